Background: an optimization exercise with open tools, aiming at small area, a short achievable clock period and few clock cycles per item. Do not read the settings as production practice. Only simulation tests tie the RTL to the original design; equivalence was not proved. Order is by start time. A run may have started before the one above it ended, and the first run may already hold edits. Not every run is shown, and edits may drop behaviour that the tests do not exercise.

--- design/flow/run.sh ---
#!/bin/bash
# synth_recipe.tcl (not shown) runs the flow's synth.tcl, then flattens the netlist and writes it again
# the make line also repeats each setting of config.mk as NAME=value (left out here)
make -C /OpenROAD-flow-scripts/flow DESIGN_CONFIG=/design/flow/config.mk WORK_HOME=/design/flow/orfs CLKGATE_MAP_FILE= SYNTH_SCRIPT=/design/flow/synth_recipe.tcl finish
--- design/flow/config.mk ---
export PLATFORM = sky130hd
export DESIGN_NAME = noisy_odometry_pose_integrator
export DESIGN_NICKNAME = noisy_odometry_pose_integrator
export VERILOG_FILES = /design/flow/design.v
export SDC_FILE = /design/flow/constraint.sdc
export NUM_CORES = 4
export LEC_CHECK = 0
export CAP_MARGIN = 20
export CORE_MARGIN = 2
export CORE_UTILIZATION = 40
export SETUP_SLACK_MARGIN = 1.0
export SLEW_MARGIN = 20
--- design/flow/constraint.sdc ---
create_clock -name core_clock -period 11.0 [get_ports {i_clk}]
set_input_delay 2.2000 -clock core_clock [delete_from_list [all_inputs] [get_ports {i_clk}]]
set_output_delay 2.2000 -clock core_clock [all_outputs]
set_load 0.01 [all_outputs]
--- design/flow/design.v ---
package nopi_pkg;
    localparam int CORDIC_STEPS_DEF = 24;
    localparam int MUL_BITS         = 40;
    localparam int PROD_W           = 80;
    localparam int CNT_W            = 6;
    localparam int CFG_IDX_W        = 4;
    localparam int CFG_DATA_W       = 16;
    localparam int CRD_W            = 36;
    localparam logic [CFG_IDX_W-1:0] REG_SPEED_RATIO = CFG_IDX_W'(0);
    localparam logic [CFG_IDX_W-1:0] REG_TURN_RATIO  = CFG_IDX_W'(1);
    localparam logic signed [PROD_W-1:0] PI_Q      = 80'sd843314857;
    localparam logic signed [PROD_W-1:0] TWO_PI_Q  = 80'sd1686629713;
    localparam logic signed [PROD_W-1:0] HALF_PI_Q = 80'sd421657428;
    localparam logic signed [PROD_W-1:0] S32_MAX   = 80'sd2147483647;
    localparam logic signed [PROD_W-1:0] S32_MIN   = -80'sd2147483648;
    localparam logic signed [PROD_W-1:0] D_MAX     = 80'sd4294967295;
    localparam logic [31:0]              INV_GAIN_Q32 = 32'h9B74EDA8;
    localparam logic signed [CRD_W-1:0]  INV_GAIN_Q30 = 36'sh026DD3B6A;
    localparam logic signed [PROD_W-1:0] ONE_Q28   = 80'sd268435456;
    typedef enum logic [2:0] {
        OP_GAIN, OP_SPD, OP_TURN, OP_HALF, OP_DIST, OP_DX, OP_DY
    } t_op;
    typedef enum logic [2:0] {
        S_IDLE, S_VEC, S_MINIT, S_MUL, S_WB, S_ROT, S_OUT
    } t_state;
    typedef struct packed {
        logic             capture;
        logic             cordic_step;
        logic             rot_mode;
        logic             mul_init;
        logic             mul_step;
        logic             mul_wb;
        t_op              op;
        logic [CNT_W-1:0] iter;
        logic             out_load;
    } t_cmd;
    typedef struct packed {
        logic out_full;
    } t_stat;
    function automatic logic signed [32:0] atan_q28(input logic [4:0] i);
        logic signed [32:0] r;
        case (i)
            5'd0:    r = 33'sd210828714;
            5'd1:    r = 33'sd124459457;
            5'd2:    r = 33'sd65760959;
            5'd3:    r = 33'sd33381290;
            5'd4:    r = 33'sd16755422;
            5'd5:    r = 33'sd8385879;
            5'd6:    r = 33'sd4193963;
            5'd7:    r = 33'sd2097109;
            5'd8:    r = 33'sd1048571;
            5'd9:    r = 33'sd524287;
            5'd29, 5'd30, 5'd31: r = 33'sd0;
            default: r = 33'sd1 <<< (5'd28 - i);
        endcase
        atan_q28 = r;
    endfunction
    function automatic logic signed [PROD_W-1:0] rnd_shr(
        input logic signed [PROD_W-1:0] v, input int s);
        logic signed [PROD_W-1:0] b;
        b = 80'sd1 <<< (s - 1);
        rnd_shr = (v + b) >>> s;
    endfunction
    function automatic logic signed [PROD_W-1:0] sat(
        input logic signed [PROD_W-1:0] v,
        input logic signed [PROD_W-1:0] lo,
        input logic signed [PROD_W-1:0] hi);
        logic signed [PROD_W-1:0] r;
        r = (v < lo) ? lo : ((v > hi) ? hi : v);
        sat = r;
    endfunction
endpackage
module nopi_mul #(
    parameter int WA = 32,
    parameter int WB = 32,
    parameter int WP = 64,
    parameter logic [WP-1:0] K = '0
) (
    input  logic [WA-1:0] a,
    input  logic [WB-1:0] b,
    input  logic          negp,
    output logic [WP-1:0] p
);
    localparam int NR = (WB + 1) / 2;
    logic [WB+1:0] be;
    assign be = {b[WB-1], b, 1'b0};
    always_comb begin
        logic [WP-1:0] acc, row, one_at, cor;
        logic [2:0]    t;
        logic          neg, one, two;
        logic [WA:0]   m;
        acc = K;
        for (int r = 0; r < NR; r++) begin
            t   = be[2*r +: 3];
            one = t[1] ^ t[0];
            two = (t == 3'b011) || (t == 3'b100);
            neg = (t[2] && !(t[1] && t[0])) ^ negp;
            m   = one ? {a[WA-1], a} : (two ? {a, 1'b0} : '0);
            m   = m ^ {(WA+1){neg}};
            row = '0;
            row[WA:0] = {~m[WA], m[WA-1:0]};
            one_at = '0;
            one_at[0] = neg;
            cor = '0;
            if (WA + 2*r < WP) cor[WA + 2*r] = 1'b1;
            acc = acc + (row << (2*r)) + (one_at << (2*r)) - cor;
        end
        p = acc;
    end
endmodule
module noisy_odometry_pose_integrator (
    input  logic                                i_clk,
    input  logic                                i_rst_n,
    input  logic                                i_valid,
    output logic                                o_ready,
    input  logic        [31:0]                  i_stamp,
    input  logic signed [31:0]                  i_vel_x,
    input  logic signed [31:0]                  i_vel_y,
    input  logic signed [31:0]                  i_yaw_rate,
    input  logic signed [15:0]                  i_noise_speed,
    input  logic signed [15:0]                  i_noise_turn,
    output logic                                o_valid,
    input  logic                                i_ready,
    output logic signed [31:0]                  o_pos_x,
    output logic signed [31:0]                  o_pos_y,
    output logic signed [30:0]                  o_heading,
    output logic signed [31:0]                  o_noisy_speed,
    output logic signed [31:0]                  o_noisy_turn,
    input  logic                                i_cfg_valid,
    output logic                                o_cfg_ready,
    input  logic [nopi_pkg::CFG_IDX_W-1:0]      i_cfg_index,
    input  logic [nopi_pkg::CFG_DATA_W-1:0]     i_cfg_data
);
    logic [nopi_pkg::CFG_DATA_W-1:0] r_speed_ratio, r_turn_ratio;
    logic adv;
    logic [15:0] v;
    logic [158:0] w_res;
    assign o_cfg_ready = 1'b1;
    always_ff @(posedge i_clk) begin
        if (!i_rst_n) begin
            r_speed_ratio <= '0;
            r_turn_ratio  <= '0;
        end else if (i_cfg_valid) begin
            if (i_cfg_index == nopi_pkg::REG_SPEED_RATIO) r_speed_ratio <= i_cfg_data;
            if (i_cfg_index == nopi_pkg::REG_TURN_RATIO)  r_turn_ratio  <= i_cfg_data;
        end
    end
    logic [31:0] r0_yw;
    logic [31:0] r0_dt;
    logic [31:0] r1_dt;
    logic [31:0] r2_dt;
    logic [31:0] r3_dt;
    logic [31:0] r4_dt;
    logic [31:0] r5_dt;
    logic [31:0] r6_dt;
    logic [31:0] r7_dt;
    logic [31:0] r8_dt;
    logic [31:0] r9_dt;
    logic [31:0] r10_dt;
    logic [31:0] r11_dt;
    logic [31:0] r12_dt;
    logic [31:0] r13_dt;
    logic [32:0] r0_vx1;
    logic [32:0] r0_vy1;
    logic [33:0] r0_fs;
    logic [33:0] r1_fs;
    logic [33:0] r2_fs;
    logic [33:0] r3_fs;
    logic [33:0] r4_fs;
    logic [33:0] r5_fs;
    logic [33:0] r6_fs;
    logic [33:0] r7_fs;
    logic [33:0] r8_fs;
    logic [33:0] r9_fs;
    logic [33:0] r10_fs;
    logic [33:0] r11_fs;
    logic [33:0] r12_fs;
    logic [33:0] r0_ft;
    logic [32:0] r1_vx3;
    logic [31:0] r1_vy3;
    logic [32:0] r2_vx5;
    logic [29:0] r2_vy5;
    logic [32:0] r3_vx7;
    logic [27:0] r3_vy7;
    logic [32:0] r4_vx9;
    logic [25:0] r4_vy9;
    logic [32:0] r5_vx11;
    logic [23:0] r5_vy11;
    logic [32:0] r6_vx13;
    logic [21:0] r6_vy13;
    logic [32:0] r7_vx15;
    logic [19:0] r7_vy15;
    logic [32:0] r8_vx17;
    logic [17:0] r8_vy17;
    logic [32:0] r9_vx19;
    logic [15:0] r9_vy19;
    logic [32:0] r10_vx21;
    logic [13:0] r10_vy21;
    logic [32:0] r11_vx24;
    logic [31:0] r12_gqs;
    logic [31:0] r12_gqc;
    logic [0:0] r12_gqk;
    logic [35:0] r13_vqs;
    logic [35:0] r13_vqc;
    logic [0:0] r13_vqk;
    logic [35:0] r1_wp;
    logic [29:0] r2_h;
    logic [31:0] r2_wn;
    logic [31:0] r3_wn;
    logic [31:0] r4_wn;
    logic [31:0] r5_wn;
    logic [31:0] r6_wn;
    logic [31:0] r7_wn;
    logic [31:0] r8_wn;
    logic [31:0] r9_wn;
    logic [31:0] r10_wn;
    logic [31:0] r11_wn;
    logic [31:0] r12_wn;
    logic [31:0] r13_wn;
    logic [31:0] r14_wn;
    logic [31:0] r15_wn;
    logic [0:0] r3_neg;
    logic [0:0] r4_neg;
    logic [0:0] r5_neg;
    logic [0:0] r6_neg;
    logic [0:0] r7_neg;
    logic [0:0] r8_neg;
    logic [0:0] r9_neg;
    logic [0:0] r10_neg;
    logic [0:0] r11_neg;
    logic [0:0] r12_neg;
    logic [0:0] r13_neg;
    logic [0:0] r14_neg;
    logic [30:0] r3_hn;
    logic [30:0] r4_hn;
    logic [30:0] r5_hn;
    logic [30:0] r6_hn;
    logic [30:0] r7_hn;
    logic [30:0] r8_hn;
    logic [30:0] r9_hn;
    logic [30:0] r10_hn;
    logic [30:0] r11_hn;
    logic [30:0] r12_hn;
    logic [30:0] r13_hn;
    logic [30:0] r14_hn;
    logic [30:0] r15_hn;
    logic [0:0] r3_rd0;
    logic [0:0] r4_rd0;
    logic [28:0] r3_z1;
    logic [0:0] r4_rd1;
    logic [0:0] r4_rd2;
    logic [0:0] r4_rd3;
    logic [25:0] r4_z4;
    logic [23:0] r5_z6;
    logic [0:0] r6_rd8;
    logic [20:0] r6_z9;
    logic [0:0] r7_rd10;
    logic [0:0] r7_rd11;
    logic [0:0] r7_rd12;
    logic [0:0] r8_rd12;
    logic [17:0] r7_z13;
    logic [0:0] r8_rd13;
    logic [0:0] r8_rd14;
    logic [0:0] r9_rd14;
    logic [0:0] r8_rd15;
    logic [0:0] r9_rd15;
    logic [0:0] r8_rd16;
    logic [0:0] r9_rd16;
    logic [0:0] r10_rd16;
    logic [0:0] r8_rd17;
    logic [0:0] r9_rd17;
    logic [0:0] r10_rd17;
    logic [12:0] r8_z18;
    logic [0:0] r9_rd18;
    logic [0:0] r10_rd18;
    logic [0:0] r11_rd18;
    logic [0:0] r9_rd19;
    logic [0:0] r10_rd19;
    logic [0:0] r11_rd19;
    logic [0:0] r9_rd20;
    logic [0:0] r10_rd20;
    logic [0:0] r11_rd20;
    logic [0:0] r12_rd20;
    logic [0:0] r9_rd21;
    logic [0:0] r10_rd21;
    logic [0:0] r11_rd21;
    logic [0:0] r12_rd21;
    logic [0:0] r9_rd22;
    logic [0:0] r10_rd22;
    logic [0:0] r11_rd22;
    logic [0:0] r12_rd22;
    logic [0:0] r13_rd22;
    logic [0:0] r9_rd23;
    logic [0:0] r10_rd23;
    logic [0:0] r11_rd23;
    logic [0:0] r12_rd23;
    logic [0:0] r13_rd23;
    logic [31:0] r5_rx6;
    logic [31:0] r5_ry6;
    logic [31:0] r6_rx8;
    logic [31:0] r6_ry8;
    logic [31:0] r7_rx10;
    logic [31:0] r7_ry10;
    logic [31:0] r8_rx12;
    logic [31:0] r8_ry12;
    logic [31:0] r9_rx14;
    logic [31:0] r9_ry14;
    logic [31:0] r10_rx16;
    logic [31:0] r10_ry16;
    logic [31:0] r11_rx18;
    logic [31:0] r11_ry18;
    logic [31:0] r12_rx20;
    logic [31:0] r12_ry20;
    logic [31:0] r13_rx22;
    logic [31:0] r13_ry22;
    logic [31:0] r14_rx24;
    logic [31:0] r14_ry24;
    logic [47:0] r14_dqs;
    logic [47:0] r14_dqc;
    logic [0:0] r14_dqk;
    logic [31:0] r14_vn;
    logic [31:0] r15_vn;
    logic [33:0] r15_exs;
    logic [33:0] r15_exc;
    logic [0:0] r15_exk;
    logic [33:0] r15_eys;
    logic [33:0] r15_eyc;
    logic [0:0] r15_eyk;
    logic [31:0] acc_prev;
    logic [30:0] acc_head;
    logic [31:0] acc_px;
    logic [31:0] acc_py;
    logic [31:0] c0_dt;
    logic [32:0] c0_vx1;
    logic [32:0] c0_vy1;
    logic [32:0] c0_fsqs;
    logic [32:0] c0_fsqc;
    logic [0:0] c0_fsqk;
    logic [33:0] c0_fs;
    logic [32:0] c0_ftqs;
    logic [32:0] c0_ftqc;
    logic [0:0] c0_ftqk;
    logic [33:0] c0_ft;
    logic [32:0] c1_vx2;
    logic [32:0] c1_vy2;
    logic [32:0] c1_vx3;
    logic [31:0] c1_vy3;
    logic [32:0] c2_vx4;
    logic [30:0] c2_vy4;
    logic [32:0] c2_vx5;
    logic [29:0] c2_vy5;
    logic [32:0] c3_vx6;
    logic [28:0] c3_vy6;
    logic [32:0] c3_vx7;
    logic [27:0] c3_vy7;
    logic [32:0] c4_vx8;
    logic [26:0] c4_vy8;
    logic [32:0] c4_vx9;
    logic [25:0] c4_vy9;
    logic [32:0] c5_vx10;
    logic [24:0] c5_vy10;
    logic [32:0] c5_vx11;
    logic [23:0] c5_vy11;
    logic [32:0] c6_vx12;
    logic [22:0] c6_vy12;
    logic [32:0] c6_vx13;
    logic [21:0] c6_vy13;
    logic [32:0] c7_vx14;
    logic [20:0] c7_vy14;
    logic [32:0] c7_vx15;
    logic [19:0] c7_vy15;
    logic [32:0] c8_vx16;
    logic [18:0] c8_vy16;
    logic [32:0] c8_vx17;
    logic [17:0] c8_vy17;
    logic [32:0] c9_vx18;
    logic [16:0] c9_vy18;
    logic [32:0] c9_vx19;
    logic [15:0] c9_vy19;
    logic [32:0] c10_vx20;
    logic [14:0] c10_vy20;
    logic [32:0] c10_vx21;
    logic [13:0] c10_vy21;
    logic [32:0] c11_vx22;
    logic [12:0] c11_vy22;
    logic [32:0] c11_vx23;
    logic [11:0] c11_vy23;
    logic [32:0] c11_vx24;
    logic [10:0] c11_vy24;
    logic [31:0] c12_gqs;
    logic [31:0] c12_gqc;
    logic [0:0] c12_gqk;
    logic [35:0] c13_vqs;
    logic [35:0] c13_vqc;
    logic [0:0] c13_vqk;
    logic [35:0] c1_wp;
    logic [29:0] c2_h;
    logic [31:0] c2_wn;
    logic [29:0] c3_z0;
    logic [0:0] c3_neg;
    logic [30:0] c3_hn;
    logic [0:0] c3_rd0;
    logic [28:0] c3_z1;
    logic [0:0] c4_rd1;
    logic [0:0] c4_rd2;
    logic [0:0] c4_rd3;
    logic [25:0] c4_z4;
    logic [0:0] c5_rd4;
    logic [24:0] c5_z5;
    logic [0:0] c5_rd5;
    logic [23:0] c5_z6;
    logic [0:0] c6_rd6;
    logic [0:0] c6_rd7;
    logic [0:0] c6_rd8;
    logic [20:0] c6_z9;
    logic [0:0] c7_rd9;
    logic [19:0] c7_z10;
    logic [0:0] c7_rd10;
    logic [19:0] c7_z11;
    logic [0:0] c7_rd11;
    logic [18:0] c7_z12;
    logic [0:0] c7_rd12;
    logic [17:0] c7_z13;
    logic [0:0] c8_rd13;
    logic [16:0] c8_z14;
    logic [0:0] c8_rd14;
    logic [15:0] c8_z15;
    logic [0:0] c8_rd15;
    logic [14:0] c8_z16;
    logic [0:0] c8_rd16;
    logic [13:0] c8_z17;
    logic [0:0] c8_rd17;
    logic [12:0] c8_z18;
    logic [0:0] c9_rd18;
    logic [11:0] c9_z19;
    logic [0:0] c9_rd19;
    logic [10:0] c9_z20;
    logic [0:0] c9_rd20;
    logic [9:0] c9_z21;
    logic [0:0] c9_rd21;
    logic [8:0] c9_z22;
    logic [0:0] c9_rd22;
    logic [7:0] c9_z23;
    logic [0:0] c9_rd23;
    logic [31:0] c5_rx4;
    logic [31:0] c5_ry4;
    logic [31:0] c5_rx5;
    logic [31:0] c5_ry5;
    logic [31:0] c5_rx6;
    logic [31:0] c5_ry6;
    logic [31:0] c6_rx7;
    logic [31:0] c6_ry7;
    logic [31:0] c6_rx8;
    logic [31:0] c6_ry8;
    logic [31:0] c7_rx9;
    logic [31:0] c7_ry9;
    logic [31:0] c7_rx10;
    logic [31:0] c7_ry10;
    logic [31:0] c8_rx11;
    logic [31:0] c8_ry11;
    logic [31:0] c8_rx12;
    logic [31:0] c8_ry12;
    logic [31:0] c9_rx13;
    logic [31:0] c9_ry13;
    logic [31:0] c9_rx14;
    logic [31:0] c9_ry14;
    logic [31:0] c10_rx15;
    logic [31:0] c10_ry15;
    logic [31:0] c10_rx16;
    logic [31:0] c10_ry16;
    logic [31:0] c11_rx17;
    logic [31:0] c11_ry17;
    logic [31:0] c11_rx18;
    logic [31:0] c11_ry18;
    logic [31:0] c12_rx19;
    logic [31:0] c12_ry19;
    logic [31:0] c12_rx20;
    logic [31:0] c12_ry20;
    logic [31:0] c13_rx21;
    logic [31:0] c13_ry21;
    logic [31:0] c13_rx22;
    logic [31:0] c13_ry22;
    logic [31:0] c14_rx23;
    logic [31:0] c14_ry23;
    logic [31:0] c14_rx24;
    logic [31:0] c14_ry24;
    logic [47:0] c14_dqs;
    logic [47:0] c14_dqc;
    logic [0:0] c14_dqk;
    logic [31:0] c14_vn;
    logic [33:0] c15_exs;
    logic [33:0] c15_exc;
    logic [0:0] c15_exk;
    logic [33:0] c15_eys;
    logic [33:0] c15_eyc;
    logic [0:0] c15_eyk;
    logic [31:0] c16_px;
    logic [31:0] c16_py;
assign c0_dt = i_stamp - acc_prev;
    logic [32:0] t1_ax, t1_ay;
    assign t1_ax = i_vel_x[31] ? 33'd0 - {1'b1, i_vel_x} : {1'b0, i_vel_x};
    assign t1_ay = i_vel_y[31] ? 33'd0 - {1'b1, i_vel_y} : {1'b0, i_vel_y};
    assign c0_vx1 = t1_ax + t1_ay;
    assign c0_vy1 = t1_ay - t1_ax;
    logic [16:0] t2_fsA; logic [15:0] t2_fsB;
    assign t2_fsA = {1'b0, r_speed_ratio};
    assign t2_fsB = i_noise_speed;
    logic [2:0] t2_fst0; logic t2_fso0, t2_fsw0, t2_fsn0; logic [17:0] t2_fsm0; logic [32:0] t2_fsr0;
    assign t2_fst0 = {t2_fsB[1], t2_fsB[0], 1'b0};
    assign t2_fso0 = t2_fst0[1] ^ t2_fst0[0];
    assign t2_fsw0 = (t2_fst0 == 3'b011) || (t2_fst0 == 3'b100);
    assign t2_fsn0 = (t2_fst0[2] && !(t2_fst0[1] && t2_fst0[0])) ^ 1'b0;
    assign t2_fsm0 = (t2_fso0 ? {t2_fsA[16], t2_fsA} : (t2_fsw0 ? {t2_fsA, 1'b0} : 18'd0)) ^ {18{t2_fsn0}};
    assign t2_fsr0 = {15'd0, ~t2_fsm0[17], t2_fsm0[16:0]};
    logic [2:0] t2_fst1; logic t2_fso1, t2_fsw1, t2_fsn1; logic [17:0] t2_fsm1; logic [32:0] t2_fsr1;
    assign t2_fst1 = {t2_fsB[3], t2_fsB[2], t2_fsB[1]};
    assign t2_fso1 = t2_fst1[1] ^ t2_fst1[0];
    assign t2_fsw1 = (t2_fst1 == 3'b011) || (t2_fst1 == 3'b100);
    assign t2_fsn1 = (t2_fst1[2] && !(t2_fst1[1] && t2_fst1[0])) ^ 1'b0;
    assign t2_fsm1 = (t2_fso1 ? {t2_fsA[16], t2_fsA} : (t2_fsw1 ? {t2_fsA, 1'b0} : 18'd0)) ^ {18{t2_fsn1}};
    assign t2_fsr1 = {13'd0, ~t2_fsm1[17], t2_fsm1[16:0], 2'd0};
    logic [2:0] t2_fst2; logic t2_fso2, t2_fsw2, t2_fsn2; logic [17:0] t2_fsm2; logic [32:0] t2_fsr2;
    assign t2_fst2 = {t2_fsB[5], t2_fsB[4], t2_fsB[3]};
    assign t2_fso2 = t2_fst2[1] ^ t2_fst2[0];
    assign t2_fsw2 = (t2_fst2 == 3'b011) || (t2_fst2 == 3'b100);
    assign t2_fsn2 = (t2_fst2[2] && !(t2_fst2[1] && t2_fst2[0])) ^ 1'b0;
    assign t2_fsm2 = (t2_fso2 ? {t2_fsA[16], t2_fsA} : (t2_fsw2 ? {t2_fsA, 1'b0} : 18'd0)) ^ {18{t2_fsn2}};
    assign t2_fsr2 = {11'd0, ~t2_fsm2[17], t2_fsm2[16:0], 4'd0};
    logic [2:0] t2_fst3; logic t2_fso3, t2_fsw3, t2_fsn3; logic [17:0] t2_fsm3; logic [32:0] t2_fsr3;
    assign t2_fst3 = {t2_fsB[7], t2_fsB[6], t2_fsB[5]};
    assign t2_fso3 = t2_fst3[1] ^ t2_fst3[0];
    assign t2_fsw3 = (t2_fst3 == 3'b011) || (t2_fst3 == 3'b100);
    assign t2_fsn3 = (t2_fst3[2] && !(t2_fst3[1] && t2_fst3[0])) ^ 1'b0;
    assign t2_fsm3 = (t2_fso3 ? {t2_fsA[16], t2_fsA} : (t2_fsw3 ? {t2_fsA, 1'b0} : 18'd0)) ^ {18{t2_fsn3}};
    assign t2_fsr3 = {9'd0, ~t2_fsm3[17], t2_fsm3[16:0], 6'd0};
    logic [2:0] t2_fst4; logic t2_fso4, t2_fsw4, t2_fsn4; logic [17:0] t2_fsm4; logic [32:0] t2_fsr4;
    assign t2_fst4 = {t2_fsB[9], t2_fsB[8], t2_fsB[7]};
    assign t2_fso4 = t2_fst4[1] ^ t2_fst4[0];
    assign t2_fsw4 = (t2_fst4 == 3'b011) || (t2_fst4 == 3'b100);
    assign t2_fsn4 = (t2_fst4[2] && !(t2_fst4[1] && t2_fst4[0])) ^ 1'b0;
    assign t2_fsm4 = (t2_fso4 ? {t2_fsA[16], t2_fsA} : (t2_fsw4 ? {t2_fsA, 1'b0} : 18'd0)) ^ {18{t2_fsn4}};
    assign t2_fsr4 = {7'd0, ~t2_fsm4[17], t2_fsm4[16:0], 8'd0};
    logic [2:0] t2_fst5; logic t2_fso5, t2_fsw5, t2_fsn5; logic [17:0] t2_fsm5; logic [32:0] t2_fsr5;
    assign t2_fst5 = {t2_fsB[11], t2_fsB[10], t2_fsB[9]};
    assign t2_fso5 = t2_fst5[1] ^ t2_fst5[0];
    assign t2_fsw5 = (t2_fst5 == 3'b011) || (t2_fst5 == 3'b100);
    assign t2_fsn5 = (t2_fst5[2] && !(t2_fst5[1] && t2_fst5[0])) ^ 1'b0;
    assign t2_fsm5 = (t2_fso5 ? {t2_fsA[16], t2_fsA} : (t2_fsw5 ? {t2_fsA, 1'b0} : 18'd0)) ^ {18{t2_fsn5}};
    assign t2_fsr5 = {5'd0, ~t2_fsm5[17], t2_fsm5[16:0], 10'd0};
    logic [2:0] t2_fst6; logic t2_fso6, t2_fsw6, t2_fsn6; logic [17:0] t2_fsm6; logic [32:0] t2_fsr6;
    assign t2_fst6 = {t2_fsB[13], t2_fsB[12], t2_fsB[11]};
    assign t2_fso6 = t2_fst6[1] ^ t2_fst6[0];
    assign t2_fsw6 = (t2_fst6 == 3'b011) || (t2_fst6 == 3'b100);
    assign t2_fsn6 = (t2_fst6[2] && !(t2_fst6[1] && t2_fst6[0])) ^ 1'b0;
    assign t2_fsm6 = (t2_fso6 ? {t2_fsA[16], t2_fsA} : (t2_fsw6 ? {t2_fsA, 1'b0} : 18'd0)) ^ {18{t2_fsn6}};
    assign t2_fsr6 = {3'd0, ~t2_fsm6[17], t2_fsm6[16:0], 12'd0};
    logic [2:0] t2_fst7; logic t2_fso7, t2_fsw7, t2_fsn7; logic [17:0] t2_fsm7; logic [32:0] t2_fsr7;
    assign t2_fst7 = {t2_fsB[15], t2_fsB[14], t2_fsB[13]};
    assign t2_fso7 = t2_fst7[1] ^ t2_fst7[0];
    assign t2_fsw7 = (t2_fst7 == 3'b011) || (t2_fst7 == 3'b100);
    assign t2_fsn7 = (t2_fst7[2] && !(t2_fst7[1] && t2_fst7[0])) ^ 1'b0;
    assign t2_fsm7 = (t2_fso7 ? {t2_fsA[16], t2_fsA} : (t2_fsw7 ? {t2_fsA, 1'b0} : 18'd0)) ^ {18{t2_fsn7}};
    assign t2_fsr7 = {1'd0, ~t2_fsm7[17], t2_fsm7[16:0], 14'd0};
    logic [32:0] t2_fsnr;
    assign t2_fsnr = {1'b0, 1'b0, 1'b0, 1'b0, 1'b0, 1'b0, 1'b0, 1'b0, 1'b0, 1'b0, 1'b0, 1'b0, 1'b0, 1'b0, 1'b0, 1'b0, 1'b0, 1'b0, t2_fsn7, 1'b0, t2_fsn6, 1'b0, t2_fsn5, 1'b0, t2_fsn4, 1'b0, t2_fsn3, 1'b0, t2_fsn2, 1'b0, t2_fsn1, 1'b0, t2_fsn0};
    logic [32:0] t2_fss0_0, t2_fsc0_0;
    assign t2_fss0_0 = t2_fsr0 ^ t2_fsr1 ^ t2_fsr2;
    assign t2_fsc0_0 = ((t2_fsr0 & t2_fsr1) | (t2_fsr0 & t2_fsr2) | (t2_fsr1 & t2_fsr2)) << 1;
    logic [32:0] t2_fss0_3, t2_fsc0_3;
    assign t2_fss0_3 = t2_fsr3 ^ t2_fsr4 ^ t2_fsr5;
    assign t2_fsc0_3 = ((t2_fsr3 & t2_fsr4) | (t2_fsr3 & t2_fsr5) | (t2_fsr4 & t2_fsr5)) << 1;
    logic [32:0] t2_fss0_6, t2_fsc0_6;
    assign t2_fss0_6 = t2_fsr6 ^ t2_fsr7 ^ t2_fsnr;
    assign t2_fsc0_6 = ((t2_fsr6 & t2_fsr7) | (t2_fsr6 & t2_fsnr) | (t2_fsr7 & t2_fsnr)) << 1;
    logic [32:0] t2_fss1_0, t2_fsc1_0;
    assign t2_fss1_0 = t2_fss0_0 ^ t2_fsc0_0 ^ t2_fss0_3;
    assign t2_fsc1_0 = ((t2_fss0_0 & t2_fsc0_0) | (t2_fss0_0 & t2_fss0_3) | (t2_fsc0_0 & t2_fss0_3)) << 1;
    logic [32:0] t2_fss1_3, t2_fsc1_3;
    assign t2_fss1_3 = t2_fsc0_3 ^ t2_fss0_6 ^ t2_fsc0_6;
    assign t2_fsc1_3 = ((t2_fsc0_3 & t2_fss0_6) | (t2_fsc0_3 & t2_fsc0_6) | (t2_fss0_6 & t2_fsc0_6)) << 1;
    logic [32:0] t2_fss2_0, t2_fsc2_0;
    assign t2_fss2_0 = t2_fss1_0 ^ t2_fsc1_0 ^ t2_fss1_3;
    assign t2_fsc2_0 = ((t2_fss1_0 & t2_fsc1_0) | (t2_fss1_0 & t2_fss1_3) | (t2_fsc1_0 & t2_fss1_3)) << 1;
    logic [32:0] t2_fss3_0, t2_fsc3_0;
    assign t2_fss3_0 = t2_fss2_0 ^ t2_fsc2_0 ^ t2_fsc1_3;
    assign t2_fsc3_0 = ((t2_fss2_0 & t2_fsc2_0) | (t2_fss2_0 & t2_fsc1_3) | (t2_fsc2_0 & t2_fsc1_3)) << 1;
    logic [32:0] t2_fss4_0, t2_fsc4_0;
    assign t2_fss4_0 = t2_fss3_0 ^ t2_fsc3_0 ^ 33'd5995102208;
    assign t2_fsc4_0 = ((t2_fss3_0 & t2_fsc3_0) | (t2_fss3_0 & 33'd5995102208) | (t2_fsc3_0 & 33'd5995102208)) << 1;
    assign c0_fsqk = 1'b0;
    assign c0_fsqs = t2_fss4_0[32:0];
    assign c0_fsqc = t2_fsc4_0[32:0];
    logic [32:0] t3_fsr;
    assign t3_fsr = c0_fsqs + c0_fsqc + {32'd0, c0_fsqk};
    assign c0_fs = {t3_fsr[32], t3_fsr};
    logic [16:0] t4_ftA; logic [15:0] t4_ftB;
    assign t4_ftA = {1'b0, r_turn_ratio};
    assign t4_ftB = i_noise_turn;
    logic [2:0] t4_ftt0; logic t4_fto0, t4_ftw0, t4_ftn0; logic [17:0] t4_ftm0; logic [32:0] t4_ftr0;
    assign t4_ftt0 = {t4_ftB[1], t4_ftB[0], 1'b0};
    assign t4_fto0 = t4_ftt0[1] ^ t4_ftt0[0];
    assign t4_ftw0 = (t4_ftt0 == 3'b011) || (t4_ftt0 == 3'b100);
    assign t4_ftn0 = (t4_ftt0[2] && !(t4_ftt0[1] && t4_ftt0[0])) ^ 1'b0;
    assign t4_ftm0 = (t4_fto0 ? {t4_ftA[16], t4_ftA} : (t4_ftw0 ? {t4_ftA, 1'b0} : 18'd0)) ^ {18{t4_ftn0}};
    assign t4_ftr0 = {15'd0, ~t4_ftm0[17], t4_ftm0[16:0]};
    logic [2:0] t4_ftt1; logic t4_fto1, t4_ftw1, t4_ftn1; logic [17:0] t4_ftm1; logic [32:0] t4_ftr1;
    assign t4_ftt1 = {t4_ftB[3], t4_ftB[2], t4_ftB[1]};
    assign t4_fto1 = t4_ftt1[1] ^ t4_ftt1[0];
    assign t4_ftw1 = (t4_ftt1 == 3'b011) || (t4_ftt1 == 3'b100);
    assign t4_ftn1 = (t4_ftt1[2] && !(t4_ftt1[1] && t4_ftt1[0])) ^ 1'b0;
    assign t4_ftm1 = (t4_fto1 ? {t4_ftA[16], t4_ftA} : (t4_ftw1 ? {t4_ftA, 1'b0} : 18'd0)) ^ {18{t4_ftn1}};
    assign t4_ftr1 = {13'd0, ~t4_ftm1[17], t4_ftm1[16:0], 2'd0};
    logic [2:0] t4_ftt2; logic t4_fto2, t4_ftw2, t4_ftn2; logic [17:0] t4_ftm2; logic [32:0] t4_ftr2;
    assign t4_ftt2 = {t4_ftB[5], t4_ftB[4], t4_ftB[3]};
    assign t4_fto2 = t4_ftt2[1] ^ t4_ftt2[0];
    assign t4_ftw2 = (t4_ftt2 == 3'b011) || (t4_ftt2 == 3'b100);
    assign t4_ftn2 = (t4_ftt2[2] && !(t4_ftt2[1] && t4_ftt2[0])) ^ 1'b0;
    assign t4_ftm2 = (t4_fto2 ? {t4_ftA[16], t4_ftA} : (t4_ftw2 ? {t4_ftA, 1'b0} : 18'd0)) ^ {18{t4_ftn2}};
    assign t4_ftr2 = {11'd0, ~t4_ftm2[17], t4_ftm2[16:0], 4'd0};
    logic [2:0] t4_ftt3; logic t4_fto3, t4_ftw3, t4_ftn3; logic [17:0] t4_ftm3; logic [32:0] t4_ftr3;
    assign t4_ftt3 = {t4_ftB[7], t4_ftB[6], t4_ftB[5]};
    assign t4_fto3 = t4_ftt3[1] ^ t4_ftt3[0];
    assign t4_ftw3 = (t4_ftt3 == 3'b011) || (t4_ftt3 == 3'b100);
    assign t4_ftn3 = (t4_ftt3[2] && !(t4_ftt3[1] && t4_ftt3[0])) ^ 1'b0;
    assign t4_ftm3 = (t4_fto3 ? {t4_ftA[16], t4_ftA} : (t4_ftw3 ? {t4_ftA, 1'b0} : 18'd0)) ^ {18{t4_ftn3}};
    assign t4_ftr3 = {9'd0, ~t4_ftm3[17], t4_ftm3[16:0], 6'd0};
    logic [2:0] t4_ftt4; logic t4_fto4, t4_ftw4, t4_ftn4; logic [17:0] t4_ftm4; logic [32:0] t4_ftr4;
    assign t4_ftt4 = {t4_ftB[9], t4_ftB[8], t4_ftB[7]};
    assign t4_fto4 = t4_ftt4[1] ^ t4_ftt4[0];
    assign t4_ftw4 = (t4_ftt4 == 3'b011) || (t4_ftt4 == 3'b100);
    assign t4_ftn4 = (t4_ftt4[2] && !(t4_ftt4[1] && t4_ftt4[0])) ^ 1'b0;
    assign t4_ftm4 = (t4_fto4 ? {t4_ftA[16], t4_ftA} : (t4_ftw4 ? {t4_ftA, 1'b0} : 18'd0)) ^ {18{t4_ftn4}};
    assign t4_ftr4 = {7'd0, ~t4_ftm4[17], t4_ftm4[16:0], 8'd0};
    logic [2:0] t4_ftt5; logic t4_fto5, t4_ftw5, t4_ftn5; logic [17:0] t4_ftm5; logic [32:0] t4_ftr5;
    assign t4_ftt5 = {t4_ftB[11], t4_ftB[10], t4_ftB[9]};
    assign t4_fto5 = t4_ftt5[1] ^ t4_ftt5[0];
    assign t4_ftw5 = (t4_ftt5 == 3'b011) || (t4_ftt5 == 3'b100);
    assign t4_ftn5 = (t4_ftt5[2] && !(t4_ftt5[1] && t4_ftt5[0])) ^ 1'b0;
    assign t4_ftm5 = (t4_fto5 ? {t4_ftA[16], t4_ftA} : (t4_ftw5 ? {t4_ftA, 1'b0} : 18'd0)) ^ {18{t4_ftn5}};
    assign t4_ftr5 = {5'd0, ~t4_ftm5[17], t4_ftm5[16:0], 10'd0};
    logic [2:0] t4_ftt6; logic t4_fto6, t4_ftw6, t4_ftn6; logic [17:0] t4_ftm6; logic [32:0] t4_ftr6;
    assign t4_ftt6 = {t4_ftB[13], t4_ftB[12], t4_ftB[11]};
    assign t4_fto6 = t4_ftt6[1] ^ t4_ftt6[0];
    assign t4_ftw6 = (t4_ftt6 == 3'b011) || (t4_ftt6 == 3'b100);
    assign t4_ftn6 = (t4_ftt6[2] && !(t4_ftt6[1] && t4_ftt6[0])) ^ 1'b0;
    assign t4_ftm6 = (t4_fto6 ? {t4_ftA[16], t4_ftA} : (t4_ftw6 ? {t4_ftA, 1'b0} : 18'd0)) ^ {18{t4_ftn6}};
    assign t4_ftr6 = {3'd0, ~t4_ftm6[17], t4_ftm6[16:0], 12'd0};
    logic [2:0] t4_ftt7; logic t4_fto7, t4_ftw7, t4_ftn7; logic [17:0] t4_ftm7; logic [32:0] t4_ftr7;
    assign t4_ftt7 = {t4_ftB[15], t4_ftB[14], t4_ftB[13]};
    assign t4_fto7 = t4_ftt7[1] ^ t4_ftt7[0];
    assign t4_ftw7 = (t4_ftt7 == 3'b011) || (t4_ftt7 == 3'b100);
    assign t4_ftn7 = (t4_ftt7[2] && !(t4_ftt7[1] && t4_ftt7[0])) ^ 1'b0;
    assign t4_ftm7 = (t4_fto7 ? {t4_ftA[16], t4_ftA} : (t4_ftw7 ? {t4_ftA, 1'b0} : 18'd0)) ^ {18{t4_ftn7}};
    assign t4_ftr7 = {1'd0, ~t4_ftm7[17], t4_ftm7[16:0], 14'd0};
    logic [32:0] t4_ftnr;
    assign t4_ftnr = {1'b0, 1'b0, 1'b0, 1'b0, 1'b0, 1'b0, 1'b0, 1'b0, 1'b0, 1'b0, 1'b0, 1'b0, 1'b0, 1'b0, 1'b0, 1'b0, 1'b0, 1'b0, t4_ftn7, 1'b0, t4_ftn6, 1'b0, t4_ftn5, 1'b0, t4_ftn4, 1'b0, t4_ftn3, 1'b0, t4_ftn2, 1'b0, t4_ftn1, 1'b0, t4_ftn0};
    logic [32:0] t4_fts0_0, t4_ftc0_0;
    assign t4_fts0_0 = t4_ftr0 ^ t4_ftr1 ^ t4_ftr2;
    assign t4_ftc0_0 = ((t4_ftr0 & t4_ftr1) | (t4_ftr0 & t4_ftr2) | (t4_ftr1 & t4_ftr2)) << 1;
    logic [32:0] t4_fts0_3, t4_ftc0_3;
    assign t4_fts0_3 = t4_ftr3 ^ t4_ftr4 ^ t4_ftr5;
    assign t4_ftc0_3 = ((t4_ftr3 & t4_ftr4) | (t4_ftr3 & t4_ftr5) | (t4_ftr4 & t4_ftr5)) << 1;
    logic [32:0] t4_fts0_6, t4_ftc0_6;
    assign t4_fts0_6 = t4_ftr6 ^ t4_ftr7 ^ t4_ftnr;
    assign t4_ftc0_6 = ((t4_ftr6 & t4_ftr7) | (t4_ftr6 & t4_ftnr) | (t4_ftr7 & t4_ftnr)) << 1;
    logic [32:0] t4_fts1_0, t4_ftc1_0;
    assign t4_fts1_0 = t4_fts0_0 ^ t4_ftc0_0 ^ t4_fts0_3;
    assign t4_ftc1_0 = ((t4_fts0_0 & t4_ftc0_0) | (t4_fts0_0 & t4_fts0_3) | (t4_ftc0_0 & t4_fts0_3)) << 1;
    logic [32:0] t4_fts1_3, t4_ftc1_3;
    assign t4_fts1_3 = t4_ftc0_3 ^ t4_fts0_6 ^ t4_ftc0_6;
    assign t4_ftc1_3 = ((t4_ftc0_3 & t4_fts0_6) | (t4_ftc0_3 & t4_ftc0_6) | (t4_fts0_6 & t4_ftc0_6)) << 1;
    logic [32:0] t4_fts2_0, t4_ftc2_0;
    assign t4_fts2_0 = t4_fts1_0 ^ t4_ftc1_0 ^ t4_fts1_3;
    assign t4_ftc2_0 = ((t4_fts1_0 & t4_ftc1_0) | (t4_fts1_0 & t4_fts1_3) | (t4_ftc1_0 & t4_fts1_3)) << 1;
    logic [32:0] t4_fts3_0, t4_ftc3_0;
    assign t4_fts3_0 = t4_fts2_0 ^ t4_ftc2_0 ^ t4_ftc1_3;
    assign t4_ftc3_0 = ((t4_fts2_0 & t4_ftc2_0) | (t4_fts2_0 & t4_ftc1_3) | (t4_ftc2_0 & t4_ftc1_3)) << 1;
    logic [32:0] t4_fts4_0, t4_ftc4_0;
    assign t4_fts4_0 = t4_fts3_0 ^ t4_ftc3_0 ^ 33'd5995102208;
    assign t4_ftc4_0 = ((t4_fts3_0 & t4_ftc3_0) | (t4_fts3_0 & 33'd5995102208) | (t4_ftc3_0 & 33'd5995102208)) << 1;
    assign c0_ftqk = 1'b0;
    assign c0_ftqs = t4_fts4_0[32:0];
    assign c0_ftqc = t4_ftc4_0[32:0];
    logic [32:0] t5_ftr;
    assign t5_ftr = c0_ftqs + c0_ftqc + {32'd0, c0_ftqk};
    assign c0_ft = {t5_ftr[32], t5_ftr};
    logic [32:0] t6_t; logic [32:0] t6_u, t6_yl; logic t6_d;
    assign t6_d = r0_vy1[32];
    assign t6_t = 33'($signed(r0_vy1) >>> 1);
    assign c1_vx2 = r0_vx1 + (t6_t ^ {33{t6_d}}) + {32'd0, t6_d};
    assign t6_u = 33'(r0_vx1 >> 1);
    assign t6_yl = 33'($signed(r0_vy1));
    assign c1_vy2 = t6_yl + (t6_u ^ {33{~t6_d}}) + {32'd0, ~t6_d};
    logic [32:0] t7_t; logic [31:0] t7_u, t7_yl; logic t7_d;
    assign t7_d = c1_vy2[32];
    assign t7_t = 33'($signed(c1_vy2) >>> 2);
    assign c1_vx3 = c1_vx2 + (t7_t ^ {33{t7_d}}) + {32'd0, t7_d};
    assign t7_u = 32'(c1_vx2 >> 2);
    assign t7_yl = 32'($signed(c1_vy2));
    assign c1_vy3 = t7_yl + (t7_u ^ {32{~t7_d}}) + {31'd0, ~t7_d};
    logic [32:0] t8_t; logic [30:0] t8_u, t8_yl; logic t8_d;
    assign t8_d = r1_vy3[31];
    assign t8_t = 33'($signed(r1_vy3) >>> 3);
    assign c2_vx4 = r1_vx3 + (t8_t ^ {33{t8_d}}) + {32'd0, t8_d};
    assign t8_u = 31'(r1_vx3 >> 3);
    assign t8_yl = 31'($signed(r1_vy3));
    assign c2_vy4 = t8_yl + (t8_u ^ {31{~t8_d}}) + {30'd0, ~t8_d};
    logic [32:0] t9_t; logic [29:0] t9_u, t9_yl; logic t9_d;
    assign t9_d = c2_vy4[30];
    assign t9_t = 33'($signed(c2_vy4) >>> 4);
    assign c2_vx5 = c2_vx4 + (t9_t ^ {33{t9_d}}) + {32'd0, t9_d};
    assign t9_u = 30'(c2_vx4 >> 4);
    assign t9_yl = 30'($signed(c2_vy4));
    assign c2_vy5 = t9_yl + (t9_u ^ {30{~t9_d}}) + {29'd0, ~t9_d};
    logic [32:0] t10_t; logic [28:0] t10_u, t10_yl; logic t10_d;
    assign t10_d = r2_vy5[29];
    assign t10_t = 33'($signed(r2_vy5) >>> 5);
    assign c3_vx6 = r2_vx5 + (t10_t ^ {33{t10_d}}) + {32'd0, t10_d};
    assign t10_u = 29'(r2_vx5 >> 5);
    assign t10_yl = 29'($signed(r2_vy5));
    assign c3_vy6 = t10_yl + (t10_u ^ {29{~t10_d}}) + {28'd0, ~t10_d};
    logic [32:0] t11_t; logic [27:0] t11_u, t11_yl; logic t11_d;
    assign t11_d = c3_vy6[28];
    assign t11_t = 33'($signed(c3_vy6) >>> 6);
    assign c3_vx7 = c3_vx6 + (t11_t ^ {33{t11_d}}) + {32'd0, t11_d};
    assign t11_u = 28'(c3_vx6 >> 6);
    assign t11_yl = 28'($signed(c3_vy6));
    assign c3_vy7 = t11_yl + (t11_u ^ {28{~t11_d}}) + {27'd0, ~t11_d};
    logic [32:0] t12_t; logic [26:0] t12_u, t12_yl; logic t12_d;
    assign t12_d = r3_vy7[27];
    assign t12_t = 33'($signed(r3_vy7) >>> 7);
    assign c4_vx8 = r3_vx7 + (t12_t ^ {33{t12_d}}) + {32'd0, t12_d};
    assign t12_u = 27'(r3_vx7 >> 7);
    assign t12_yl = 27'($signed(r3_vy7));
    assign c4_vy8 = t12_yl + (t12_u ^ {27{~t12_d}}) + {26'd0, ~t12_d};
    logic [32:0] t13_t; logic [25:0] t13_u, t13_yl; logic t13_d;
    assign t13_d = c4_vy8[26];
    assign t13_t = 33'($signed(c4_vy8) >>> 8);
    assign c4_vx9 = c4_vx8 + (t13_t ^ {33{t13_d}}) + {32'd0, t13_d};
    assign t13_u = 26'(c4_vx8 >> 8);
    assign t13_yl = 26'($signed(c4_vy8));
    assign c4_vy9 = t13_yl + (t13_u ^ {26{~t13_d}}) + {25'd0, ~t13_d};
    logic [32:0] t14_t; logic [24:0] t14_u, t14_yl; logic t14_d;
    assign t14_d = r4_vy9[25];
    assign t14_t = 33'($signed(r4_vy9) >>> 9);
    assign c5_vx10 = r4_vx9 + (t14_t ^ {33{t14_d}}) + {32'd0, t14_d};
    assign t14_u = 25'(r4_vx9 >> 9);
    assign t14_yl = 25'($signed(r4_vy9));
    assign c5_vy10 = t14_yl + (t14_u ^ {25{~t14_d}}) + {24'd0, ~t14_d};
    logic [32:0] t15_t; logic [23:0] t15_u, t15_yl; logic t15_d;
    assign t15_d = c5_vy10[24];
    assign t15_t = 33'($signed(c5_vy10) >>> 10);
    assign c5_vx11 = c5_vx10 + (t15_t ^ {33{t15_d}}) + {32'd0, t15_d};
    assign t15_u = 24'(c5_vx10 >> 10);
    assign t15_yl = 24'($signed(c5_vy10));
    assign c5_vy11 = t15_yl + (t15_u ^ {24{~t15_d}}) + {23'd0, ~t15_d};
    logic [32:0] t16_t; logic [22:0] t16_u, t16_yl; logic t16_d;
    assign t16_d = r5_vy11[23];
    assign t16_t = 33'($signed(r5_vy11) >>> 11);
    assign c6_vx12 = r5_vx11 + (t16_t ^ {33{t16_d}}) + {32'd0, t16_d};
    assign t16_u = 23'(r5_vx11 >> 11);
    assign t16_yl = 23'($signed(r5_vy11));
    assign c6_vy12 = t16_yl + (t16_u ^ {23{~t16_d}}) + {22'd0, ~t16_d};
    logic [32:0] t17_t; logic [21:0] t17_u, t17_yl; logic t17_d;
    assign t17_d = c6_vy12[22];
    assign t17_t = 33'($signed(c6_vy12) >>> 12);
    assign c6_vx13 = c6_vx12 + (t17_t ^ {33{t17_d}}) + {32'd0, t17_d};
    assign t17_u = 22'(c6_vx12 >> 12);
    assign t17_yl = 22'($signed(c6_vy12));
    assign c6_vy13 = t17_yl + (t17_u ^ {22{~t17_d}}) + {21'd0, ~t17_d};
    logic [32:0] t18_t; logic [20:0] t18_u, t18_yl; logic t18_d;
    assign t18_d = r6_vy13[21];
    assign t18_t = 33'($signed(r6_vy13) >>> 13);
    assign c7_vx14 = r6_vx13 + (t18_t ^ {33{t18_d}}) + {32'd0, t18_d};
    assign t18_u = 21'(r6_vx13 >> 13);
    assign t18_yl = 21'($signed(r6_vy13));
    assign c7_vy14 = t18_yl + (t18_u ^ {21{~t18_d}}) + {20'd0, ~t18_d};
    logic [32:0] t19_t; logic [19:0] t19_u, t19_yl; logic t19_d;
    assign t19_d = c7_vy14[20];
    assign t19_t = 33'($signed(c7_vy14) >>> 14);
    assign c7_vx15 = c7_vx14 + (t19_t ^ {33{t19_d}}) + {32'd0, t19_d};
    assign t19_u = 20'(c7_vx14 >> 14);
    assign t19_yl = 20'($signed(c7_vy14));
    assign c7_vy15 = t19_yl + (t19_u ^ {20{~t19_d}}) + {19'd0, ~t19_d};
    logic [32:0] t20_t; logic [18:0] t20_u, t20_yl; logic t20_d;
    assign t20_d = r7_vy15[19];
    assign t20_t = 33'($signed(r7_vy15) >>> 15);
    assign c8_vx16 = r7_vx15 + (t20_t ^ {33{t20_d}}) + {32'd0, t20_d};
    assign t20_u = 19'(r7_vx15 >> 15);
    assign t20_yl = 19'($signed(r7_vy15));
    assign c8_vy16 = t20_yl + (t20_u ^ {19{~t20_d}}) + {18'd0, ~t20_d};
    logic [32:0] t21_t; logic [17:0] t21_u, t21_yl; logic t21_d;
    assign t21_d = c8_vy16[18];
    assign t21_t = 33'($signed(c8_vy16) >>> 16);
    assign c8_vx17 = c8_vx16 + (t21_t ^ {33{t21_d}}) + {32'd0, t21_d};
    assign t21_u = 18'(c8_vx16 >> 16);
    assign t21_yl = 18'($signed(c8_vy16));
    assign c8_vy17 = t21_yl + (t21_u ^ {18{~t21_d}}) + {17'd0, ~t21_d};
    logic [32:0] t22_t; logic [16:0] t22_u, t22_yl; logic t22_d;
    assign t22_d = r8_vy17[17];
    assign t22_t = 33'($signed(r8_vy17) >>> 17);
    assign c9_vx18 = r8_vx17 + (t22_t ^ {33{t22_d}}) + {32'd0, t22_d};
    assign t22_u = 17'(r8_vx17 >> 17);
    assign t22_yl = 17'($signed(r8_vy17));
    assign c9_vy18 = t22_yl + (t22_u ^ {17{~t22_d}}) + {16'd0, ~t22_d};
    logic [32:0] t23_t; logic [15:0] t23_u, t23_yl; logic t23_d;
    assign t23_d = c9_vy18[16];
    assign t23_t = 33'($signed(c9_vy18) >>> 18);
    assign c9_vx19 = c9_vx18 + (t23_t ^ {33{t23_d}}) + {32'd0, t23_d};
    assign t23_u = 16'(c9_vx18 >> 18);
    assign t23_yl = 16'($signed(c9_vy18));
    assign c9_vy19 = t23_yl + (t23_u ^ {16{~t23_d}}) + {15'd0, ~t23_d};
    logic [32:0] t24_t; logic [14:0] t24_u, t24_yl; logic t24_d;
    assign t24_d = r9_vy19[15];
    assign t24_t = 33'($signed(r9_vy19) >>> 19);
    assign c10_vx20 = r9_vx19 + (t24_t ^ {33{t24_d}}) + {32'd0, t24_d};
    assign t24_u = 15'(r9_vx19 >> 19);
    assign t24_yl = 15'($signed(r9_vy19));
    assign c10_vy20 = t24_yl + (t24_u ^ {15{~t24_d}}) + {14'd0, ~t24_d};
    logic [32:0] t25_t; logic [13:0] t25_u, t25_yl; logic t25_d;
    assign t25_d = c10_vy20[14];
    assign t25_t = 33'($signed(c10_vy20) >>> 20);
    assign c10_vx21 = c10_vx20 + (t25_t ^ {33{t25_d}}) + {32'd0, t25_d};
    assign t25_u = 14'(c10_vx20 >> 20);
    assign t25_yl = 14'($signed(c10_vy20));
    assign c10_vy21 = t25_yl + (t25_u ^ {14{~t25_d}}) + {13'd0, ~t25_d};
    logic [32:0] t26_t; logic [12:0] t26_u, t26_yl; logic t26_d;
    assign t26_d = r10_vy21[13];
    assign t26_t = 33'($signed(r10_vy21) >>> 21);
    assign c11_vx22 = r10_vx21 + (t26_t ^ {33{t26_d}}) + {32'd0, t26_d};
    assign t26_u = 13'(r10_vx21 >> 21);
    assign t26_yl = 13'($signed(r10_vy21));
    assign c11_vy22 = t26_yl + (t26_u ^ {13{~t26_d}}) + {12'd0, ~t26_d};
    logic [32:0] t27_t; logic [11:0] t27_u, t27_yl; logic t27_d;
    assign t27_d = c11_vy22[12];
    assign t27_t = 33'($signed(c11_vy22) >>> 22);
    assign c11_vx23 = c11_vx22 + (t27_t ^ {33{t27_d}}) + {32'd0, t27_d};
    assign t27_u = 12'(c11_vx22 >> 22);
    assign t27_yl = 12'($signed(c11_vy22));
    assign c11_vy23 = t27_yl + (t27_u ^ {12{~t27_d}}) + {11'd0, ~t27_d};
    logic [32:0] t28_t; logic [10:0] t28_u, t28_yl; logic t28_d;
    assign t28_d = c11_vy23[11];
    assign t28_t = 33'($signed(c11_vy23) >>> 23);
    assign c11_vx24 = c11_vx23 + (t28_t ^ {33{t28_d}}) + {32'd0, t28_d};
    assign t28_u = 11'(c11_vx23 >> 23);
    assign t28_yl = 11'($signed(c11_vy23));
    assign c11_vy24 = t28_yl + (t28_u ^ {11{~t28_d}}) + {10'd0, ~t28_d};
    logic [63:0] t29_x, t29_nx;
    assign t29_x = {31'd0, r11_vx24};
    assign t29_nx = {31'd0, ~r11_vx24};
    logic [63:0] t29_s0_0, t29_c0_0;
    assign t29_s0_0 = (t29_x << 3) ^ (t29_x << 5) ^ (t29_nx << 7);
    assign t29_c0_0 = (((t29_x << 3) & (t29_x << 5)) | ((t29_x << 3) & (t29_nx << 7)) | ((t29_x << 5) & (t29_nx << 7))) << 1;
    logic [63:0] t29_s0_3, t29_c0_3;
    assign t29_s0_3 = (t29_nx << 9) ^ (t29_nx << 12) ^ (t29_x << 16);
    assign t29_c0_3 = (((t29_nx << 9) & (t29_nx << 12)) | ((t29_nx << 9) & (t29_x << 16)) | ((t29_nx << 12) & (t29_x << 16))) << 1;
    logic [63:0] t29_s0_6, t29_c0_6;
    assign t29_s0_6 = (t29_x << 18) ^ (t29_nx << 20) ^ (t29_nx << 23);
    assign t29_c0_6 = (((t29_x << 18) & (t29_nx << 20)) | ((t29_x << 18) & (t29_nx << 23)) | ((t29_nx << 20) & (t29_nx << 23))) << 1;
    logic [63:0] t29_s0_9, t29_c0_9;
    assign t29_s0_9 = (t29_nx << 26) ^ (t29_x << 29) ^ (t29_x << 31);
    assign t29_c0_9 = (((t29_nx << 26) & (t29_x << 29)) | ((t29_nx << 26) & (t29_x << 31)) | ((t29_x << 29) & (t29_x << 31))) << 1;
    logic [63:0] t29_s1_0, t29_c1_0;
    assign t29_s1_0 = t29_s0_0 ^ t29_c0_0 ^ t29_s0_3;
    assign t29_c1_0 = ((t29_s0_0 & t29_c0_0) | (t29_s0_0 & t29_s0_3) | (t29_c0_0 & t29_s0_3)) << 1;
    logic [63:0] t29_s1_3, t29_c1_3;
    assign t29_s1_3 = t29_c0_3 ^ t29_s0_6 ^ t29_c0_6;
    assign t29_c1_3 = ((t29_c0_3 & t29_s0_6) | (t29_c0_3 & t29_c0_6) | (t29_s0_6 & t29_c0_6)) << 1;
    logic [63:0] t29_s1_6, t29_c1_6;
    assign t29_s1_6 = t29_s0_9 ^ t29_c0_9 ^ 64'd17789177848407265920;
    assign t29_c1_6 = ((t29_s0_9 & t29_c0_9) | (t29_s0_9 & 64'd17789177848407265920) | (t29_c0_9 & 64'd17789177848407265920)) << 1;
    logic [63:0] t29_s2_0, t29_c2_0;
    assign t29_s2_0 = t29_s1_0 ^ t29_c1_0 ^ t29_s1_3;
    assign t29_c2_0 = ((t29_s1_0 & t29_c1_0) | (t29_s1_0 & t29_s1_3) | (t29_c1_0 & t29_s1_3)) << 1;
    logic [63:0] t29_s2_3, t29_c2_3;
    assign t29_s2_3 = t29_c1_3 ^ t29_s1_6 ^ t29_c1_6;
    assign t29_c2_3 = ((t29_c1_3 & t29_s1_6) | (t29_c1_3 & t29_c1_6) | (t29_s1_6 & t29_c1_6)) << 1;
    logic [63:0] t29_s3_0, t29_c3_0;
    assign t29_s3_0 = t29_s2_0 ^ t29_c2_0 ^ t29_s2_3;
    assign t29_c3_0 = ((t29_s2_0 & t29_c2_0) | (t29_s2_0 & t29_s2_3) | (t29_c2_0 & t29_s2_3)) << 1;
    logic [63:0] t29_s4_0, t29_c4_0;
    assign t29_s4_0 = t29_s3_0 ^ t29_c3_0 ^ t29_c2_3;
    assign t29_c4_0 = ((t29_s3_0 & t29_c3_0) | (t29_s3_0 & t29_c2_3) | (t29_c3_0 & t29_c2_3)) << 1;
    logic [32:0] t29_lo;
    assign t29_lo = {1'b0, t29_s4_0[31:0]} + {1'b0, t29_c4_0[31:0]};
    assign c12_gqs = t29_s4_0[63:32];
    assign c12_gqc = t29_c4_0[63:32];
    assign c12_gqk = t29_lo[32];
    logic [31:0] t30_gr;
    assign t30_gr = r12_gqs + r12_gqc + {31'd0, r12_gqk};
    logic [30:0] t30_v;
    assign t30_v = t30_gr[31] ? 31'h7fffffff : t30_gr[30:0];
    logic [31:0] t30_mA; logic [33:0] t30_mB;
    assign t30_mA = {1'b0, t30_v};
    assign t30_mB = r12_fs;
    logic [2:0] t30_mt0; logic t30_mo0, t30_mw0, t30_mn0; logic [32:0] t30_mm0; logic [63:0] t30_mr0;
    assign t30_mt0 = {t30_mB[1], t30_mB[0], 1'b0};
    assign t30_mo0 = t30_mt0[1] ^ t30_mt0[0];
    assign t30_mw0 = (t30_mt0 == 3'b011) || (t30_mt0 == 3'b100);
    assign t30_mn0 = (t30_mt0[2] && !(t30_mt0[1] && t30_mt0[0])) ^ 1'b0;
    assign t30_mm0 = (t30_mo0 ? {t30_mA[31], t30_mA} : (t30_mw0 ? {t30_mA, 1'b0} : 33'd0)) ^ {33{t30_mn0}};
    assign t30_mr0 = {31'd0, ~t30_mm0[32], t30_mm0[31:0]};
    logic [2:0] t30_mt1; logic t30_mo1, t30_mw1, t30_mn1; logic [32:0] t30_mm1; logic [63:0] t30_mr1;
    assign t30_mt1 = {t30_mB[3], t30_mB[2], t30_mB[1]};
    assign t30_mo1 = t30_mt1[1] ^ t30_mt1[0];
    assign t30_mw1 = (t30_mt1 == 3'b011) || (t30_mt1 == 3'b100);
    assign t30_mn1 = (t30_mt1[2] && !(t30_mt1[1] && t30_mt1[0])) ^ 1'b0;
    assign t30_mm1 = (t30_mo1 ? {t30_mA[31], t30_mA} : (t30_mw1 ? {t30_mA, 1'b0} : 33'd0)) ^ {33{t30_mn1}};
    assign t30_mr1 = {29'd0, ~t30_mm1[32], t30_mm1[31:0], 2'd0};
    logic [2:0] t30_mt2; logic t30_mo2, t30_mw2, t30_mn2; logic [32:0] t30_mm2; logic [63:0] t30_mr2;
    assign t30_mt2 = {t30_mB[5], t30_mB[4], t30_mB[3]};
    assign t30_mo2 = t30_mt2[1] ^ t30_mt2[0];
    assign t30_mw2 = (t30_mt2 == 3'b011) || (t30_mt2 == 3'b100);
    assign t30_mn2 = (t30_mt2[2] && !(t30_mt2[1] && t30_mt2[0])) ^ 1'b0;
    assign t30_mm2 = (t30_mo2 ? {t30_mA[31], t30_mA} : (t30_mw2 ? {t30_mA, 1'b0} : 33'd0)) ^ {33{t30_mn2}};
    assign t30_mr2 = {27'd0, ~t30_mm2[32], t30_mm2[31:0], 4'd0};
    logic [2:0] t30_mt3; logic t30_mo3, t30_mw3, t30_mn3; logic [32:0] t30_mm3; logic [63:0] t30_mr3;
    assign t30_mt3 = {t30_mB[7], t30_mB[6], t30_mB[5]};
    assign t30_mo3 = t30_mt3[1] ^ t30_mt3[0];
    assign t30_mw3 = (t30_mt3 == 3'b011) || (t30_mt3 == 3'b100);
    assign t30_mn3 = (t30_mt3[2] && !(t30_mt3[1] && t30_mt3[0])) ^ 1'b0;
    assign t30_mm3 = (t30_mo3 ? {t30_mA[31], t30_mA} : (t30_mw3 ? {t30_mA, 1'b0} : 33'd0)) ^ {33{t30_mn3}};
    assign t30_mr3 = {25'd0, ~t30_mm3[32], t30_mm3[31:0], 6'd0};
    logic [2:0] t30_mt4; logic t30_mo4, t30_mw4, t30_mn4; logic [32:0] t30_mm4; logic [63:0] t30_mr4;
    assign t30_mt4 = {t30_mB[9], t30_mB[8], t30_mB[7]};
    assign t30_mo4 = t30_mt4[1] ^ t30_mt4[0];
    assign t30_mw4 = (t30_mt4 == 3'b011) || (t30_mt4 == 3'b100);
    assign t30_mn4 = (t30_mt4[2] && !(t30_mt4[1] && t30_mt4[0])) ^ 1'b0;
    assign t30_mm4 = (t30_mo4 ? {t30_mA[31], t30_mA} : (t30_mw4 ? {t30_mA, 1'b0} : 33'd0)) ^ {33{t30_mn4}};
    assign t30_mr4 = {23'd0, ~t30_mm4[32], t30_mm4[31:0], 8'd0};
    logic [2:0] t30_mt5; logic t30_mo5, t30_mw5, t30_mn5; logic [32:0] t30_mm5; logic [63:0] t30_mr5;
    assign t30_mt5 = {t30_mB[11], t30_mB[10], t30_mB[9]};
    assign t30_mo5 = t30_mt5[1] ^ t30_mt5[0];
    assign t30_mw5 = (t30_mt5 == 3'b011) || (t30_mt5 == 3'b100);
    assign t30_mn5 = (t30_mt5[2] && !(t30_mt5[1] && t30_mt5[0])) ^ 1'b0;
    assign t30_mm5 = (t30_mo5 ? {t30_mA[31], t30_mA} : (t30_mw5 ? {t30_mA, 1'b0} : 33'd0)) ^ {33{t30_mn5}};
    assign t30_mr5 = {21'd0, ~t30_mm5[32], t30_mm5[31:0], 10'd0};
    logic [2:0] t30_mt6; logic t30_mo6, t30_mw6, t30_mn6; logic [32:0] t30_mm6; logic [63:0] t30_mr6;
    assign t30_mt6 = {t30_mB[13], t30_mB[12], t30_mB[11]};
    assign t30_mo6 = t30_mt6[1] ^ t30_mt6[0];
    assign t30_mw6 = (t30_mt6 == 3'b011) || (t30_mt6 == 3'b100);
    assign t30_mn6 = (t30_mt6[2] && !(t30_mt6[1] && t30_mt6[0])) ^ 1'b0;
    assign t30_mm6 = (t30_mo6 ? {t30_mA[31], t30_mA} : (t30_mw6 ? {t30_mA, 1'b0} : 33'd0)) ^ {33{t30_mn6}};
    assign t30_mr6 = {19'd0, ~t30_mm6[32], t30_mm6[31:0], 12'd0};
    logic [2:0] t30_mt7; logic t30_mo7, t30_mw7, t30_mn7; logic [32:0] t30_mm7; logic [63:0] t30_mr7;
    assign t30_mt7 = {t30_mB[15], t30_mB[14], t30_mB[13]};
    assign t30_mo7 = t30_mt7[1] ^ t30_mt7[0];
    assign t30_mw7 = (t30_mt7 == 3'b011) || (t30_mt7 == 3'b100);
    assign t30_mn7 = (t30_mt7[2] && !(t30_mt7[1] && t30_mt7[0])) ^ 1'b0;
    assign t30_mm7 = (t30_mo7 ? {t30_mA[31], t30_mA} : (t30_mw7 ? {t30_mA, 1'b0} : 33'd0)) ^ {33{t30_mn7}};
    assign t30_mr7 = {17'd0, ~t30_mm7[32], t30_mm7[31:0], 14'd0};
    logic [2:0] t30_mt8; logic t30_mo8, t30_mw8, t30_mn8; logic [32:0] t30_mm8; logic [63:0] t30_mr8;
    assign t30_mt8 = {t30_mB[17], t30_mB[16], t30_mB[15]};
    assign t30_mo8 = t30_mt8[1] ^ t30_mt8[0];
    assign t30_mw8 = (t30_mt8 == 3'b011) || (t30_mt8 == 3'b100);
    assign t30_mn8 = (t30_mt8[2] && !(t30_mt8[1] && t30_mt8[0])) ^ 1'b0;
    assign t30_mm8 = (t30_mo8 ? {t30_mA[31], t30_mA} : (t30_mw8 ? {t30_mA, 1'b0} : 33'd0)) ^ {33{t30_mn8}};
    assign t30_mr8 = {15'd0, ~t30_mm8[32], t30_mm8[31:0], 16'd0};
    logic [2:0] t30_mt9; logic t30_mo9, t30_mw9, t30_mn9; logic [32:0] t30_mm9; logic [63:0] t30_mr9;
    assign t30_mt9 = {t30_mB[19], t30_mB[18], t30_mB[17]};
    assign t30_mo9 = t30_mt9[1] ^ t30_mt9[0];
    assign t30_mw9 = (t30_mt9 == 3'b011) || (t30_mt9 == 3'b100);
    assign t30_mn9 = (t30_mt9[2] && !(t30_mt9[1] && t30_mt9[0])) ^ 1'b0;
    assign t30_mm9 = (t30_mo9 ? {t30_mA[31], t30_mA} : (t30_mw9 ? {t30_mA, 1'b0} : 33'd0)) ^ {33{t30_mn9}};
    assign t30_mr9 = {13'd0, ~t30_mm9[32], t30_mm9[31:0], 18'd0};
    logic [2:0] t30_mt10; logic t30_mo10, t30_mw10, t30_mn10; logic [32:0] t30_mm10; logic [63:0] t30_mr10;
    assign t30_mt10 = {t30_mB[21], t30_mB[20], t30_mB[19]};
    assign t30_mo10 = t30_mt10[1] ^ t30_mt10[0];
    assign t30_mw10 = (t30_mt10 == 3'b011) || (t30_mt10 == 3'b100);
    assign t30_mn10 = (t30_mt10[2] && !(t30_mt10[1] && t30_mt10[0])) ^ 1'b0;
    assign t30_mm10 = (t30_mo10 ? {t30_mA[31], t30_mA} : (t30_mw10 ? {t30_mA, 1'b0} : 33'd0)) ^ {33{t30_mn10}};
    assign t30_mr10 = {11'd0, ~t30_mm10[32], t30_mm10[31:0], 20'd0};
    logic [2:0] t30_mt11; logic t30_mo11, t30_mw11, t30_mn11; logic [32:0] t30_mm11; logic [63:0] t30_mr11;
    assign t30_mt11 = {t30_mB[23], t30_mB[22], t30_mB[21]};
    assign t30_mo11 = t30_mt11[1] ^ t30_mt11[0];
    assign t30_mw11 = (t30_mt11 == 3'b011) || (t30_mt11 == 3'b100);
    assign t30_mn11 = (t30_mt11[2] && !(t30_mt11[1] && t30_mt11[0])) ^ 1'b0;
    assign t30_mm11 = (t30_mo11 ? {t30_mA[31], t30_mA} : (t30_mw11 ? {t30_mA, 1'b0} : 33'd0)) ^ {33{t30_mn11}};
    assign t30_mr11 = {9'd0, ~t30_mm11[32], t30_mm11[31:0], 22'd0};
    logic [2:0] t30_mt12; logic t30_mo12, t30_mw12, t30_mn12; logic [32:0] t30_mm12; logic [63:0] t30_mr12;
    assign t30_mt12 = {t30_mB[25], t30_mB[24], t30_mB[23]};
    assign t30_mo12 = t30_mt12[1] ^ t30_mt12[0];
    assign t30_mw12 = (t30_mt12 == 3'b011) || (t30_mt12 == 3'b100);
    assign t30_mn12 = (t30_mt12[2] && !(t30_mt12[1] && t30_mt12[0])) ^ 1'b0;
    assign t30_mm12 = (t30_mo12 ? {t30_mA[31], t30_mA} : (t30_mw12 ? {t30_mA, 1'b0} : 33'd0)) ^ {33{t30_mn12}};
    assign t30_mr12 = {7'd0, ~t30_mm12[32], t30_mm12[31:0], 24'd0};
    logic [2:0] t30_mt13; logic t30_mo13, t30_mw13, t30_mn13; logic [32:0] t30_mm13; logic [63:0] t30_mr13;
    assign t30_mt13 = {t30_mB[27], t30_mB[26], t30_mB[25]};
    assign t30_mo13 = t30_mt13[1] ^ t30_mt13[0];
    assign t30_mw13 = (t30_mt13 == 3'b011) || (t30_mt13 == 3'b100);
    assign t30_mn13 = (t30_mt13[2] && !(t30_mt13[1] && t30_mt13[0])) ^ 1'b0;
    assign t30_mm13 = (t30_mo13 ? {t30_mA[31], t30_mA} : (t30_mw13 ? {t30_mA, 1'b0} : 33'd0)) ^ {33{t30_mn13}};
    assign t30_mr13 = {5'd0, ~t30_mm13[32], t30_mm13[31:0], 26'd0};
    logic [2:0] t30_mt14; logic t30_mo14, t30_mw14, t30_mn14; logic [32:0] t30_mm14; logic [63:0] t30_mr14;
    assign t30_mt14 = {t30_mB[29], t30_mB[28], t30_mB[27]};
    assign t30_mo14 = t30_mt14[1] ^ t30_mt14[0];
    assign t30_mw14 = (t30_mt14 == 3'b011) || (t30_mt14 == 3'b100);
    assign t30_mn14 = (t30_mt14[2] && !(t30_mt14[1] && t30_mt14[0])) ^ 1'b0;
    assign t30_mm14 = (t30_mo14 ? {t30_mA[31], t30_mA} : (t30_mw14 ? {t30_mA, 1'b0} : 33'd0)) ^ {33{t30_mn14}};
    assign t30_mr14 = {3'd0, ~t30_mm14[32], t30_mm14[31:0], 28'd0};
    logic [2:0] t30_mt15; logic t30_mo15, t30_mw15, t30_mn15; logic [32:0] t30_mm15; logic [63:0] t30_mr15;
    assign t30_mt15 = {t30_mB[31], t30_mB[30], t30_mB[29]};
    assign t30_mo15 = t30_mt15[1] ^ t30_mt15[0];
    assign t30_mw15 = (t30_mt15 == 3'b011) || (t30_mt15 == 3'b100);
    assign t30_mn15 = (t30_mt15[2] && !(t30_mt15[1] && t30_mt15[0])) ^ 1'b0;
    assign t30_mm15 = (t30_mo15 ? {t30_mA[31], t30_mA} : (t30_mw15 ? {t30_mA, 1'b0} : 33'd0)) ^ {33{t30_mn15}};
    assign t30_mr15 = {1'd0, ~t30_mm15[32], t30_mm15[31:0], 30'd0};
    logic [2:0] t30_mt16; logic t30_mo16, t30_mw16, t30_mn16; logic [32:0] t30_mm16; logic [63:0] t30_mr16;
    assign t30_mt16 = {t30_mB[33], t30_mB[32], t30_mB[31]};
    assign t30_mo16 = t30_mt16[1] ^ t30_mt16[0];
    assign t30_mw16 = (t30_mt16 == 3'b011) || (t30_mt16 == 3'b100);
    assign t30_mn16 = (t30_mt16[2] && !(t30_mt16[1] && t30_mt16[0])) ^ 1'b0;
    assign t30_mm16 = (t30_mo16 ? {t30_mA[31], t30_mA} : (t30_mw16 ? {t30_mA, 1'b0} : 33'd0)) ^ {33{t30_mn16}};
    assign t30_mr16 = 64'({~t30_mm16[32], t30_mm16[31:0], 32'd0});
    logic [63:0] t30_mnr;
    assign t30_mnr = {1'b0, 1'b0, 1'b0, 1'b0, 1'b0, 1'b0, 1'b0, 1'b0, 1'b0, 1'b0, 1'b0, 1'b0, 1'b0, 1'b0, 1'b0, 1'b0, 1'b0, 1'b0, 1'b0, 1'b0, 1'b0, 1'b0, 1'b0, 1'b0, 1'b0, 1'b0, 1'b0, 1'b0, 1'b0, 1'b0, 1'b0, t30_mn16, 1'b0, t30_mn15, 1'b0, t30_mn14, 1'b0, t30_mn13, 1'b0, t30_mn12, 1'b0, t30_mn11, 1'b0, t30_mn10, 1'b0, t30_mn9, 1'b0, t30_mn8, 1'b0, t30_mn7, 1'b0, t30_mn6, 1'b0, t30_mn5, 1'b0, t30_mn4, 1'b0, t30_mn3, 1'b0, t30_mn2, 1'b0, t30_mn1, 1'b0, t30_mn0};
    logic [63:0] t30_ms0_0, t30_mc0_0;
    assign t30_ms0_0 = t30_mr0 ^ t30_mr1 ^ t30_mr2;
    assign t30_mc0_0 = ((t30_mr0 & t30_mr1) | (t30_mr0 & t30_mr2) | (t30_mr1 & t30_mr2)) << 1;
    logic [63:0] t30_ms0_3, t30_mc0_3;
    assign t30_ms0_3 = t30_mr3 ^ t30_mr4 ^ t30_mr5;
    assign t30_mc0_3 = ((t30_mr3 & t30_mr4) | (t30_mr3 & t30_mr5) | (t30_mr4 & t30_mr5)) << 1;
    logic [63:0] t30_ms0_6, t30_mc0_6;
    assign t30_ms0_6 = t30_mr6 ^ t30_mr7 ^ t30_mr8;
    assign t30_mc0_6 = ((t30_mr6 & t30_mr7) | (t30_mr6 & t30_mr8) | (t30_mr7 & t30_mr8)) << 1;
    logic [63:0] t30_ms0_9, t30_mc0_9;
    assign t30_ms0_9 = t30_mr9 ^ t30_mr10 ^ t30_mr11;
    assign t30_mc0_9 = ((t30_mr9 & t30_mr10) | (t30_mr9 & t30_mr11) | (t30_mr10 & t30_mr11)) << 1;
    logic [63:0] t30_ms0_12, t30_mc0_12;
    assign t30_ms0_12 = t30_mr12 ^ t30_mr13 ^ t30_mr14;
    assign t30_mc0_12 = ((t30_mr12 & t30_mr13) | (t30_mr12 & t30_mr14) | (t30_mr13 & t30_mr14)) << 1;
    logic [63:0] t30_ms0_15, t30_mc0_15;
    assign t30_ms0_15 = t30_mr15 ^ t30_mr16 ^ t30_mnr;
    assign t30_mc0_15 = ((t30_mr15 & t30_mr16) | (t30_mr15 & t30_mnr) | (t30_mr16 & t30_mnr)) << 1;
    logic [63:0] t30_ms1_0, t30_mc1_0;
    assign t30_ms1_0 = t30_ms0_0 ^ t30_mc0_0 ^ t30_ms0_3;
    assign t30_mc1_0 = ((t30_ms0_0 & t30_mc0_0) | (t30_ms0_0 & t30_ms0_3) | (t30_mc0_0 & t30_ms0_3)) << 1;
    logic [63:0] t30_ms1_3, t30_mc1_3;
    assign t30_ms1_3 = t30_mc0_3 ^ t30_ms0_6 ^ t30_mc0_6;
    assign t30_mc1_3 = ((t30_mc0_3 & t30_ms0_6) | (t30_mc0_3 & t30_mc0_6) | (t30_ms0_6 & t30_mc0_6)) << 1;
    logic [63:0] t30_ms1_6, t30_mc1_6;
    assign t30_ms1_6 = t30_ms0_9 ^ t30_mc0_9 ^ t30_ms0_12;
    assign t30_mc1_6 = ((t30_ms0_9 & t30_mc0_9) | (t30_ms0_9 & t30_ms0_12) | (t30_mc0_9 & t30_ms0_12)) << 1;
    logic [63:0] t30_ms1_9, t30_mc1_9;
    assign t30_ms1_9 = t30_mc0_12 ^ t30_ms0_15 ^ t30_mc0_15;
    assign t30_mc1_9 = ((t30_mc0_12 & t30_ms0_15) | (t30_mc0_12 & t30_mc0_15) | (t30_ms0_15 & t30_mc0_15)) << 1;
    logic [63:0] t30_ms2_0, t30_mc2_0;
    assign t30_ms2_0 = t30_ms1_0 ^ t30_mc1_0 ^ t30_ms1_3;
    assign t30_mc2_0 = ((t30_ms1_0 & t30_mc1_0) | (t30_ms1_0 & t30_ms1_3) | (t30_mc1_0 & t30_ms1_3)) << 1;
    logic [63:0] t30_ms2_3, t30_mc2_3;
    assign t30_ms2_3 = t30_mc1_3 ^ t30_ms1_6 ^ t30_mc1_6;
    assign t30_mc2_3 = ((t30_mc1_3 & t30_ms1_6) | (t30_mc1_3 & t30_mc1_6) | (t30_ms1_6 & t30_mc1_6)) << 1;
    logic [63:0] t30_ms2_6, t30_mc2_6;
    assign t30_ms2_6 = t30_ms1_9 ^ t30_mc1_9 ^ 64'd12297829384038907904;
    assign t30_mc2_6 = ((t30_ms1_9 & t30_mc1_9) | (t30_ms1_9 & 64'd12297829384038907904) | (t30_mc1_9 & 64'd12297829384038907904)) << 1;
    logic [63:0] t30_ms3_0, t30_mc3_0;
    assign t30_ms3_0 = t30_ms2_0 ^ t30_mc2_0 ^ t30_ms2_3;
    assign t30_mc3_0 = ((t30_ms2_0 & t30_mc2_0) | (t30_ms2_0 & t30_ms2_3) | (t30_mc2_0 & t30_ms2_3)) << 1;
    logic [63:0] t30_ms3_3, t30_mc3_3;
    assign t30_ms3_3 = t30_mc2_3 ^ t30_ms2_6 ^ t30_mc2_6;
    assign t30_mc3_3 = ((t30_mc2_3 & t30_ms2_6) | (t30_mc2_3 & t30_mc2_6) | (t30_ms2_6 & t30_mc2_6)) << 1;
    logic [63:0] t30_ms4_0, t30_mc4_0;
    assign t30_ms4_0 = t30_ms3_0 ^ t30_mc3_0 ^ t30_ms3_3;
    assign t30_mc4_0 = ((t30_ms3_0 & t30_mc3_0) | (t30_ms3_0 & t30_ms3_3) | (t30_mc3_0 & t30_ms3_3)) << 1;
    logic [63:0] t30_ms5_0, t30_mc5_0;
    assign t30_ms5_0 = t30_ms4_0 ^ t30_mc4_0 ^ t30_mc3_3;
    assign t30_mc5_0 = ((t30_ms4_0 & t30_mc4_0) | (t30_ms4_0 & t30_mc3_3) | (t30_mc4_0 & t30_mc3_3)) << 1;
    logic [28:0] t30_mlo;
    assign t30_mlo = {1'b0, t30_ms5_0[27:0]} + {1'b0, t30_mc5_0[27:0]};
    assign c13_vqk = t30_mlo[28];
    assign c13_vqs = t30_ms5_0[63:28];
    assign c13_vqc = t30_mc5_0[63:28];
    logic [63:0] t31_p;
    nopi_mul #(.WA(34), .WB(32), .WP(64), .K(64'd134217728)) t31_u (.a(r0_ft), .b(r0_yw), .negp(1'b0), .p(t31_p));
    assign c1_wp = t31_p[63:28];
    logic t32_ovwn;
    assign t32_ovwn = !(&r1_wp[35:31] || !(|r1_wp[35:31]));
    assign c2_wn = t32_ovwn ? (r1_wp[35] ? 32'h80000000 : 32'h7fffffff) : r1_wp[31:0];
    logic [31:0] t32_hA; logic [32:0] t32_hB;
    assign t32_hA = c2_wn;
    assign t32_hB = {1'b0, r1_dt};
    logic [2:0] t32_ht0; logic t32_ho0, t32_hw0, t32_hn0; logic [32:0] t32_hm0; logic [36:0] t32_hr0;
    assign t32_ht0 = {t32_hB[1], t32_hB[0], 1'b0};
    assign t32_ho0 = t32_ht0[1] ^ t32_ht0[0];
    assign t32_hw0 = (t32_ht0 == 3'b011) || (t32_ht0 == 3'b100);
    assign t32_hn0 = (t32_ht0[2] && !(t32_ht0[1] && t32_ht0[0])) ^ 1'b0;
    assign t32_hm0 = (t32_ho0 ? {t32_hA[31], t32_hA} : (t32_hw0 ? {t32_hA, 1'b0} : 33'd0)) ^ {33{t32_hn0}};
    assign t32_hr0 = {4'd0, ~t32_hm0[32], t32_hm0[31:0]};
    logic [2:0] t32_ht1; logic t32_ho1, t32_hw1, t32_hn1; logic [32:0] t32_hm1; logic [36:0] t32_hr1;
    assign t32_ht1 = {t32_hB[3], t32_hB[2], t32_hB[1]};
    assign t32_ho1 = t32_ht1[1] ^ t32_ht1[0];
    assign t32_hw1 = (t32_ht1 == 3'b011) || (t32_ht1 == 3'b100);
    assign t32_hn1 = (t32_ht1[2] && !(t32_ht1[1] && t32_ht1[0])) ^ 1'b0;
    assign t32_hm1 = (t32_ho1 ? {t32_hA[31], t32_hA} : (t32_hw1 ? {t32_hA, 1'b0} : 33'd0)) ^ {33{t32_hn1}};
    assign t32_hr1 = {2'd0, ~t32_hm1[32], t32_hm1[31:0], 2'd0};
    logic [2:0] t32_ht2; logic t32_ho2, t32_hw2, t32_hn2; logic [32:0] t32_hm2; logic [36:0] t32_hr2;
    assign t32_ht2 = {t32_hB[5], t32_hB[4], t32_hB[3]};
    assign t32_ho2 = t32_ht2[1] ^ t32_ht2[0];
    assign t32_hw2 = (t32_ht2 == 3'b011) || (t32_ht2 == 3'b100);
    assign t32_hn2 = (t32_ht2[2] && !(t32_ht2[1] && t32_ht2[0])) ^ 1'b0;
    assign t32_hm2 = (t32_ho2 ? {t32_hA[31], t32_hA} : (t32_hw2 ? {t32_hA, 1'b0} : 33'd0)) ^ {33{t32_hn2}};
    assign t32_hr2 = {~t32_hm2[32], t32_hm2[31:0], 4'd0};
    logic [2:0] t32_ht3; logic t32_ho3, t32_hw3, t32_hn3; logic [32:0] t32_hm3; logic [36:0] t32_hr3;
    assign t32_ht3 = {t32_hB[7], t32_hB[6], t32_hB[5]};
    assign t32_ho3 = t32_ht3[1] ^ t32_ht3[0];
    assign t32_hw3 = (t32_ht3 == 3'b011) || (t32_ht3 == 3'b100);
    assign t32_hn3 = (t32_ht3[2] && !(t32_ht3[1] && t32_ht3[0])) ^ 1'b0;
    assign t32_hm3 = (t32_ho3 ? {t32_hA[31], t32_hA} : (t32_hw3 ? {t32_hA, 1'b0} : 33'd0)) ^ {33{t32_hn3}};
    assign t32_hr3 = 37'({~t32_hm3[32], t32_hm3[31:0], 6'd0});
    logic [2:0] t32_ht4; logic t32_ho4, t32_hw4, t32_hn4; logic [32:0] t32_hm4; logic [36:0] t32_hr4;
    assign t32_ht4 = {t32_hB[9], t32_hB[8], t32_hB[7]};
    assign t32_ho4 = t32_ht4[1] ^ t32_ht4[0];
    assign t32_hw4 = (t32_ht4 == 3'b011) || (t32_ht4 == 3'b100);
    assign t32_hn4 = (t32_ht4[2] && !(t32_ht4[1] && t32_ht4[0])) ^ 1'b0;
    assign t32_hm4 = (t32_ho4 ? {t32_hA[31], t32_hA} : (t32_hw4 ? {t32_hA, 1'b0} : 33'd0)) ^ {33{t32_hn4}};
    assign t32_hr4 = 37'({~t32_hm4[32], t32_hm4[31:0], 8'd0});
    logic [2:0] t32_ht5; logic t32_ho5, t32_hw5, t32_hn5; logic [32:0] t32_hm5; logic [36:0] t32_hr5;
    assign t32_ht5 = {t32_hB[11], t32_hB[10], t32_hB[9]};
    assign t32_ho5 = t32_ht5[1] ^ t32_ht5[0];
    assign t32_hw5 = (t32_ht5 == 3'b011) || (t32_ht5 == 3'b100);
    assign t32_hn5 = (t32_ht5[2] && !(t32_ht5[1] && t32_ht5[0])) ^ 1'b0;
    assign t32_hm5 = (t32_ho5 ? {t32_hA[31], t32_hA} : (t32_hw5 ? {t32_hA, 1'b0} : 33'd0)) ^ {33{t32_hn5}};
    assign t32_hr5 = 37'({~t32_hm5[32], t32_hm5[31:0], 10'd0});
    logic [2:0] t32_ht6; logic t32_ho6, t32_hw6, t32_hn6; logic [32:0] t32_hm6; logic [36:0] t32_hr6;
    assign t32_ht6 = {t32_hB[13], t32_hB[12], t32_hB[11]};
    assign t32_ho6 = t32_ht6[1] ^ t32_ht6[0];
    assign t32_hw6 = (t32_ht6 == 3'b011) || (t32_ht6 == 3'b100);
    assign t32_hn6 = (t32_ht6[2] && !(t32_ht6[1] && t32_ht6[0])) ^ 1'b0;
    assign t32_hm6 = (t32_ho6 ? {t32_hA[31], t32_hA} : (t32_hw6 ? {t32_hA, 1'b0} : 33'd0)) ^ {33{t32_hn6}};
    assign t32_hr6 = 37'({~t32_hm6[32], t32_hm6[31:0], 12'd0});
    logic [2:0] t32_ht7; logic t32_ho7, t32_hw7, t32_hn7; logic [32:0] t32_hm7; logic [36:0] t32_hr7;
    assign t32_ht7 = {t32_hB[15], t32_hB[14], t32_hB[13]};
    assign t32_ho7 = t32_ht7[1] ^ t32_ht7[0];
    assign t32_hw7 = (t32_ht7 == 3'b011) || (t32_ht7 == 3'b100);
    assign t32_hn7 = (t32_ht7[2] && !(t32_ht7[1] && t32_ht7[0])) ^ 1'b0;
    assign t32_hm7 = (t32_ho7 ? {t32_hA[31], t32_hA} : (t32_hw7 ? {t32_hA, 1'b0} : 33'd0)) ^ {33{t32_hn7}};
    assign t32_hr7 = 37'({~t32_hm7[32], t32_hm7[31:0], 14'd0});
    logic [2:0] t32_ht8; logic t32_ho8, t32_hw8, t32_hn8; logic [32:0] t32_hm8; logic [36:0] t32_hr8;
    assign t32_ht8 = {t32_hB[17], t32_hB[16], t32_hB[15]};
    assign t32_ho8 = t32_ht8[1] ^ t32_ht8[0];
    assign t32_hw8 = (t32_ht8 == 3'b011) || (t32_ht8 == 3'b100);
    assign t32_hn8 = (t32_ht8[2] && !(t32_ht8[1] && t32_ht8[0])) ^ 1'b0;
    assign t32_hm8 = (t32_ho8 ? {t32_hA[31], t32_hA} : (t32_hw8 ? {t32_hA, 1'b0} : 33'd0)) ^ {33{t32_hn8}};
    assign t32_hr8 = 37'({~t32_hm8[32], t32_hm8[31:0], 16'd0});
    logic [2:0] t32_ht9; logic t32_ho9, t32_hw9, t32_hn9; logic [32:0] t32_hm9; logic [36:0] t32_hr9;
    assign t32_ht9 = {t32_hB[19], t32_hB[18], t32_hB[17]};
    assign t32_ho9 = t32_ht9[1] ^ t32_ht9[0];
    assign t32_hw9 = (t32_ht9 == 3'b011) || (t32_ht9 == 3'b100);
    assign t32_hn9 = (t32_ht9[2] && !(t32_ht9[1] && t32_ht9[0])) ^ 1'b0;
    assign t32_hm9 = (t32_ho9 ? {t32_hA[31], t32_hA} : (t32_hw9 ? {t32_hA, 1'b0} : 33'd0)) ^ {33{t32_hn9}};
    assign t32_hr9 = 37'({~t32_hm9[32], t32_hm9[31:0], 18'd0});
    logic [2:0] t32_ht10; logic t32_ho10, t32_hw10, t32_hn10; logic [32:0] t32_hm10; logic [36:0] t32_hr10;
    assign t32_ht10 = {t32_hB[21], t32_hB[20], t32_hB[19]};
    assign t32_ho10 = t32_ht10[1] ^ t32_ht10[0];
    assign t32_hw10 = (t32_ht10 == 3'b011) || (t32_ht10 == 3'b100);
    assign t32_hn10 = (t32_ht10[2] && !(t32_ht10[1] && t32_ht10[0])) ^ 1'b0;
    assign t32_hm10 = (t32_ho10 ? {t32_hA[31], t32_hA} : (t32_hw10 ? {t32_hA, 1'b0} : 33'd0)) ^ {33{t32_hn10}};
    assign t32_hr10 = 37'({~t32_hm10[32], t32_hm10[31:0], 20'd0});
    logic [2:0] t32_ht11; logic t32_ho11, t32_hw11, t32_hn11; logic [32:0] t32_hm11; logic [36:0] t32_hr11;
    assign t32_ht11 = {t32_hB[23], t32_hB[22], t32_hB[21]};
    assign t32_ho11 = t32_ht11[1] ^ t32_ht11[0];
    assign t32_hw11 = (t32_ht11 == 3'b011) || (t32_ht11 == 3'b100);
    assign t32_hn11 = (t32_ht11[2] && !(t32_ht11[1] && t32_ht11[0])) ^ 1'b0;
    assign t32_hm11 = (t32_ho11 ? {t32_hA[31], t32_hA} : (t32_hw11 ? {t32_hA, 1'b0} : 33'd0)) ^ {33{t32_hn11}};
    assign t32_hr11 = 37'({~t32_hm11[32], t32_hm11[31:0], 22'd0});
    logic [2:0] t32_ht12; logic t32_ho12, t32_hw12, t32_hn12; logic [32:0] t32_hm12; logic [36:0] t32_hr12;
    assign t32_ht12 = {t32_hB[25], t32_hB[24], t32_hB[23]};
    assign t32_ho12 = t32_ht12[1] ^ t32_ht12[0];
    assign t32_hw12 = (t32_ht12 == 3'b011) || (t32_ht12 == 3'b100);
    assign t32_hn12 = (t32_ht12[2] && !(t32_ht12[1] && t32_ht12[0])) ^ 1'b0;
    assign t32_hm12 = (t32_ho12 ? {t32_hA[31], t32_hA} : (t32_hw12 ? {t32_hA, 1'b0} : 33'd0)) ^ {33{t32_hn12}};
    assign t32_hr12 = 37'({~t32_hm12[32], t32_hm12[31:0], 24'd0});
    logic [2:0] t32_ht13; logic t32_ho13, t32_hw13, t32_hn13; logic [32:0] t32_hm13; logic [36:0] t32_hr13;
    assign t32_ht13 = {t32_hB[27], t32_hB[26], t32_hB[25]};
    assign t32_ho13 = t32_ht13[1] ^ t32_ht13[0];
    assign t32_hw13 = (t32_ht13 == 3'b011) || (t32_ht13 == 3'b100);
    assign t32_hn13 = (t32_ht13[2] && !(t32_ht13[1] && t32_ht13[0])) ^ 1'b0;
    assign t32_hm13 = (t32_ho13 ? {t32_hA[31], t32_hA} : (t32_hw13 ? {t32_hA, 1'b0} : 33'd0)) ^ {33{t32_hn13}};
    assign t32_hr13 = 37'({~t32_hm13[32], t32_hm13[31:0], 26'd0});
    logic [2:0] t32_ht14; logic t32_ho14, t32_hw14, t32_hn14; logic [32:0] t32_hm14; logic [36:0] t32_hr14;
    assign t32_ht14 = {t32_hB[29], t32_hB[28], t32_hB[27]};
    assign t32_ho14 = t32_ht14[1] ^ t32_ht14[0];
    assign t32_hw14 = (t32_ht14 == 3'b011) || (t32_ht14 == 3'b100);
    assign t32_hn14 = (t32_ht14[2] && !(t32_ht14[1] && t32_ht14[0])) ^ 1'b0;
    assign t32_hm14 = (t32_ho14 ? {t32_hA[31], t32_hA} : (t32_hw14 ? {t32_hA, 1'b0} : 33'd0)) ^ {33{t32_hn14}};
    assign t32_hr14 = 37'({~t32_hm14[32], t32_hm14[31:0], 28'd0});
    logic [2:0] t32_ht15; logic t32_ho15, t32_hw15, t32_hn15; logic [32:0] t32_hm15; logic [36:0] t32_hr15;
    assign t32_ht15 = {t32_hB[31], t32_hB[30], t32_hB[29]};
    assign t32_ho15 = t32_ht15[1] ^ t32_ht15[0];
    assign t32_hw15 = (t32_ht15 == 3'b011) || (t32_ht15 == 3'b100);
    assign t32_hn15 = (t32_ht15[2] && !(t32_ht15[1] && t32_ht15[0])) ^ 1'b0;
    assign t32_hm15 = (t32_ho15 ? {t32_hA[31], t32_hA} : (t32_hw15 ? {t32_hA, 1'b0} : 33'd0)) ^ {33{t32_hn15}};
    assign t32_hr15 = 37'({~t32_hm15[32], t32_hm15[31:0], 30'd0});
    logic [2:0] t32_ht16; logic t32_ho16, t32_hw16, t32_hn16; logic [32:0] t32_hm16; logic [36:0] t32_hr16;
    assign t32_ht16 = {t32_hB[32], t32_hB[32], t32_hB[31]};
    assign t32_ho16 = t32_ht16[1] ^ t32_ht16[0];
    assign t32_hw16 = (t32_ht16 == 3'b011) || (t32_ht16 == 3'b100);
    assign t32_hn16 = (t32_ht16[2] && !(t32_ht16[1] && t32_ht16[0])) ^ 1'b0;
    assign t32_hm16 = (t32_ho16 ? {t32_hA[31], t32_hA} : (t32_hw16 ? {t32_hA, 1'b0} : 33'd0)) ^ {33{t32_hn16}};
    assign t32_hr16 = 37'({~t32_hm16[32], t32_hm16[31:0], 32'd0});
    logic [36:0] t32_hnr;
    assign t32_hnr = {1'b0, 1'b0, 1'b0, 1'b0, t32_hn16, 1'b0, t32_hn15, 1'b0, t32_hn14, 1'b0, t32_hn13, 1'b0, t32_hn12, 1'b0, t32_hn11, 1'b0, t32_hn10, 1'b0, t32_hn9, 1'b0, t32_hn8, 1'b0, t32_hn7, 1'b0, t32_hn6, 1'b0, t32_hn5, 1'b0, t32_hn4, 1'b0, t32_hn3, 1'b0, t32_hn2, 1'b0, t32_hn1, 1'b0, t32_hn0};
    logic [36:0] t32_hs0_0, t32_hc0_0;
    assign t32_hs0_0 = t32_hr0 ^ t32_hr1 ^ t32_hr2;
    assign t32_hc0_0 = ((t32_hr0 & t32_hr1) | (t32_hr0 & t32_hr2) | (t32_hr1 & t32_hr2)) << 1;
    logic [36:0] t32_hs0_3, t32_hc0_3;
    assign t32_hs0_3 = t32_hr3 ^ t32_hr4 ^ t32_hr5;
    assign t32_hc0_3 = ((t32_hr3 & t32_hr4) | (t32_hr3 & t32_hr5) | (t32_hr4 & t32_hr5)) << 1;
    logic [36:0] t32_hs0_6, t32_hc0_6;
    assign t32_hs0_6 = t32_hr6 ^ t32_hr7 ^ t32_hr8;
    assign t32_hc0_6 = ((t32_hr6 & t32_hr7) | (t32_hr6 & t32_hr8) | (t32_hr7 & t32_hr8)) << 1;
    logic [36:0] t32_hs0_9, t32_hc0_9;
    assign t32_hs0_9 = t32_hr9 ^ t32_hr10 ^ t32_hr11;
    assign t32_hc0_9 = ((t32_hr9 & t32_hr10) | (t32_hr9 & t32_hr11) | (t32_hr10 & t32_hr11)) << 1;
    logic [36:0] t32_hs0_12, t32_hc0_12;
    assign t32_hs0_12 = t32_hr12 ^ t32_hr13 ^ t32_hr14;
    assign t32_hc0_12 = ((t32_hr12 & t32_hr13) | (t32_hr12 & t32_hr14) | (t32_hr13 & t32_hr14)) << 1;
    logic [36:0] t32_hs0_15, t32_hc0_15;
    assign t32_hs0_15 = t32_hr15 ^ t32_hr16 ^ t32_hnr;
    assign t32_hc0_15 = ((t32_hr15 & t32_hr16) | (t32_hr15 & t32_hnr) | (t32_hr16 & t32_hnr)) << 1;
    logic [36:0] t32_hs1_0, t32_hc1_0;
    assign t32_hs1_0 = t32_hs0_0 ^ t32_hc0_0 ^ t32_hs0_3;
    assign t32_hc1_0 = ((t32_hs0_0 & t32_hc0_0) | (t32_hs0_0 & t32_hs0_3) | (t32_hc0_0 & t32_hs0_3)) << 1;
    logic [36:0] t32_hs1_3, t32_hc1_3;
    assign t32_hs1_3 = t32_hc0_3 ^ t32_hs0_6 ^ t32_hc0_6;
    assign t32_hc1_3 = ((t32_hc0_3 & t32_hs0_6) | (t32_hc0_3 & t32_hc0_6) | (t32_hs0_6 & t32_hc0_6)) << 1;
    logic [36:0] t32_hs1_6, t32_hc1_6;
    assign t32_hs1_6 = t32_hs0_9 ^ t32_hc0_9 ^ t32_hs0_12;
    assign t32_hc1_6 = ((t32_hs0_9 & t32_hc0_9) | (t32_hs0_9 & t32_hs0_12) | (t32_hc0_9 & t32_hs0_12)) << 1;
    logic [36:0] t32_hs1_9, t32_hc1_9;
    assign t32_hs1_9 = t32_hc0_12 ^ t32_hs0_15 ^ t32_hc0_15;
    assign t32_hc1_9 = ((t32_hc0_12 & t32_hs0_15) | (t32_hc0_12 & t32_hc0_15) | (t32_hs0_15 & t32_hc0_15)) << 1;
    logic [36:0] t32_hs2_0, t32_hc2_0;
    assign t32_hs2_0 = t32_hs1_0 ^ t32_hc1_0 ^ t32_hs1_3;
    assign t32_hc2_0 = ((t32_hs1_0 & t32_hc1_0) | (t32_hs1_0 & t32_hs1_3) | (t32_hc1_0 & t32_hs1_3)) << 1;
    logic [36:0] t32_hs2_3, t32_hc2_3;
    assign t32_hs2_3 = t32_hc1_3 ^ t32_hs1_6 ^ t32_hc1_6;
    assign t32_hc2_3 = ((t32_hc1_3 & t32_hs1_6) | (t32_hc1_3 & t32_hc1_6) | (t32_hs1_6 & t32_hc1_6)) << 1;
    logic [36:0] t32_hs2_6, t32_hc2_6;
    assign t32_hs2_6 = t32_hs1_9 ^ t32_hc1_9 ^ 37'd47244640272;
    assign t32_hc2_6 = ((t32_hs1_9 & t32_hc1_9) | (t32_hs1_9 & 37'd47244640272) | (t32_hc1_9 & 37'd47244640272)) << 1;
    logic [36:0] t32_hs3_0, t32_hc3_0;
    assign t32_hs3_0 = t32_hs2_0 ^ t32_hc2_0 ^ t32_hs2_3;
    assign t32_hc3_0 = ((t32_hs2_0 & t32_hc2_0) | (t32_hs2_0 & t32_hs2_3) | (t32_hc2_0 & t32_hs2_3)) << 1;
    logic [36:0] t32_hs3_3, t32_hc3_3;
    assign t32_hs3_3 = t32_hc2_3 ^ t32_hs2_6 ^ t32_hc2_6;
    assign t32_hc3_3 = ((t32_hc2_3 & t32_hs2_6) | (t32_hc2_3 & t32_hc2_6) | (t32_hs2_6 & t32_hc2_6)) << 1;
    logic [36:0] t32_hs4_0, t32_hc4_0;
    assign t32_hs4_0 = t32_hs3_0 ^ t32_hc3_0 ^ t32_hs3_3;
    assign t32_hc4_0 = ((t32_hs3_0 & t32_hc3_0) | (t32_hs3_0 & t32_hs3_3) | (t32_hc3_0 & t32_hs3_3)) << 1;
    logic [36:0] t32_hs5_0, t32_hc5_0;
    assign t32_hs5_0 = t32_hs4_0 ^ t32_hc4_0 ^ t32_hc3_3;
    assign t32_hc5_0 = ((t32_hs4_0 & t32_hc4_0) | (t32_hs4_0 & t32_hc3_3) | (t32_hc4_0 & t32_hc3_3)) << 1;
    logic [36:0] t32_p, t32_g, t32_l; logic [31:0] t32_a; logic [5:0] t32_ma, t32_mb; logic t32_big;
    assign t32_p = t32_hs5_0 + t32_hc5_0;
    assign t32_g = t32_hs5_0 + t32_hc5_0 + 37'd123945915744;
    assign t32_l = t32_hs5_0 + t32_hc5_0 + 37'd13493037696;
    assign t32_a = c2_wn ^ {32{c2_wn[31]}};
    always_comb begin
        t32_ma = 6'd0;
        t32_mb = 6'd0;
        for (int k = 0; k < 32; k++) begin
            if (t32_a[k]) t32_ma = 6'(k + 1);
            if (r1_dt[k]) t32_mb = 6'(k + 1);
        end
    end
    assign t32_big = (t32_ma != 6'd0) && (t32_mb != 6'd0) && (7'(t32_ma) + 7'(t32_mb) >= 7'd36);
    assign c2_h = t32_big ? (c2_wn[31] ? -30'sd421657428 : 30'sd421657428) :
                (!t32_g[36]) ? 30'sd421657428 : (t32_l[36]) ? -30'sd421657428 : t32_p[34:5];
    logic [32:0] t33_hh, t33_hd, t33_th, t33_thm, t33_thp, t33_g1, t33_l1, t33_zz;
    logic signed [32:0] t33_t2, t33_hw;
    logic t33_gt, t33_lt;
    assign t33_hh = {{3{r2_h[29]}}, r2_h};
    assign t33_hd = {{2{acc_head[30]}}, acc_head};
    assign t33_th  = t33_hd + t33_hh;
    assign t33_thm = t33_hd + t33_hh + 33'd7746619735;
    assign t33_thp = t33_hd + t33_hh + 33'd843314857;
    assign t33_g1  = t33_hd + t33_hh + 33'd8168277163;
    assign t33_l1  = t33_hd + t33_hh + 33'd421657428;
    assign t33_gt = !t33_g1[32];
    assign t33_lt = t33_l1[32];
    assign t33_zz = t33_gt ? t33_thm : (t33_lt ? t33_thp : t33_th);
    assign c3_z0 = t33_zz[29:0];
    assign c3_neg = t33_gt || t33_lt;
    assign t33_t2 = $signed(t33_th) + $signed(t33_hh);
    always_comb begin
        t33_hw = t33_t2;
        if (t33_t2 > 33'sd843314857) t33_hw = t33_t2 - 33'sd1686629713;
        else if (t33_t2 < -33'sd843314857) t33_hw = t33_t2 + 33'sd1686629713;
    end
    assign c3_hn = t33_hw[30:0];
    assign c3_rd0 = !c3_z0[29];
    logic [28:0] t34_zl;
    assign t34_zl = 29'($signed(c3_z0));
    assign c3_z1 = t34_zl + (c3_rd0 ? 29'd326042198 : 29'd210828714);
    logic signed [35:0] t35_z;
    assign t35_z = 36'($signed(r3_z1));
    assign c4_rd1 = !t35_z[35];
    logic [1:0] t35_ge1;
    assign t35_ge1[0] = (t35_z >= -36'sd124459457);
    assign t35_ge1[1] = (t35_z >= 36'sd124459457);
    assign c4_rd2 = t35_ge1[{c4_rd1}];
    logic [3:0] t35_ge2;
    assign t35_ge2[0] = (t35_z >= -36'sd190220416);
    assign t35_ge2[1] = (t35_z >= 36'sd58698498);
    assign t35_ge2[2] = (t35_z >= -36'sd58698498);
    assign t35_ge2[3] = (t35_z >= 36'sd190220416);
    assign c4_rd3 = t35_ge2[{c4_rd2, c4_rd1}];
    logic [35:0] t35_off;
    always_comb begin
        case ({c4_rd3, c4_rd2, c4_rd1})
            3'd0: t35_off = 36'd223601706;
            3'd1: t35_off = 36'd68694159528;
            3'd2: t35_off = 36'd92079788;
            3'd3: t35_off = 36'd68562637610;
            3'd4: t35_off = 36'd156839126;
            3'd5: t35_off = 36'd68627396948;
            3'd6: t35_off = 36'd25317208;
            3'd7: t35_off = 36'd68495875030;
            default: t35_off = 36'd0;
        endcase
    end
    assign c4_z4 = 26'(t35_z + $signed(t35_off));
    assign c5_rd4 = !r4_z4[25];
    logic [24:0] t36_zl;
    assign t36_zl = 25'($signed(r4_z4));
    assign c5_z5 = t36_zl + (c5_rd4 ? 25'd16799010 : 25'd16755422);
    assign c5_rd5 = !c5_z5[24];
    logic [23:0] t37_zl;
    assign t37_zl = 24'($signed(c5_z5));
    assign c5_z6 = t37_zl + (c5_rd5 ? 24'd8391337 : 24'd8385879);
    logic signed [35:0] t38_z;
    assign t38_z = 36'($signed(r5_z6));
    assign c6_rd6 = !t38_z[35];
    logic [1:0] t38_ge1;
    assign t38_ge1[0] = (t38_z >= -36'sd4193963);
    assign t38_ge1[1] = (t38_z >= 36'sd4193963);
    assign c6_rd7 = t38_ge1[{c6_rd6}];
    logic [3:0] t38_ge2;
    assign t38_ge2[0] = (t38_z >= -36'sd6291072);
    assign t38_ge2[1] = (t38_z >= 36'sd2096854);
    assign t38_ge2[2] = (t38_z >= -36'sd2096854);
    assign t38_ge2[3] = (t38_z >= 36'sd6291072);
    assign c6_rd8 = t38_ge2[{c6_rd7, c6_rd6}];
    logic [35:0] t38_off;
    always_comb begin
        case ({c6_rd8, c6_rd7, c6_rd6})
            3'd0: t38_off = 36'd7339643;
            3'd1: t38_off = 36'd68718428453;
            3'd2: t38_off = 36'd3145425;
            3'd3: t38_off = 36'd68714234235;
            3'd4: t38_off = 36'd5242501;
            3'd5: t38_off = 36'd68716331311;
            3'd6: t38_off = 36'd1048283;
            3'd7: t38_off = 36'd68712137093;
            default: t38_off = 36'd0;
        endcase
    end
    assign c6_z9 = 21'(t38_z + $signed(t38_off));
    assign c7_rd9 = !r6_z9[20];
    logic [19:0] t39_zl;
    assign t39_zl = 20'($signed(r6_z9));
    assign c7_z10 = t39_zl + (c7_rd9 ? 20'd524289 : 20'd524287);
    assign c7_rd10 = !c7_z10[19];
    logic [19:0] t40_zl;
    assign t40_zl = 20'($signed(c7_z10));
    assign c7_z11 = t40_zl + (c7_rd10 ? 20'd786432 : 20'd262144);
    assign c7_rd11 = !c7_z11[19];
    logic [18:0] t41_zl;
    assign t41_zl = 19'($signed(c7_z11));
    assign c7_z12 = t41_zl + (c7_rd11 ? 19'd393216 : 19'd131072);
    assign c7_rd12 = !c7_z12[18];
    logic [17:0] t42_zl;
    assign t42_zl = 18'($signed(c7_z12));
    assign c7_z13 = t42_zl + (c7_rd12 ? 18'd196608 : 18'd65536);
    assign c8_rd13 = !r7_z13[17];
    logic [16:0] t43_zl;
    assign t43_zl = 17'($signed(r7_z13));
    assign c8_z14 = t43_zl + (c8_rd13 ? 17'd98304 : 17'd32768);
    assign c8_rd14 = !c8_z14[16];
    logic [15:0] t44_zl;
    assign t44_zl = 16'($signed(c8_z14));
    assign c8_z15 = t44_zl + (c8_rd14 ? 16'd49152 : 16'd16384);
    assign c8_rd15 = !c8_z15[15];
    logic [14:0] t45_zl;
    assign t45_zl = 15'($signed(c8_z15));
    assign c8_z16 = t45_zl + (c8_rd15 ? 15'd24576 : 15'd8192);
    assign c8_rd16 = !c8_z16[14];
    logic [13:0] t46_zl;
    assign t46_zl = 14'($signed(c8_z16));
    assign c8_z17 = t46_zl + (c8_rd16 ? 14'd12288 : 14'd4096);
    assign c8_rd17 = !c8_z17[13];
    logic [12:0] t47_zl;
    assign t47_zl = 13'($signed(c8_z17));
    assign c8_z18 = t47_zl + (c8_rd17 ? 13'd6144 : 13'd2048);
    assign c9_rd18 = !r8_z18[12];
    logic [11:0] t48_zl;
    assign t48_zl = 12'($signed(r8_z18));
    assign c9_z19 = t48_zl + (c9_rd18 ? 12'd3072 : 12'd1024);
    assign c9_rd19 = !c9_z19[11];
    logic [10:0] t49_zl;
    assign t49_zl = 11'($signed(c9_z19));
    assign c9_z20 = t49_zl + (c9_rd19 ? 11'd1536 : 11'd512);
    assign c9_rd20 = !c9_z20[10];
    logic [9:0] t50_zl;
    assign t50_zl = 10'($signed(c9_z20));
    assign c9_z21 = t50_zl + (c9_rd20 ? 10'd768 : 10'd256);
    assign c9_rd21 = !c9_z21[9];
    logic [8:0] t51_zl;
    assign t51_zl = 9'($signed(c9_z21));
    assign c9_z22 = t51_zl + (c9_rd21 ? 9'd384 : 9'd128);
    assign c9_rd22 = !c9_z22[8];
    logic [7:0] t52_zl;
    assign t52_zl = 8'($signed(c9_z22));
    assign c9_z23 = t52_zl + (c9_rd22 ? 8'd192 : 8'd64);
    assign c9_rd23 = !c9_z23[7];
    always_comb begin
        case ({r4_rd3, r4_rd2, r4_rd1, r4_rd0})
            4'd0: begin c5_rx4 = 32'hfcf6b75b; c5_ry4 = 32'hc03d0a87; end
            4'd1: begin c5_rx4 = 32'h3fc2f579; c5_ry4 = 32'hfcf6b75d; end
            4'd2: begin c5_rx4 = 32'h312fff31; c5_ry4 = 32'hd75065ce; end
            4'd3: begin c5_rx4 = 32'h28af9a32; c5_ry4 = 32'h312fff33; end
            4'd4: begin c5_rx4 = 32'h1b538dc6; c5_ry4 = 32'hc64f9bcf; end
            4'd5: begin c5_rx4 = 32'h39b06431; c5_ry4 = 32'h1b538dc6; end
            4'd6: begin c5_rx4 = 32'h3e8c0b9f; c5_ry4 = 32'hf33f6881; end
            4'd7: begin c5_rx4 = 32'h0cc0977f; c5_ry4 = 32'h3e8c0b9f; end
            4'd8: begin c5_rx4 = 32'h0cc0977f; c5_ry4 = 32'hc173f461; end
            4'd9: begin c5_rx4 = 32'h3e8c0b9f; c5_ry4 = 32'h0cc0977f; end
            4'd10: begin c5_rx4 = 32'h39b06431; c5_ry4 = 32'he4ac723a; end
            4'd11: begin c5_rx4 = 32'h1b538dc6; c5_ry4 = 32'h39b06431; end
            4'd12: begin c5_rx4 = 32'h28af9a34; c5_ry4 = 32'hced000cd; end
            4'd13: begin c5_rx4 = 32'h312fff33; c5_ry4 = 32'h28af9a32; end
            4'd14: begin c5_rx4 = 32'h3fc2f57b; c5_ry4 = 32'h030948a3; end
            4'd15: begin c5_rx4 = 32'hfcf6b75d; c5_ry4 = 32'h3fc2f579; end
            default: begin c5_rx4 = 32'd0; c5_ry4 = 32'd0; end
        endcase
    end
    logic [31:0] t55_xs, t55_ys;
    assign t55_xs = 32'($signed(c5_rx4) >>> 4);
    assign t55_ys = 32'($signed(c5_ry4) >>> 4);
    assign c5_rx5 = c5_rx4 + (t55_ys ^ {32{c5_rd4}}) + {31'd0, c5_rd4};
    assign c5_ry5 = c5_ry4 + (t55_xs ^ {32{~c5_rd4}}) + {31'd0, ~c5_rd4};
    logic [31:0] t56_xs, t56_ys;
    assign t56_xs = 32'($signed(c5_rx5) >>> 5);
    assign t56_ys = 32'($signed(c5_ry5) >>> 5);
    assign c5_rx6 = c5_rx5 + (t56_ys ^ {32{c5_rd5}}) + {31'd0, c5_rd5};
    assign c5_ry6 = c5_ry5 + (t56_xs ^ {32{~c5_rd5}}) + {31'd0, ~c5_rd5};
    logic [31:0] t57_xs, t57_ys;
    assign t57_xs = 32'($signed(r5_rx6) >>> 6);
    assign t57_ys = 32'($signed(r5_ry6) >>> 6);
    assign c6_rx7 = r5_rx6 + (t57_ys ^ {32{c6_rd6}}) + {31'd0, c6_rd6};
    assign c6_ry7 = r5_ry6 + (t57_xs ^ {32{~c6_rd6}}) + {31'd0, ~c6_rd6};
    logic [31:0] t58_xs, t58_ys;
    assign t58_xs = 32'($signed(c6_rx7) >>> 7);
    assign t58_ys = 32'($signed(c6_ry7) >>> 7);
    assign c6_rx8 = c6_rx7 + (t58_ys ^ {32{c6_rd7}}) + {31'd0, c6_rd7};
    assign c6_ry8 = c6_ry7 + (t58_xs ^ {32{~c6_rd7}}) + {31'd0, ~c6_rd7};
    logic [31:0] t59_xs, t59_ys;
    assign t59_xs = 32'($signed(r6_rx8) >>> 8);
    assign t59_ys = 32'($signed(r6_ry8) >>> 8);
    assign c7_rx9 = r6_rx8 + (t59_ys ^ {32{r6_rd8}}) + {31'd0, r6_rd8};
    assign c7_ry9 = r6_ry8 + (t59_xs ^ {32{~r6_rd8}}) + {31'd0, ~r6_rd8};
    logic [31:0] t60_xs, t60_ys;
    assign t60_xs = 32'($signed(c7_rx9) >>> 9);
    assign t60_ys = 32'($signed(c7_ry9) >>> 9);
    assign c7_rx10 = c7_rx9 + (t60_ys ^ {32{c7_rd9}}) + {31'd0, c7_rd9};
    assign c7_ry10 = c7_ry9 + (t60_xs ^ {32{~c7_rd9}}) + {31'd0, ~c7_rd9};
    logic [31:0] t61_xs, t61_ys;
    assign t61_xs = 32'($signed(r7_rx10) >>> 10);
    assign t61_ys = 32'($signed(r7_ry10) >>> 10);
    assign c8_rx11 = r7_rx10 + (t61_ys ^ {32{r7_rd10}}) + {31'd0, r7_rd10};
    assign c8_ry11 = r7_ry10 + (t61_xs ^ {32{~r7_rd10}}) + {31'd0, ~r7_rd10};
    logic [31:0] t62_xs, t62_ys;
    assign t62_xs = 32'($signed(c8_rx11) >>> 11);
    assign t62_ys = 32'($signed(c8_ry11) >>> 11);
    assign c8_rx12 = c8_rx11 + (t62_ys ^ {32{r7_rd11}}) + {31'd0, r7_rd11};
    assign c8_ry12 = c8_ry11 + (t62_xs ^ {32{~r7_rd11}}) + {31'd0, ~r7_rd11};
    logic [31:0] t63_xs, t63_ys;
    assign t63_xs = 32'($signed(r8_rx12) >>> 12);
    assign t63_ys = 32'($signed(r8_ry12) >>> 12);
    assign c9_rx13 = r8_rx12 + (t63_ys ^ {32{r8_rd12}}) + {31'd0, r8_rd12};
    assign c9_ry13 = r8_ry12 + (t63_xs ^ {32{~r8_rd12}}) + {31'd0, ~r8_rd12};
    logic [31:0] t64_xs, t64_ys;
    assign t64_xs = 32'($signed(c9_rx13) >>> 13);
    assign t64_ys = 32'($signed(c9_ry13) >>> 13);
    assign c9_rx14 = c9_rx13 + (t64_ys ^ {32{r8_rd13}}) + {31'd0, r8_rd13};
    assign c9_ry14 = c9_ry13 + (t64_xs ^ {32{~r8_rd13}}) + {31'd0, ~r8_rd13};
    logic [31:0] t65_xs, t65_ys;
    assign t65_xs = 32'($signed(r9_rx14) >>> 14);
    assign t65_ys = 32'($signed(r9_ry14) >>> 14);
    assign c10_rx15 = r9_rx14 + (t65_ys ^ {32{r9_rd14}}) + {31'd0, r9_rd14};
    assign c10_ry15 = r9_ry14 + (t65_xs ^ {32{~r9_rd14}}) + {31'd0, ~r9_rd14};
    logic [31:0] t66_xs, t66_ys;
    assign t66_xs = 32'($signed(c10_rx15) >>> 15);
    assign t66_ys = 32'($signed(c10_ry15) >>> 15);
    assign c10_rx16 = c10_rx15 + (t66_ys ^ {32{r9_rd15}}) + {31'd0, r9_rd15};
    assign c10_ry16 = c10_ry15 + (t66_xs ^ {32{~r9_rd15}}) + {31'd0, ~r9_rd15};
    logic [31:0] t67_xs, t67_ys;
    assign t67_xs = 32'($signed(r10_rx16) >>> 16);
    assign t67_ys = 32'($signed(r10_ry16) >>> 16);
    assign c11_rx17 = r10_rx16 + (t67_ys ^ {32{r10_rd16}}) + {31'd0, r10_rd16};
    assign c11_ry17 = r10_ry16 + (t67_xs ^ {32{~r10_rd16}}) + {31'd0, ~r10_rd16};
    logic [31:0] t68_xs, t68_ys;
    assign t68_xs = 32'($signed(c11_rx17) >>> 17);
    assign t68_ys = 32'($signed(c11_ry17) >>> 17);
    assign c11_rx18 = c11_rx17 + (t68_ys ^ {32{r10_rd17}}) + {31'd0, r10_rd17};
    assign c11_ry18 = c11_ry17 + (t68_xs ^ {32{~r10_rd17}}) + {31'd0, ~r10_rd17};
    logic [31:0] t69_xs, t69_ys;
    assign t69_xs = 32'($signed(r11_rx18) >>> 18);
    assign t69_ys = 32'($signed(r11_ry18) >>> 18);
    assign c12_rx19 = r11_rx18 + (t69_ys ^ {32{r11_rd18}}) + {31'd0, r11_rd18};
    assign c12_ry19 = r11_ry18 + (t69_xs ^ {32{~r11_rd18}}) + {31'd0, ~r11_rd18};
    logic [31:0] t70_xs, t70_ys;
    assign t70_xs = 32'($signed(c12_rx19) >>> 19);
    assign t70_ys = 32'($signed(c12_ry19) >>> 19);
    assign c12_rx20 = c12_rx19 + (t70_ys ^ {32{r11_rd19}}) + {31'd0, r11_rd19};
    assign c12_ry20 = c12_ry19 + (t70_xs ^ {32{~r11_rd19}}) + {31'd0, ~r11_rd19};
    logic [31:0] t71_xs, t71_ys;
    assign t71_xs = 32'($signed(r12_rx20) >>> 20);
    assign t71_ys = 32'($signed(r12_ry20) >>> 20);
    assign c13_rx21 = r12_rx20 + (t71_ys ^ {32{r12_rd20}}) + {31'd0, r12_rd20};
    assign c13_ry21 = r12_ry20 + (t71_xs ^ {32{~r12_rd20}}) + {31'd0, ~r12_rd20};
    logic [31:0] t72_xs, t72_ys;
    assign t72_xs = 32'($signed(c13_rx21) >>> 21);
    assign t72_ys = 32'($signed(c13_ry21) >>> 21);
    assign c13_rx22 = c13_rx21 + (t72_ys ^ {32{r12_rd21}}) + {31'd0, r12_rd21};
    assign c13_ry22 = c13_ry21 + (t72_xs ^ {32{~r12_rd21}}) + {31'd0, ~r12_rd21};
    logic [31:0] t73_xs, t73_ys;
    assign t73_xs = 32'($signed(r13_rx22) >>> 22);
    assign t73_ys = 32'($signed(r13_ry22) >>> 22);
    assign c14_rx23 = r13_rx22 + (t73_ys ^ {32{r13_rd22}}) + {31'd0, r13_rd22};
    assign c14_ry23 = r13_ry22 + (t73_xs ^ {32{~r13_rd22}}) + {31'd0, ~r13_rd22};
    logic [31:0] t74_xs, t74_ys;
    assign t74_xs = 32'($signed(c14_rx23) >>> 23);
    assign t74_ys = 32'($signed(c14_ry23) >>> 23);
    assign c14_rx24 = c14_rx23 + (t74_ys ^ {32{r13_rd23}}) + {31'd0, r13_rd23};
    assign c14_ry24 = c14_ry23 + (t74_xs ^ {32{~r13_rd23}}) + {31'd0, ~r13_rd23};
    logic [35:0] t75_vr;
    assign t75_vr = r13_vqs + r13_vqc + {35'd0, r13_vqk};
    logic t75_ovvn;
    assign t75_ovvn = !(&t75_vr[35:31] || !(|t75_vr[35:31]));
    assign c14_vn = t75_ovvn ? (t75_vr[35] ? 32'h80000000 : 32'h7fffffff) : t75_vr[31:0];
    logic [31:0] t75_mA; logic [32:0] t75_mB;
    assign t75_mA = c14_vn;
    assign t75_mB = {1'b0, r13_dt};
    logic [2:0] t75_mt0; logic t75_mo0, t75_mw0, t75_mn0; logic [32:0] t75_mm0; logic [63:0] t75_mr0;
    assign t75_mt0 = {t75_mB[1], t75_mB[0], 1'b0};
    assign t75_mo0 = t75_mt0[1] ^ t75_mt0[0];
    assign t75_mw0 = (t75_mt0 == 3'b011) || (t75_mt0 == 3'b100);
    assign t75_mn0 = (t75_mt0[2] && !(t75_mt0[1] && t75_mt0[0])) ^ 1'b0;
    assign t75_mm0 = (t75_mo0 ? {t75_mA[31], t75_mA} : (t75_mw0 ? {t75_mA, 1'b0} : 33'd0)) ^ {33{t75_mn0}};
    assign t75_mr0 = {31'd0, ~t75_mm0[32], t75_mm0[31:0]};
    logic [2:0] t75_mt1; logic t75_mo1, t75_mw1, t75_mn1; logic [32:0] t75_mm1; logic [63:0] t75_mr1;
    assign t75_mt1 = {t75_mB[3], t75_mB[2], t75_mB[1]};
    assign t75_mo1 = t75_mt1[1] ^ t75_mt1[0];
    assign t75_mw1 = (t75_mt1 == 3'b011) || (t75_mt1 == 3'b100);
    assign t75_mn1 = (t75_mt1[2] && !(t75_mt1[1] && t75_mt1[0])) ^ 1'b0;
    assign t75_mm1 = (t75_mo1 ? {t75_mA[31], t75_mA} : (t75_mw1 ? {t75_mA, 1'b0} : 33'd0)) ^ {33{t75_mn1}};
    assign t75_mr1 = {29'd0, ~t75_mm1[32], t75_mm1[31:0], 2'd0};
    logic [2:0] t75_mt2; logic t75_mo2, t75_mw2, t75_mn2; logic [32:0] t75_mm2; logic [63:0] t75_mr2;
    assign t75_mt2 = {t75_mB[5], t75_mB[4], t75_mB[3]};
    assign t75_mo2 = t75_mt2[1] ^ t75_mt2[0];
    assign t75_mw2 = (t75_mt2 == 3'b011) || (t75_mt2 == 3'b100);
    assign t75_mn2 = (t75_mt2[2] && !(t75_mt2[1] && t75_mt2[0])) ^ 1'b0;
    assign t75_mm2 = (t75_mo2 ? {t75_mA[31], t75_mA} : (t75_mw2 ? {t75_mA, 1'b0} : 33'd0)) ^ {33{t75_mn2}};
    assign t75_mr2 = {27'd0, ~t75_mm2[32], t75_mm2[31:0], 4'd0};
    logic [2:0] t75_mt3; logic t75_mo3, t75_mw3, t75_mn3; logic [32:0] t75_mm3; logic [63:0] t75_mr3;
    assign t75_mt3 = {t75_mB[7], t75_mB[6], t75_mB[5]};
    assign t75_mo3 = t75_mt3[1] ^ t75_mt3[0];
    assign t75_mw3 = (t75_mt3 == 3'b011) || (t75_mt3 == 3'b100);
    assign t75_mn3 = (t75_mt3[2] && !(t75_mt3[1] && t75_mt3[0])) ^ 1'b0;
    assign t75_mm3 = (t75_mo3 ? {t75_mA[31], t75_mA} : (t75_mw3 ? {t75_mA, 1'b0} : 33'd0)) ^ {33{t75_mn3}};
    assign t75_mr3 = {25'd0, ~t75_mm3[32], t75_mm3[31:0], 6'd0};
    logic [2:0] t75_mt4; logic t75_mo4, t75_mw4, t75_mn4; logic [32:0] t75_mm4; logic [63:0] t75_mr4;
    assign t75_mt4 = {t75_mB[9], t75_mB[8], t75_mB[7]};
    assign t75_mo4 = t75_mt4[1] ^ t75_mt4[0];
    assign t75_mw4 = (t75_mt4 == 3'b011) || (t75_mt4 == 3'b100);
    assign t75_mn4 = (t75_mt4[2] && !(t75_mt4[1] && t75_mt4[0])) ^ 1'b0;
    assign t75_mm4 = (t75_mo4 ? {t75_mA[31], t75_mA} : (t75_mw4 ? {t75_mA, 1'b0} : 33'd0)) ^ {33{t75_mn4}};
    assign t75_mr4 = {23'd0, ~t75_mm4[32], t75_mm4[31:0], 8'd0};
    logic [2:0] t75_mt5; logic t75_mo5, t75_mw5, t75_mn5; logic [32:0] t75_mm5; logic [63:0] t75_mr5;
    assign t75_mt5 = {t75_mB[11], t75_mB[10], t75_mB[9]};
    assign t75_mo5 = t75_mt5[1] ^ t75_mt5[0];
    assign t75_mw5 = (t75_mt5 == 3'b011) || (t75_mt5 == 3'b100);
    assign t75_mn5 = (t75_mt5[2] && !(t75_mt5[1] && t75_mt5[0])) ^ 1'b0;
    assign t75_mm5 = (t75_mo5 ? {t75_mA[31], t75_mA} : (t75_mw5 ? {t75_mA, 1'b0} : 33'd0)) ^ {33{t75_mn5}};
    assign t75_mr5 = {21'd0, ~t75_mm5[32], t75_mm5[31:0], 10'd0};
    logic [2:0] t75_mt6; logic t75_mo6, t75_mw6, t75_mn6; logic [32:0] t75_mm6; logic [63:0] t75_mr6;
    assign t75_mt6 = {t75_mB[13], t75_mB[12], t75_mB[11]};
    assign t75_mo6 = t75_mt6[1] ^ t75_mt6[0];
    assign t75_mw6 = (t75_mt6 == 3'b011) || (t75_mt6 == 3'b100);
    assign t75_mn6 = (t75_mt6[2] && !(t75_mt6[1] && t75_mt6[0])) ^ 1'b0;
    assign t75_mm6 = (t75_mo6 ? {t75_mA[31], t75_mA} : (t75_mw6 ? {t75_mA, 1'b0} : 33'd0)) ^ {33{t75_mn6}};
    assign t75_mr6 = {19'd0, ~t75_mm6[32], t75_mm6[31:0], 12'd0};
    logic [2:0] t75_mt7; logic t75_mo7, t75_mw7, t75_mn7; logic [32:0] t75_mm7; logic [63:0] t75_mr7;
    assign t75_mt7 = {t75_mB[15], t75_mB[14], t75_mB[13]};
    assign t75_mo7 = t75_mt7[1] ^ t75_mt7[0];
    assign t75_mw7 = (t75_mt7 == 3'b011) || (t75_mt7 == 3'b100);
    assign t75_mn7 = (t75_mt7[2] && !(t75_mt7[1] && t75_mt7[0])) ^ 1'b0;
    assign t75_mm7 = (t75_mo7 ? {t75_mA[31], t75_mA} : (t75_mw7 ? {t75_mA, 1'b0} : 33'd0)) ^ {33{t75_mn7}};
    assign t75_mr7 = {17'd0, ~t75_mm7[32], t75_mm7[31:0], 14'd0};
    logic [2:0] t75_mt8; logic t75_mo8, t75_mw8, t75_mn8; logic [32:0] t75_mm8; logic [63:0] t75_mr8;
    assign t75_mt8 = {t75_mB[17], t75_mB[16], t75_mB[15]};
    assign t75_mo8 = t75_mt8[1] ^ t75_mt8[0];
    assign t75_mw8 = (t75_mt8 == 3'b011) || (t75_mt8 == 3'b100);
    assign t75_mn8 = (t75_mt8[2] && !(t75_mt8[1] && t75_mt8[0])) ^ 1'b0;
    assign t75_mm8 = (t75_mo8 ? {t75_mA[31], t75_mA} : (t75_mw8 ? {t75_mA, 1'b0} : 33'd0)) ^ {33{t75_mn8}};
    assign t75_mr8 = {15'd0, ~t75_mm8[32], t75_mm8[31:0], 16'd0};
    logic [2:0] t75_mt9; logic t75_mo9, t75_mw9, t75_mn9; logic [32:0] t75_mm9; logic [63:0] t75_mr9;
    assign t75_mt9 = {t75_mB[19], t75_mB[18], t75_mB[17]};
    assign t75_mo9 = t75_mt9[1] ^ t75_mt9[0];
    assign t75_mw9 = (t75_mt9 == 3'b011) || (t75_mt9 == 3'b100);
    assign t75_mn9 = (t75_mt9[2] && !(t75_mt9[1] && t75_mt9[0])) ^ 1'b0;
    assign t75_mm9 = (t75_mo9 ? {t75_mA[31], t75_mA} : (t75_mw9 ? {t75_mA, 1'b0} : 33'd0)) ^ {33{t75_mn9}};
    assign t75_mr9 = {13'd0, ~t75_mm9[32], t75_mm9[31:0], 18'd0};
    logic [2:0] t75_mt10; logic t75_mo10, t75_mw10, t75_mn10; logic [32:0] t75_mm10; logic [63:0] t75_mr10;
    assign t75_mt10 = {t75_mB[21], t75_mB[20], t75_mB[19]};
    assign t75_mo10 = t75_mt10[1] ^ t75_mt10[0];
    assign t75_mw10 = (t75_mt10 == 3'b011) || (t75_mt10 == 3'b100);
    assign t75_mn10 = (t75_mt10[2] && !(t75_mt10[1] && t75_mt10[0])) ^ 1'b0;
    assign t75_mm10 = (t75_mo10 ? {t75_mA[31], t75_mA} : (t75_mw10 ? {t75_mA, 1'b0} : 33'd0)) ^ {33{t75_mn10}};
    assign t75_mr10 = {11'd0, ~t75_mm10[32], t75_mm10[31:0], 20'd0};
    logic [2:0] t75_mt11; logic t75_mo11, t75_mw11, t75_mn11; logic [32:0] t75_mm11; logic [63:0] t75_mr11;
    assign t75_mt11 = {t75_mB[23], t75_mB[22], t75_mB[21]};
    assign t75_mo11 = t75_mt11[1] ^ t75_mt11[0];
    assign t75_mw11 = (t75_mt11 == 3'b011) || (t75_mt11 == 3'b100);
    assign t75_mn11 = (t75_mt11[2] && !(t75_mt11[1] && t75_mt11[0])) ^ 1'b0;
    assign t75_mm11 = (t75_mo11 ? {t75_mA[31], t75_mA} : (t75_mw11 ? {t75_mA, 1'b0} : 33'd0)) ^ {33{t75_mn11}};
    assign t75_mr11 = {9'd0, ~t75_mm11[32], t75_mm11[31:0], 22'd0};
    logic [2:0] t75_mt12; logic t75_mo12, t75_mw12, t75_mn12; logic [32:0] t75_mm12; logic [63:0] t75_mr12;
    assign t75_mt12 = {t75_mB[25], t75_mB[24], t75_mB[23]};
    assign t75_mo12 = t75_mt12[1] ^ t75_mt12[0];
    assign t75_mw12 = (t75_mt12 == 3'b011) || (t75_mt12 == 3'b100);
    assign t75_mn12 = (t75_mt12[2] && !(t75_mt12[1] && t75_mt12[0])) ^ 1'b0;
    assign t75_mm12 = (t75_mo12 ? {t75_mA[31], t75_mA} : (t75_mw12 ? {t75_mA, 1'b0} : 33'd0)) ^ {33{t75_mn12}};
    assign t75_mr12 = {7'd0, ~t75_mm12[32], t75_mm12[31:0], 24'd0};
    logic [2:0] t75_mt13; logic t75_mo13, t75_mw13, t75_mn13; logic [32:0] t75_mm13; logic [63:0] t75_mr13;
    assign t75_mt13 = {t75_mB[27], t75_mB[26], t75_mB[25]};
    assign t75_mo13 = t75_mt13[1] ^ t75_mt13[0];
    assign t75_mw13 = (t75_mt13 == 3'b011) || (t75_mt13 == 3'b100);
    assign t75_mn13 = (t75_mt13[2] && !(t75_mt13[1] && t75_mt13[0])) ^ 1'b0;
    assign t75_mm13 = (t75_mo13 ? {t75_mA[31], t75_mA} : (t75_mw13 ? {t75_mA, 1'b0} : 33'd0)) ^ {33{t75_mn13}};
    assign t75_mr13 = {5'd0, ~t75_mm13[32], t75_mm13[31:0], 26'd0};
    logic [2:0] t75_mt14; logic t75_mo14, t75_mw14, t75_mn14; logic [32:0] t75_mm14; logic [63:0] t75_mr14;
    assign t75_mt14 = {t75_mB[29], t75_mB[28], t75_mB[27]};
    assign t75_mo14 = t75_mt14[1] ^ t75_mt14[0];
    assign t75_mw14 = (t75_mt14 == 3'b011) || (t75_mt14 == 3'b100);
    assign t75_mn14 = (t75_mt14[2] && !(t75_mt14[1] && t75_mt14[0])) ^ 1'b0;
    assign t75_mm14 = (t75_mo14 ? {t75_mA[31], t75_mA} : (t75_mw14 ? {t75_mA, 1'b0} : 33'd0)) ^ {33{t75_mn14}};
    assign t75_mr14 = {3'd0, ~t75_mm14[32], t75_mm14[31:0], 28'd0};
    logic [2:0] t75_mt15; logic t75_mo15, t75_mw15, t75_mn15; logic [32:0] t75_mm15; logic [63:0] t75_mr15;
    assign t75_mt15 = {t75_mB[31], t75_mB[30], t75_mB[29]};
    assign t75_mo15 = t75_mt15[1] ^ t75_mt15[0];
    assign t75_mw15 = (t75_mt15 == 3'b011) || (t75_mt15 == 3'b100);
    assign t75_mn15 = (t75_mt15[2] && !(t75_mt15[1] && t75_mt15[0])) ^ 1'b0;
    assign t75_mm15 = (t75_mo15 ? {t75_mA[31], t75_mA} : (t75_mw15 ? {t75_mA, 1'b0} : 33'd0)) ^ {33{t75_mn15}};
    assign t75_mr15 = {1'd0, ~t75_mm15[32], t75_mm15[31:0], 30'd0};
    logic [2:0] t75_mt16; logic t75_mo16, t75_mw16, t75_mn16; logic [32:0] t75_mm16; logic [63:0] t75_mr16;
    assign t75_mt16 = {t75_mB[32], t75_mB[32], t75_mB[31]};
    assign t75_mo16 = t75_mt16[1] ^ t75_mt16[0];
    assign t75_mw16 = (t75_mt16 == 3'b011) || (t75_mt16 == 3'b100);
    assign t75_mn16 = (t75_mt16[2] && !(t75_mt16[1] && t75_mt16[0])) ^ 1'b0;
    assign t75_mm16 = (t75_mo16 ? {t75_mA[31], t75_mA} : (t75_mw16 ? {t75_mA, 1'b0} : 33'd0)) ^ {33{t75_mn16}};
    assign t75_mr16 = 64'({~t75_mm16[32], t75_mm16[31:0], 32'd0});
    logic [63:0] t75_mnr;
    assign t75_mnr = {1'b0, 1'b0, 1'b0, 1'b0, 1'b0, 1'b0, 1'b0, 1'b0, 1'b0, 1'b0, 1'b0, 1'b0, 1'b0, 1'b0, 1'b0, 1'b0, 1'b0, 1'b0, 1'b0, 1'b0, 1'b0, 1'b0, 1'b0, 1'b0, 1'b0, 1'b0, 1'b0, 1'b0, 1'b0, 1'b0, 1'b0, t75_mn16, 1'b0, t75_mn15, 1'b0, t75_mn14, 1'b0, t75_mn13, 1'b0, t75_mn12, 1'b0, t75_mn11, 1'b0, t75_mn10, 1'b0, t75_mn9, 1'b0, t75_mn8, 1'b0, t75_mn7, 1'b0, t75_mn6, 1'b0, t75_mn5, 1'b0, t75_mn4, 1'b0, t75_mn3, 1'b0, t75_mn2, 1'b0, t75_mn1, 1'b0, t75_mn0};
    logic [63:0] t75_ms0_0, t75_mc0_0;
    assign t75_ms0_0 = t75_mr0 ^ t75_mr1 ^ t75_mr2;
    assign t75_mc0_0 = ((t75_mr0 & t75_mr1) | (t75_mr0 & t75_mr2) | (t75_mr1 & t75_mr2)) << 1;
    logic [63:0] t75_ms0_3, t75_mc0_3;
    assign t75_ms0_3 = t75_mr3 ^ t75_mr4 ^ t75_mr5;
    assign t75_mc0_3 = ((t75_mr3 & t75_mr4) | (t75_mr3 & t75_mr5) | (t75_mr4 & t75_mr5)) << 1;
    logic [63:0] t75_ms0_6, t75_mc0_6;
    assign t75_ms0_6 = t75_mr6 ^ t75_mr7 ^ t75_mr8;
    assign t75_mc0_6 = ((t75_mr6 & t75_mr7) | (t75_mr6 & t75_mr8) | (t75_mr7 & t75_mr8)) << 1;
    logic [63:0] t75_ms0_9, t75_mc0_9;
    assign t75_ms0_9 = t75_mr9 ^ t75_mr10 ^ t75_mr11;
    assign t75_mc0_9 = ((t75_mr9 & t75_mr10) | (t75_mr9 & t75_mr11) | (t75_mr10 & t75_mr11)) << 1;
    logic [63:0] t75_ms0_12, t75_mc0_12;
    assign t75_ms0_12 = t75_mr12 ^ t75_mr13 ^ t75_mr14;
    assign t75_mc0_12 = ((t75_mr12 & t75_mr13) | (t75_mr12 & t75_mr14) | (t75_mr13 & t75_mr14)) << 1;
    logic [63:0] t75_ms0_15, t75_mc0_15;
    assign t75_ms0_15 = t75_mr15 ^ t75_mr16 ^ t75_mnr;
    assign t75_mc0_15 = ((t75_mr15 & t75_mr16) | (t75_mr15 & t75_mnr) | (t75_mr16 & t75_mnr)) << 1;
    logic [63:0] t75_ms1_0, t75_mc1_0;
    assign t75_ms1_0 = t75_ms0_0 ^ t75_mc0_0 ^ t75_ms0_3;
    assign t75_mc1_0 = ((t75_ms0_0 & t75_mc0_0) | (t75_ms0_0 & t75_ms0_3) | (t75_mc0_0 & t75_ms0_3)) << 1;
    logic [63:0] t75_ms1_3, t75_mc1_3;
    assign t75_ms1_3 = t75_mc0_3 ^ t75_ms0_6 ^ t75_mc0_6;
    assign t75_mc1_3 = ((t75_mc0_3 & t75_ms0_6) | (t75_mc0_3 & t75_mc0_6) | (t75_ms0_6 & t75_mc0_6)) << 1;
    logic [63:0] t75_ms1_6, t75_mc1_6;
    assign t75_ms1_6 = t75_ms0_9 ^ t75_mc0_9 ^ t75_ms0_12;
    assign t75_mc1_6 = ((t75_ms0_9 & t75_mc0_9) | (t75_ms0_9 & t75_ms0_12) | (t75_mc0_9 & t75_ms0_12)) << 1;
    logic [63:0] t75_ms1_9, t75_mc1_9;
    assign t75_ms1_9 = t75_mc0_12 ^ t75_ms0_15 ^ t75_mc0_15;
    assign t75_mc1_9 = ((t75_mc0_12 & t75_ms0_15) | (t75_mc0_12 & t75_mc0_15) | (t75_ms0_15 & t75_mc0_15)) << 1;
    logic [63:0] t75_ms2_0, t75_mc2_0;
    assign t75_ms2_0 = t75_ms1_0 ^ t75_mc1_0 ^ t75_ms1_3;
    assign t75_mc2_0 = ((t75_ms1_0 & t75_mc1_0) | (t75_ms1_0 & t75_ms1_3) | (t75_mc1_0 & t75_ms1_3)) << 1;
    logic [63:0] t75_ms2_3, t75_mc2_3;
    assign t75_ms2_3 = t75_mc1_3 ^ t75_ms1_6 ^ t75_mc1_6;
    assign t75_mc2_3 = ((t75_mc1_3 & t75_ms1_6) | (t75_mc1_3 & t75_mc1_6) | (t75_ms1_6 & t75_mc1_6)) << 1;
    logic [63:0] t75_ms2_6, t75_mc2_6;
    assign t75_ms2_6 = t75_ms1_9 ^ t75_mc1_9 ^ 64'd12297829383904722944;
    assign t75_mc2_6 = ((t75_ms1_9 & t75_mc1_9) | (t75_ms1_9 & 64'd12297829383904722944) | (t75_mc1_9 & 64'd12297829383904722944)) << 1;
    logic [63:0] t75_ms3_0, t75_mc3_0;
    assign t75_ms3_0 = t75_ms2_0 ^ t75_mc2_0 ^ t75_ms2_3;
    assign t75_mc3_0 = ((t75_ms2_0 & t75_mc2_0) | (t75_ms2_0 & t75_ms2_3) | (t75_mc2_0 & t75_ms2_3)) << 1;
    logic [63:0] t75_ms3_3, t75_mc3_3;
    assign t75_ms3_3 = t75_mc2_3 ^ t75_ms2_6 ^ t75_mc2_6;
    assign t75_mc3_3 = ((t75_mc2_3 & t75_ms2_6) | (t75_mc2_3 & t75_mc2_6) | (t75_ms2_6 & t75_mc2_6)) << 1;
    logic [63:0] t75_ms4_0, t75_mc4_0;
    assign t75_ms4_0 = t75_ms3_0 ^ t75_mc3_0 ^ t75_ms3_3;
    assign t75_mc4_0 = ((t75_ms3_0 & t75_mc3_0) | (t75_ms3_0 & t75_ms3_3) | (t75_mc3_0 & t75_ms3_3)) << 1;
    logic [63:0] t75_ms5_0, t75_mc5_0;
    assign t75_ms5_0 = t75_ms4_0 ^ t75_mc4_0 ^ t75_mc3_3;
    assign t75_mc5_0 = ((t75_ms4_0 & t75_mc4_0) | (t75_ms4_0 & t75_mc3_3) | (t75_mc4_0 & t75_mc3_3)) << 1;
    logic [16:0] t75_mlo;
    assign t75_mlo = {1'b0, t75_ms5_0[15:0]} + {1'b0, t75_mc5_0[15:0]};
    assign c14_dqk = t75_mlo[16];
    assign c14_dqs = t75_ms5_0[63:16];
    assign c14_dqc = t75_mc5_0[63:16];
    logic [47:0] t76_dr;
    assign t76_dr = r14_dqs + r14_dqc + {47'd0, r14_dqk};
    logic [33:0] t76_dd; logic signed [47:0] t76_q;
    assign t76_q = $signed(t76_dr);
    assign t76_dd = (t76_q > 48'sd4294967295) ? 34'sd4294967295 : (t76_q < -48'sd4294967295) ? -34'sd4294967295 : t76_q[33:0];
    logic [33:0] t76_exA; logic [31:0] t76_exB;
    assign t76_exA = t76_dd;
    assign t76_exB = r14_rx24;
    logic [2:0] t76_ext0; logic t76_exo0, t76_exw0, t76_exn0; logic [34:0] t76_exm0; logic [63:0] t76_exr0;
    assign t76_ext0 = {t76_exB[1], t76_exB[0], 1'b0};
    assign t76_exo0 = t76_ext0[1] ^ t76_ext0[0];
    assign t76_exw0 = (t76_ext0 == 3'b011) || (t76_ext0 == 3'b100);
    assign t76_exn0 = (t76_ext0[2] && !(t76_ext0[1] && t76_ext0[0])) ^ r14_neg;
    assign t76_exm0 = (t76_exo0 ? {t76_exA[33], t76_exA} : (t76_exw0 ? {t76_exA, 1'b0} : 35'd0)) ^ {35{t76_exn0}};
    assign t76_exr0 = {29'd0, ~t76_exm0[34], t76_exm0[33:0]};
    logic [2:0] t76_ext1; logic t76_exo1, t76_exw1, t76_exn1; logic [34:0] t76_exm1; logic [63:0] t76_exr1;
    assign t76_ext1 = {t76_exB[3], t76_exB[2], t76_exB[1]};
    assign t76_exo1 = t76_ext1[1] ^ t76_ext1[0];
    assign t76_exw1 = (t76_ext1 == 3'b011) || (t76_ext1 == 3'b100);
    assign t76_exn1 = (t76_ext1[2] && !(t76_ext1[1] && t76_ext1[0])) ^ r14_neg;
    assign t76_exm1 = (t76_exo1 ? {t76_exA[33], t76_exA} : (t76_exw1 ? {t76_exA, 1'b0} : 35'd0)) ^ {35{t76_exn1}};
    assign t76_exr1 = {27'd0, ~t76_exm1[34], t76_exm1[33:0], 2'd0};
    logic [2:0] t76_ext2; logic t76_exo2, t76_exw2, t76_exn2; logic [34:0] t76_exm2; logic [63:0] t76_exr2;
    assign t76_ext2 = {t76_exB[5], t76_exB[4], t76_exB[3]};
    assign t76_exo2 = t76_ext2[1] ^ t76_ext2[0];
    assign t76_exw2 = (t76_ext2 == 3'b011) || (t76_ext2 == 3'b100);
    assign t76_exn2 = (t76_ext2[2] && !(t76_ext2[1] && t76_ext2[0])) ^ r14_neg;
    assign t76_exm2 = (t76_exo2 ? {t76_exA[33], t76_exA} : (t76_exw2 ? {t76_exA, 1'b0} : 35'd0)) ^ {35{t76_exn2}};
    assign t76_exr2 = {25'd0, ~t76_exm2[34], t76_exm2[33:0], 4'd0};
    logic [2:0] t76_ext3; logic t76_exo3, t76_exw3, t76_exn3; logic [34:0] t76_exm3; logic [63:0] t76_exr3;
    assign t76_ext3 = {t76_exB[7], t76_exB[6], t76_exB[5]};
    assign t76_exo3 = t76_ext3[1] ^ t76_ext3[0];
    assign t76_exw3 = (t76_ext3 == 3'b011) || (t76_ext3 == 3'b100);
    assign t76_exn3 = (t76_ext3[2] && !(t76_ext3[1] && t76_ext3[0])) ^ r14_neg;
    assign t76_exm3 = (t76_exo3 ? {t76_exA[33], t76_exA} : (t76_exw3 ? {t76_exA, 1'b0} : 35'd0)) ^ {35{t76_exn3}};
    assign t76_exr3 = {23'd0, ~t76_exm3[34], t76_exm3[33:0], 6'd0};
    logic [2:0] t76_ext4; logic t76_exo4, t76_exw4, t76_exn4; logic [34:0] t76_exm4; logic [63:0] t76_exr4;
    assign t76_ext4 = {t76_exB[9], t76_exB[8], t76_exB[7]};
    assign t76_exo4 = t76_ext4[1] ^ t76_ext4[0];
    assign t76_exw4 = (t76_ext4 == 3'b011) || (t76_ext4 == 3'b100);
    assign t76_exn4 = (t76_ext4[2] && !(t76_ext4[1] && t76_ext4[0])) ^ r14_neg;
    assign t76_exm4 = (t76_exo4 ? {t76_exA[33], t76_exA} : (t76_exw4 ? {t76_exA, 1'b0} : 35'd0)) ^ {35{t76_exn4}};
    assign t76_exr4 = {21'd0, ~t76_exm4[34], t76_exm4[33:0], 8'd0};
    logic [2:0] t76_ext5; logic t76_exo5, t76_exw5, t76_exn5; logic [34:0] t76_exm5; logic [63:0] t76_exr5;
    assign t76_ext5 = {t76_exB[11], t76_exB[10], t76_exB[9]};
    assign t76_exo5 = t76_ext5[1] ^ t76_ext5[0];
    assign t76_exw5 = (t76_ext5 == 3'b011) || (t76_ext5 == 3'b100);
    assign t76_exn5 = (t76_ext5[2] && !(t76_ext5[1] && t76_ext5[0])) ^ r14_neg;
    assign t76_exm5 = (t76_exo5 ? {t76_exA[33], t76_exA} : (t76_exw5 ? {t76_exA, 1'b0} : 35'd0)) ^ {35{t76_exn5}};
    assign t76_exr5 = {19'd0, ~t76_exm5[34], t76_exm5[33:0], 10'd0};
    logic [2:0] t76_ext6; logic t76_exo6, t76_exw6, t76_exn6; logic [34:0] t76_exm6; logic [63:0] t76_exr6;
    assign t76_ext6 = {t76_exB[13], t76_exB[12], t76_exB[11]};
    assign t76_exo6 = t76_ext6[1] ^ t76_ext6[0];
    assign t76_exw6 = (t76_ext6 == 3'b011) || (t76_ext6 == 3'b100);
    assign t76_exn6 = (t76_ext6[2] && !(t76_ext6[1] && t76_ext6[0])) ^ r14_neg;
    assign t76_exm6 = (t76_exo6 ? {t76_exA[33], t76_exA} : (t76_exw6 ? {t76_exA, 1'b0} : 35'd0)) ^ {35{t76_exn6}};
    assign t76_exr6 = {17'd0, ~t76_exm6[34], t76_exm6[33:0], 12'd0};
    logic [2:0] t76_ext7; logic t76_exo7, t76_exw7, t76_exn7; logic [34:0] t76_exm7; logic [63:0] t76_exr7;
    assign t76_ext7 = {t76_exB[15], t76_exB[14], t76_exB[13]};
    assign t76_exo7 = t76_ext7[1] ^ t76_ext7[0];
    assign t76_exw7 = (t76_ext7 == 3'b011) || (t76_ext7 == 3'b100);
    assign t76_exn7 = (t76_ext7[2] && !(t76_ext7[1] && t76_ext7[0])) ^ r14_neg;
    assign t76_exm7 = (t76_exo7 ? {t76_exA[33], t76_exA} : (t76_exw7 ? {t76_exA, 1'b0} : 35'd0)) ^ {35{t76_exn7}};
    assign t76_exr7 = {15'd0, ~t76_exm7[34], t76_exm7[33:0], 14'd0};
    logic [2:0] t76_ext8; logic t76_exo8, t76_exw8, t76_exn8; logic [34:0] t76_exm8; logic [63:0] t76_exr8;
    assign t76_ext8 = {t76_exB[17], t76_exB[16], t76_exB[15]};
    assign t76_exo8 = t76_ext8[1] ^ t76_ext8[0];
    assign t76_exw8 = (t76_ext8 == 3'b011) || (t76_ext8 == 3'b100);
    assign t76_exn8 = (t76_ext8[2] && !(t76_ext8[1] && t76_ext8[0])) ^ r14_neg;
    assign t76_exm8 = (t76_exo8 ? {t76_exA[33], t76_exA} : (t76_exw8 ? {t76_exA, 1'b0} : 35'd0)) ^ {35{t76_exn8}};
    assign t76_exr8 = {13'd0, ~t76_exm8[34], t76_exm8[33:0], 16'd0};
    logic [2:0] t76_ext9; logic t76_exo9, t76_exw9, t76_exn9; logic [34:0] t76_exm9; logic [63:0] t76_exr9;
    assign t76_ext9 = {t76_exB[19], t76_exB[18], t76_exB[17]};
    assign t76_exo9 = t76_ext9[1] ^ t76_ext9[0];
    assign t76_exw9 = (t76_ext9 == 3'b011) || (t76_ext9 == 3'b100);
    assign t76_exn9 = (t76_ext9[2] && !(t76_ext9[1] && t76_ext9[0])) ^ r14_neg;
    assign t76_exm9 = (t76_exo9 ? {t76_exA[33], t76_exA} : (t76_exw9 ? {t76_exA, 1'b0} : 35'd0)) ^ {35{t76_exn9}};
    assign t76_exr9 = {11'd0, ~t76_exm9[34], t76_exm9[33:0], 18'd0};
    logic [2:0] t76_ext10; logic t76_exo10, t76_exw10, t76_exn10; logic [34:0] t76_exm10; logic [63:0] t76_exr10;
    assign t76_ext10 = {t76_exB[21], t76_exB[20], t76_exB[19]};
    assign t76_exo10 = t76_ext10[1] ^ t76_ext10[0];
    assign t76_exw10 = (t76_ext10 == 3'b011) || (t76_ext10 == 3'b100);
    assign t76_exn10 = (t76_ext10[2] && !(t76_ext10[1] && t76_ext10[0])) ^ r14_neg;
    assign t76_exm10 = (t76_exo10 ? {t76_exA[33], t76_exA} : (t76_exw10 ? {t76_exA, 1'b0} : 35'd0)) ^ {35{t76_exn10}};
    assign t76_exr10 = {9'd0, ~t76_exm10[34], t76_exm10[33:0], 20'd0};
    logic [2:0] t76_ext11; logic t76_exo11, t76_exw11, t76_exn11; logic [34:0] t76_exm11; logic [63:0] t76_exr11;
    assign t76_ext11 = {t76_exB[23], t76_exB[22], t76_exB[21]};
    assign t76_exo11 = t76_ext11[1] ^ t76_ext11[0];
    assign t76_exw11 = (t76_ext11 == 3'b011) || (t76_ext11 == 3'b100);
    assign t76_exn11 = (t76_ext11[2] && !(t76_ext11[1] && t76_ext11[0])) ^ r14_neg;
    assign t76_exm11 = (t76_exo11 ? {t76_exA[33], t76_exA} : (t76_exw11 ? {t76_exA, 1'b0} : 35'd0)) ^ {35{t76_exn11}};
    assign t76_exr11 = {7'd0, ~t76_exm11[34], t76_exm11[33:0], 22'd0};
    logic [2:0] t76_ext12; logic t76_exo12, t76_exw12, t76_exn12; logic [34:0] t76_exm12; logic [63:0] t76_exr12;
    assign t76_ext12 = {t76_exB[25], t76_exB[24], t76_exB[23]};
    assign t76_exo12 = t76_ext12[1] ^ t76_ext12[0];
    assign t76_exw12 = (t76_ext12 == 3'b011) || (t76_ext12 == 3'b100);
    assign t76_exn12 = (t76_ext12[2] && !(t76_ext12[1] && t76_ext12[0])) ^ r14_neg;
    assign t76_exm12 = (t76_exo12 ? {t76_exA[33], t76_exA} : (t76_exw12 ? {t76_exA, 1'b0} : 35'd0)) ^ {35{t76_exn12}};
    assign t76_exr12 = {5'd0, ~t76_exm12[34], t76_exm12[33:0], 24'd0};
    logic [2:0] t76_ext13; logic t76_exo13, t76_exw13, t76_exn13; logic [34:0] t76_exm13; logic [63:0] t76_exr13;
    assign t76_ext13 = {t76_exB[27], t76_exB[26], t76_exB[25]};
    assign t76_exo13 = t76_ext13[1] ^ t76_ext13[0];
    assign t76_exw13 = (t76_ext13 == 3'b011) || (t76_ext13 == 3'b100);
    assign t76_exn13 = (t76_ext13[2] && !(t76_ext13[1] && t76_ext13[0])) ^ r14_neg;
    assign t76_exm13 = (t76_exo13 ? {t76_exA[33], t76_exA} : (t76_exw13 ? {t76_exA, 1'b0} : 35'd0)) ^ {35{t76_exn13}};
    assign t76_exr13 = {3'd0, ~t76_exm13[34], t76_exm13[33:0], 26'd0};
    logic [2:0] t76_ext14; logic t76_exo14, t76_exw14, t76_exn14; logic [34:0] t76_exm14; logic [63:0] t76_exr14;
    assign t76_ext14 = {t76_exB[29], t76_exB[28], t76_exB[27]};
    assign t76_exo14 = t76_ext14[1] ^ t76_ext14[0];
    assign t76_exw14 = (t76_ext14 == 3'b011) || (t76_ext14 == 3'b100);
    assign t76_exn14 = (t76_ext14[2] && !(t76_ext14[1] && t76_ext14[0])) ^ r14_neg;
    assign t76_exm14 = (t76_exo14 ? {t76_exA[33], t76_exA} : (t76_exw14 ? {t76_exA, 1'b0} : 35'd0)) ^ {35{t76_exn14}};
    assign t76_exr14 = {1'd0, ~t76_exm14[34], t76_exm14[33:0], 28'd0};
    logic [2:0] t76_ext15; logic t76_exo15, t76_exw15, t76_exn15; logic [34:0] t76_exm15; logic [63:0] t76_exr15;
    assign t76_ext15 = {t76_exB[31], t76_exB[30], t76_exB[29]};
    assign t76_exo15 = t76_ext15[1] ^ t76_ext15[0];
    assign t76_exw15 = (t76_ext15 == 3'b011) || (t76_ext15 == 3'b100);
    assign t76_exn15 = (t76_ext15[2] && !(t76_ext15[1] && t76_ext15[0])) ^ r14_neg;
    assign t76_exm15 = (t76_exo15 ? {t76_exA[33], t76_exA} : (t76_exw15 ? {t76_exA, 1'b0} : 35'd0)) ^ {35{t76_exn15}};
    assign t76_exr15 = 64'({~t76_exm15[34], t76_exm15[33:0], 30'd0});
    logic [63:0] t76_exnr;
    assign t76_exnr = {1'b0, 1'b0, 1'b0, 1'b0, 1'b0, 1'b0, 1'b0, 1'b0, 1'b0, 1'b0, 1'b0, 1'b0, 1'b0, 1'b0, 1'b0, 1'b0, 1'b0, 1'b0, 1'b0, 1'b0, 1'b0, 1'b0, 1'b0, 1'b0, 1'b0, 1'b0, 1'b0, 1'b0, 1'b0, 1'b0, 1'b0, 1'b0, 1'b0, t76_exn15, 1'b0, t76_exn14, 1'b0, t76_exn13, 1'b0, t76_exn12, 1'b0, t76_exn11, 1'b0, t76_exn10, 1'b0, t76_exn9, 1'b0, t76_exn8, 1'b0, t76_exn7, 1'b0, t76_exn6, 1'b0, t76_exn5, 1'b0, t76_exn4, 1'b0, t76_exn3, 1'b0, t76_exn2, 1'b0, t76_exn1, 1'b0, t76_exn0};
    logic [63:0] t76_exs0_0, t76_exc0_0;
    assign t76_exs0_0 = t76_exr0 ^ t76_exr1 ^ t76_exr2;
    assign t76_exc0_0 = ((t76_exr0 & t76_exr1) | (t76_exr0 & t76_exr2) | (t76_exr1 & t76_exr2)) << 1;
    logic [63:0] t76_exs0_3, t76_exc0_3;
    assign t76_exs0_3 = t76_exr3 ^ t76_exr4 ^ t76_exr5;
    assign t76_exc0_3 = ((t76_exr3 & t76_exr4) | (t76_exr3 & t76_exr5) | (t76_exr4 & t76_exr5)) << 1;
    logic [63:0] t76_exs0_6, t76_exc0_6;
    assign t76_exs0_6 = t76_exr6 ^ t76_exr7 ^ t76_exr8;
    assign t76_exc0_6 = ((t76_exr6 & t76_exr7) | (t76_exr6 & t76_exr8) | (t76_exr7 & t76_exr8)) << 1;
    logic [63:0] t76_exs0_9, t76_exc0_9;
    assign t76_exs0_9 = t76_exr9 ^ t76_exr10 ^ t76_exr11;
    assign t76_exc0_9 = ((t76_exr9 & t76_exr10) | (t76_exr9 & t76_exr11) | (t76_exr10 & t76_exr11)) << 1;
    logic [63:0] t76_exs0_12, t76_exc0_12;
    assign t76_exs0_12 = t76_exr12 ^ t76_exr13 ^ t76_exr14;
    assign t76_exc0_12 = ((t76_exr12 & t76_exr13) | (t76_exr12 & t76_exr14) | (t76_exr13 & t76_exr14)) << 1;
    logic [63:0] t76_exs0_15, t76_exc0_15;
    assign t76_exs0_15 = t76_exr15 ^ t76_exnr ^ 64'd12297829388736528384;
    assign t76_exc0_15 = ((t76_exr15 & t76_exnr) | (t76_exr15 & 64'd12297829388736528384) | (t76_exnr & 64'd12297829388736528384)) << 1;
    logic [63:0] t76_exs1_0, t76_exc1_0;
    assign t76_exs1_0 = t76_exs0_0 ^ t76_exc0_0 ^ t76_exs0_3;
    assign t76_exc1_0 = ((t76_exs0_0 & t76_exc0_0) | (t76_exs0_0 & t76_exs0_3) | (t76_exc0_0 & t76_exs0_3)) << 1;
    logic [63:0] t76_exs1_3, t76_exc1_3;
    assign t76_exs1_3 = t76_exc0_3 ^ t76_exs0_6 ^ t76_exc0_6;
    assign t76_exc1_3 = ((t76_exc0_3 & t76_exs0_6) | (t76_exc0_3 & t76_exc0_6) | (t76_exs0_6 & t76_exc0_6)) << 1;
    logic [63:0] t76_exs1_6, t76_exc1_6;
    assign t76_exs1_6 = t76_exs0_9 ^ t76_exc0_9 ^ t76_exs0_12;
    assign t76_exc1_6 = ((t76_exs0_9 & t76_exc0_9) | (t76_exs0_9 & t76_exs0_12) | (t76_exc0_9 & t76_exs0_12)) << 1;
    logic [63:0] t76_exs1_9, t76_exc1_9;
    assign t76_exs1_9 = t76_exc0_12 ^ t76_exs0_15 ^ t76_exc0_15;
    assign t76_exc1_9 = ((t76_exc0_12 & t76_exs0_15) | (t76_exc0_12 & t76_exc0_15) | (t76_exs0_15 & t76_exc0_15)) << 1;
    logic [63:0] t76_exs2_0, t76_exc2_0;
    assign t76_exs2_0 = t76_exs1_0 ^ t76_exc1_0 ^ t76_exs1_3;
    assign t76_exc2_0 = ((t76_exs1_0 & t76_exc1_0) | (t76_exs1_0 & t76_exs1_3) | (t76_exc1_0 & t76_exs1_3)) << 1;
    logic [63:0] t76_exs2_3, t76_exc2_3;
    assign t76_exs2_3 = t76_exc1_3 ^ t76_exs1_6 ^ t76_exc1_6;
    assign t76_exc2_3 = ((t76_exc1_3 & t76_exs1_6) | (t76_exc1_3 & t76_exc1_6) | (t76_exs1_6 & t76_exc1_6)) << 1;
    logic [63:0] t76_exs3_0, t76_exc3_0;
    assign t76_exs3_0 = t76_exs2_0 ^ t76_exc2_0 ^ t76_exs2_3;
    assign t76_exc3_0 = ((t76_exs2_0 & t76_exc2_0) | (t76_exs2_0 & t76_exs2_3) | (t76_exc2_0 & t76_exs2_3)) << 1;
    logic [63:0] t76_exs3_3, t76_exc3_3;
    assign t76_exs3_3 = t76_exc2_3 ^ t76_exs1_9 ^ t76_exc1_9;
    assign t76_exc3_3 = ((t76_exc2_3 & t76_exs1_9) | (t76_exc2_3 & t76_exc1_9) | (t76_exs1_9 & t76_exc1_9)) << 1;
    logic [63:0] t76_exs4_0, t76_exc4_0;
    assign t76_exs4_0 = t76_exs3_0 ^ t76_exc3_0 ^ t76_exs3_3;
    assign t76_exc4_0 = ((t76_exs3_0 & t76_exc3_0) | (t76_exs3_0 & t76_exs3_3) | (t76_exc3_0 & t76_exs3_3)) << 1;
    logic [63:0] t76_exs5_0, t76_exc5_0;
    assign t76_exs5_0 = t76_exs4_0 ^ t76_exc4_0 ^ t76_exc3_3;
    assign t76_exc5_0 = ((t76_exs4_0 & t76_exc4_0) | (t76_exs4_0 & t76_exc3_3) | (t76_exc4_0 & t76_exc3_3)) << 1;
    logic [30:0] t76_exlo;
    assign t76_exlo = {1'b0, t76_exs5_0[29:0]} + {1'b0, t76_exc5_0[29:0]};
    assign c15_exk = t76_exlo[30];
    assign c15_exs = t76_exs5_0[63:30];
    assign c15_exc = t76_exc5_0[63:30];
    logic [33:0] t76_eyA; logic [31:0] t76_eyB;
    assign t76_eyA = t76_dd;
    assign t76_eyB = r14_ry24;
    logic [2:0] t76_eyt0; logic t76_eyo0, t76_eyw0, t76_eyn0; logic [34:0] t76_eym0; logic [63:0] t76_eyr0;
    assign t76_eyt0 = {t76_eyB[1], t76_eyB[0], 1'b0};
    assign t76_eyo0 = t76_eyt0[1] ^ t76_eyt0[0];
    assign t76_eyw0 = (t76_eyt0 == 3'b011) || (t76_eyt0 == 3'b100);
    assign t76_eyn0 = (t76_eyt0[2] && !(t76_eyt0[1] && t76_eyt0[0])) ^ r14_neg;
    assign t76_eym0 = (t76_eyo0 ? {t76_eyA[33], t76_eyA} : (t76_eyw0 ? {t76_eyA, 1'b0} : 35'd0)) ^ {35{t76_eyn0}};
    assign t76_eyr0 = {29'd0, ~t76_eym0[34], t76_eym0[33:0]};
    logic [2:0] t76_eyt1; logic t76_eyo1, t76_eyw1, t76_eyn1; logic [34:0] t76_eym1; logic [63:0] t76_eyr1;
    assign t76_eyt1 = {t76_eyB[3], t76_eyB[2], t76_eyB[1]};
    assign t76_eyo1 = t76_eyt1[1] ^ t76_eyt1[0];
    assign t76_eyw1 = (t76_eyt1 == 3'b011) || (t76_eyt1 == 3'b100);
    assign t76_eyn1 = (t76_eyt1[2] && !(t76_eyt1[1] && t76_eyt1[0])) ^ r14_neg;
    assign t76_eym1 = (t76_eyo1 ? {t76_eyA[33], t76_eyA} : (t76_eyw1 ? {t76_eyA, 1'b0} : 35'd0)) ^ {35{t76_eyn1}};
    assign t76_eyr1 = {27'd0, ~t76_eym1[34], t76_eym1[33:0], 2'd0};
    logic [2:0] t76_eyt2; logic t76_eyo2, t76_eyw2, t76_eyn2; logic [34:0] t76_eym2; logic [63:0] t76_eyr2;
    assign t76_eyt2 = {t76_eyB[5], t76_eyB[4], t76_eyB[3]};
    assign t76_eyo2 = t76_eyt2[1] ^ t76_eyt2[0];
    assign t76_eyw2 = (t76_eyt2 == 3'b011) || (t76_eyt2 == 3'b100);
    assign t76_eyn2 = (t76_eyt2[2] && !(t76_eyt2[1] && t76_eyt2[0])) ^ r14_neg;
    assign t76_eym2 = (t76_eyo2 ? {t76_eyA[33], t76_eyA} : (t76_eyw2 ? {t76_eyA, 1'b0} : 35'd0)) ^ {35{t76_eyn2}};
    assign t76_eyr2 = {25'd0, ~t76_eym2[34], t76_eym2[33:0], 4'd0};
    logic [2:0] t76_eyt3; logic t76_eyo3, t76_eyw3, t76_eyn3; logic [34:0] t76_eym3; logic [63:0] t76_eyr3;
    assign t76_eyt3 = {t76_eyB[7], t76_eyB[6], t76_eyB[5]};
    assign t76_eyo3 = t76_eyt3[1] ^ t76_eyt3[0];
    assign t76_eyw3 = (t76_eyt3 == 3'b011) || (t76_eyt3 == 3'b100);
    assign t76_eyn3 = (t76_eyt3[2] && !(t76_eyt3[1] && t76_eyt3[0])) ^ r14_neg;
    assign t76_eym3 = (t76_eyo3 ? {t76_eyA[33], t76_eyA} : (t76_eyw3 ? {t76_eyA, 1'b0} : 35'd0)) ^ {35{t76_eyn3}};
    assign t76_eyr3 = {23'd0, ~t76_eym3[34], t76_eym3[33:0], 6'd0};
    logic [2:0] t76_eyt4; logic t76_eyo4, t76_eyw4, t76_eyn4; logic [34:0] t76_eym4; logic [63:0] t76_eyr4;
    assign t76_eyt4 = {t76_eyB[9], t76_eyB[8], t76_eyB[7]};
    assign t76_eyo4 = t76_eyt4[1] ^ t76_eyt4[0];
    assign t76_eyw4 = (t76_eyt4 == 3'b011) || (t76_eyt4 == 3'b100);
    assign t76_eyn4 = (t76_eyt4[2] && !(t76_eyt4[1] && t76_eyt4[0])) ^ r14_neg;
    assign t76_eym4 = (t76_eyo4 ? {t76_eyA[33], t76_eyA} : (t76_eyw4 ? {t76_eyA, 1'b0} : 35'd0)) ^ {35{t76_eyn4}};
    assign t76_eyr4 = {21'd0, ~t76_eym4[34], t76_eym4[33:0], 8'd0};
    logic [2:0] t76_eyt5; logic t76_eyo5, t76_eyw5, t76_eyn5; logic [34:0] t76_eym5; logic [63:0] t76_eyr5;
    assign t76_eyt5 = {t76_eyB[11], t76_eyB[10], t76_eyB[9]};
    assign t76_eyo5 = t76_eyt5[1] ^ t76_eyt5[0];
    assign t76_eyw5 = (t76_eyt5 == 3'b011) || (t76_eyt5 == 3'b100);
    assign t76_eyn5 = (t76_eyt5[2] && !(t76_eyt5[1] && t76_eyt5[0])) ^ r14_neg;
    assign t76_eym5 = (t76_eyo5 ? {t76_eyA[33], t76_eyA} : (t76_eyw5 ? {t76_eyA, 1'b0} : 35'd0)) ^ {35{t76_eyn5}};
    assign t76_eyr5 = {19'd0, ~t76_eym5[34], t76_eym5[33:0], 10'd0};
    logic [2:0] t76_eyt6; logic t76_eyo6, t76_eyw6, t76_eyn6; logic [34:0] t76_eym6; logic [63:0] t76_eyr6;
    assign t76_eyt6 = {t76_eyB[13], t76_eyB[12], t76_eyB[11]};
    assign t76_eyo6 = t76_eyt6[1] ^ t76_eyt6[0];
    assign t76_eyw6 = (t76_eyt6 == 3'b011) || (t76_eyt6 == 3'b100);
    assign t76_eyn6 = (t76_eyt6[2] && !(t76_eyt6[1] && t76_eyt6[0])) ^ r14_neg;
    assign t76_eym6 = (t76_eyo6 ? {t76_eyA[33], t76_eyA} : (t76_eyw6 ? {t76_eyA, 1'b0} : 35'd0)) ^ {35{t76_eyn6}};
    assign t76_eyr6 = {17'd0, ~t76_eym6[34], t76_eym6[33:0], 12'd0};
    logic [2:0] t76_eyt7; logic t76_eyo7, t76_eyw7, t76_eyn7; logic [34:0] t76_eym7; logic [63:0] t76_eyr7;
    assign t76_eyt7 = {t76_eyB[15], t76_eyB[14], t76_eyB[13]};
    assign t76_eyo7 = t76_eyt7[1] ^ t76_eyt7[0];
    assign t76_eyw7 = (t76_eyt7 == 3'b011) || (t76_eyt7 == 3'b100);
    assign t76_eyn7 = (t76_eyt7[2] && !(t76_eyt7[1] && t76_eyt7[0])) ^ r14_neg;
    assign t76_eym7 = (t76_eyo7 ? {t76_eyA[33], t76_eyA} : (t76_eyw7 ? {t76_eyA, 1'b0} : 35'd0)) ^ {35{t76_eyn7}};
    assign t76_eyr7 = {15'd0, ~t76_eym7[34], t76_eym7[33:0], 14'd0};
    logic [2:0] t76_eyt8; logic t76_eyo8, t76_eyw8, t76_eyn8; logic [34:0] t76_eym8; logic [63:0] t76_eyr8;
    assign t76_eyt8 = {t76_eyB[17], t76_eyB[16], t76_eyB[15]};
    assign t76_eyo8 = t76_eyt8[1] ^ t76_eyt8[0];
    assign t76_eyw8 = (t76_eyt8 == 3'b011) || (t76_eyt8 == 3'b100);
    assign t76_eyn8 = (t76_eyt8[2] && !(t76_eyt8[1] && t76_eyt8[0])) ^ r14_neg;
    assign t76_eym8 = (t76_eyo8 ? {t76_eyA[33], t76_eyA} : (t76_eyw8 ? {t76_eyA, 1'b0} : 35'd0)) ^ {35{t76_eyn8}};
    assign t76_eyr8 = {13'd0, ~t76_eym8[34], t76_eym8[33:0], 16'd0};
    logic [2:0] t76_eyt9; logic t76_eyo9, t76_eyw9, t76_eyn9; logic [34:0] t76_eym9; logic [63:0] t76_eyr9;
    assign t76_eyt9 = {t76_eyB[19], t76_eyB[18], t76_eyB[17]};
    assign t76_eyo9 = t76_eyt9[1] ^ t76_eyt9[0];
    assign t76_eyw9 = (t76_eyt9 == 3'b011) || (t76_eyt9 == 3'b100);
    assign t76_eyn9 = (t76_eyt9[2] && !(t76_eyt9[1] && t76_eyt9[0])) ^ r14_neg;
    assign t76_eym9 = (t76_eyo9 ? {t76_eyA[33], t76_eyA} : (t76_eyw9 ? {t76_eyA, 1'b0} : 35'd0)) ^ {35{t76_eyn9}};
    assign t76_eyr9 = {11'd0, ~t76_eym9[34], t76_eym9[33:0], 18'd0};
    logic [2:0] t76_eyt10; logic t76_eyo10, t76_eyw10, t76_eyn10; logic [34:0] t76_eym10; logic [63:0] t76_eyr10;
    assign t76_eyt10 = {t76_eyB[21], t76_eyB[20], t76_eyB[19]};
    assign t76_eyo10 = t76_eyt10[1] ^ t76_eyt10[0];
    assign t76_eyw10 = (t76_eyt10 == 3'b011) || (t76_eyt10 == 3'b100);
    assign t76_eyn10 = (t76_eyt10[2] && !(t76_eyt10[1] && t76_eyt10[0])) ^ r14_neg;
    assign t76_eym10 = (t76_eyo10 ? {t76_eyA[33], t76_eyA} : (t76_eyw10 ? {t76_eyA, 1'b0} : 35'd0)) ^ {35{t76_eyn10}};
    assign t76_eyr10 = {9'd0, ~t76_eym10[34], t76_eym10[33:0], 20'd0};
    logic [2:0] t76_eyt11; logic t76_eyo11, t76_eyw11, t76_eyn11; logic [34:0] t76_eym11; logic [63:0] t76_eyr11;
    assign t76_eyt11 = {t76_eyB[23], t76_eyB[22], t76_eyB[21]};
    assign t76_eyo11 = t76_eyt11[1] ^ t76_eyt11[0];
    assign t76_eyw11 = (t76_eyt11 == 3'b011) || (t76_eyt11 == 3'b100);
    assign t76_eyn11 = (t76_eyt11[2] && !(t76_eyt11[1] && t76_eyt11[0])) ^ r14_neg;
    assign t76_eym11 = (t76_eyo11 ? {t76_eyA[33], t76_eyA} : (t76_eyw11 ? {t76_eyA, 1'b0} : 35'd0)) ^ {35{t76_eyn11}};
    assign t76_eyr11 = {7'd0, ~t76_eym11[34], t76_eym11[33:0], 22'd0};
    logic [2:0] t76_eyt12; logic t76_eyo12, t76_eyw12, t76_eyn12; logic [34:0] t76_eym12; logic [63:0] t76_eyr12;
    assign t76_eyt12 = {t76_eyB[25], t76_eyB[24], t76_eyB[23]};
    assign t76_eyo12 = t76_eyt12[1] ^ t76_eyt12[0];
    assign t76_eyw12 = (t76_eyt12 == 3'b011) || (t76_eyt12 == 3'b100);
    assign t76_eyn12 = (t76_eyt12[2] && !(t76_eyt12[1] && t76_eyt12[0])) ^ r14_neg;
    assign t76_eym12 = (t76_eyo12 ? {t76_eyA[33], t76_eyA} : (t76_eyw12 ? {t76_eyA, 1'b0} : 35'd0)) ^ {35{t76_eyn12}};
    assign t76_eyr12 = {5'd0, ~t76_eym12[34], t76_eym12[33:0], 24'd0};
    logic [2:0] t76_eyt13; logic t76_eyo13, t76_eyw13, t76_eyn13; logic [34:0] t76_eym13; logic [63:0] t76_eyr13;
    assign t76_eyt13 = {t76_eyB[27], t76_eyB[26], t76_eyB[25]};
    assign t76_eyo13 = t76_eyt13[1] ^ t76_eyt13[0];
    assign t76_eyw13 = (t76_eyt13 == 3'b011) || (t76_eyt13 == 3'b100);
    assign t76_eyn13 = (t76_eyt13[2] && !(t76_eyt13[1] && t76_eyt13[0])) ^ r14_neg;
    assign t76_eym13 = (t76_eyo13 ? {t76_eyA[33], t76_eyA} : (t76_eyw13 ? {t76_eyA, 1'b0} : 35'd0)) ^ {35{t76_eyn13}};
    assign t76_eyr13 = {3'd0, ~t76_eym13[34], t76_eym13[33:0], 26'd0};
    logic [2:0] t76_eyt14; logic t76_eyo14, t76_eyw14, t76_eyn14; logic [34:0] t76_eym14; logic [63:0] t76_eyr14;
    assign t76_eyt14 = {t76_eyB[29], t76_eyB[28], t76_eyB[27]};
    assign t76_eyo14 = t76_eyt14[1] ^ t76_eyt14[0];
    assign t76_eyw14 = (t76_eyt14 == 3'b011) || (t76_eyt14 == 3'b100);
    assign t76_eyn14 = (t76_eyt14[2] && !(t76_eyt14[1] && t76_eyt14[0])) ^ r14_neg;
    assign t76_eym14 = (t76_eyo14 ? {t76_eyA[33], t76_eyA} : (t76_eyw14 ? {t76_eyA, 1'b0} : 35'd0)) ^ {35{t76_eyn14}};
    assign t76_eyr14 = {1'd0, ~t76_eym14[34], t76_eym14[33:0], 28'd0};
    logic [2:0] t76_eyt15; logic t76_eyo15, t76_eyw15, t76_eyn15; logic [34:0] t76_eym15; logic [63:0] t76_eyr15;
    assign t76_eyt15 = {t76_eyB[31], t76_eyB[30], t76_eyB[29]};
    assign t76_eyo15 = t76_eyt15[1] ^ t76_eyt15[0];
    assign t76_eyw15 = (t76_eyt15 == 3'b011) || (t76_eyt15 == 3'b100);
    assign t76_eyn15 = (t76_eyt15[2] && !(t76_eyt15[1] && t76_eyt15[0])) ^ r14_neg;
    assign t76_eym15 = (t76_eyo15 ? {t76_eyA[33], t76_eyA} : (t76_eyw15 ? {t76_eyA, 1'b0} : 35'd0)) ^ {35{t76_eyn15}};
    assign t76_eyr15 = 64'({~t76_eym15[34], t76_eym15[33:0], 30'd0});
    logic [63:0] t76_eynr;
    assign t76_eynr = {1'b0, 1'b0, 1'b0, 1'b0, 1'b0, 1'b0, 1'b0, 1'b0, 1'b0, 1'b0, 1'b0, 1'b0, 1'b0, 1'b0, 1'b0, 1'b0, 1'b0, 1'b0, 1'b0, 1'b0, 1'b0, 1'b0, 1'b0, 1'b0, 1'b0, 1'b0, 1'b0, 1'b0, 1'b0, 1'b0, 1'b0, 1'b0, 1'b0, t76_eyn15, 1'b0, t76_eyn14, 1'b0, t76_eyn13, 1'b0, t76_eyn12, 1'b0, t76_eyn11, 1'b0, t76_eyn10, 1'b0, t76_eyn9, 1'b0, t76_eyn8, 1'b0, t76_eyn7, 1'b0, t76_eyn6, 1'b0, t76_eyn5, 1'b0, t76_eyn4, 1'b0, t76_eyn3, 1'b0, t76_eyn2, 1'b0, t76_eyn1, 1'b0, t76_eyn0};
    logic [63:0] t76_eys0_0, t76_eyc0_0;
    assign t76_eys0_0 = t76_eyr0 ^ t76_eyr1 ^ t76_eyr2;
    assign t76_eyc0_0 = ((t76_eyr0 & t76_eyr1) | (t76_eyr0 & t76_eyr2) | (t76_eyr1 & t76_eyr2)) << 1;
    logic [63:0] t76_eys0_3, t76_eyc0_3;
    assign t76_eys0_3 = t76_eyr3 ^ t76_eyr4 ^ t76_eyr5;
    assign t76_eyc0_3 = ((t76_eyr3 & t76_eyr4) | (t76_eyr3 & t76_eyr5) | (t76_eyr4 & t76_eyr5)) << 1;
    logic [63:0] t76_eys0_6, t76_eyc0_6;
    assign t76_eys0_6 = t76_eyr6 ^ t76_eyr7 ^ t76_eyr8;
    assign t76_eyc0_6 = ((t76_eyr6 & t76_eyr7) | (t76_eyr6 & t76_eyr8) | (t76_eyr7 & t76_eyr8)) << 1;
    logic [63:0] t76_eys0_9, t76_eyc0_9;
    assign t76_eys0_9 = t76_eyr9 ^ t76_eyr10 ^ t76_eyr11;
    assign t76_eyc0_9 = ((t76_eyr9 & t76_eyr10) | (t76_eyr9 & t76_eyr11) | (t76_eyr10 & t76_eyr11)) << 1;
    logic [63:0] t76_eys0_12, t76_eyc0_12;
    assign t76_eys0_12 = t76_eyr12 ^ t76_eyr13 ^ t76_eyr14;
    assign t76_eyc0_12 = ((t76_eyr12 & t76_eyr13) | (t76_eyr12 & t76_eyr14) | (t76_eyr13 & t76_eyr14)) << 1;
    logic [63:0] t76_eys0_15, t76_eyc0_15;
    assign t76_eys0_15 = t76_eyr15 ^ t76_eynr ^ 64'd12297829388736528384;
    assign t76_eyc0_15 = ((t76_eyr15 & t76_eynr) | (t76_eyr15 & 64'd12297829388736528384) | (t76_eynr & 64'd12297829388736528384)) << 1;
    logic [63:0] t76_eys1_0, t76_eyc1_0;
    assign t76_eys1_0 = t76_eys0_0 ^ t76_eyc0_0 ^ t76_eys0_3;
    assign t76_eyc1_0 = ((t76_eys0_0 & t76_eyc0_0) | (t76_eys0_0 & t76_eys0_3) | (t76_eyc0_0 & t76_eys0_3)) << 1;
    logic [63:0] t76_eys1_3, t76_eyc1_3;
    assign t76_eys1_3 = t76_eyc0_3 ^ t76_eys0_6 ^ t76_eyc0_6;
    assign t76_eyc1_3 = ((t76_eyc0_3 & t76_eys0_6) | (t76_eyc0_3 & t76_eyc0_6) | (t76_eys0_6 & t76_eyc0_6)) << 1;
    logic [63:0] t76_eys1_6, t76_eyc1_6;
    assign t76_eys1_6 = t76_eys0_9 ^ t76_eyc0_9 ^ t76_eys0_12;
    assign t76_eyc1_6 = ((t76_eys0_9 & t76_eyc0_9) | (t76_eys0_9 & t76_eys0_12) | (t76_eyc0_9 & t76_eys0_12)) << 1;
    logic [63:0] t76_eys1_9, t76_eyc1_9;
    assign t76_eys1_9 = t76_eyc0_12 ^ t76_eys0_15 ^ t76_eyc0_15;
    assign t76_eyc1_9 = ((t76_eyc0_12 & t76_eys0_15) | (t76_eyc0_12 & t76_eyc0_15) | (t76_eys0_15 & t76_eyc0_15)) << 1;
    logic [63:0] t76_eys2_0, t76_eyc2_0;
    assign t76_eys2_0 = t76_eys1_0 ^ t76_eyc1_0 ^ t76_eys1_3;
    assign t76_eyc2_0 = ((t76_eys1_0 & t76_eyc1_0) | (t76_eys1_0 & t76_eys1_3) | (t76_eyc1_0 & t76_eys1_3)) << 1;
    logic [63:0] t76_eys2_3, t76_eyc2_3;
    assign t76_eys2_3 = t76_eyc1_3 ^ t76_eys1_6 ^ t76_eyc1_6;
    assign t76_eyc2_3 = ((t76_eyc1_3 & t76_eys1_6) | (t76_eyc1_3 & t76_eyc1_6) | (t76_eys1_6 & t76_eyc1_6)) << 1;
    logic [63:0] t76_eys3_0, t76_eyc3_0;
    assign t76_eys3_0 = t76_eys2_0 ^ t76_eyc2_0 ^ t76_eys2_3;
    assign t76_eyc3_0 = ((t76_eys2_0 & t76_eyc2_0) | (t76_eys2_0 & t76_eys2_3) | (t76_eyc2_0 & t76_eys2_3)) << 1;
    logic [63:0] t76_eys3_3, t76_eyc3_3;
    assign t76_eys3_3 = t76_eyc2_3 ^ t76_eys1_9 ^ t76_eyc1_9;
    assign t76_eyc3_3 = ((t76_eyc2_3 & t76_eys1_9) | (t76_eyc2_3 & t76_eyc1_9) | (t76_eys1_9 & t76_eyc1_9)) << 1;
    logic [63:0] t76_eys4_0, t76_eyc4_0;
    assign t76_eys4_0 = t76_eys3_0 ^ t76_eyc3_0 ^ t76_eys3_3;
    assign t76_eyc4_0 = ((t76_eys3_0 & t76_eyc3_0) | (t76_eys3_0 & t76_eys3_3) | (t76_eyc3_0 & t76_eys3_3)) << 1;
    logic [63:0] t76_eys5_0, t76_eyc5_0;
    assign t76_eys5_0 = t76_eys4_0 ^ t76_eyc4_0 ^ t76_eyc3_3;
    assign t76_eyc5_0 = ((t76_eys4_0 & t76_eyc4_0) | (t76_eys4_0 & t76_eyc3_3) | (t76_eyc4_0 & t76_eyc3_3)) << 1;
    logic [30:0] t76_eylo;
    assign t76_eylo = {1'b0, t76_eys5_0[29:0]} + {1'b0, t76_eyc5_0[29:0]};
    assign c15_eyk = t76_eylo[30];
    assign c15_eys = t76_eys5_0[63:30];
    assign c15_eyc = t76_eyc5_0[63:30];
    logic signed [34:0] t77_s; logic [33:0] t77_e;
    assign t77_e = r15_exs + r15_exc + {33'd0, r15_exk};
    assign t77_s = $signed({{3{acc_px[31]}}, acc_px}) + $signed({t77_e[33], t77_e});
    assign c16_px = (t77_s > 35'sd2147483647) ? 32'h7fffffff : (t77_s < -35'sd2147483648) ? 32'h80000000 : t77_s[31:0];
    logic signed [34:0] t78_s; logic [33:0] t78_e;
    assign t78_e = r15_eys + r15_eyc + {33'd0, r15_eyk};
    assign t78_s = $signed({{3{acc_py[31]}}, acc_py}) + $signed({t78_e[33], t78_e});
    assign c16_py = (t78_s > 35'sd2147483647) ? 32'h7fffffff : (t78_s < -35'sd2147483648) ? 32'h80000000 : t78_s[31:0];
    assign adv     = !(o_valid && !i_ready);
    assign o_ready = adv;
    always_ff @(posedge i_clk) begin
        if (adv) begin
            r0_yw <= i_yaw_rate;
            r0_dt <= c0_dt;
            r1_dt <= r0_dt;
            r2_dt <= r1_dt;
            r3_dt <= r2_dt;
            r4_dt <= r3_dt;
            r5_dt <= r4_dt;
            r6_dt <= r5_dt;
            r7_dt <= r6_dt;
            r8_dt <= r7_dt;
            r9_dt <= r8_dt;
            r10_dt <= r9_dt;
            r11_dt <= r10_dt;
            r12_dt <= r11_dt;
            r13_dt <= r12_dt;
            r0_vx1 <= c0_vx1;
            r0_vy1 <= c0_vy1;
            r0_fs <= c0_fs;
            r1_fs <= r0_fs;
            r2_fs <= r1_fs;
            r3_fs <= r2_fs;
            r4_fs <= r3_fs;
            r5_fs <= r4_fs;
            r6_fs <= r5_fs;
            r7_fs <= r6_fs;
            r8_fs <= r7_fs;
            r9_fs <= r8_fs;
            r10_fs <= r9_fs;
            r11_fs <= r10_fs;
            r12_fs <= r11_fs;
            r0_ft <= c0_ft;
            r1_vx3 <= c1_vx3;
            r1_vy3 <= c1_vy3;
            r2_vx5 <= c2_vx5;
            r2_vy5 <= c2_vy5;
            r3_vx7 <= c3_vx7;
            r3_vy7 <= c3_vy7;
            r4_vx9 <= c4_vx9;
            r4_vy9 <= c4_vy9;
            r5_vx11 <= c5_vx11;
            r5_vy11 <= c5_vy11;
            r6_vx13 <= c6_vx13;
            r6_vy13 <= c6_vy13;
            r7_vx15 <= c7_vx15;
            r7_vy15 <= c7_vy15;
            r8_vx17 <= c8_vx17;
            r8_vy17 <= c8_vy17;
            r9_vx19 <= c9_vx19;
            r9_vy19 <= c9_vy19;
            r10_vx21 <= c10_vx21;
            r10_vy21 <= c10_vy21;
            r11_vx24 <= c11_vx24;
            r12_gqs <= c12_gqs;
            r12_gqc <= c12_gqc;
            r12_gqk <= c12_gqk;
            r13_vqs <= c13_vqs;
            r13_vqc <= c13_vqc;
            r13_vqk <= c13_vqk;
            r1_wp <= c1_wp;
            r2_h <= c2_h;
            r2_wn <= c2_wn;
            r3_wn <= r2_wn;
            r4_wn <= r3_wn;
            r5_wn <= r4_wn;
            r6_wn <= r5_wn;
            r7_wn <= r6_wn;
            r8_wn <= r7_wn;
            r9_wn <= r8_wn;
            r10_wn <= r9_wn;
            r11_wn <= r10_wn;
            r12_wn <= r11_wn;
            r13_wn <= r12_wn;
            r14_wn <= r13_wn;
            r15_wn <= r14_wn;
            r3_neg <= c3_neg;
            r4_neg <= r3_neg;
            r5_neg <= r4_neg;
            r6_neg <= r5_neg;
            r7_neg <= r6_neg;
            r8_neg <= r7_neg;
            r9_neg <= r8_neg;
            r10_neg <= r9_neg;
            r11_neg <= r10_neg;
            r12_neg <= r11_neg;
            r13_neg <= r12_neg;
            r14_neg <= r13_neg;
            r3_hn <= c3_hn;
            r4_hn <= r3_hn;
            r5_hn <= r4_hn;
            r6_hn <= r5_hn;
            r7_hn <= r6_hn;
            r8_hn <= r7_hn;
            r9_hn <= r8_hn;
            r10_hn <= r9_hn;
            r11_hn <= r10_hn;
            r12_hn <= r11_hn;
            r13_hn <= r12_hn;
            r14_hn <= r13_hn;
            r15_hn <= r14_hn;
            r3_rd0 <= c3_rd0;
            r4_rd0 <= r3_rd0;
            r3_z1 <= c3_z1;
            r4_rd1 <= c4_rd1;
            r4_rd2 <= c4_rd2;
            r4_rd3 <= c4_rd3;
            r4_z4 <= c4_z4;
            r5_z6 <= c5_z6;
            r6_rd8 <= c6_rd8;
            r6_z9 <= c6_z9;
            r7_rd10 <= c7_rd10;
            r7_rd11 <= c7_rd11;
            r7_rd12 <= c7_rd12;
            r8_rd12 <= r7_rd12;
            r7_z13 <= c7_z13;
            r8_rd13 <= c8_rd13;
            r8_rd14 <= c8_rd14;
            r9_rd14 <= r8_rd14;
            r8_rd15 <= c8_rd15;
            r9_rd15 <= r8_rd15;
            r8_rd16 <= c8_rd16;
            r9_rd16 <= r8_rd16;
            r10_rd16 <= r9_rd16;
            r8_rd17 <= c8_rd17;
            r9_rd17 <= r8_rd17;
            r10_rd17 <= r9_rd17;
            r8_z18 <= c8_z18;
            r9_rd18 <= c9_rd18;
            r10_rd18 <= r9_rd18;
            r11_rd18 <= r10_rd18;
            r9_rd19 <= c9_rd19;
            r10_rd19 <= r9_rd19;
            r11_rd19 <= r10_rd19;
            r9_rd20 <= c9_rd20;
            r10_rd20 <= r9_rd20;
            r11_rd20 <= r10_rd20;
            r12_rd20 <= r11_rd20;
            r9_rd21 <= c9_rd21;
            r10_rd21 <= r9_rd21;
            r11_rd21 <= r10_rd21;
            r12_rd21 <= r11_rd21;
            r9_rd22 <= c9_rd22;
            r10_rd22 <= r9_rd22;
            r11_rd22 <= r10_rd22;
            r12_rd22 <= r11_rd22;
            r13_rd22 <= r12_rd22;
            r9_rd23 <= c9_rd23;
            r10_rd23 <= r9_rd23;
            r11_rd23 <= r10_rd23;
            r12_rd23 <= r11_rd23;
            r13_rd23 <= r12_rd23;
            r5_rx6 <= c5_rx6;
            r5_ry6 <= c5_ry6;
            r6_rx8 <= c6_rx8;
            r6_ry8 <= c6_ry8;
            r7_rx10 <= c7_rx10;
            r7_ry10 <= c7_ry10;
            r8_rx12 <= c8_rx12;
            r8_ry12 <= c8_ry12;
            r9_rx14 <= c9_rx14;
            r9_ry14 <= c9_ry14;
            r10_rx16 <= c10_rx16;
            r10_ry16 <= c10_ry16;
            r11_rx18 <= c11_rx18;
            r11_ry18 <= c11_ry18;
            r12_rx20 <= c12_rx20;
            r12_ry20 <= c12_ry20;
            r13_rx22 <= c13_rx22;
            r13_ry22 <= c13_ry22;
            r14_rx24 <= c14_rx24;
            r14_ry24 <= c14_ry24;
            r14_dqs <= c14_dqs;
            r14_dqc <= c14_dqc;
            r14_dqk <= c14_dqk;
            r14_vn <= c14_vn;
            r15_vn <= r14_vn;
            r15_exs <= c15_exs;
            r15_exc <= c15_exc;
            r15_exk <= c15_exk;
            r15_eys <= c15_eys;
            r15_eyc <= c15_eyc;
            r15_eyk <= c15_eyk;
        end
    end
    always_ff @(posedge i_clk) begin
        if (!i_rst_n) begin
            v <= '0;
        end else if (adv) begin
            v <= {v[14:0], i_valid};
        end
    end
    always_ff @(posedge i_clk) begin
        if (!i_rst_n) begin
            acc_prev <= '0;
            acc_head <= '0;
            acc_px   <= '0;
            acc_py   <= '0;
        end else if (adv) begin
            if (i_valid) acc_prev <= i_stamp;
            if (v[2]) acc_head <= c3_hn;
            if (v[15]) acc_px <= c16_px;
            if (v[15]) acc_py <= c16_py;
        end
    end
    assign w_res = {c16_px, c16_py, r15_hn, r15_vn, r15_wn};
    always_ff @(posedge i_clk) begin
        if (!i_rst_n) begin
            o_valid <= 1'b0;
        end else if (adv) begin
            o_valid <= v[15];
        end
    end
    always_ff @(posedge i_clk) begin
        if (adv) begin
            {o_pos_x, o_pos_y, o_heading, o_noisy_speed, o_noisy_turn} <= w_res;
        end
    end
endmodule
==> results.toml, run 1 <==
[sta]
min_period_ns = 10.25
relSlewSlack_pct = 15.77
slew_viol_final = 0
skew_ns = 0.2179
finalSetupTns_ns = 0
hold_viol_final = 0
rsz0062_at_grt = "yes"
setup_viol = 0
worst_pin_slew_ns = 1.260
fmax_mhz = 97.56
period_share_pct = 93.19

[global_routing]
grt_use_met1_pct = 30.73
gr-total-overflow = 0
grt_pass1_wl_um = 2013000
grtUsageMet3_pct = 3.691
antenna_found_initial = 63
grtUsageMet2_pct = 39.13
grt_max_degree = 167
busiest_layer = "met2"
grt_use_total_pct = 23.65
grt_pass1_vias = 330700

[clock_network]
path_clk_slew_ns = 0.08
clock-sinks = 4161
cts_tree = "done"
clk_latency_ns = 1.23
holdBufCountCts = 0
root_buffer = "clkbuf_16"
h-tree-depth = 5
cts_buffer_depth = 5
cts-buffers-inserted = 479

[placement]
routabilityCongestion = 0.9476
hpwl_um = 1026000
io_buffers = 345

[finish]
fin_util_pct = 44.02
layout_common_cells = "5427 x xnor2_1, 4541 x inv_1, 4100 x ha_1"
final_common_cell = "xnor2_1"
drive_above_1_share_pct = 6.091
nets = 50680
area_delta_synth_final_pct = 9.845
n_fill_cell = 102100

[drt]
drtAntennaViolNets = 0
route.detailed.drc = 0
drtIter0Drc = 26340
wirelength_um = 1328000
first_pass_iters = 7
vias_per_cell = 5.587
num_vias = 324600
wire_per_inst_um = 22.85

[hold_path]
min_delay_path_depth = 0
hold_path_class = "reg2reg"
holdCritStartpoint = "r9_hn[12]$_DFFE_PN_"
min_to = "r10_hn[12]$_DFFE_PN_"

[critical_path]
start_kind = "flop"
cpMostUsedCell = "fa_1"
r2r-end = "r15_exk$_DFFE_PN_"
rr_worst_depth = 42
worst_r2r_startpoint = "r14_dqk$_DFFE_PN_"
cp_data_arrival_time_ns = 11.06
critPathMaxStageDelay_ns = 0.54
crit_slowest_cell = "or4_4"
cp_max_fo = 19
crit_path_end_kind = "flop"
r2r_slack_ns = 0.75
required_ns = 11.81
critPathBufInv = 10
worstSetupPathType = "reg2reg"
path_delay_family = "adder cells"

[floorplan]
die_h_um = 1044
rows = 382
ioPinCount = 347
die_w_um = 1044
start_util_pct = 40.08
coreArea_mm2 = 1.080
fp.dieArea_mm2 = 1.091

[logic_synthesis]
yosysUniqueCellTypes = 113
ys_async_sr_fraction_pct = 0
yosys_warnings = 2
syn-num-nets = 50880
synth_edf_count = 3927
avgSynthCellArea_um2 = 9.963
synthCells = 43450
yosys_most_used_dff = "edfxtp_1"
ys_ff_latch = 4161
ys_seq_area_share_pct = 28.32
syn_area_mm2 = 0.4329

[job]
maxCapViolations = 0

[status]
status = "complete, no violations"
-- worst max-delay path by stage --
stage | from | endpoint | depth (start not counted)
after floorplan | i_ready | o_ready | 5
after global placement | i_noise_speed[3] | r0_fs[32]$_DFFE_PN_ | 30
after detailed placement | i_noise_speed[3] | r0_fs[32]$_DFFE_PN_ | 30
after CTS | r14_dqs[0]$_DFFE_PN_ | r15_exk$_DFFE_PN_ | 48
after global routing | r14_dqk$_DFFE_PN_ | r15_exk$_DFFE_PN_ | 44
final | r14_dqk$_DFFE_PN_ | r15_exk$_DFFE_PN_ | 42
-- area by class of cell --
type | count | area [um2] | area share (%)
repair buffers | 1469 | 13050 | 2.743
well taps | 14400 | 18020 | 3.789
clock inverters | 334 | 4205 | 0.8844
clock buffers | 556 | 12550 | 2.640
diodes | 41 | 102.6 | 0.02158
repair inverters | 3 | 20.02 | 0.004210
multi-input cells | 32520 | 287600 | 60.48
inverters | 4618 | 17380 | 3.655
flip-flops and latches | 4161 | 122600 | 25.78
-- cells by family (layout without fill, tap and decap cells) --
group / Yosys count / in the layout / share of synthesized area (%)
AOI/OAI and AO/OA: 9834 / 9837 / 15.24
xor gates and xnor gates: 7537 / 7537 / 15.28
adders and majority gates: 7246 / 7246 / 26.33
buffers and inverters: 6776 / 6980 / 5.893
DFF: 4161 / 4161 / 28.32
muxes: 207 / 207 / 0.4890
other: 1 / 42 / 0.0008662
and+or+nand+nor: 7689 / 7689 / 8.444
-- stage by stage --
step / std cells / setup slack (ns) / hold WS [ns] / instance area [um2]
final: 58100 / 0.7495 / 0.2663 / 475500
after global routing: 58090 / 0.2902 / 0.2511 / 475500
after CTS: 57980 / 0.5518 / 0.2445 / 473400
after detailed placement: 57080 / 0.2167 / 0.4045 / 456300
after global placement: 57080 / 0.1903 / 0.4002 / 456200
after floorplan: 43450 / -2.997 / 0.4003 / 432900
-- Yosys cell counts, drive strengths merged, types with 82 or more instances --
cell | n | area share, %
edfxtp | 3927 | 27
a211oi | 213 | 0.37
o211ai | 210 | 0.37
xnor2 | 5482 | 11
a21boi | 251 | 0.44
nor2 | 2315 | 2.0
o21ai | 1435 | 1.7
clkbuf | 1853 | 1.6
a31o | 82 | 0.17
a21o | 744 | 1.3
mux2i | 174 | 0.40
nand4 | 206 | 0.30
fa | 3105 | 14
nor2b | 344 | 0.50
o21a | 355 | 0.62
o22ai | 517 | 0.75
ha | 4137 | 12
a31oi | 223 | 0.33
nand3 | 613 | 0.71
or3 | 217 | 0.31
o21bai | 374 | 0.65
xor2 | 2045 | 4.1
o31ai | 124 | 0.22
and3 | 305 | 0.44
nand2b | 439 | 0.64
a22oi | 2415 | 4.2
or2 | 107 | 0.15
nor3 | 750 | 0.87
a21oi | 2037 | 2.4
buf | 305 | 0.28
o41ai | 86 | 0.18
inv | 4584 | 4.0
nand2 | 1830 | 1.6
dfxtp | 234 | 1.1
and2 | 213 | 0.31
-- registers in the layout, indices dropped and copies added, names as in the netlist, 34 cells and up --
name	cells
r14_dqs	48
r13_vqs	36
r15_eys	34
r15_exc	34
r15_eyc	34
r15_exs	34
r1_wp	36
r13_vqc	36
r14_dqc	48
-- what timing repair did --
item	CTS	global route
setup endpoints to repair	113	208
pin swaps	15	100
gates cloned	1	7
resized for setup	56	270
setup buffers	6	70
-- worst register-to-register path: cells and delay by family, from the launching register on --
kind | cells | cell delay [ns]
adders and majority gates | 9 | 3.84
AOI/OAI and AO/OA | 15 | 2.64
and+or+nand+nor | 7 | 1.44
buffers and inverters | 10 | 1.42
DFF | 1 | 0.37
xor gates and xnor gates | 1 | 0.19
-- metal layers --
metal | share of wire [%] | wire length (um)
met4 | 5.0 | 66830
met1 | 42 | 559600
met3 | 6.5 | 86860
met5 | 0.0089 | 118
met2 | 46 | 614400
Testbench counts, summed over its fixed seeds: cycles 648, items 512.
Power of run 1 is not shown: default switching activity piles up to over one toggle a cycle in this logic, so the estimate is an artifact.
==> run 2, diff against run 1 <==
--- a/design/flow/config.mk
+++ b/design/flow/config.mk
@@ -7,6 +7,7 @@
 export LEC_CHECK = 0
 export CAP_MARGIN = 20
 export CORE_MARGIN = 2
-export CORE_UTILIZATION = 40
-export SETUP_SLACK_MARGIN = 1.0
+export CORE_UTILIZATION = 55
+export PLACE_DENSITY = 0.65
+export SETUP_SLACK_MARGIN = 1.5
 export SLEW_MARGIN = 20
==> results.toml, run 2 <==
[status]
status = "complete, no violations"

[drt]
vias_per_cell = 6.057
wirelength_um = 1306000
wire_per_inst_um = 24.12
drtIter0Drc = 31650
route.detailed.drc = 0
drtAntennaViolNets = 0
num_vias = 328000
first_pass_iters = 8

[global_routing]
grt_max_degree = 201
antenna_found_initial = 70
gr-total-overflow = 0
grt_pass1_vias = 327800
grt_use_total_pct = 32.02
grt_pass1_wl_um = 1987000

[clock_network]
root_buffer = "clkbuf_16"
h-tree-depth = 5
holdBufCountCts = 0
cts_tree = "done"
clock-sinks = 4161
path_clk_slew_ns = 0.08
cts_buffer_depth = 4
cts-buffers-inserted = 456
clk_latency_ns = 1.16

[logic_synthesis]
synth_top_cell_by_area = "edfxtp_1"
synthMuxAreaShare_pct = 0.4890
synthCells = 43450
ys_async_sr_fraction_pct = 0
synth_comb_area_leader = "adder cells"
ys_ff_latch = 4161
synth_common_cells = "5482 x xnor2_1, 4552 x inv_1, 4137 x ha_1, 3927 x edfxtp_1, 3105 x fa_1"
yosys_warnings = 2
yosysMostFrequentCell = "xnor2_1"
yosysUniqueCellTypes = 113
synth_edf_count = 3927
yosys.area_share.simple_pct = 8.444
synth-xor-area-share_pct = 15.28
ys_seq_area_share_pct = 28.32
syn_area_mm2 = 0.4329
synth_top_area_share_pct = 27.24
avgSynthCellArea_um2 = 9.963
synthAdderAreaFrac_pct = 26.33
yosys_most_used_dff = "edfxtp_1"
synth-compound-area-share_pct = 15.24
syn-num-nets = 50880
synth_area_leaders = "edfxtp_1 27%, fa_1 14%, ha_1 12%"

[finish]
area_delta_synth_final_pct = 8.722
reg_top3 = "r14_dqc x48, r14_dqs x48"
final_common_cell = "xnor2_1"
drive_above_1_share_pct = 6.269
n_fill_cell = 66320
regArea_mm2 = 0.1226
nets = 50670
multi_input_area_mm2 = 0.2882
layout_common_cells = "5428 x xnor2_1, 4535 x inv_1, 4088 x ha_1"

[critical_path]
start_kind = "flop"
cp_data_arrival_time_ns = 10.83
critPathMaxStageDelay_ns = 0.56
crit_path_end_kind = "flop"
crit_slowest_cell = "fa_1"
worstSetupPathType = "reg2reg"
cp_max_fo = 14
required_ns = 11.85

[floorplan]
die_h_um = 891.2
ioPinCount = 347
rows = 325
fp.dieArea_mm2 = 0.7942
start_util_pct = 55.22
coreArea_mm2 = 0.7840
die_w_um = 891.2

[sta]
skew_ns = 0.1329
worst_pin_slew_ns = 1.232
min_period_ns = 9.975
setup_viol = 0
fmax_mhz = 100.3
hold_viol_final = 0
period_share_pct = 90.68
fin_ws_ns = 1.025
slew_viol_final = 0
rsz0062_at_grt = "yes"
relSlewSlack_pct = 17.90

[job]
maxCapViolations = 0

[placement]
post-place-ws_ns = 0.1253
routabilityCongestion = 0.9737
hpwl_um = 1005000
io_buffers = 345

[hold_path]
hold_path_class = "reg2reg"
-- run 2: changes by cell type in the layout (fill, tap and decap cells not counted), sizes merged, moves of 2 or more --
cell	delta
clkbuf	-31
bufinv	-26
clkinv	+17
buf	+13
inv	+11
clkinvlp	-5
bufbuf	+2
-- run 2: worst paths after layout --
check                        start  slack, ns                  end  cells past startpoint
max          r14_dqs[12]$_DFFE_PN_       1.03    r15_exk$_DFFE_PN_                     39
min reg2reg    r7_wn[27]$_DFFE_PN_       0.38  r8_wn[27]$_DFFE_PN_                      0
min            r7_wn[27]$_DFFE_PN_       0.38  r8_wn[27]$_DFFE_PN_                      0
max reg2reg  r14_dqs[12]$_DFFE_PN_       1.03    r15_exk$_DFFE_PN_                     39
-- run 2: cell type report --
type / instances / share of cell area, %
Antenna cell: 42 / 0.02233
Clock buffer: 524 / 2.515
Multi-Input combinational cell: 32520 / 61.23
Timing Repair inverter: 1 / 0.001595
Clock inverter: 333 / 0.7975
Sequential cell: 4161 / 26.05
Inverter: 4618 / 3.690
Tap cell: 10460 / 2.782
Timing Repair Buffer: 1485 / 2.909
-- run 2: logic make-up (layout without fill, tap and decap cells) --
kind of cell | count (synthesis) | after routing
adders and majority gates | 7246 | 7246
and+or+nand+nor | 7689 | 7692
xor gates and xnor gates | 7537 | 7537
muxes | 207 | 207
DFF | 4161 | 4161
AOI/OAI and AO/OA | 9834 | 9835
other | 1 | 43
buffers and inverters | 6776 | 6961
-- run 2: critical path: cells and delay by family, from the launching register on --
family | cells | cell delay, ns
adder cells (fa/ha/maj) | 8 | 3.76
AO/OA/AOI/OAI | 12 | 2.25
buffers and inverters | 10 | 1.56
AND/OR/NAND/NOR | 7 | 1.09
XOR/XNOR | 2 | 0.59
flip-flops | 1 | 0.42
-- run 2: repair_timing --
| item | 4_1_cts | 5_1_grt |
|---|---|---|
| pin swaps | 100 | 139 |
| gates cloned | 6 | 6 |
| setup buffers | 57 | 87 |
| setup endpoints to repair | 265 | 300 |
| resized for setup | 226 | 327 |
-- run 2: metrics by stage --
stage	instances	cell area, um2	hold slack [ns]	setup TNS (ns)	util [%]
3_5_place_dp	53090	450900	0.4045	0	57.51
2_1_floorplan	43450	432900	0.4003	-6371.87	-
6_report	54150	470700	0.3778	0	60.03
5_1_grt	54140	470600	0.3559	0	60.03
3_3_place_gp	53090	450900	0.4002	0	57.51
4_1_cts	54010	468200	0.3668	0	59.71
-- run 2: routing by layer --
| metal | vias up | share of wire [%] | global-route usage, % |
|---|---|---|---|
| met4 | 18 | 5.4 | 14.34 |
| met2 | 13040 | 45 | 51.32 |
| met1 | 161100 | 42 | 43.29 |
| met5 | - | 0.012 | 0 |
| met3 | 2903 | 7.3 | 4.731 |
| li1 | 150800 | - | - |
Power of run 2 is left out for the same reason.

[what the ideal ports hide]
How much do the figures lean on ideal ports? The routed layouts below were timed once more, with nothing changed but the port constraints.
Step 1: set_driving_cell puts a clkbuf_16 on i_clk and a buf_2 on each other input, an assumption about the parent block.
Step 2 adds t to the input delays and takes it off the output delays; t is the mean of the earliest and latest rising clock arrival at the registers after step 1. Input paths then give back, and output paths get back, about the clock's delay inside the block.
Three values: ideal, step 1, step 2; two values: the first two.
run | t (ns) | setup WS [ns] | worst setup path after step 2 | worst slew at a driven data input, ns | cell pins on the clock port's net
run 1 | 1.282 | 0.749 / 0.749 / 0.287 | input to register | 0.57 | 1
run 2 | 1.252 | 1.025 / 1.025 / 0.416 | input to register | 0.39 | 1
After both steps every run listed still meets setup and hold. The setup slack of run 2, which loses most, moves by 0.000 ns with the drivers and by -0.609 ns with both steps.
